Source: an optimization exercise on an open RTL-to-GDS flow (aim: small area). Production flows keep margins and buffers that such runs may drop. In this exercise RTL edits were held to simulation tests only and were not proved equivalent to the original. The runs stand in the order in which they began. Some may have run side by side, so a run need not build on the results above it, and the first need not be the original design. Not every run is shown, and edits may drop behaviour that the tests do not exercise.

--- flow/run.sh ---
#!/bin/bash
# synth_recipe.tcl (not shown) runs the flow's synth.tcl, then flattens the netlist and writes it again
# the make line also repeats each setting of config.mk as NAME=value (left out here)
make -C /OpenROAD-flow-scripts/flow DESIGN_CONFIG=/design/flow/config.mk WORK_HOME=/design/flow/orfs CLKGATE_MAP_FILE= SYNTH_SCRIPT=/design/flow/synth_recipe.tcl finish
--- flow/config.mk ---
export PLATFORM = sky130hd
export DESIGN_NAME = fetch_unit
export DESIGN_NICKNAME = fetch_unit
export VERILOG_FILES = /design/flow/design.v
export SDC_FILE = /design/flow/constraint.sdc
export NUM_CORES = 4
export LEC_CHECK = 0
export CAP_MARGIN = 20
export CORE_MARGIN = 2
export CORE_UTILIZATION = 40
export SLEW_MARGIN = 20
--- flow/constraint.sdc ---
create_clock -name core_clock -period 6.0 [get_ports {clock}]
set_input_delay 1.2000 -clock core_clock [delete_from_list [all_inputs] [get_ports {clock}]]
set_output_delay 1.2000 -clock core_clock [all_outputs]
set_load 0.01 [all_outputs]
--- flow/design.v ---
package fetch_pkg;
    localparam int xlen = 32;
    localparam int line_bits = 64;
    localparam logic [xlen-1:0] nop_inst = 32'h0000_0013;
    typedef struct packed {
        logic [xlen-1:0] inst;
        logic [xlen-1:0] pc;
        logic [xlen-1:0] npc;
        logic            valid;
    } fetch_packet_t;
    typedef struct packed {
        logic [line_bits-1:0] data;
        logic                 valid;
    } icache_rsp_t;
    typedef struct packed {
        logic            req;
        logic [xlen-1:0] pc;
    } redirect_t;
endpackage
`timescale 1ns/1ps
module fetch_unit #(
    parameter int                          BUF_DEPTH      = 8,
    parameter int                          DECODE_CREDITS = 4,
    parameter logic [fetch_pkg::xlen-1:0]  RESET_PC       = '0
) (
    input  logic                       clock,
    input  logic                       reset,
    input  fetch_pkg::redirect_t       resolved_branch,
    input  fetch_pkg::redirect_t       predicted_branch,
    input  fetch_pkg::icache_rsp_t     icache_rsp,
    input  logic                       credit_return,
    output logic                       icache_req,
    output logic [fetch_pkg::xlen-1:0] icache_addr,
    output fetch_pkg::fetch_packet_t   issue_packet
);
    localparam int xlen  = fetch_pkg::xlen;
    localparam int idx_w = $clog2(BUF_DEPTH);
    localparam int crd_w = $clog2(DECODE_CREDITS + 1);
    logic [xlen-1:0]  inst_q [0:BUF_DEPTH-1];
    logic [xlen-1:0]  pc_q   [0:BUF_DEPTH-1];
    logic [idx_w:0]   occ;
    logic             busy;
    logic             held;
    logic [crd_w-1:0] credits;
    logic             issue_valid;
    logic             flush;
    logic             fetch_start;
    logic [xlen-1:0]  start_pc;
    logic             push;
    logic             pop;
    logic             live;
    logic [xlen-1:0]  word;
    logic [xlen-1:0]  out_pc;
    assign flush = resolved_branch.req;
    assign fetch_start = !reset && !busy && !occ[idx_w];
    always_comb begin
        if (resolved_branch.req) begin
            start_pc = resolved_branch.pc;
        end else if (held) begin
            start_pc = pc_q[0];
        end else if (predicted_branch.req) begin
            start_pc = predicted_branch.pc;
        end else begin
            start_pc = pc_q[0] + 32'd4;
        end
    end
    assign icache_req  = fetch_start;
    assign icache_addr = {start_pc[xlen-1:3], 3'b000};
    always_ff @(posedge clock) begin
        if (reset) begin
            busy <= 1'b0;
            held <= 1'b1;
        end else begin
            if (fetch_start) begin
                busy <= 1'b1;
                held <= 1'b0;
            end else begin
                if (icache_rsp.valid) busy <= 1'b0;
                if (resolved_branch.req) held <= 1'b1;
            end
        end
    end
    assign push = busy && icache_rsp.valid && !held && !resolved_branch.req;
    assign word = pc_q[0][2] ? icache_rsp.data[2*xlen-1:xlen] : icache_rsp.data[xlen-1:0];
    always_ff @(posedge clock) begin
        if (reset) begin
            pc_q[0] <= RESET_PC;
        end else if (fetch_start || resolved_branch.req) begin
            pc_q[0] <= start_pc;
        end
    end
    always_ff @(posedge clock) begin
        if (push) begin
            inst_q[0] <= word;
        end
    end
    always_ff @(posedge clock) begin
        if (fetch_start) begin
            for (int k = 1; k < BUF_DEPTH; k++) begin
                pc_q[k]   <= pc_q[k-1];
                inst_q[k] <= inst_q[k-1];
            end
        end
    end
    assign live = busy && !held;
    assign pop  = (occ != '0) && !(occ == 1 && live) && (credits != '0) && !flush;
    always_ff @(posedge clock) begin
        if (reset) begin
            occ <= '0;
        end else if (flush) begin
            occ <= fetch_start ? 1 : 0;
        end else begin
            occ <= occ + (idx_w+1)'(fetch_start) - (idx_w+1)'(pop);
        end
    end
    always_ff @(posedge clock) begin
        if (reset) begin
            credits <= crd_w'(DECODE_CREDITS);
        end else begin
            case ({pop, credit_return})
                2'b10:   credits <= credits - 1'b1;
                2'b01:   credits <= credits + 1'b1;
                default: credits <= credits;
            endcase
        end
    end
    always_ff @(posedge clock) begin
        if (reset) begin
            issue_valid <= 1'b0;
        end else begin
            issue_valid <= pop;
        end
    end
    assign out_pc = pc_q[occ[idx_w-1:0]];
    always_comb begin
        issue_packet.inst  = inst_q[occ[idx_w-1:0]];
        issue_packet.pc    = out_pc;
        issue_packet.npc   = out_pc + 32'd4;
        issue_packet.valid = issue_valid;
    end
endmodule
==> out/metrics.csv, run 1 <==
metric,value,unit
kind of critical path,reg2out,
R2R Path End,pc_q[0][28],
status,timing/DRC/antenna clean,
largest net degree at the start of global routing,214,
buffers added on ports,260,
Post-DRT Antenna Nets,0,
Fillers,4931,
CP required,4800,ps
Peak Freq,172,MHz
met2 wire length,29500,µm
Worst R2R Start,pc_q[0][3],
Mapped Area,22800,µm²
R2R cell count,9,
global router's overall resource usage,0.205,
Worst slew margin,0.351,
Hold Slack,441,ps
Max-Cap Viols,0,
Avg WL per Cell,23.6,µm
unrepaired setup endpoints after global routing,false,
Die ar.,58800,µm²
post-synthesis register bit count,522,
skew final,24.0,ps
WL met1,27900,µm
CTS sink cnt,522,
synth warn,3,
Mapped Avg Cell Area,14.0,µm²
num ports,264,
global-route wire length before repair,93200,µm
critical path startpoint category,flop,
Worst-Margin Slew,973,ps
Final Hold Vio Count,0,
std cell rows,87,
gpl congestion,0.875,
Placeable Area,56400,µm²
post-synthesis sequential area ratio,0.670,
diode count,0,
hold path startpoint,inst_q[1][19],
antenna violations before repair,0,
die height,243,µm
CTS Hold Bufs,0,
cts bufs inserted,53,
Iter 0 DRT Violations,1581,
WHS Path Cells,0,
Final HPWL DP,41200,µm
Post-Route WL,62700,µm
H-tree depth,2,
"EDFF count, synth",480,
DR vias/cell,5.69,
final setup vio count,0,
Final Cycle Share,0.970,
nets,2004,
Max clock buf depth,3,
post-layout util,0.491,
Worst Hold Class,reg2reg,
Pre-antenna DRT Iters,5,
count of cell types in the netlist,92,
routed via count,15100,
Synth async-reset ratio,0,
P&R area growth vs syn,21.5,%
top_reg_cell synth,edfxtp_1,
hold path endpoint,inst_q[2][19],
DRC,0,
Final Critical Period,5820,ps
starting density of the core,0.404,
R2R Setup Slk,2740,ps
Final Max Slew Viols,0,
share of cells above drive strength 1,0.123,
endpoint class of the critical path,output port,
Clock Latency Late Sink,630,ps
Top Layer Used,met4,
CTS tree,done,
WP data arrival,4620,ps
Die Wd,243,µm
grt total ovfl,0,
clock-pin slew on the worst setup and hold paths,60,ps
crit-path max FO,13,
Clock Root Buffer,clkbuf_16,
routed wl met3,4100,µm
vias in the first global route,14800,
Post-Syn Instances,1631,
[how the worst max path moves through the flow]
stage / startpoint / end
finish: occ[1] / issue_packet[29]
global route: occ[1] / issue_packet[29]
CTS: occ[1] / issue_packet[29]
detailed placement: occ[0] / issue_packet[29]
global placement: occ[2] / issue_packet[29]
floorplan: reset / pc_q[0][2]
[sequential cells by signal, summed over array words and instances, names as in the netlist]
signal,cells
credits,3
pc_q,256
inst_q,256
busy,1
occ,4
issue_valid,1
held,1
[area by class of cell]
cell class / count / area, µm² / share of cell area
flip-flops and latches: 522 / 15300 / 0.552
multi-input cells: 947 / 6670 / 0.241
clock inverters: 23 / 181 / 0.00656
well taps: 756 / 946 / 0.0342
clock buffers: 71 / 1410 / 0.0511
repair buffers: 308 / 3080 / 0.111
inverters: 25 / 97.6 / 0.00353
[metal layers]
metal / global-route usage / vias up
met5: 0 / -
met1: 0.293 / 7615
li1: - / 6781
met3: 0.0355 / 87
met4: 0.0530 / 0
met2: 0.324 / 598
[worst max-delay path, cell delays in order, from the launching register on]
cell and delay (ps):
dfxtp_4 470, inv_1 90, ha_1 250, nor3_4 340
nand2_4 220, nand3_1 130, o21a_1 250, ha_1 240
nor3b_4 280, and4_1 340, nand4_4 210, nor3_2 220
xor2_1 330, clkdlybuf4s50_1 610
[repair_timing]
action                                  4_1_cts  5_1_grt
gates cloned                                  0        3
setup buffers                                 0        7
gates resized for setup                       1        5
endpoints found under the hold margin         0        0
pin swaps                                     0        2
endpoints found under the setup margin        3        8
[layout by cell type (no fill, tap or decap), drive strengths merged, types with 48 or more instances in the layout]
master	count
a21oi	57
a22oi	97
buf	48
clkbuf	72
clkdlybuf4s50	259
edfxtp	480
mux2	59
mux2i	50
nand2	118
nor2	114
o21ai	68
[metrics by stage]
| step | cell area [µm²] | std cells | worst slack (ps) | TNS (ps) |
|---|---|---|---|---|
| CTS | 27500 | 2641 | 0.369 | 0 |
| global placement | 25900 | 2547 | 729 | 0 |
| floorplan | 22800 | 1633 | -3000 | -1264490 |
| finish | 27700 | 2652 | 180 | 0 |
| global route | 27700 | 2652 | 38.5 | 0 |
| detailed placement | 25900 | 2547 | 666 | 0 |
[cells in the mapped netlist (23+ instances only)]
library cell	instances	area [µm²]
edfxtp_1	480	14400
nand2_1	116	435
nor2_1	111	417
a22oi_1	97	728
o21ai_0	64	320
clkbuf_1	59	221
mux2_2	59	664
a21oi_1	55	275
mux2i_1	50	500
buf_4	46	345
dfxtp_1	42	841
a221oi_1	33	289
nor3_1	33	165
a31oi_1	29	181
xnor2_1	26	228
nand3_1	23	115
[cell families (layout without fill, tap and decap cells)]
family,count (synthesis),count (layout),synth area share
flip-flops,522,522,0.670
AO/OA/AOI/OAI,393,393,0.124
AND/OR/NAND/NOR,375,377,0.0842
buffers and inverters,166,427,0.0393
multiplexers,114,114,0.0561
XOR/XNOR,47,47,0.0181
adder cells (fa/ha/maj),13,13,0.00780
other,1,3,0.000165
Power of run 1 is not shown: the default activity estimate is doubtful for this run.
==> inputs of run 2 (changes only) <==
--- a/flow/design.v
+++ b/flow/design.v
@@ -39,5 +39,5 @@
     logic [xlen-1:0]  inst_q [0:BUF_DEPTH-1];
     logic [xlen-1:0]  pc_q   [0:BUF_DEPTH-1];
-    logic [idx_w:0]   occ;
+    logic [BUF_DEPTH:0] occ;
     logic             busy;
     logic             held;
@@ -50,8 +50,9 @@
     logic             pop;
     logic             live;
+    logic             empty;
     logic [xlen-1:0]  word;
     logic [xlen-1:0]  out_pc;
     assign flush = resolved_branch.req;
-    assign fetch_start = !reset && !busy && !occ[idx_w];
+    assign fetch_start = !reset && !busy && !occ[BUF_DEPTH];
     always_comb begin
         if (resolved_branch.req) begin
@@ -103,13 +104,16 @@
         end
     end
-    assign live = busy && !held;
-    assign pop  = (occ != '0) && !(occ == 1 && live) && (credits != '0) && !flush;
+    assign live  = busy && !held;
+    assign empty = occ[0] || (occ[1] && live);
+    assign pop   = !empty && (credits != '0) && !flush;
     always_ff @(posedge clock) begin
         if (reset) begin
-            occ <= '0;
+            occ <= (BUF_DEPTH+1)'(1);
         end else if (flush) begin
-            occ <= fetch_start ? 1 : 0;
-        end else begin
-            occ <= occ + (idx_w+1)'(fetch_start) - (idx_w+1)'(pop);
+            occ <= fetch_start ? (BUF_DEPTH+1)'(2) : (BUF_DEPTH+1)'(1);
+        end else if (fetch_start && !pop) begin
+            occ <= {occ[BUF_DEPTH-1:0], 1'b0};
+        end else if (pop && !fetch_start) begin
+            occ <= {1'b0, occ[BUF_DEPTH:1]};
         end
     end
@@ -132,7 +136,15 @@
         end
     end
-    assign out_pc = pc_q[occ[idx_w-1:0]];
+    logic [xlen-1:0] out_inst;
     always_comb begin
-        issue_packet.inst  = inst_q[occ[idx_w-1:0]];
+        out_pc   = '0;
+        out_inst = '0;
+        for (int k = 0; k < BUF_DEPTH; k++) begin
+            out_pc   = out_pc   | (pc_q[k]   & {xlen{occ[k]}});
+            out_inst = out_inst | (inst_q[k] & {xlen{occ[k]}});
+        end
+    end
+    always_comb begin
+        issue_packet.inst  = out_inst;
         issue_packet.pc    = out_pc;
         issue_packet.npc   = out_pc + 32'd4;
==> out/metrics.csv, run 2 <==
metric,value,unit,change
nets,1840,,-8.2%
antenna violations before repair,0,,unchanged
"most common cell after layout, fill and taps aside",edfxtp_1,,
CTS Hold Bufs,0,,unchanged
Placeable Area,53600,µm²,-4.9%
endpoint class of the critical path,output port,,
hold path endpoint,pc_q[2][12],,
count of cell types in the netlist,67,,-27%
gpl congestion,0.884,,+1.0%
num ports,264,,unchanged
met2 wire length,27200,µm,-7.7%
Hold Slack,436,ps,-4.97 ps
Worst Hold Class,reg2reg,,
CP Launch Point,occ[1],,
Max clock buf depth,3,,unchanged
Final Max Slew Viols,0,,unchanged
R2R cell count,4,,-5
Final Hold Vio Count,0,,unchanged
most frequent cells in the layout,"480 x edfxtp_1, 275 x a22oi_1, 259 x clkdlybuf4s50_1",,
Mapped Avg Cell Area,14.5,µm²,+4.1%
largest family of logic cells by synthesized area,compound AO/OA/AOI/OAI gates,,
buffers added on ports,260,,unchanged
Iter 0 DRT Violations,1613,,+2.0%
kind of critical path,reg2out,,
WP data arrival,4210,ps,-410 ps
routed via count,14300,,-5.0%
Worst R2R Start,occ[8],,
Synth async-reset ratio,0,,unchanged
CP required,4800,ps,about the same
skew final,36.6,ps,+12.6 ps
post-CTS sizing,0,,-1
diode count,0,,unchanged
Fillers,4643,,-5.8%
Synth area leaders,"edfxtp_1 67%, a22oi_1 9.6%, dfxtp_1 4.4%, nand4_1 2.4%, mux2_2 1.8%",,
Avg WL per Cell,23.3,µm,-1.2%
synth warn,3,,unchanged
Worst-Margin Slew,1070,ps,+93.9 ps
Worst slew margin,0.287,,-0.0643
largest net degree at the start of global routing,161,,-25%
hold path startpoint,pc_q[1][12],,
"EDFF count, synth",480,,unchanged
WL met1,24200,µm,-13%
final setup vio count,0,,unchanged
clock-pin slew on the worst setup and hold paths,60,ps,about the same
CTS tree,done,,
R2R Setup Slk,2600,ps,-140 ps
post-synthesis xor/xnor area fraction,0.0183,,+0.000204
most numerous cell in the Yosys netlist,edfxtp_1,,
Simple-Gate Fraction of Synth Area,0.0764,,-0.00780
Fin Setup TNS,0,ps,unchanged
crit-path max FO,34,,+21
unrepaired setup endpoints after global routing,false,,
mux share of post-synthesis cell area,0.0205,,-0.0356
dpl cell area,24700,µm²,-4.7%
Post-Layout Cell Count,2441,,-8.0%
DR vias/cell,5.87,,+3.2%
Final HPWL DP,36400,µm,-12%
dpl cells,2343,,-8.0%
Top Layer Used,met4,,
Max-Cap Viols,0,,unchanged
Final Critical Period,5410,ps,-412 ps
Clock Latency Late Sink,620,ps,about the same
global-route wire length before repair,86400,µm,-7.2%
Synth top cells by count,"480 x edfxtp_1, 275 x a22oi_1, 82 x nand4_1",,
largest registers,"inst_q x256, pc_q x256, occ x9",,
Seq. cell area,15400,µm²,+0.65%
top_reg_cell synth,edfxtp_1,,
critical path startpoint category,flop,,
area of the multi-input gates,5440,µm²,-18%
Pre-antenna DRT Iters,5,,unchanged
top-area cell type share of the netlist area,0.669,,+0.0356
WHS Path Cells,0,,unchanged
vias in the first global route,14200,,-4.0%
std cell rows,85,,-2.3%
CTS sink cnt,527,,+0.96%
grt total ovfl,0,,unchanged
final instance area,26400,µm²,-4.4%
postcts setup bufs,0,,unchanged
Mapped Area,21600,µm²,-5.3%
starting density of the core,0.402,,-0.00164
Die Wd,236,µm,-2.7%
Post-DRT Antenna Nets,0,,unchanged
status,timing/DRC/antenna clean,,
P&R area growth vs syn,22.6,%,
Clock Root Buffer,clkbuf_16,,
Final Cycle Share,0.901,,-0.0686
Adder-Cell Fraction of Synth Area,0.00267,,-0.00513
share of cells above drive strength 1,0.101,,-0.0220
post-synthesis register bit count,527,,+0.96%
R2R Path End,pc_q[3][13],,
DRC,0,,unchanged
H-tree depth,2,,unchanged
Peak Freq,185,MHz,+7.6%
Compound-Gate Fraction of Synth Area,0.134,,+0.00955
Post-Route WL,57000,µm,-9.1%
Post-Syn Instances,1483,,-9.1%
Die ar.,55800,µm²,-5.2%
Synth area leader,edfxtp_1,,
post-synthesis sequential area ratio,0.712,,+0.0423
global router's overall resource usage,0.201,,-0.00418
cts bufs inserted,53,,unchanged
die height,236,µm,-2.7%
routed wl met3,3920,µm,-4.3%
run 2: layout make-up:
cell class | count | area share
multi-input cells | 802 | 0.206
flip-flops and latches | 527 | 0.581
inverters | 15 | 0.00312
clock inverters | 31 | 0.0137
repair buffers | 303 | 0.111
well taps | 696 | 0.0329
clock buffers | 67 | 0.0522
run 2: cells by family after synthesis:
logic type	Yosys count
other	1
XOR/XNOR	45
adder cells (fa/ha/maj)	4
buffers and inverters	156
multiplexers	40
AND/OR/NAND/NOR	311
flip-flops	527
AO/OA/AOI/OAI	399
run 2: worst max-delay path by stage:
stage | end | depth (start not counted)
2_1_floorplan | pc_q[0][24] | 8
3_3_place_gp | issue_packet[32] | 8
3_5_place_dp | issue_packet[32] | 8
4_1_cts | issue_packet[32] | 8
5_1_grt | issue_packet[29] | 9
6_report | issue_packet[32] | 8
run 2: worst max-delay path, stage by stage (launching register included):
cell,delay (ps)
dfxtp_2,920
buf_4,390
a22oi_1,120
nand4_1,330
nand4_1,230
nor3b_1,250
nand4_1,420
xnor2_1,310
clkdlybuf4s50_1,580
run 2: per-stage QoR:
step           utilization  setup slack [ps]
2_1_floorplan            -               537
3_3_place_gp         0.461              1250
3_5_place_dp         0.461              1290
4_1_cts              0.493               595
5_1_grt              0.493               395
6_report             0.493               591
run 2: layer usage:
| metal | vias to the layer above | GRT usage |
|---|---|---|
| li1 | 6370 | - |
| met1 | 7202 | 0.277 |
| met2 | 654 | 0.323 |
| met3 | 98 | 0.0298 |
| met4 | 0 | 0.0727 |
| met5 | - | 0 |
Power of run 2 is not shown: the default activity estimate is doubtful for this run.
==> inputs of run 3 (changes only) <==
--- a/flow/config.mk
+++ b/flow/config.mk
@@ -9,3 +9,4 @@
 export CORE_MARGIN = 2
 export CORE_UTILIZATION = 40
+export CTS_BUF_LIST = sky130_fd_sc_hd__clkbuf_4
 export SLEW_MARGIN = 20
==> out/metrics.csv, run 3 <==
metric,value,unit,change
DRC,0,,unchanged
post-CTS sizing,0,,unchanged
gpl congestion,0.884,,unchanged
Final HPWL DP,36400,µm,unchanged
Worst-Margin Slew,1040,ps,-31.6 ps
hold path endpoint,pc_q[4][8],,
CP required,4800,ps,about the same
synth warn,3,,unchanged
Mapped Area,21600,µm²,unchanged
count of cell types in the netlist,67,,unchanged
top_reg_cell synth,edfxtp_1,,
dpl cells,2343,,unchanged
setup ws final,246,ps,-345 ps
Die Wd,236,µm,unchanged
final setup vio count,0,,unchanged
top-area cell type share of the netlist area,0.669,,unchanged
CTS sink cnt,527,,unchanged
Max clock buf depth,3,,unchanged
clock-pin slew on the worst setup and hold paths,70,ps,about the same
R2R Setup Slk,2570,ps,-30 ps
Worst R2R Start,occ[8],,
Post-Route WL,58400,µm,+2.5%
Post-DRT Antenna Nets,0,,unchanged
R2R cell count,4,,unchanged
cell repeated most along the worst path,nand4_1,,
Fin Setup TNS,0,ps,unchanged
share of cells above drive strength 1,0.173,,+0.0722
H-tree depth,4,,+2
kind of critical path,reg2out,,
postcts setup bufs,0,,unchanged
status,timing/DRC/antenna clean,,
CP max-delay cell,dfxtp_2,,
num ports,264,,unchanged
Avg WL per Cell,22.5,µm,-3.7%
most numerous cell in the Yosys netlist,edfxtp_1,,
DR vias/cell,5.75,,-2.0%
Peak Freq,174,MHz,-6.0%
global-route wire length before repair,88600,µm,+2.5%
endpoint class of the critical path,output port,,
"Cell Chain, Critical Path",buf_4 > a22oi_1 > nand4_1 > nand4_1 > nor3b_1 > nand4_1 > xnor2_1 > clkdlybuf4s50_1,,
"most common cell after layout, fill and taps aside",edfxtp_1,,
Post-Syn Instances,1483,,unchanged
R2R Path End,pc_q[4][14],,
Final Cycle Share,0.959,,+0.0576
WP data arrival,4550,ps,+340 ps
Mapped Avg Cell Area,14.5,µm²,unchanged
Final Max Slew Viols,0,,unchanged
pre-CTS setup slack,1290,ps,unchanged
buffers added on ports,260,,unchanged
Clock Latency Late Sink,970,ps,+350 ps
Clock Root Buffer,clkbuf_4,,
die height,236,µm,unchanged
Final Critical Period,5750,ps,+345 ps
CP peak stage delay,940,ps,+20 ps
CTS Hold Bufs,0,,unchanged
Post-Layout Cell Count,2596,,+6.3%
"CP delay by family, top",simple AND/OR/NAND/NOR gates,,
Final Hold Vio Count,0,,unchanged
Synth area leader,edfxtp_1,,
largest registers,"inst_q x256, pc_q x256, occ x9",,
Die ar.,55800,µm²,unchanged
grt total ovfl,0,,unchanged
antenna violations before repair,2,,+2
Iter 0 DRT Violations,1757,,+8.9%
Worst Hold Class,reg2reg,,
Synth async-reset ratio,0,,unchanged
critical path startpoint category,flop,,
Worst slew margin,0.308,,+0.0211
Max-Cap Viols,0,,unchanged
Hold Slack,434,ps,-2.40 ps
vias in the first global route,15200,,+6.5%
std cell rows,85,,unchanged
post-synthesis register bit count,527,,unchanged
cts bufs inserted,142,,+170%
hold path startpoint,pc_q[3][8],,
Placeable Area,53600,µm²,unchanged
global router's overall resource usage,0.208,,+0.00779
most frequent cells in the layout,"480 x edfxtp_1, 275 x a22oi_1, 259 x clkdlybuf4s50_1",,
Synth area leaders,"edfxtp_1 67%, a22oi_1 9.6%, dfxtp_1 4.4%, nand4_1 2.4%, mux2_2 1.8%",,
WHS Path Cells,0,,unchanged
"Buf+Inv Stages, Crit Path",2,,unchanged
P&R area growth vs syn,23.5,%,
skew final,53.8,ps,+17.1 ps
post-synthesis sequential area ratio,0.712,,unchanged
crit-path max FO,34,,unchanged
routed via count,14900,,+4.2%
critical path depth,8,,unchanged
nets,1929,,+4.8%
Pre-antenna DRT Iters,6,,+1
"EDFF count, synth",480,,unchanged
CTS tree,done,,
largest net degree at the start of global routing,161,,unchanged
starting density of the core,0.402,,unchanged
Synth top cells by count,"480 x edfxtp_1, 275 x a22oi_1, 82 x nand4_1",,
unrepaired setup endpoints after global routing,false,,
-- run 3: through the flow --
step | area [µm²] | util
finish | 26600 | 0.497
CTS | 26600 | 0.496
global route | 26600 | 0.497
detailed placement | 24700 | 0.461
global placement | 24700 | 0.461
floorplan | 21600 | -
-- run 3: kinds of logic after synthesis --
kind of cell	synth area share
mux	0.0205
flops	0.712
compound gates	0.134
fa+ha+maj	0.00267
xor+xnor	0.0183
simple gates	0.0764
other cells	0.000174
buf+inv	0.0357
-- run 3: final cells by class --
cell class / instances / area, µm²
Fill cell: 4738 / 27000
Sequential cell: 527 / 15400
Multi-Input combinational cell: 802 / 5440
Timing Repair Buffer: 303 / 2930
Clock buffer: 210 / 1580
Tap cell: 696 / 871
Clock inverter: 38 / 333
Inverter: 15 / 82.6
Antenna cell: 5 / 12.5
-- run 3: worst reg2reg max path, cell delays in order (launching register included) --
cell,delay [ps]
dfxtp_1,330
or3_1,650
clkinv_16,310
buf_12,610
buf_4,1090
-- run 3: worst max path at each step --
stage | start | to | slack (ps)
after floorplan | reset | pc_q[0][24] | 540
after global placement | occ[2] | issue_packet[32] | 1250
after detailed placement | occ[5] | issue_packet[32] | 1290
after CTS | occ[5] | issue_packet[32] | 200
after global routing | occ[0] | issue_packet[29] | 10
final | occ[1] | issue_packet[32] | 250
-- run 3: routing by layer --
layer / vias up / GRT usage / wire length, µm
met5: - / 0 / 0
met2: 718 / 0.327 / 27700
met3: 121 / 0.0532 / 4300
met1: 7440 / 0.273 / 24400
met4: 0 / 0.0949 / 1970
li1: 6649 / - / -
Power of run 3 is not shown: the default activity estimate is doubtful for this run.
==> inputs of run 4 (changes only) <==
--- a/flow/config.mk
+++ b/flow/config.mk
@@ -9,4 +9,4 @@
 export CORE_MARGIN = 2
 export CORE_UTILIZATION = 40
-export CTS_BUF_LIST = sky130_fd_sc_hd__clkbuf_4
+export CTS_BUF_LIST = sky130_fd_sc_hd__clkbuf_8
 export SLEW_MARGIN = 20
==> out/metrics.csv, run 4 <==
metric,value,unit,change
status,timing/DRC/antenna clean,,
hold path startpoint,pc_q[1][12],,
Post-Route WL,57900,µm,-0.91%
postcts setup bufs,0,,unchanged
Avg WL per Cell,23.2,µm,+3.0%
skew final,45.3,ps,-8.51 ps
Fillers,4726,,-0.25%
Worst-Margin Slew,1060,ps,+26.6 ps
CP Launch Point,occ[1],,
vias in the first global route,14500,,-4.2%
Synth area leaders,"edfxtp_1 67%, a22oi_1 9.6%, dfxtp_1 4.4%, nand4_1 2.4%, mux2_2 1.8%",,
CTS Hold Bufs,0,,unchanged
cts bufs inserted,85,,-40%
top_reg_cell synth,edfxtp_1,,
post-synthesis xor/xnor area fraction,0.0183,,unchanged
Final Max Slew Viols,0,,unchanged
critical path startpoint category,flop,,
"most common cell after layout, fill and taps aside",edfxtp_1,,
grt total ovfl,0,,unchanged
gpl congestion,0.884,,unchanged
Placeable Area,53600,µm²,unchanged
die height,236,µm,unchanged
Clock Root Buffer,clkbuf_8,,
global router's overall resource usage,0.204,,-0.00410
Final Cycle Share,0.918,,-0.0409
antenna violations before repair,0,,-2
post-synthesis sequential area ratio,0.712,,unchanged
Max-Cap Viols,0,,unchanged
Synth async-reset ratio,0,,unchanged
Worst slew margin,0.290,,-0.0178
routed via count,14500,,-3.1%
nets,1872,,-3.0%
top-area cell type share of the netlist area,0.669,,unchanged
Fin Setup TNS,0,ps,unchanged
endpoint class of the critical path,output port,,
Die Wd,236,µm,unchanged
count of cell types in the netlist,67,,unchanged
Mapped Area,21600,µm²,unchanged
std cell rows,85,,unchanged
DRC,0,,unchanged
most frequent cells in the layout,"480 x edfxtp_1, 275 x a22oi_1, 259 x clkdlybuf4s50_1",,
Post-DRT Antenna Nets,0,,unchanged
Final Hold Vio Count,0,,unchanged
unrepaired setup endpoints after global routing,false,,
largest registers,"inst_q x256, pc_q x256, occ x9",,
largest net degree at the start of global routing,161,,unchanged
share of cells above drive strength 1,0.114,,-0.0587
mux share of post-synthesis cell area,0.0205,,unchanged
P&R area growth vs syn,21.8,%,
starting density of the core,0.402,,unchanged
H-tree depth,3,,-1
Iter 0 DRT Violations,1575,,-10%
CTS sink cnt,527,,unchanged
largest family of logic cells by synthesized area,compound AO/OA/AOI/OAI gates,,
Die ar.,55800,µm²,unchanged
post-synthesis register bit count,527,,unchanged
Adder-Cell Fraction of Synth Area,0.00267,,unchanged
most numerous cell in the Yosys netlist,edfxtp_1,,
Hold Slack,421,ps,-13.1 ps
final setup vio count,0,,unchanged
CTS tree,done,,
WP data arrival,4310,ps,-240 ps
global-route wire length before repair,87500,µm,-1.2%
synth warn,3,,unchanged
Worst Hold Class,reg2reg,,
Simple-Gate Fraction of Synth Area,0.0764,,unchanged
Final HPWL DP,36400,µm,unchanged
crit-path max FO,34,,unchanged
buffers added on ports,260,,unchanged
Clock Latency Late Sink,690,ps,-280 ps
Compound-Gate Fraction of Synth Area,0.134,,unchanged
Synth area leader,edfxtp_1,,
Worst R2R Start,occ[8],,
Peak Freq,182,MHz,+4.5%
Post-Syn Instances,1483,,unchanged
Final Critical Period,5510,ps,-245 ps
post-CTS sizing,0,,unchanged
num ports,264,,unchanged
"EDFF count, synth",480,,unchanged
kind of critical path,reg2out,,
Max clock buf depth,3,,unchanged
clock-pin slew on the worst setup and hold paths,70,ps,about the same
Synth top cells by count,"480 x edfxtp_1, 275 x a22oi_1, 82 x nand4_1",,
CP required,4800,ps,about the same
DR vias/cell,5.79,,+0.68%
Pre-antenna DRT Iters,6,,unchanged
Mapped Avg Cell Area,14.5,µm²,unchanged
-- run 4: cell types whose count changed in the layout (fill, tap and decap cells not counted), sizes merged --
cell and change:
clkbuf -123, inv +39, bufinv -5, clkinv -5, diode -4
-- run 4: final timing paths --
check | slack (ps) | cells after the start | end
setup / recovery | 490 | 8 | issue_packet[32]
hold / removal | 420 | 0 | pc_q[2][12]
setup reg to reg | 2560 | 4 | pc_q[4][14]
hold reg to reg | 420 | 0 | pc_q[2][12]
-- run 4: final cells by class --
cell class	instances	area, µm²	area share
Timing Repair Buffer	303	2930	0.112
Antenna cell	1	2.50	0.0000953
Multi-Input combinational cell	802	5440	0.207
Tap cell	696	871	0.0332
Inverter	15	82.6	0.00315
Sequential cell	527	15400	0.585
Clock inverter	67	350	0.0133
Clock buffer	87	1200	0.0456
-- run 4: worst max-delay path, cell delays in order (launching register included) --
cell	delay [ps]
dfxtp_2	930
buf_4	390
a22oi_1	130
nand4_1	340
nand4_1	230
nor3b_1	250
nand4_1	430
xnor2_1	310
clkdlybuf4s50_1	580
-- run 4: cells by family (layout without fill, tap and decap cells) --
group | count (synthesis) | count (layout)
adders and majority gates | 4 | 4
muxes | 40 | 40
buffers and inverters | 156 | 472
xor gates and xnor gates | 45 | 45
and+or+nand+nor | 311 | 311
other | 1 | 4
AOI/OAI and AO/OA | 399 | 399
DFF | 527 | 527
-- run 4: metal layers --
metal	vias up	GRT usage	part of all wire
met5	-	0	0
met4	0	0.0811	0.033
met3	118	0.0397	0.065
met2	627	0.324	0.47
met1	7275	0.277	0.43
li1	6442	-	-
-- run 4: stage by stage --
stage	std cells	setup slack, ps	area (µm²)	utilization
2_1_floorplan	1485	537	21600	-
3_3_place_gp	2343	1250	24700	0.461
3_5_place_dp	2343	1290	24700	0.461
4_1_cts	2497	517	26200	0.490
5_1_grt	2497	301	26200	0.490
6_report	2498	491	26200	0.490
Power of run 4 is not shown: the default activity estimate is doubtful for this run.
==> inputs of run 5 (changes only) <==
==> flow/flow/run.sh (new file) <==
#!/bin/bash
# Standard ORFS layout, with the port buffers made of the smallest buffer cell
# instead of the default pick. Every port still gets its own buffer.
set -euo pipefail
bash standard.sh "BUFFER_PORTS_ARGS=-buffer_cell sky130_fd_sc_hd__buf_1" finish > make_finish.log 2>&1
==> flow/standard.sh (new file) <==
#!/bin/bash
# synth_recipe.tcl (not shown) runs the flow's synth.tcl, then flattens the netlist and writes it again
# the make line also repeats each setting of config.mk as NAME=value (left out here)
make -C /OpenROAD-flow-scripts/flow DESIGN_CONFIG=/design/flow/config.mk WORK_HOME=/design/flow/orfs CLKGATE_MAP_FILE= SYNTH_SCRIPT=/design/flow/synth_recipe.tcl "${@:-finish}"
--- a/flow/config.mk
+++ b/flow/config.mk
@@ -9,4 +9,3 @@
 export CORE_MARGIN = 2
 export CORE_UTILIZATION = 40
-export CTS_BUF_LIST = sky130_fd_sc_hd__clkbuf_8
 export SLEW_MARGIN = 20
removed: flow/run.sh
==> out/metrics.csv, run 5 <==
metric,value,unit,change
Synth top cells by count,"480 x edfxtp_1, 275 x a22oi_1, 82 x nand4_1",,
Synth async-reset ratio,0,,unchanged
top_reg_cell synth,edfxtp_1,,
Post-Route WL,56400,µm,-2.5%
crit-path max FO,34,,unchanged
Fillers,4789,,+1.3%
CP max-delay cell,dfxtp_2,,
clock-pin slew on the worst setup and hold paths,60,ps,about the same
synth warn,3,,unchanged
Die Wd,236,µm,unchanged
WP data arrival,3820,ps,-490 ps
buffers added on ports,260,,unchanged
Avg WL per Cell,23.2,µm,about the same
cts bufs inserted,55,,-35%
kind of critical path,reg2out,,
Fin Setup TNS,0,ps,unchanged
largest registers,"inst_q x256, pc_q x256, occ x9",,
Synth area leader,edfxtp_1,,
Clock Root Buffer,clkbuf_16,,
Post-DRT Antenna Nets,0,,unchanged
antenna violations before repair,1,,+1
most frequent cells in the layout,"480 x edfxtp_1, 275 x a22oi_1, 259 x buf_1",,
Placeable Area,53600,µm²,unchanged
cell repeated most along the worst path,nand4_1,,
Worst-Margin Slew,1140,ps,+78.1 ps
WHS Path Cells,0,,unchanged
Final Critical Period,5020,ps,-493 ps
Final Hold Vio Count,0,,unchanged
largest net degree at the start of global routing,186,,+16%
global-route wire length before repair,84900,µm,-3.0%
H-tree depth,2,,-1
Iter 0 DRT Violations,1647,,+4.6%
Worst Hold Class,reg2reg,,
endpoint class of the critical path,output port,,
Mapped Avg Cell Area,14.5,µm²,unchanged
count of cell types in the netlist,67,,unchanged
num ports,264,,unchanged
share of cells above drive strength 1,0.0937,,-0.0206
gpl congestion,0.911,,+3.2%
Pre-antenna DRT Iters,8,,+2
status,timing/DRC/antenna clean,,
post-synthesis sequential area ratio,0.712,,unchanged
Final HPWL DP,34800,µm,-4.4%
DRC,0,,unchanged
P&R area growth vs syn,15.1,%,
postcts setup bufs,0,,unchanged
die height,236,µm,unchanged
Die ar.,55800,µm²,unchanged
skew final,45.0,ps,-0.283 ps
std cell rows,85,,unchanged
DR vias/cell,5.93,,+2.5%
post-synthesis register bit count,527,,unchanged
nets,1831,,-2.2%
CP required,4800,ps,about the same
most numerous cell in the Yosys netlist,edfxtp_1,,
vias in the first global route,14100,,-2.7%
"Cell Chain, Critical Path",a22oi_1 > nand4_1 > nand3_1 > nor2_1 > nand4_1 > xnor2_1 > buf_1,,
R2R Setup Slk,2950,ps,+390 ps
diode count,0,,-1
Final Max Slew Viols,0,,unchanged
CTS tree,done,,
critical path startpoint category,flop,,
Post-Syn Instances,1483,,unchanged
"most common cell after layout, fill and taps aside",edfxtp_1,,
grt total ovfl,0,,unchanged
top-area cell type share of the netlist area,0.669,,unchanged
"EDFF count, synth",480,,unchanged
global router's overall resource usage,0.196,,-0.00826
Clock Latency Late Sink,620,ps,-70 ps
CTS Hold Bufs,0,,unchanged
post-CTS sizing,0,,unchanged
R2R cell count,5,,+1
Max clock buf depth,3,,unchanged
Max-Cap Viols,0,,unchanged
Mapped Area,21600,µm²,unchanged
Final Cycle Share,0.836,,-0.0822
Peak Freq,199,MHz,+9.8%
routed via count,14400,,-0.12%
unrepaired setup endpoints after global routing,false,,
CP peak stage delay,1020,ps,+90 ps
Worst slew margin,0.240,,-0.0503
final setup vio count,0,,unchanged
CTS sink cnt,527,,unchanged
starting density of the core,0.402,,unchanged
Synth area leaders,"edfxtp_1 67%, a22oi_1 9.6%, dfxtp_1 4.4%, nand4_1 2.4%, mux2_2 1.8%",,
## run 5: final timing paths
check                                 start                to
worst max register to register       occ[8]            occ[1]
worst max-delay path                 occ[2]  issue_packet[32]
worst min-delay path            pc_q[6][18]       pc_q[7][18]
worst min register to register  pc_q[6][18]       pc_q[7][18]
## run 5: through the flow
step | worst slack, ps | utilization | std cells | cell area [µm²] | hold WS [ps]
2_1_floorplan | 537 | - | 1485 | 21600 | 403
3_3_place_gp | 1690 | 0.430 | 2331 | 23000 | 428
3_5_place_dp | 1630 | 0.430 | 2331 | 23000 | 434
4_1_cts | 1040 | 0.463 | 2434 | 24800 | 404
5_1_grt | 762 | 0.463 | 2435 | 24800 | 435
6_report | 985 | 0.463 | 2435 | 24800 | 402
## run 5: worst max-delay path: cells and delay by family (launching register included)
kind            cells  cell delay (ps)
xor+xnor            1              310
flops               1             1020
compound gates      1              210
buf+inv             1              180
simple gates        4             1460
## run 5: kinds of logic after synthesis
family,Yosys count,share of synthesized area
flops,527,0.712
compound gates,399,0.134
simple gates,311,0.0764
buf+inv,156,0.0357
xor+xnor,45,0.0183
mux,40,0.0205
fa+ha+maj,4,0.00267
other cells,1,0.000174
## run 5: routing by layer
layer  track usage  up-vias  wire length [µm]  share of wire
met4        0.0652        2              1520          0.027
met5             0        -                13        0.00023
met3        0.0328      106              4150          0.073
li1              -     6348                 -              -
met1         0.274     7368             23900           0.42
met2         0.312      620             26900           0.48
## run 5: cell type report
cell class	instances	area, µm²	share of cell area
repair buffers	292	1280	0.0516
inverters	15	82.6	0.00333
clock inverters	27	283	0.0114
clock buffers	76	1490	0.0599
well taps	696	871	0.0351
flip-flops and latches	527	15400	0.619
multi-input cells	802	5440	0.219
Power of run 5 is not shown: the default activity estimate is doubtful for this run.
==> inputs of run 6 (changes only) <==
--- a/flow/config.mk
+++ b/flow/config.mk
@@ -9,3 +9,6 @@
 export CORE_MARGIN = 2
 export CORE_UTILIZATION = 40
+export CTS_BUF_LIST = sky130_fd_sc_hd__clkbuf_8
+export CTS_CLUSTER_DIAMETER = 80
+export CTS_CLUSTER_SIZE = 16
 export SLEW_MARGIN = 20
==> out/metrics.csv, run 6 <==
metric,value,unit,change
H-tree depth,2,,unchanged
"EDFF count, synth",480,,unchanged
Worst Hold Class,reg2reg,,
crit-path max FO,31,,-8.8%
mux share of post-synthesis cell area,0.0205,,unchanged
cts bufs inserted,40,,-27%
Synth async-reset ratio,0,,unchanged
area of the multi-input gates,5440,µm²,unchanged
Clock Root Buffer,clkbuf_8,,
skew final,51.0,ps,+5.98 ps
WP data arrival,3840,ps,+20 ps
gpl congestion,0.911,,unchanged
Compound-Gate Fraction of Synth Area,0.134,,unchanged
CTS Hold Bufs,0,,unchanged
CTS sink cnt,527,,unchanged
nets,1816,,-0.82%
share of cells above drive strength 1,0.0801,,-0.0136
dpl cell area,23000,µm²,unchanged
Final Max Slew Viols,0,,unchanged
Die ar.,55800,µm²,unchanged
"Cell Chain, Critical Path",buf_4 > a22oi_1 > nand4_1 > nand4_1 > nor3b_1 > nand4_1 > xnor2_1 > buf_1,,
Peak Freq,198,MHz,-0.58%
R2R Setup Slk,2710,ps,-240 ps
Worst slew margin,0.176,,-0.0639
hold path endpoint,inst_q[2][11],,
std cell rows,85,,unchanged
Fillers,4891,,+2.1%
Post-Syn Instances,1483,,unchanged
Fin Setup TNS,0,ps,unchanged
final setup vio count,0,,unchanged
Post-Route WL,55900,µm,-0.91%
CP required,4800,ps,about the same
largest family of logic cells by synthesized area,compound AO/OA/AOI/OAI gates,,
"Buf+Inv Stages, Crit Path",2,,+1
Post-DRT Antenna Nets,0,,unchanged
routed via count,14200,,-1.4%
largest registers,"inst_q x256, pc_q x256, occ x9",,
status,timing/DRC/antenna clean,,
Placeable Area,53600,µm²,unchanged
global-route wire length before repair,83800,µm,-1.2%
Die Wd,236,µm,unchanged
die height,236,µm,unchanged
Iter 0 DRT Violations,1774,,+7.7%
Final Critical Period,5040,ps,+29.4 ps
CTS tree,done,,
Synth top cells by count,"480 x edfxtp_1, 275 x a22oi_1, 82 x nand4_1",,
Synth area leader,edfxtp_1,,
endpoint class of the critical path,output port,,
P&R area growth vs syn,10.0,%,
R2R Path End,occ[1],,
Final Hold Vio Count,0,,unchanged
Simple-Gate Fraction of Synth Area,0.0764,,unchanged
postcts setup bufs,0,,unchanged
top_reg_cell synth,edfxtp_1,,
Clock Latency Late Sink,640,ps,+20 ps
DRC,0,,unchanged
Adder-Cell Fraction of Synth Area,0.00267,,unchanged
Pre-antenna DRT Iters,6,,-2
buffers added on ports,260,,unchanged
Seq. cell area,15400,µm²,unchanged
top-area cell type share of the netlist area,0.669,,unchanged
post-CTS sizing,0,,unchanged
synth warn,3,,unchanged
final instance area,23700,µm²,-4.4%
kind of critical path,reg2out,,
post-synthesis xor/xnor area fraction,0.0183,,unchanged
WHS Path Cells,0,,unchanged
Worst-Margin Slew,1240,ps,+95.9 ps
Max clock buf depth,3,,unchanged
global router's overall resource usage,0.194,,-0.00192
Max-Cap Viols,0,,unchanged
"CP delay by family, top",simple AND/OR/NAND/NOR gates,,
clock-pin slew on the worst setup and hold paths,110,ps,+50 ps
Mapped Area,21600,µm²,unchanged
CP peak stage delay,930,ps,-90 ps
post-synthesis sequential area ratio,0.712,,unchanged
num ports,264,,unchanged
"most common cell after layout, fill and taps aside",edfxtp_1,,
grt total ovfl,0,,unchanged
most numerous cell in the Yosys netlist,edfxtp_1,,
R2R cell count,5,,unchanged
CP max-delay cell,dfxtp_2,,
hold path startpoint,inst_q[1][11],,
post-synthesis register bit count,527,,unchanged
Avg WL per Cell,23.3,µm,+0.75%
unrepaired setup endpoints after global routing,false,,
largest net degree at the start of global routing,186,,unchanged
starting density of the core,0.402,,unchanged
critical path startpoint category,flop,,
most frequent cells in the layout,"480 x edfxtp_1, 275 x a22oi_1, 259 x buf_1",,
antenna violations before repair,2,,+1
Final Cycle Share,0.841,,+0.00489
Mapped Avg Cell Area,14.5,µm²,unchanged
DR vias/cell,5.95,,+0.26%
Final HPWL DP,34800,µm,unchanged
vias in the first global route,14000,,-1.2%
Worst R2R Start,occ[8],,
count of cell types in the netlist,67,,unchanged
cell repeated most along the worst path,nand4_1,,
Synth area leaders,"edfxtp_1 67%, a22oi_1 9.6%, dfxtp_1 4.4%, nand4_1 2.4%, mux2_2 1.8%",,
## run 6: worst reg2reg max path: stages, from the launching register on
cell and delay, ps:
dfxtp_1 410, or3_1 570, clkinv_16 560, buf_12 520
a222oi_1 1000, o22ai_1 110
## run 6: routing by layer
metal	routed length (µm)	GRT usage	vias up	share of wire
met5	13	0	-	0.00023
met4	1290	0.0556	2	0.023
met3	4080	0.0337	84	0.073
met2	26700	0.312	651	0.48
met1	23800	0.272	7233	0.43
li1	-	-	6274	-
## run 6: area by class of cell
type,instances,share of cell area
clock inverter,21,0.00480
tap,696,0.0367
timing repair buffer,292,0.0543
multi-input combinational,802,0.230
inverter,15,0.00348
antenna,2,0.000211
clock buffer,40,0.0232
sequential,527,0.648
## run 6: metrics by stage
step / setup WS [ps] / hold WS [ps] / util / instances
2_1_floorplan: 537 / 403 / - / 1485
3_3_place_gp: 1690 / 428 / 0.430 / 2331
3_5_place_dp: 1630 / 434 / 0.430 / 2331
4_1_cts: 1010 / 449 / 0.442 / 2392
5_1_grt: 717 / 455 / 0.443 / 2395
6_report: 955 / 449 / 0.443 / 2395
## run 6: worst max-delay path by stage
stage | endpoint | startpoint | slack, ps | cells past startpoint
floorplan | pc_q[0][24] | reset | 540 | 8
global placement | icache_addr[4] | predicted_branch[32] | 1690 | 6
detailed placement | icache_addr[4] | predicted_branch[32] | 1630 | 6
CTS | issue_packet[32] | occ[5] | 1010 | 8
global route | issue_packet[32] | occ[5] | 720 | 8
finish | issue_packet[32] | occ[5] | 960 | 8
## run 6: cells by family (layout without fill, tap and decap cells)
| kind of cell | Yosys count | after routing |
|---|---|---|
| flip-flops | 527 | 527 |
| multiplexers | 40 | 40 |
| AND/OR/NAND/NOR | 311 | 311 |
| AO/OA/AOI/OAI | 399 | 399 |
| other | 1 | 5 |
| buffers and inverters | 156 | 368 |
| adder cells (fa/ha/maj) | 4 | 4 |
| XOR/XNOR | 45 | 45 |
Power of run 6 is not shown: the default activity estimate is doubtful for this run.
==> inputs of run 7 (changes only) <==
--- a/flow/config.mk
+++ b/flow/config.mk
@@ -9,6 +9,6 @@
 export CORE_MARGIN = 2
 export CORE_UTILIZATION = 40
-export CTS_BUF_LIST = sky130_fd_sc_hd__clkbuf_8
-export CTS_CLUSTER_DIAMETER = 80
-export CTS_CLUSTER_SIZE = 16
+export CTS_BUF_LIST = sky130_fd_sc_hd__clkbuf_16
+export CTS_CLUSTER_DIAMETER = 120
+export CTS_CLUSTER_SIZE = 28
 export SLEW_MARGIN = 20
==> out/metrics.csv, run 7 <==
metric,value,unit,change
status,timing/DRC/antenna clean,,
global-route wire length before repair,83300,µm,-0.64%
gpl congestion,0.911,,unchanged
R2R cell count,5,,unchanged
share of cells above drive strength 1,0.0692,,-0.0110
kind of critical path,reg2out,,
Die ar.,55800,µm²,unchanged
largest net degree at the start of global routing,186,,unchanged
Final Max Slew Viols,0,,unchanged
CTS tree,done,,
DRC,0,,unchanged
Pre-antenna DRT Iters,6,,unchanged
most numerous cell in the Yosys netlist,edfxtp_1,,
Worst Hold Class,reg2reg,,
std cell rows,85,,unchanged
crit path to,issue_packet[32],,
P&R area growth vs syn,10.0,%,about the same
met2 wire length,26400,µm,-0.95%
post-synthesis sequential area ratio,0.712,,unchanged
count of cell types in the netlist,67,,unchanged
WP data arrival,3760,ps,-80 ps
starting density of the core,0.402,,unchanged
postcts setup bufs,0,,unchanged
grt total ovfl,0,,unchanged
CTS Hold Bufs,0,,unchanged
Clock Latency Late Sink,600,ps,-40 ps
CP max-delay cell,dfxtp_2,,
CP Launch Point,occ[5],,
largest registers,"inst_q x256, pc_q x256, occ x9",,
diode count,0,,-2
crit-path max FO,31,,unchanged
Max-Cap Viols,0,,unchanged
Worst R2R Start,occ[8],,
"EDFF count, synth",480,,unchanged
most frequent cells in the layout,"480 x edfxtp_1, 275 x a22oi_1, 259 x buf_1",,
Iter 0 DRT Violations,1666,,-6.1%
top-area cell type share of the netlist area,0.669,,unchanged
CTS sink cnt,527,,unchanged
Mapped Area,21600,µm²,unchanged
skew final,34.7,ps,-16.2 ps
post-CTS sizing,0,,unchanged
critical path startpoint category,flop,,
Fin Setup TNS,0,ps,unchanged
Die Wd,236,µm,unchanged
nets,1798,,-0.99%
Clock Root Buffer,clkbuf_16,,
R2R Setup Slk,2690,ps,-20 ps
"Cell Chain, Critical Path",buf_4 > a22oi_1 > nand4_1 > nand4_1 > nor3b_1 > nand4_1 > xnor2_1 > buf_1,,
routed wl met3,3850,µm,-5.8%
routed via count,14100,,-0.71%
buffers added on ports,260,,unchanged
Peak Freq,202,MHz,+1.7%
Final HPWL DP,34800,µm,unchanged
Mapped Avg Cell Area,14.5,µm²,unchanged
DR vias/cell,5.96,,+0.21%
Worst slew margin,0.190,,+0.0142
CP required,4800,ps,about the same
Final Critical Period,4960,ps,-85.7 ps
die height,236,µm,unchanged
unrepaired setup endpoints after global routing,false,,
Synth top cells by count,"480 x edfxtp_1, 275 x a22oi_1, 82 x nand4_1",,
CP peak stage delay,940,ps,about the same
Synth area leaders,"edfxtp_1 67%, a22oi_1 9.6%, dfxtp_1 4.4%, nand4_1 2.4%, mux2_2 1.8%",,
antenna violations before repair,0,,-2
global router's overall resource usage,0.191,,-0.00276
vias in the first global route,13700,,-1.8%
Synth area leader,edfxtp_1,,
Worst-Margin Slew,1210,ps,-21.4 ps
synth warn,3,,unchanged
Top Layer Used,met4,,
Max clock buf depth,3,,unchanged
cell repeated most along the worst path,nand4_1,,
Synth async-reset ratio,0,,unchanged
num ports,264,,unchanged
Final Cycle Share,0.827,,-0.0143
post-synthesis register bit count,527,,unchanged
Post-DRT Antenna Nets,0,,unchanged
Avg WL per Cell,23.3,µm,-0.16%
"most common cell after layout, fill and taps aside",edfxtp_1,,
R2R Path End,occ[1],,
cts bufs inserted,23,,-43%
final setup vio count,0,,unchanged
top_reg_cell synth,edfxtp_1,,
Post-Route WL,55300,µm,-1.1%
clock-pin slew on the worst setup and hold paths,110,ps,about the same
Post-Syn Instances,1483,,unchanged
Final Hold Vio Count,0,,unchanged
Placeable Area,53600,µm²,unchanged
WL met1,23700,µm,-0.67%
H-tree depth,1,,-1
endpoint class of the critical path,output port,,
==> run 7: changes by cell type in the layout (fill, tap and decap cells not counted), sizes merged <==
| cell | delta |
|---|---|
| clkbuf | -17 |
| clkinvlp | -1 |
| clkinv | -1 |
| buf | -1 |
| diode | -2 |
==> run 7: logic make-up after synthesis <==
group / Yosys count / share of synthesized area
AOI/OAI and AO/OA: 399 / 0.134
xor gates and xnor gates: 45 / 0.0183
adders and majority gates: 4 / 0.00267
buffers and inverters: 156 / 0.0357
DFF: 527 / 0.712
muxes: 40 / 0.0205
other: 1 / 0.000174
and+or+nand+nor: 311 / 0.0764
==> run 7: critical path, delay by kind of cell (launching register included) <==
family	cells	cell delay, ps
and+or+nand+nor	4	1140
DFF	1	940
buffers and inverters	2	650
xor gates and xnor gates	1	310
AOI/OAI and AO/OA	1	120
==> run 7: worst min path at each step <==
stage	from	end	slack [ps]	cells past startpoint
detailed placement	inst_q[1][26]	inst_q[2][26]	430	0
finish	inst_q[1][16]	inst_q[2][16]	440	0
CTS	inst_q[5][2]	inst_q[6][2]	440	0
global placement	inst_q[6][27]	inst_q[7][27]	430	0
floorplan	pc_q[0][12]	pc_q[1][12]	400	0
global route	inst_q[5][2]	inst_q[6][2]	430	0
==> run 7: final cells by class <==
type | count | area (µm²)
multi-input combinational | 802 | 5440
timing repair buffer | 291 | 1260
tap | 696 | 871
clock inverter | 19 | 116
clock buffer | 23 | 576
fill | 4881 | 29900
sequential | 527 | 15400
inverter | 15 | 82.6
==> run 7: layer usage <==
metal  track usage  vias to the layer above
met3        0.0235                       72
li1              -                     6244
met4        0.0478                        0
met1         0.276                     7239
met2         0.309                      588
met5             0                        -
==> run 7: stage by stage <==
step / instance area [µm²] / hold WS [ps] / instances / util / worst slack [ps]
after floorplan: 21600 / 403 / 1485 / - / 537
after global placement: 23000 / 428 / 2331 / 0.430 / 1690
after detailed placement: 23000 / 434 / 2331 / 0.430 / 1630
after CTS: 23700 / 435 / 2373 / 0.442 / 1080
after global routing: 23700 / 434 / 2373 / 0.442 / 851
final: 23700 / 437 / 2373 / 0.442 / 1040
Power of run 7 is not shown: the default activity estimate is doubtful for this run.
==> inputs of run 8 (changes only) <==
--- a/flow/config.mk
+++ b/flow/config.mk
@@ -6,9 +6,9 @@
 export NUM_CORES = 4
 export LEC_CHECK = 0
-export CAP_MARGIN = 20
+export CAP_MARGIN = 0
 export CORE_MARGIN = 2
-export CORE_UTILIZATION = 40
+export CORE_UTILIZATION = 60
 export CTS_BUF_LIST = sky130_fd_sc_hd__clkbuf_16
 export CTS_CLUSTER_DIAMETER = 120
 export CTS_CLUSTER_SIZE = 28
-export SLEW_MARGIN = 20
+export SLEW_MARGIN = 0
==> out/metrics.csv, run 8 <==
metric,value,unit,change
share of cells above drive strength 1,0.0678,,-0.00134
buffers added on ports,260,,unchanged
most frequent cells in the layout,"480 x edfxtp_1, 275 x a22oi_1, 259 x buf_1",,
cts bufs inserted,22,,-4.3%
"EDFF count, synth",480,,unchanged
crit-path max FO,34,,+9.7%
kind of critical path,reg2out,,
CTS tree,done,,
Fillers,2656,,-46%
Max clock buf depth,3,,unchanged
unrepaired setup endpoints after global routing,false,,
Peak Freq,201,MHz,-0.47%
largest registers,"inst_q x256, pc_q x256, occ x9",,
top_reg_cell synth,edfxtp_1,,
global router's overall resource usage,0.270,,+0.0787
skew final,13.7,ps,-21.0 ps
status,timing/DRC/antenna clean,,
Clock Latency Late Sink,550,ps,-50 ps
WP data arrival,3780,ps,+20 ps
top-area cell type share of the netlist area,0.669,,unchanged
R2R Path End,credits[2],,
global routing's busiest layer,met1,,
WHS Path Cells,0,,unchanged
Synth async-reset ratio,0,,unchanged
vias in the first global route,13400,,-2.2%
Final Cycle Share,0.830,,+0.00386
H-tree depth,1,,unchanged
Die Wd,194,µm,-18%
grt met2 use,0.417,,+0.108
Max-Cap Viols,0,,unchanged
synth warn,3,,unchanged
CTS Hold Bufs,0,,unchanged
Clock Root Buffer,clkbuf_16,,
Worst slew margin,0.286,,+0.0958
post-CTS sizing,0,,unchanged
Synth top cells by count,"480 x edfxtp_1, 275 x a22oi_1, 82 x nand4_1",,
count of cell types in the netlist,67,,unchanged
Post-Syn Instances,1483,,unchanged
Final Critical Period,4980,ps,+23.2 ps
endpoint class of the critical path,output port,,
Final Hold Vio Count,0,,unchanged
routing usage on met1,0.418,,+0.143
hold path startpoint,inst_q[6][2],,
num ports,264,,unchanged
Fin Setup TNS,0,ps,unchanged
postcts setup bufs,0,,unchanged
Final HPWL DP,32500,µm,-6.7%
routed via count,14000,,-0.71%
CP required,4800,ps,about the same
Worst Hold Class,reg2reg,,
Post-DRT Antenna Nets,0,,unchanged
grt total ovfl,0,,unchanged
largest net degree at the start of global routing,205,,+10%
Iter 0 DRT Violations,1433,,-14%
Final Max Slew Viols,0,,unchanged
DR vias/cell,6.60,,+11%
nets,1797,,-0.056%
gpl congestion,0.897,,-1.6%
Post-Route WL,52200,µm,-5.6%
Pre-antenna DRT Iters,5,,-1
critical path startpoint category,flop,,
antenna violations before repair,0,,unchanged
global-route wire length before repair,79200,µm,-4.9%
Synth area leader,edfxtp_1,,
Avg WL per Cell,24.6,µm,+5.3%
GRT met3 Usage,0.0366,,+0.0131
post-synthesis register bit count,527,,unchanged
P&R area growth vs syn,8.10,%,
std cell rows,69,,-19%
post-synthesis sequential area ratio,0.712,,unchanged
DRC,0,,unchanged
Placeable Area,35500,µm²,-34%
starting density of the core,0.607,,+0.205
diode count,0,,unchanged
final setup vio count,0,,unchanged
hold path endpoint,inst_q[7][2],,
most numerous cell in the Yosys netlist,edfxtp_1,,
R2R Setup Slk,2610,ps,-80 ps
clock-pin slew on the worst setup and hold paths,110,ps,about the same
Mapped Avg Cell Area,14.5,µm²,unchanged
R2R cell count,10,,+5
"most common cell after layout, fill and taps aside",edfxtp_1,,
Die ar.,37500,µm²,-33%
CTS sink cnt,527,,unchanged
Worst R2R Start,occ[0],,
Synth area leaders,"edfxtp_1 67%, a22oi_1 9.6%, dfxtp_1 4.4%, nand4_1 2.4%, mux2_2 1.8%",,
die height,194,µm,-18%
Worst-Margin Slew,1070,ps,-144 ps
Mapped Area,21600,µm²,unchanged
[run 8: cell count changes in the layout (fill, tap and decap cells not counted)]
| cell | before | now |
|---|---|---|
| inv_1 | 27 | 19 |
| buf_12 | 4 | 1 |
| buf_4 | 27 | 30 |
| inv_16 | 2 | 0 |
| clkinv_4 | 1 | 0 |
| clkinvlp_4 | 0 | 1 |
| inv_8 | 1 | 0 |
[run 8: kinds of logic (layout without fill, tap and decap cells)]
family                     Yosys count  in the layout  synth area share
muxes                               40             40            0.0205
adders and majority gates            4              4           0.00267
buffers and inverters              156            337            0.0357
xor gates and xnor gates            45             45            0.0183
and+or+nand+nor                    311            311            0.0764
AOI/OAI and AO/OA                  399            399             0.134
DFF                                527            527             0.712
other                                1              3          0.000174
[run 8: per-stage QoR]
stage	setup slack [ps]	instances	utilization	hold slack, ps	cell area, µm²
floorplan	537	1485	-	403	21600
global placement	1510	2096	0.640	428	22700
detailed placement	1470	2096	0.640	433	22700
CTS	1020	2127	0.657	454	23300
global route	809	2127	0.657	457	23300
finish	1020	2127	0.657	451	23300
[run 8: metal layers]
metal  part of all wire  wire (µm)
met3              0.084       4410
met5                  0          0
met2               0.47      24500
met4              0.017        903
met1               0.43      22500
[run 8: worst max-delay path, cell delays in order (launching register included)]
cell	delay [ps]
dfxtp_2	960
buf_4	620
a22oi_1	180
nand4_1	270
nand4_1	170
nor2_1	440
nand4_1	200
xnor2_1	200
buf_1	170
[run 8: layout make-up]
cell class / instances / area, µm² / share of cell area
clock buffer: 23 / 576 / 0.0247
tap: 461 / 577 / 0.0248
clock inverter: 8 / 33.8 / 0.00145
inverter: 15 / 82.6 / 0.00354
timing repair buffer: 291 / 1220 / 0.0525
multi-input combinational: 802 / 5440 / 0.234
sequential: 527 / 15400 / 0.659
[run 8: how the worst max path moves through the flow]
stage,start,end,cells past startpoint
3_5_place_dp,predicted_branch[32],icache_addr[11],6
5_1_grt,occ[0],issue_packet[31],8
2_1_floorplan,reset,pc_q[0][24],8
3_3_place_gp,predicted_branch[32],icache_addr[11],6
6_report,occ[0],issue_packet[30],8
4_1_cts,occ[0],issue_packet[30],8
Power of run 8 is not shown: the default activity estimate is doubtful for this run.
==> inputs of run 9 (changes only) <==
--- a/flow/config.mk
+++ b/flow/config.mk
@@ -8,7 +8,7 @@
 export CAP_MARGIN = 0
 export CORE_MARGIN = 2
-export CORE_UTILIZATION = 60
+export CORE_UTILIZATION = 70
 export CTS_BUF_LIST = sky130_fd_sc_hd__clkbuf_16
-export CTS_CLUSTER_DIAMETER = 120
-export CTS_CLUSTER_SIZE = 28
+export CTS_CLUSTER_DIAMETER = 100
+export CTS_CLUSTER_SIZE = 32
 export SLEW_MARGIN = 0
==> out/metrics.csv, run 9 <==
metric,value,unit,change
largest registers,"inst_q x256, pc_q x256, occ x9",,
Max clock buf depth,3,,unchanged
status,timing/DRC/antenna clean,,
buffers added on ports,260,,unchanged
CP required,4800,ps,about the same
skew final,19.9,ps,+6.24 ps
unrepaired setup endpoints after global routing,false,,
vias in the first global route,13700,,+2.2%
Clock Root Buffer,clkbuf_16,,
grt total ovfl,0,,unchanged
Final Cycle Share,0.829,,-0.00139
Peak Freq,201,MHz,+0.17%
post-CTS sizing,0,,unchanged
Post-Route WL,52500,µm,+0.52%
gpl congestion,0.903,,+0.65%
CTS sink cnt,527,,unchanged
Worst slew margin,0.177,,-0.109
std cell rows,64,,-7.2%
critical path startpoint category,flop,,
"EDFF count, synth",480,,unchanged
Post-DRT Antenna Nets,0,,unchanged
Avg WL per Cell,25.4,µm,+3.3%
Clock Latency Late Sink,550,ps,about the same
Pre-antenna DRT Iters,5,,unchanged
routed via count,14400,,+2.6%
synth warn,3,,unchanged
P&R area growth vs syn,7.74,%,
crit-path max FO,32,,-5.9%
most frequent cells in the layout,"480 x edfxtp_1, 275 x a22oi_1, 259 x buf_1",,
hold path startpoint,inst_q[1][27],,
CTS tree,done,,
Worst-Margin Slew,1240,ps,+164 ps
post-synthesis sequential area ratio,0.712,,unchanged
Max-Cap Viols,0,,unchanged
CP Launch Point,occ[1],,
kind of critical path,reg2out,,
"most common cell after layout, fill and taps aside",edfxtp_1,,
die height,179,µm,-7.3%
Synth async-reset ratio,0,,unchanged
Synth area leaders,"edfxtp_1 67%, a22oi_1 9.6%, dfxtp_1 4.4%, nand4_1 2.4%, mux2_2 1.8%",,
post-synthesis register bit count,527,,unchanged
diode count,0,,unchanged
count of cell types in the netlist,67,,unchanged
Worst R2R Start,occ[1],,
postcts setup bufs,0,,unchanged
final setup vio count,0,,unchanged
Mapped Avg Cell Area,14.5,µm²,unchanged
Worst Hold Class,reg2reg,,
Mapped Area,21600,µm²,unchanged
DR vias/cell,6.96,,+5.5%
Iter 0 DRT Violations,1958,,+37%
Final Critical Period,4970,ps,-8.34 ps
WP data arrival,3770,ps,about the same
clock-pin slew on the worst setup and hold paths,120,ps,about the same
Die Wd,179,µm,-7.3%
antenna violations before repair,1,,+1
share of cells above drive strength 1,0.0675,,-0.000284
Synth area leader,edfxtp_1,,
Final HPWL DP,33100,µm,+2.0%
Fin Setup TNS,0,ps,unchanged
CTS Hold Bufs,0,,unchanged
largest net degree at the start of global routing,201,,-2.0%
most numerous cell in the Yosys netlist,edfxtp_1,,
Post-Syn Instances,1483,,unchanged
endpoint class of the critical path,output port,,
nets,1797,,unchanged
Final Hold Vio Count,0,,unchanged
top-area cell type share of the netlist area,0.669,,unchanged
H-tree depth,1,,unchanged
Placeable Area,30400,µm²,-14%
global router's overall resource usage,0.318,,+0.0476
R2R Setup Slk,2850,ps,+240 ps
DRC,0,,unchanged
Synth top cells by count,"480 x edfxtp_1, 275 x a22oi_1, 82 x nand4_1",,
top_reg_cell synth,edfxtp_1,,
Final Max Slew Viols,0,,unchanged
num ports,264,,unchanged
starting density of the core,0.708,,+0.101
cts bufs inserted,20,,-9.1%
global-route wire length before repair,80000,µm,+1.1%
Die ar.,32200,µm²,-14%
==> run 9: routing by layer <==
| metal | wire length, µm | track usage |
|---|---|---|
| met1 | 21200 | 0.471 |
| met2 | 24900 | 0.500 |
| met3 | 4960 | 0.0504 |
| met4 | 1420 | 0.0872 |
| met5 | 13 | 0 |
==> run 9: cell families after synthesis <==
group,Yosys count,synth area share
adder cells (fa/ha/maj),4,0.00267
buffers and inverters,156,0.0357
AND/OR/NAND/NOR,311,0.0764
flip-flops,527,0.712
XOR/XNOR,45,0.0183
other,1,0.000174
AO/OA/AOI/OAI,399,0.134
multiplexers,40,0.0205
==> run 9: final timing paths <==
path                            depth (start not counted)          endpoint
worst min register to register                          0     inst_q[2][27]
worst max register to register                         10        credits[2]
worst max-delay path                                    8  issue_packet[32]
worst min-delay path                                    0     inst_q[2][27]
==> run 9: worst max-delay path, stage by stage (launching register included) <==
cell	delay, ps
dfxtp_2	920
buf_4	440
a22oi_1	140
nand4_1	290
nand4_1	170
nor2_1	400
nand4_1	410
xnor2_1	270
buf_1	170
==> run 9: layout make-up <==
type                            instances  area [µm²]
Inverter                               15        82.6
Timing Repair Buffer                  293        1240
Fill cell                            1923        7210
Tap cell                              396         495
Sequential cell                       527       15400
Clock inverter                         15        72.6
Clock buffer                           21         526
Multi-Input combinational cell        802        5440
==> run 9: metrics by stage <==
stage	cell area (µm²)	hold slack (ps)	instances	utilization	worst slack, ps
detailed placement	22600	434	2033	0.744	1230
global route	23200	453	2069	0.763	772
finish	23200	440	2069	0.763	1030
global placement	22600	429	2033	0.744	1250
floorplan	21600	403	1485	-	537
CTS	23200	445	2069	0.763	1040
Power of run 9 is not shown: the default activity estimate is doubtful for this run.
==> inputs of run 10 (changes only) <==
--- a/flow/design.v
+++ b/flow/design.v
@@ -42,10 +42,9 @@
     logic             busy;
     logic             held;
-    logic [crd_w-1:0] credits;
+    logic [crd_w-1:0] used;
     logic             issue_valid;
     logic             flush;
     logic             fetch_start;
     logic [xlen-1:0]  start_pc;
-    logic             push;
     logic             pop;
     logic             live;
@@ -55,15 +54,13 @@
     assign flush = resolved_branch.req;
     assign fetch_start = !reset && !busy && !occ[BUF_DEPTH];
-    always_comb begin
-        if (resolved_branch.req) begin
-            start_pc = resolved_branch.pc;
-        end else if (held) begin
-            start_pc = pc_q[0];
-        end else if (predicted_branch.req) begin
-            start_pc = predicted_branch.pc;
-        end else begin
-            start_pc = pc_q[0] + 32'd4;
-        end
-    end
+    logic [xlen-1:0] seq_pc;
+    assign seq_pc = {pc_q[0][xlen-1:2] + (xlen-2)'(!held), pc_q[0][1:0]};
+    logic sel_res, sel_pred, sel_seq;
+    assign sel_res  = resolved_branch.req;
+    assign sel_pred = !resolved_branch.req && predicted_branch.req && !held;
+    assign sel_seq  = !resolved_branch.req && !(predicted_branch.req && !held);
+    assign start_pc = (resolved_branch.pc & {xlen{sel_res}})
+                    | (predicted_branch.pc & {xlen{sel_pred}})
+                    | (seq_pc & {xlen{sel_seq}});
     assign icache_req  = fetch_start;
     assign icache_addr = {start_pc[xlen-1:3], 3'b000};
@@ -82,15 +79,12 @@
         end
     end
-    assign push = busy && icache_rsp.valid && !held && !resolved_branch.req;
     assign word = pc_q[0][2] ? icache_rsp.data[2*xlen-1:xlen] : icache_rsp.data[xlen-1:0];
     always_ff @(posedge clock) begin
-        if (reset) begin
-            pc_q[0] <= RESET_PC;
-        end else if (fetch_start || resolved_branch.req) begin
-            pc_q[0] <= start_pc;
+        if (reset || fetch_start || resolved_branch.req) begin
+            pc_q[0] <= reset ? RESET_PC : start_pc;
         end
     end
     always_ff @(posedge clock) begin
-        if (push) begin
+        if (icache_rsp.valid) begin
             inst_q[0] <= word;
         end
@@ -106,5 +100,5 @@
     assign live  = busy && !held;
     assign empty = occ[0] || (occ[1] && live);
-    assign pop   = !empty && (credits != '0) && !flush;
+    assign pop   = !empty && !used[crd_w-1] && !flush;
     always_ff @(posedge clock) begin
         if (reset) begin
@@ -120,10 +114,10 @@
     always_ff @(posedge clock) begin
         if (reset) begin
-            credits <= crd_w'(DECODE_CREDITS);
+            used <= '0;
         end else begin
             case ({pop, credit_return})
-                2'b10:   credits <= credits - 1'b1;
-                2'b01:   credits <= credits + 1'b1;
-                default: credits <= credits;
+                2'b10:   used <= used + 1'b1;
+                2'b01:   used <= used - 1'b1;
+                default: used <= used;
             endcase
         end
--- a/flow/config.mk
+++ b/flow/config.mk
@@ -8,7 +8,7 @@
 export CAP_MARGIN = 0
 export CORE_MARGIN = 2
-export CORE_UTILIZATION = 70
+export CORE_UTILIZATION = 60
 export CTS_BUF_LIST = sky130_fd_sc_hd__clkbuf_16
-export CTS_CLUSTER_DIAMETER = 100
-export CTS_CLUSTER_SIZE = 32
+export CTS_CLUSTER_DIAMETER = 120
+export CTS_CLUSTER_SIZE = 28
 export SLEW_MARGIN = 0
==> out/metrics.csv, run 10 <==
metric,value,unit,change
hold path startpoint,inst_q[2][8],,
Worst-Margin Slew,1010,ps,-227 ps
post-synthesis xor/xnor area fraction,0.0231,,+0.00477
starting density of the core,0.613,,-0.0956
Synth async-reset ratio,0,,unchanged
Iter 0 DRT Violations,1329,,-32%
die height,192,µm,+7.1%
Max clock buf depth,3,,unchanged
"Buf+Inv Stages, Crit Path",1,,-1
cell repeated most along the worst path,nand4_1,,
"EDFF count, synth",512,,+6.7%
"most common cell after layout, fill and taps aside",edfxtp_1,,
DR vias/cell,6.44,,-7.5%
gpl congestion,0.801,,-11%
Worst R2R Start,pc_q[0][2],,
R2R Setup Slk,2550,ps,-300 ps
Post-Syn Instances,1373,,-7.4%
antenna violations before repair,1,,unchanged
WP data arrival,4020,ps,+250 ps
unrepaired setup endpoints after global routing,false,,
CP peak stage delay,920,ps,about the same
Final HPWL DP,30800,µm,-6.9%
Final Critical Period,5220,ps,+250 ps
Worst Hold Class,reg2reg,,
Avg WL per Cell,24.7,µm,-2.7%
Final Cycle Share,0.871,,+0.0417
num ports,264,,unchanged
Peak Freq,191,MHz,-4.8%
CP max-delay cell,dfxtp_2,,
most numerous cell in the Yosys netlist,edfxtp_1,,
Clock Root Buffer,clkbuf_16,,
WHS Path Cells,0,,unchanged
Mapped Avg Cell Area,15.5,µm²,+6.6%
critical path startpoint category,flop,,
postcts setup bufs,0,,unchanged
Placeable Area,34700,µm²,+14%
Final Max Slew Viols,0,,unchanged
Simple-Gate Fraction of Synth Area,0.0708,,-0.00563
vias in the first global route,12400,,-9.5%
post-synthesis sequential area ratio,0.737,,+0.0246
nets,1697,,-5.6%
kind of critical path,reg2out,,
grt total ovfl,0,,unchanged
largest registers,"inst_q x256, pc_q x256, occ x9",,
status,timing/DRC/antenna clean,,
most frequent cells in the layout,"512 x edfxtp_1, 257 x a22oi_1, 257 x buf_1",,
CTS tree,done,,
Synth area leaders,"edfxtp_1 72%, a22oi_1 9.1%, nand4_1 2.2%, buf_4 1.8%, mux2_2 1.7%",,
P&R area growth vs syn,8.12,%,
R2R cell count,8,,-2
Post-Route WL,50100,µm,-4.5%
routed via count,13100,,-9.3%
Fillers,2525,,+31%
Max-Cap Viols,0,,unchanged
Adder-Cell Fraction of Synth Area,0.00329,,+0.000624
DRC,0,,unchanged
hold path endpoint,inst_q[3][8],,
skew final,14.4,ps,-5.58 ps
setup ws final,776,ps,-250 ps
Compound-Gate Fraction of Synth Area,0.110,,-0.0239
cts bufs inserted,22,,+10%
Mapped Area,21300,µm²,-1.3%
final setup vio count,0,,unchanged
Synth top cells by count,"512 x edfxtp_1, 257 x a22oi_1, 75 x nand4_1",,
clock-pin slew on the worst setup and hold paths,100,ps,-20 ps
diode count,0,,unchanged
post-CTS sizing,0,,unchanged
top_reg_cell synth,edfxtp_1,,
CTS sink cnt,527,,unchanged
CP required,4800,ps,about the same
mux share of post-synthesis cell area,0.0212,,+0.000627
Final Hold Vio Count,0,,unchanged
Synth area leader,edfxtp_1,,
Clock Latency Late Sink,560,ps,about the same
count of cell types in the netlist,48,,-28%
share of cells above drive strength 1,0.0610,,-0.00655
synth warn,3,,unchanged
"Cell Chain, Critical Path",a22oi_1 > nand4_1 > and2_1 > nand4_1 > nor2_1 > and3_1 > xor2_1 > buf_1,,
largest net degree at the start of global routing,186,,-7.5%
top-area cell type share of the netlist area,0.723,,+0.0541
CP Launch Point,occ[3],,
pre-CTS setup slack,1440,ps,+215 ps
CTS Hold Bufs,0,,unchanged
global router's overall resource usage,0.265,,-0.0523
Worst slew margin,0.328,,+0.152
std cell rows,68,,+6.3%
global-route wire length before repair,73400,µm,-8.3%
Post-DRT Antenna Nets,0,,unchanged
post-synthesis register bit count,527,,unchanged
Pre-antenna DRT Iters,5,,unchanged
H-tree depth,1,,unchanged
"CP delay by family, top",simple AND/OR/NAND/NOR gates,,
R2R Path End,pc_q[0][30],,
Die ar.,37000,µm²,+15%
endpoint class of the critical path,output port,,
Die Wd,192,µm,+7.1%
buffers added on ports,260,,unchanged
crit-path max FO,32,,unchanged
largest family of logic cells by synthesized area,compound AO/OA/AOI/OAI gates,,
run 10: worst max-delay path by stage:
stage,to,cells past startpoint,slack (ps)
after detailed placement,issue_packet[18],8,1440
after global routing,issue_packet[25],9,640
final,issue_packet[18],8,780
after CTS,issue_packet[18],8,810
after global placement,icache_addr[17],6,1470
after floorplan,pc_q[0][0],4,-3670
run 10: logic make-up after synthesis:
group | count (synthesis)
AOI/OAI and AO/OA | 321
xor gates and xnor gates | 56
adders and majority gates | 5
buffers and inverters | 142
DFF | 527
muxes | 41
other | 1
and+or+nand+nor | 280
run 10: cell type report:
type	instances	area, µm²	share of cell area
multi-input cells	706	4870	0.212
repair buffers	280	1150	0.0502
inverters	21	82.6	0.00359
clock inverters	18	83.8	0.00365
clock buffers	22	551	0.0239
well taps	455	569	0.0248
flip-flops and latches	527	15700	0.682
run 10: metal layers:
layer	global-route usage	wire length (µm)	share of wire	vias up
li1	-	-	-	5792
met1	0.386	21000	0.42	6517
met2	0.427	23700	0.47	690
met3	0.0362	4140	0.083	71
met4	0.0728	1260	0.025	2
met5	0	10	0.00020	-
run 10: through the flow:
stage,hold slack (ps),setup TNS (ps),std cells,utilization,area [µm²]
detailed placement,433,0,1989,0.644,22400
finish,453,0,2029,0.663,23000
global placement,428,0,1989,0.644,22400
floorplan,427,-1286140,1375,-,21300
CTS,452,0,2029,0.663,23000
global route,462,0,2029,0.663,23000
run 10: worst register-to-register path, cell delays in order, from the launching register on:
cell and delay [ps]:
edfxtp_1 880, ha_1 340, ha_1 290, nand4_1 450, or2_1 490, nor3_1 250, xnor2_1 160, o221ai_1 150
nor2b_1 190
Power of run 10 is not shown: the default activity estimate is doubtful for this run.
==> inputs of run 11 (changes only) <==
--- a/flow/design.v
+++ b/flow/design.v
@@ -46,4 +46,7 @@
     logic             flush;
     logic             fetch_start;
+    logic             stay;
+    logic             load0;
+    logic             keep0;
     logic [xlen-1:0]  start_pc;
     logic             pop;
@@ -53,5 +56,6 @@
     logic [xlen-1:0]  out_pc;
     assign flush = resolved_branch.req;
-    assign fetch_start = !reset && !busy && !occ[BUF_DEPTH];
+    assign fetch_start = !reset && !busy && (|occ[BUF_DEPTH-1:0]);
+    assign stay        = reset || busy || occ[BUF_DEPTH];
     logic [xlen-1:0] seq_pc;
     assign seq_pc = {pc_q[0][xlen-1:2] + (xlen-2)'(!held), pc_q[0][1:0]};
@@ -80,20 +84,17 @@
     end
     assign word = pc_q[0][2] ? icache_rsp.data[2*xlen-1:xlen] : icache_rsp.data[xlen-1:0];
+    assign load0 = !reset && (fetch_start || resolved_branch.req);
+    assign keep0 = !reset && !resolved_branch.req && (busy || occ[BUF_DEPTH]);
     always_ff @(posedge clock) begin
-        if (reset || fetch_start || resolved_branch.req) begin
-            pc_q[0] <= reset ? RESET_PC : start_pc;
-        end
+        pc_q[0] <= (start_pc & {xlen{load0}}) | (pc_q[0] & {xlen{keep0}})
+                 | (RESET_PC & {xlen{reset}});
     end
     always_ff @(posedge clock) begin
-        if (icache_rsp.valid) begin
-            inst_q[0] <= word;
-        end
+        inst_q[0] <= (word & {xlen{icache_rsp.valid}}) | (inst_q[0] & {xlen{!busy}});
     end
     always_ff @(posedge clock) begin
-        if (fetch_start) begin
-            for (int k = 1; k < BUF_DEPTH; k++) begin
-                pc_q[k]   <= pc_q[k-1];
-                inst_q[k] <= inst_q[k-1];
-            end
+        for (int k = 1; k < BUF_DEPTH; k++) begin
+            pc_q[k]   <= (pc_q[k-1] & {xlen{fetch_start}})   | (pc_q[k] & {xlen{stay}});
+            inst_q[k] <= (inst_q[k-1] & {xlen{fetch_start}}) | (inst_q[k] & {xlen{stay}});
         end
     end
==> out/metrics.csv, run 11 <==
metric,value,unit,change
status,timing/DRC/antenna clean,,
Post-DRT Antenna Nets,0,,unchanged
DR vias/cell,6.66,,+3.3%
post-synthesis sequential area ratio,0.504,,-0.232
Post-Route WL,56600,µm,+13%
top_reg_cell synth,dfxtp_1,,
Post-Syn Instances,2069,,+51%
most frequent cells in the layout,"517 x dfxtp_1, 432 x a22o_1, 264 x a22oi_1",,
dpl cell area,21900,µm²,-2.1%
H-tree depth,1,,unchanged
"most common cell after layout, fill and taps aside",dfxtp_1,,
Synth top cells by count,"527 x dfxtp_1, 432 x a22o_1, 264 x a22oi_1",,
DRC,0,,unchanged
vias in the first global route,16400,,+32%
most numerous cell in the Yosys netlist,dfxtp_1,,
Mapped Area,20900,µm²,-1.7%
Worst-Margin Slew,1240,ps,+230 ps
Final Max Slew Viols,0,,unchanged
global router's overall resource usage,0.301,,+0.0359
Die Wd,191,µm,-0.83%
Final Critical Period,5100,ps,-126 ps
Clock Latency Late Sink,570,ps,about the same
diode count,0,,unchanged
endpoint class of the critical path,output port,,
CTS sink cnt,527,,unchanged
final setup vio count,0,,unchanged
Mapped Avg Cell Area,10.1,µm²,-35%
starting density of the core,0.607,,-0.00585
top-area cell type share of the netlist area,0.504,,-0.218
Synth area leader,dfxtp_1,,
Pre-antenna DRT Iters,5,,unchanged
Worst Hold Class,reg2reg,,
"EDFF count, synth",0,,-100%
Die ar.,36400,µm²,-1.6%
buffers added on ports,260,,unchanged
Iter 0 DRT Violations,1599,,+20%
CP required,4800,ps,about the same
clock-pin slew on the worst setup and hold paths,110,ps,about the same
crit-path max FO,38,,+19%
critical path startpoint category,flop,,
CTS Hold Bufs,0,,unchanged
antenna violations before repair,0,,-1
postcts setup bufs,0,,unchanged
Placeable Area,34500,µm²,-0.74%
synth warn,3,,unchanged
Max-Cap Viols,0,,unchanged
CTS tree,done,,
global-route wire length before repair,89400,µm,+22%
CP peak stage delay,1050,ps,+130 ps
routed via count,17500,,+34%
Peak Freq,196,MHz,+2.5%
WP data arrival,3900,ps,-120 ps
final instance area,22500,µm²,-2.3%
P&R area growth vs syn,7.40,%,
Clock Root Buffer,clkbuf_16,,
Worst slew margin,0.174,,-0.155
Final HPWL DP,33400,µm,+8.3%
Post-Layout Cell Count,2632,,+30%
Synth async-reset ratio,0,,unchanged
Max clock buf depth,3,,unchanged
post-CTS sizing,0,,unchanged
dpl cells,2607,,+31%
Synth area leaders,"dfxtp_1 50%, a22o_1 18%, a22oi_1 9.5%, o21ai_0 2.6%, nand4_1 2.5%",,
Final Cycle Share,0.850,,-0.0211
die height,191,µm,-0.83%
grt total ovfl,0,,unchanged
unrepaired setup endpoints after global routing,false,,
kind of critical path,reg2out,,
Avg WL per Cell,21.5,µm,-13%
std cell rows,68,,unchanged
num ports,264,,unchanged
cell repeated most along the worst path,nand4_1,,
Fillers,2871,,+14%
Fin Setup TNS,0,ps,unchanged
largest net degree at the start of global routing,220,,+18%
gpl congestion,0.838,,+4.5%
share of cells above drive strength 1,0.0510,,-0.0100
nets,2315,,+36%
Hold Slack,475,ps,+21.6 ps
largest registers,"inst_q x256, pc_q x256, occ x9",,
CP max-delay cell,dfxtp_2,,
post-synthesis register bit count,527,,unchanged
cts bufs inserted,22,,unchanged
skew final,31.4,ps,+17.0 ps
count of cell types in the netlist,57,,+19%
Final Hold Vio Count,0,,unchanged
"Cell Chain, Critical Path",a22oi_1 > nand4_1 > ha_1 > nand3_1 > nor2_1 > nand4_1 > xnor2_1 > buf_1,,
## run 11: critical path, delay by kind of cell, from the launching register on
family | cells | cell delay, ps
fa+ha+maj | 1 | 230
xor+xnor | 1 | 250
compound gates | 1 | 170
flops | 1 | 1050
simple gates | 4 | 1460
buf+inv | 1 | 170
## run 11: layer usage
layer / wire length, µm / global-route usage
met5: 0 / 0
met1: 24900 / 0.415
met3: 3290 / 0.0300
met2: 26200 / 0.485
met4: 2260 / 0.125
## run 11: layout make-up
| cell class | instances | area [µm²] | area share |
|---|---|---|---|
| Clock buffer | 22 | 551 | 0.0245 |
| Clock inverter | 3 | 25.0 | 0.00111 |
| Inverter | 44 | 173 | 0.00769 |
| Multi-Input combinational cell | 1294 | 9360 | 0.417 |
| Sequential cell | 527 | 10600 | 0.470 |
| Tap cell | 455 | 569 | 0.0253 |
| Timing Repair Buffer | 287 | 1220 | 0.0542 |
## run 11: metrics by stage
| step | setup slack, ps | utilization |
|---|---|---|
| 6_report | 902 | 0.652 |
| 5_1_grt | 587 | 0.652 |
| 4_1_cts | 959 | 0.652 |
| 3_5_place_dp | 1510 | 0.635 |
| 3_3_place_gp | 1680 | 0.635 |
| 2_1_floorplan | 2430 | - |
## run 11: cell families after synthesis
family / count (synthesis) / share of synthesized area
multiplexers: 38 / 0.0201
buffers and inverters: 250 / 0.0488
AND/OR/NAND/NOR: 326 / 0.0790
other: 1 / 0.000179
flip-flops: 527 / 0.504
adder cells (fa/ha/maj): 5 / 0.00335
XOR/XNOR: 50 / 0.0209
AO/OA/AOI/OAI: 872 / 0.323
## run 11: final timing paths
kind / endpoint / slack, ps / startpoint / cells past startpoint
setup / recovery: issue_packet[27] / 900 / occ[6] / 8
hold / removal: inst_q[0][8] / 480 / inst_q[0][8] / 2
hold reg to reg: inst_q[0][8] / 480 / inst_q[0][8] / 2
setup reg to reg: pc_q[5][3] / 2140 / occ[6] / 6
Power of run 11 is not shown: the default activity estimate is doubtful for this run.
==> inputs of run 12 (changes only) <==
--- a/flow/config.mk
+++ b/flow/config.mk
@@ -12,3 +12,5 @@
 export CTS_CLUSTER_DIAMETER = 120
 export CTS_CLUSTER_SIZE = 28
+export GPL_ROUTABILITY_DRIVEN = 0
+export GPL_TIMING_DRIVEN = 0
 export SLEW_MARGIN = 0
==> out/metrics.csv, run 12 <==
metric,value,unit,change
Post-Layout Cell Count,2807,,+6.6%
most numerous cell in the Yosys netlist,dfxtp_1,,
Synth async-reset ratio,0,,unchanged
Clock Latency Late Sink,590,ps,+20 ps
global-route wire length before repair,109000,µm,+22%
antenna violations before repair,0,,unchanged
Final Hold Vio Count,0,,unchanged
unrepaired setup endpoints after global routing,false,,
postcts setup bufs,0,,unchanged
Placeable Area,34500,µm²,unchanged
Simple-Gate Fraction of Synth Area,0.0790,,unchanged
endpoint class of the critical path,output port,,
Max clock buf depth,3,,unchanged
R2R Setup Slk,2600,ps,+460 ps
top-area cell type share of the netlist area,0.504,,unchanged
CTS tree,done,,
largest net degree at the start of global routing,29,,-87%
WHS Path Cells,2,,unchanged
Final HPWL DP,48600,µm,+46%
critical path startpoint category,flop,,
R2R Path End,occ[4],,
pre-CTS setup slack,1380,ps,-128 ps
top_reg_cell synth,dfxtp_1,,
skew final,17.5,ps,-13.9 ps
kind of critical path,reg2out,,
Synth area leaders,"dfxtp_1 50%, a22o_1 18%, a22oi_1 9.5%, o21ai_0 2.6%, nand4_1 2.5%",,
R2R cell count,6,,unchanged
final setup vio count,0,,unchanged
post-synthesis register bit count,527,,unchanged
DRC,0,,unchanged
Pre-antenna DRT Iters,8,,+3
vias in the first global route,18300,,+12%
"EDFF count, synth",0,,unchanged
Die Wd,191,µm,unchanged
Worst R2R Start,occ[5],,
Final Max Slew Viols,0,,unchanged
"most common cell after layout, fill and taps aside",dfxtp_1,,
hold path startpoint,inst_q[0][30],,
Post-Route WL,73500,µm,+30%
Die ar.,36400,µm²,unchanged
mux share of post-synthesis cell area,0.0201,,unchanged
CTS Hold Bufs,0,,unchanged
die height,191,µm,unchanged
Mapped Area,20900,µm²,unchanged
routed via count,19400,,+11%
P&R area growth vs syn,10.1,%,
starting density of the core,0.607,,unchanged
H-tree depth,1,,unchanged
Post-DRT Antenna Nets,0,,unchanged
CP required,4800,ps,about the same
post-synthesis sequential area ratio,0.504,,unchanged
Fin Setup TNS,0,ps,unchanged
Avg WL per Cell,26.2,µm,+22%
synth warn,3,,unchanged
Final Cycle Share,0.893,,+0.0430
grt total ovfl,0,,unchanged
global router's overall resource usage,0.394,,+0.0923
Compound-Gate Fraction of Synth Area,0.323,,unchanged
crit-path max FO,10,,-74%
status,timing/DRC/antenna clean,,
Post-Syn Instances,2069,,unchanged
cts bufs inserted,22,,unchanged
count of cell types in the netlist,57,,unchanged
Final Critical Period,5360,ps,+258 ps
Worst slew margin,0.176,,+0.00208
setup ws final,644,ps,-258 ps
Worst Hold Class,reg2reg,,
num ports,264,,unchanged
Peak Freq,187,MHz,-4.8%
most frequent cells in the layout,"527 x dfxtp_1, 432 x a22o_1, 282 x buf_1",,
Mapped Avg Cell Area,10.1,µm²,unchanged
Adder-Cell Fraction of Synth Area,0.00335,,unchanged
nets,2491,,+7.6%
Worst-Margin Slew,1240,ps,-1.78 ps
Max-Cap Viols,0,,unchanged
post-synthesis xor/xnor area fraction,0.0209,,unchanged
largest family of logic cells by synthesized area,compound AO/OA/AOI/OAI gates,,
std cell rows,68,,unchanged
diode count,0,,unchanged
DR vias/cell,6.92,,+4.0%
WP data arrival,4160,ps,+260 ps
Clock Root Buffer,clkbuf_16,,
dpl cells,2783,,+6.8%
Synth top cells by count,"527 x dfxtp_1, 432 x a22o_1, 264 x a22oi_1",,
share of cells above drive strength 1,0.0502,,-0.000818
clock-pin slew on the worst setup and hold paths,110,ps,about the same
Synth area leader,dfxtp_1,,
buffers added on ports,257,,-1.2%
Iter 0 DRT Violations,2279,,+43%
CTS sink cnt,527,,unchanged
post-CTS sizing,0,,unchanged
hold path endpoint,inst_q[0][30],,
largest registers,"inst_q x256, pc_q x256, occ x9",,
-- run 12: cell type report --
cell class | count | area (µm²)
Timing Repair Buffer | 257 | 965
Fill cell | 2954 | 11400
Inverter | 44 | 165
Sequential cell | 527 | 10600
Multi-Input combinational cell | 1294 | 9350
Buffer | 206 | 856
Clock inverter | 2 | 23.8
Clock buffer | 22 | 551
Tap cell | 455 | 569
-- run 12: worst max-delay path, stage by stage, from the launching register on --
cell and delay [ps]:
dfxtp_1 480, clkbuf_1 780, a22oi_1 170, nand4_1 350
ha_1 250, nand3_1 180, nor2_1 760, nand4_1 220
xnor2_1 210, buf_1 170
-- run 12: worst max-delay path by stage --
| stage | to | from | cells after the start |
|---|---|---|---|
| 2_1_floorplan | icache_req | reset | 5 |
| 3_3_place_gp | icache_req | reset | 6 |
| 3_5_place_dp | issue_packet[27] | occ[0] | 9 |
| 4_1_cts | issue_packet[27] | occ[0] | 9 |
| 5_1_grt | issue_packet[27] | occ[1] | 9 |
| 6_report | issue_packet[27] | occ[1] | 9 |
-- run 12: logic make-up (layout without fill, tap and decap cells) --
family / after synthesis / in the layout
other: 1 / 3
buffers and inverters: 250 / 531
and+or+nand+nor: 326 / 326
DFF: 527 / 527
adders and majority gates: 5 / 5
xor gates and xnor gates: 50 / 50
AOI/OAI and AO/OA: 872 / 872
muxes: 38 / 38
-- run 12: stage by stage --
stage / hold WS [ps] / util / cell area [µm²]
floorplan: 443 / - / 20900
global placement: 457 / 0.652 / 22500
detailed placement: 456 / 0.652 / 22500
CTS: 481 / 0.668 / 23000
global route: 501 / 0.668 / 23000
finish: 482 / 0.668 / 23000
-- run 12: layer usage --
layer / vias up / global-route usage / wire length, µm
met3: 235 / 0.0646 / 7700
met4: 0 / 0.217 / 4170
li1: 8484 / - / -
met5: - / 0 / 0
met1: 9387 / 0.511 / 28500
met2: 1321 / 0.627 / 33100
Power of run 12 is not shown: the default activity estimate is doubtful for this run.
==> inputs of run 13 (changes only) <==
--- a/flow/design.v
+++ b/flow/design.v
@@ -47,6 +47,4 @@
     logic             fetch_start;
     logic             stay;
-    logic             load0;
-    logic             keep0;
     logic [xlen-1:0]  start_pc;
     logic             pop;
@@ -58,13 +56,16 @@
     assign fetch_start = !reset && !busy && (|occ[BUF_DEPTH-1:0]);
     assign stay        = reset || busy || occ[BUF_DEPTH];
+    logic            inc;
     logic [xlen-1:0] seq_pc;
-    assign seq_pc = {pc_q[0][xlen-1:2] + (xlen-2)'(!held), pc_q[0][1:0]};
+    assign inc    = fetch_start && !held;
+    assign seq_pc = {pc_q[0][xlen-1:2] + (xlen-2)'(inc), pc_q[0][1:0]};
     logic sel_res, sel_pred, sel_seq;
-    assign sel_res  = resolved_branch.req;
-    assign sel_pred = !resolved_branch.req && predicted_branch.req && !held;
-    assign sel_seq  = !resolved_branch.req && !(predicted_branch.req && !held);
+    assign sel_res  = !reset && resolved_branch.req;
+    assign sel_pred = !resolved_branch.req && predicted_branch.req && inc;
+    assign sel_seq  = !reset && !resolved_branch.req && !(predicted_branch.req && inc);
     assign start_pc = (resolved_branch.pc & {xlen{sel_res}})
                     | (predicted_branch.pc & {xlen{sel_pred}})
-                    | (seq_pc & {xlen{sel_seq}});
+                    | (seq_pc & {xlen{sel_seq}})
+                    | (RESET_PC & {xlen{reset}});
     assign icache_req  = fetch_start;
     assign icache_addr = {start_pc[xlen-1:3], 3'b000};
@@ -84,9 +85,6 @@
     end
     assign word = pc_q[0][2] ? icache_rsp.data[2*xlen-1:xlen] : icache_rsp.data[xlen-1:0];
-    assign load0 = !reset && (fetch_start || resolved_branch.req);
-    assign keep0 = !reset && !resolved_branch.req && (busy || occ[BUF_DEPTH]);
     always_ff @(posedge clock) begin
-        pc_q[0] <= (start_pc & {xlen{load0}}) | (pc_q[0] & {xlen{keep0}})
-                 | (RESET_PC & {xlen{reset}});
+        pc_q[0] <= start_pc;
     end
     always_ff @(posedge clock) begin
--- a/flow/config.mk
+++ b/flow/config.mk
@@ -12,5 +12,3 @@
 export CTS_CLUSTER_DIAMETER = 120
 export CTS_CLUSTER_SIZE = 28
-export GPL_ROUTABILITY_DRIVEN = 0
-export GPL_TIMING_DRIVEN = 0
 export SLEW_MARGIN = 0
==> out/metrics.csv, run 13 <==
metric,value,unit,change
post-synthesis sequential area ratio,0.512,,+0.00754
CP max-delay cell,nor4_4,,
area of the multi-input gates,8830,µm²,-5.6%
unrepaired setup endpoints after global routing,false,,
top-area cell type share of the netlist area,0.512,,+0.00754
pre-CTS setup slack,819,ps,-565 ps
share of cells above drive strength 1,0.0562,,+0.00603
Final Cycle Share,0.859,,-0.0338
Hold Slack,477,ps,-5.12 ps
DR vias/cell,6.52,,-5.8%
diode count,0,,unchanged
count of cell types in the netlist,52,,-8.8%
cts bufs inserted,22,,unchanged
global router's overall resource usage,0.277,,-0.116
routed via count,16400,,-16%
"EDFF count, synth",0,,unchanged
Synth top cells by count,"527 x dfxtp_1, 412 x a22o_1, 283 x a22oi_1",,
die height,189,µm,-0.72%
Die Wd,189,µm,-0.72%
Worst-Margin Slew,1090,ps,-144 ps
largest family of logic cells by synthesized area,compound AO/OA/AOI/OAI gates,,
most frequent cells in the layout,"517 x dfxtp_1, 412 x a22o_1, 283 x a22oi_1",,
vias in the first global route,15100,,-18%
endpoint class of the critical path,output port,,
Mapped Avg Cell Area,10.5,µm²,+3.5%
num ports,264,,unchanged
Pre-antenna DRT Iters,5,,-3
CTS sink cnt,527,,unchanged
Fin Setup TNS,0,ps,unchanged
Post-Syn Instances,1969,,-4.8%
Synth area leader,dfxtp_1,,
Mapped Area,20600,µm²,-1.5%
antenna violations before repair,0,,unchanged
Peak Freq,194,MHz,+3.9%
Compound-Gate Fraction of Synth Area,0.312,,-0.0107
skew final,23.0,ps,+5.55 ps
std cell rows,67,,-1.5%
nets,2203,,-12%
Worst Hold Class,reg2reg,,
Die ar.,35800,µm²,-1.4%
H-tree depth,1,,unchanged
critical path startpoint category,input pin,,
Synth async-reset ratio,0,,unchanged
most numerous cell in the Yosys netlist,dfxtp_1,,
mux share of post-synthesis cell area,0.0175,,-0.00261
"Cell Chain, Critical Path",buf_1 > buf_4 > a211o_2 > nor2_1 > ha_1 > ha_1 > nand3_1 > nor4_4 > nand2_2 > nor3_1 > xnor2_1 > o21ai_1 > buf_1,,
top_reg_cell synth,dfxtp_1,,
CTS tree,done,,
Final Critical Period,5150,ps,-203 ps
P&R area growth vs syn,6.32,%,
WP data arrival,3950,ps,-210 ps
status,timing/DRC/antenna clean,,
"most common cell after layout, fill and taps aside",dfxtp_1,,
CP required,4800,ps,about the same
post-synthesis register bit count,527,,unchanged
final setup vio count,0,,unchanged
Final Hold Vio Count,0,,unchanged
setup ws final,847,ps,+203 ps
global-route wire length before repair,81800,µm,-25%
postcts setup bufs,0,,unchanged
Max clock buf depth,3,,unchanged
post-layout util,0.650,,-0.0183
Post-DRT Antenna Nets,0,,unchanged
Iter 0 DRT Violations,1665,,-27%
kind of critical path,in2out,,
starting density of the core,0.611,,+0.00452
buffers added on ports,260,,+1.2%
Max-Cap Viols,0,,unchanged
largest net degree at the start of global routing,236,,+710%
Final Max Slew Viols,0,,unchanged
Avg WL per Cell,20.7,µm,-21%
Final HPWL DP,29800,µm,-39%
Worst slew margin,0.271,,+0.0957
grt total ovfl,0,,unchanged
CTS Hold Bufs,0,,unchanged
Post-Route WL,52000,µm,-29%
synth warn,3,,unchanged
Synth area leaders,"dfxtp_1 51%, a22o_1 18%, a22oi_1 10%, nand4_1 2.2%, o21ai_0 2.2%",,
crit-path max FO,10,,unchanged
Placeable Area,33700,µm²,-2.2%
Clock Latency Late Sink,570,ps,-20 ps
largest registers,"inst_q x256, pc_q x256, occ x9",,
DRC,0,,unchanged
Seq. cell area,10600,µm²,+0.12%
clock-pin slew on the worst setup and hold paths,100,ps,about the same
Fillers,2822,,-4.5%
post-synthesis xor/xnor area fraction,0.0234,,+0.00244
Simple-Gate Fraction of Synth Area,0.0704,,-0.00860
Adder-Cell Fraction of Synth Area,0.00340,,+0.0000500
post-CTS sizing,0,,unchanged
CP peak stage delay,500,ps,-280 ps
gpl congestion,0.796,,
R2R Setup Slk,2650,ps,+50 ps
Clock Root Buffer,clkbuf_16,,
==> run 13: changes by cell type after synthesis, sizes merged, moves of 17 or more <==
cell,change
o21ai,-17
a22oi,+23
clkbuf,-29
a21oi,-17
nand2,-37
a22o,-20
buf,+40
==> run 13: worst paths after layout <==
| kind | from | endpoint | cells past startpoint |
|---|---|---|---|
| worst max-delay path | reset | icache_addr[26] | 13 |
| worst min-delay path | inst_q[0][6] | inst_q[0][6] | 2 |
| worst max register to register | occ[2] | pc_q[0][26] | 11 |
| worst min register to register | inst_q[0][6] | inst_q[0][6] | 2 |
==> run 13: area by class of cell <==
type / instances / share of cell area
clock inverters: 2 / 0.00109
clock buffers: 22 / 0.0251
repair buffers: 286 / 0.0546
well taps: 448 / 0.0256
inverters: 47 / 0.00840
multi-input cells: 1180 / 0.403
flip-flops and latches: 527 / 0.482
==> run 13: worst max-delay path, delay by kind of cell <==
| family | cells | cell delay [ps] |
|---|---|---|
| AOI/OAI and AO/OA | 2 | 420 |
| xor gates and xnor gates | 1 | 90 |
| adders and majority gates | 2 | 500 |
| buffers and inverters | 3 | 410 |
| and+or+nand+nor | 5 | 1320 |
==> run 13: per-stage QoR <==
| stage | std cells | cell area (µm²) |
|---|---|---|
| floorplan | 1971 | 20600 |
| global placement | 2488 | 21300 |
| detailed placement | 2488 | 21300 |
| CTS | 2512 | 21900 |
| global route | 2512 | 21900 |
| finish | 2512 | 21900 |
==> run 13: layer usage <==
| metal | wire, µm | global-route usage | up-vias |
|---|---|---|---|
| met5 | 0 | 0 | - |
| met3 | 3290 | 0.0334 | 79 |
| met1 | 24100 | 0.403 | 8034 |
| li1 | - | - | 7692 |
| met2 | 23500 | 0.438 | 577 |
| met4 | 1130 | 0.0751 | 0 |
==> run 13: cells by family after synthesis <==
| logic type | count (synthesis) |
|---|---|
| multiplexers | 32 |
| XOR/XNOR | 55 |
| AND/OR/NAND/NOR | 263 |
| other | 1 |
| flip-flops | 527 |
| AO/OA/AOI/OAI | 822 |
| buffers and inverters | 264 |
| adder cells (fa/ha/maj) | 5 |
Power of run 13 is not shown: the default activity estimate is doubtful for this run.
==> inputs of run 14 (changes only) <==
--- a/flow/config.mk
+++ b/flow/config.mk
@@ -10,5 +10,5 @@
 export CORE_UTILIZATION = 60
 export CTS_BUF_LIST = sky130_fd_sc_hd__clkbuf_16
-export CTS_CLUSTER_DIAMETER = 120
-export CTS_CLUSTER_SIZE = 28
+export CTS_CLUSTER_DIAMETER = 150
+export CTS_CLUSTER_SIZE = 32
 export SLEW_MARGIN = 0
==> out/metrics.csv, run 14 <==
metric,value,unit,change
WHS Path Cells,2,,unchanged
Final Critical Period,5150,ps,-5.37 ps
Worst slew margin,0.253,,-0.0186
pre-CTS setup slack,819,ps,unchanged
R2R cell count,11,,unchanged
std cell rows,67,,unchanged
antenna violations before repair,0,,unchanged
setup ws final,852,ps,+5.37 ps
Max-Cap Viols,0,,unchanged
Avg WL per Cell,20.7,µm,about the same
Worst-Margin Slew,1120,ps,+28.0 ps
Die ar.,35800,µm²,unchanged
starting density of the core,0.611,,unchanged
endpoint class of the critical path,output port,,
most numerous cell in the Yosys netlist,dfxtp_1,,
Mapped Area,20600,µm²,unchanged
Post-Route WL,51900,µm,-0.14%
CP required,4800,ps,about the same
Synth top cells by count,"527 x dfxtp_1, 412 x a22o_1, 283 x a22oi_1",,
cts bufs inserted,20,,-9.1%
Synth area leader,dfxtp_1,,
Post-DRT Antenna Nets,0,,unchanged
Mapped Avg Cell Area,10.5,µm²,unchanged
H-tree depth,1,,unchanged
Post-Syn Instances,1969,,unchanged
DRC,0,,unchanged
postcts setup bufs,0,,unchanged
die height,189,µm,unchanged
Peak Freq,194,MHz,+0.10%
share of cells above drive strength 1,0.0553,,-0.000915
Iter 0 DRT Violations,1686,,+1.3%
nets,2201,,-0.091%
clock-pin slew on the worst setup and hold paths,110,ps,about the same
critical path startpoint category,input pin,,
post-CTS sizing,0,,unchanged
gpl congestion,0.796,,unchanged
unrepaired setup endpoints after global routing,false,,
grt total ovfl,0,,unchanged
"most common cell after layout, fill and taps aside",dfxtp_1,,
global-route wire length before repair,81700,µm,-0.14%
skew final,20.8,ps,-2.22 ps
global router's overall resource usage,0.276,,-0.000960
routed via count,16400,,-0.073%
Worst Hold Class,reg2reg,,
count of cell types in the netlist,52,,unchanged
top-area cell type share of the netlist area,0.512,,unchanged
largest registers,"inst_q x256, pc_q x256, occ x9",,
CTS tree,done,,
crit-path max FO,10,,unchanged
Clock Root Buffer,clkbuf_16,,
Final Hold Vio Count,0,,unchanged
Pre-antenna DRT Iters,6,,+1
post-synthesis sequential area ratio,0.512,,unchanged
synth warn,3,,unchanged
Final Max Slew Viols,0,,unchanged
top_reg_cell synth,dfxtp_1,,
DR vias/cell,6.52,,about the same
Fin Setup TNS,0,ps,unchanged
P&R area growth vs syn,6.18,%,
status,timing/DRC/antenna clean,,
Final Cycle Share,0.858,,-0.000895
Synth async-reset ratio,0,,unchanged
WP data arrival,3950,ps,about the same
kind of critical path,in2out,,
final setup vio count,0,,unchanged
Final HPWL DP,29800,µm,unchanged
buffers added on ports,260,,unchanged
Die Wd,189,µm,unchanged
Placeable Area,33700,µm²,unchanged
CTS Hold Bufs,0,,unchanged
diode count,0,,unchanged
CTS sink cnt,527,,unchanged
Max clock buf depth,3,,unchanged
post-synthesis register bit count,527,,unchanged
vias in the first global route,15100,,-0.093%
Synth area leaders,"dfxtp_1 51%, a22o_1 18%, a22oi_1 10%, nand4_1 2.2%, o21ai_0 2.2%",,
Clock Latency Late Sink,560,ps,about the same
largest net degree at the start of global routing,236,,unchanged
most frequent cells in the layout,"517 x dfxtp_1, 412 x a22o_1, 283 x a22oi_1",,
"EDFF count, synth",0,,unchanged
num ports,264,,unchanged
## run 14: routing by layer
layer,wire (µm),share of wire,track usage,vias to the layer above
met5,0,0,0,-
met4,961,0.018,0.0662,0
met3,3610,0.069,0.0350,70
met2,23500,0.45,0.438,617
met1,23900,0.46,0.403,8006
li1,-,-,-,7677
## run 14: critical path: stages
cell,delay [ps]
buf_1,70
buf_4,170
a211o_2,280
nor2_1,180
ha_1,290
ha_1,220
nand3_1,250
nor4_4,500
nand2_2,170
nor3_1,220
xnor2_1,90
o21ai_1,140
buf_1,170
## run 14: cell type report
class,count,area (µm²)
clock buffer,21,526
clock inverter,1,20.0
fill,2809,11800
inverter,47,184
multi-input combinational,1180,8830
sequential,527,10600
tap,448,561
timing repair buffer,286,1200
## run 14: path summary, 6_finish.rpt
check	start	endpoint	slack, ps
min	inst_q[1][14]	inst_q[1][14]	480
max reg2reg	occ[2]	pc_q[0][26]	2670
min reg2reg	inst_q[1][14]	inst_q[1][14]	480
max	reset	icache_addr[26]	850
## run 14: logic make-up after synthesis
kind of cell | Yosys count | synth area share
AND/OR/NAND/NOR | 263 | 0.0704
other | 1 | 0.000182
flip-flops | 527 | 0.512
AO/OA/AOI/OAI | 822 | 0.312
buffers and inverters | 264 | 0.0607
multiplexers | 32 | 0.0175
XOR/XNOR | 55 | 0.0234
adder cells (fa/ha/maj) | 5 | 0.00340
## run 14: metrics by stage
| stage | instances | hold slack, ps | area (µm²) | utilization |
|---|---|---|---|---|
| floorplan | 1971 | 443 | 20600 | - |
| global placement | 2488 | 456 | 21300 | 0.633 |
| detailed placement | 2488 | 456 | 21300 | 0.633 |
| CTS | 2510 | 475 | 21900 | 0.649 |
| global route | 2510 | 494 | 21900 | 0.649 |
| finish | 2510 | 475 | 21900 | 0.649 |
Power of run 14 is not shown: the default activity estimate is doubtful for this run.
==> inputs of run 15 (changes only) <==
--- a/flow/config.mk
+++ b/flow/config.mk
@@ -9,6 +9,6 @@
 export CORE_MARGIN = 2
 export CORE_UTILIZATION = 60
-export CTS_BUF_LIST = sky130_fd_sc_hd__clkbuf_16
-export CTS_CLUSTER_DIAMETER = 150
-export CTS_CLUSTER_SIZE = 32
+export CTS_BUF_LIST = sky130_fd_sc_hd__clkbuf_8
+export CTS_CLUSTER_DIAMETER = 60
+export CTS_CLUSTER_SIZE = 14
 export SLEW_MARGIN = 0
==> out/metrics.csv, run 15 <==
metric,value,unit,change
final setup vio count,0,,unchanged
"Cell Chain, Critical Path",buf_1 > buf_4 > a211o_2 > nor2_1 > ha_1 > ha_1 > nand3_1 > nor4_4 > nand2_2 > nor3_1 > xnor2_1 > o21ai_1 > buf_1,,
R2R cell count,11,,unchanged
crit-path max FO,10,,unchanged
Synth top cells by count,"527 x dfxtp_1, 412 x a22o_1, 283 x a22oi_1",,
CP peak stage delay,500,ps,about the same
Final Hold Vio Count,0,,unchanged
top_reg_cell synth,dfxtp_1,,
Worst R2R Start,occ[2],,
Fin Setup TNS,0,ps,unchanged
Post-DRT Antenna Nets,0,,unchanged
post-synthesis register bit count,527,,unchanged
CP Launch Point,reset,,
cts bufs inserted,43,,+110%
Pre-antenna DRT Iters,8,,+2
count of cell types in the netlist,52,,unchanged
dpl cell area,21300,µm²,unchanged
Compound-Gate Fraction of Synth Area,0.312,,unchanged
Fillers,2842,,+1.2%
R2R Path End,pc_q[0][26],,
R2R Setup Slk,2640,ps,-30 ps
Clock Latency Late Sink,580,ps,+20 ps
Worst Hold Class,reg2reg,,
buffers added on ports,260,,unchanged
CTS tree,done,,
antenna violations before repair,0,,unchanged
WHS Path Cells,2,,unchanged
post-synthesis xor/xnor area fraction,0.0234,,unchanged
synth warn,3,,unchanged
hold path startpoint,inst_q[1][14],,
critical path startpoint category,input pin,,
starting density of the core,0.611,,unchanged
Final Critical Period,5170,ps,+18.3 ps
most frequent cells in the layout,"517 x dfxtp_1, 412 x a22o_1, 283 x a22oi_1",,
Post-Route WL,52500,µm,+0.99%
nets,2224,,+1.0%
CP required,4800,ps,about the same
Synth async-reset ratio,0,,unchanged
Adder-Cell Fraction of Synth Area,0.00340,,unchanged
mux share of post-synthesis cell area,0.0175,,unchanged
"most common cell after layout, fill and taps aside",dfxtp_1,,
vias in the first global route,15300,,+1.3%
num ports,264,,unchanged
kind of critical path,in2out,,
Final Cycle Share,0.861,,+0.00305
CTS Hold Bufs,0,,unchanged
CTS sink cnt,527,,unchanged
Synth area leaders,"dfxtp_1 51%, a22o_1 18%, a22oi_1 10%, nand4_1 2.2%, o21ai_0 2.2%",,
H-tree depth,2,,+1
Max clock buf depth,3,,unchanged
global router's overall resource usage,0.280,,+0.00389
gpl congestion,0.796,,unchanged
Worst slew margin,0.259,,+0.00579
DR vias/cell,6.53,,+0.11%
Final HPWL DP,29800,µm,unchanged
Mapped Area,20600,µm²,unchanged
Mapped Avg Cell Area,10.5,µm²,unchanged
P&R area growth vs syn,6.59,%,
Max-Cap Viols,0,,unchanged
Clock Root Buffer,clkbuf_8,,
post-synthesis sequential area ratio,0.512,,unchanged
die height,189,µm,unchanged
share of cells above drive strength 1,0.0661,,+0.0108
Simple-Gate Fraction of Synth Area,0.0704,,unchanged
Avg WL per Cell,20.7,µm,about the same
routed via count,16600,,+1.1%
Placeable Area,33700,µm²,unchanged
grt total ovfl,0,,unchanged
clock-pin slew on the worst setup and hold paths,90,ps,-20 ps
endpoint class of the critical path,output port,,
skew final,18.1,ps,-2.76 ps
Die ar.,35800,µm²,unchanged
diode count,0,,unchanged
WP data arrival,3970,ps,+20 ps
DRC,0,,unchanged
largest registers,"inst_q x256, pc_q x256, occ x9",,
postcts setup bufs,0,,unchanged
"CP delay by family, top",simple AND/OR/NAND/NOR gates,,
std cell rows,67,,unchanged
post-CTS sizing,0,,unchanged
"Buf+Inv Stages, Crit Path",3,,unchanged
CP max-delay cell,nor4_4,,
Peak Freq,194,MHz,-0.35%
status,timing/DRC/antenna clean,,
"EDFF count, synth",0,,unchanged
Worst-Margin Slew,1110,ps,-8.68 ps
Die Wd,189,µm,unchanged
most numerous cell in the Yosys netlist,dfxtp_1,,
Synth area leader,dfxtp_1,,
Post-Syn Instances,1969,,unchanged
Final Max Slew Viols,0,,unchanged
global-route wire length before repair,82500,µm,+0.97%
top-area cell type share of the netlist area,0.512,,unchanged
unrepaired setup endpoints after global routing,false,,
hold path endpoint,inst_q[1][14],,
Iter 0 DRT Violations,1620,,-3.9%
largest family of logic cells by synthesized area,compound AO/OA/AOI/OAI gates,,
largest net degree at the start of global routing,236,,unchanged
final instance area,22000,µm²,+0.39%
run 15: cell counts after synthesis:
Identical to the previous run, type by type.
run 15: cell type report:
| type | count | area, µm² | area share |
|---|---|---|---|
| Sequential cell | 527 | 10600 | 0.481 |
| Clock buffer | 45 | 619 | 0.0282 |
| Tap cell | 448 | 561 | 0.0255 |
| Inverter | 47 | 184 | 0.00837 |
| Timing Repair Buffer | 286 | 1200 | 0.0545 |
| Clock inverter | 3 | 12.5 | 0.000570 |
| Multi-Input combinational cell | 1180 | 8830 | 0.402 |
run 15: worst register-to-register path: cells and delay by family, from the launching register on:
| family | cells | cell delay, ps |
|---|---|---|
| flip-flops | 1 | 680 |
| adder cells (fa/ha/maj) | 2 | 510 |
| AO/OA/AOI/OAI | 2 | 440 |
| XOR/XNOR | 1 | 150 |
| AND/OR/NAND/NOR | 6 | 1450 |
run 15: how the worst max path moves through the flow:
| stage | to | slack (ps) | cells past startpoint |
|---|---|---|---|
| 6_report | icache_addr[26] | 830 | 13 |
| 5_1_grt | icache_addr[26] | 480 | 12 |
| 4_1_cts | icache_addr[26] | 770 | 12 |
| 3_5_place_dp | icache_addr[26] | 820 | 13 |
| 3_3_place_gp | icache_addr[26] | 890 | 13 |
| 2_1_floorplan | icache_addr[26] | 1310 | 12 |
run 15: layer usage:
| metal | global-route usage | vias to the layer above | routed length, µm |
|---|---|---|---|
| met5 | 0 | - | 0 |
| met4 | 0.0778 | 0 | 1070 |
| met3 | 0.0374 | 74 | 3730 |
| met2 | 0.438 | 659 | 23500 |
| met1 | 0.408 | 8102 | 24200 |
| li1 | - | 7722 | - |
run 15: per-stage QoR:
step | cells | setup WS (ps) | hold slack (ps) | utilization
global route | 2536 | 481 | 491 | 0.652
detailed placement | 2488 | 819 | 456 | 0.633
finish | 2536 | 834 | 472 | 0.652
CTS | 2536 | 769 | 471 | 0.652
global placement | 2488 | 892 | 456 | 0.633
floorplan | 1971 | 1310 | 443 | -
run 15: cell families (layout without fill, tap and decap cells):
group                    Yosys count  in the layout
AO/OA/AOI/OAI                    822            822
XOR/XNOR                          55             55
adder cells (fa/ha/maj)            5              5
buffers and inverters            264            381
flip-flops                       527            527
multiplexers                      32             32
other                              1              3
AND/OR/NAND/NOR                  263            263
Power of run 15 is not shown: the default activity estimate is doubtful for this run.
==> inputs of run 16 (changes only) <==
--- a/flow/design.v
+++ b/flow/design.v
@@ -51,5 +51,6 @@
     logic             live;
     logic             empty;
-    logic [xlen-1:0]  word;
+    logic             hi_half;
+    logic             lo_half;
     logic [xlen-1:0]  out_pc;
     assign flush = resolved_branch.req;
@@ -84,10 +85,15 @@
         end
     end
-    assign word = pc_q[0][2] ? icache_rsp.data[2*xlen-1:xlen] : icache_rsp.data[xlen-1:0];
+    assign hi_half = pc_q[0][2];
+    always_ff @(posedge clock) begin
+        lo_half <= !start_pc[2];
+    end
     always_ff @(posedge clock) begin
         pc_q[0] <= start_pc;
     end
     always_ff @(posedge clock) begin
-        inst_q[0] <= (word & {xlen{icache_rsp.valid}}) | (inst_q[0] & {xlen{!busy}});
+        inst_q[0] <= (icache_rsp.data[2*xlen-1:xlen] & {xlen{icache_rsp.valid && hi_half}})
+                   | (icache_rsp.data[xlen-1:0] & {xlen{icache_rsp.valid && lo_half}})
+                   | (inst_q[0] & {xlen{!busy}});
     end
     always_ff @(posedge clock) begin
--- a/flow/config.mk
+++ b/flow/config.mk
@@ -9,6 +9,6 @@
 export CORE_MARGIN = 2
 export CORE_UTILIZATION = 60
-export CTS_BUF_LIST = sky130_fd_sc_hd__clkbuf_8
-export CTS_CLUSTER_DIAMETER = 60
-export CTS_CLUSTER_SIZE = 14
+export CTS_BUF_LIST = sky130_fd_sc_hd__clkbuf_16
+export CTS_CLUSTER_DIAMETER = 120
+export CTS_CLUSTER_SIZE = 28
 export SLEW_MARGIN = 0
==> out/metrics.csv, run 16 <==
metric,value,unit,change
R2R Setup Slk,2500,ps,-140 ps
Avg WL per Cell,21.1,µm,+1.8%
synth warn,3,,unchanged
Worst Hold Class,reg2reg,,
grt total ovfl,0,,unchanged
Worst-Margin Slew,1110,ps,+1.05 ps
die height,188,µm,-0.66%
share of cells above drive strength 1,0.0409,,-0.0252
most numerous cell in the Yosys netlist,dfxtp_1,,
antenna violations before repair,0,,unchanged
crit-path max FO,24,,+14
"most common cell after layout, fill and taps aside",dfxtp_1,,
CP required,4800,ps,about the same
Worst slew margin,0.255,,-0.00406
diode count,0,,unchanged
R2R cell count,6,,-5
Clock Root Buffer,clkbuf_16,,
global-route wire length before repair,82300,µm,-0.21%
Final Cycle Share,0.868,,+0.00704
gpl congestion,0.781,,-1.8%
status,timing/DRC/antenna clean,,
nets,2169,,-2.5%
post-synthesis sequential area ratio,0.520,,+0.00795
skew final,18.5,ps,+0.449 ps
Synth area leaders,"dfxtp_1 52%, a22o_1 18%, a22oi_1 12%, nand4_1 2.5%, o21ai_0 2.2%",,
Final Critical Period,5210,ps,+42.2 ps
routed via count,16400,,-0.98%
Fin Setup TNS,0,ps,unchanged
hold path startpoint,inst_q[0][14],,
Die ar.,35400,µm²,-1.3%
Final Hold Vio Count,0,,unchanged
kind of critical path,reg2out,,
num ports,264,,unchanged
post-synthesis register bit count,528,,+0.19%
Pre-antenna DRT Iters,5,,-3
Synth area leader,dfxtp_1,,
Mapped Avg Cell Area,10.5,µm²,+0.39%
Post-DRT Antenna Nets,0,,unchanged
H-tree depth,1,,-1
most frequent cells in the layout,"519 x dfxtp_1, 413 x a22o_1, 319 x a22oi_1",,
Placeable Area,33400,µm²,-0.75%
buffers added on ports,260,,unchanged
Post-Route WL,52200,µm,-0.53%
global router's overall resource usage,0.281,,+0.000409
Die Wd,188,µm,-0.66%
vias in the first global route,15100,,-0.85%
hold path endpoint,inst_q[0][14],,
Peak Freq,192,MHz,-0.81%
DR vias/cell,6.62,,+1.3%
unrepaired setup endpoints after global routing,false,,
CP max-delay cell,dfxtp_2,,
count of cell types in the netlist,52,,unchanged
critical path startpoint category,flop,,
WP data arrival,4010,ps,+40 ps
Iter 0 DRT Violations,1578,,-2.6%
Final HPWL DP,30200,µm,+1.5%
cell repeated most along the worst path,ha_1,,
Synth top cells by count,"528 x dfxtp_1, 413 x a22o_1, 319 x a22oi_1",,
cts bufs inserted,22,,-49%
Worst R2R Start,occ[5],,
clock-pin slew on the worst setup and hold paths,100,ps,about the same
Max-Cap Viols,0,,unchanged
P&R area growth vs syn,6.71,%,
Final Max Slew Viols,0,,unchanged
WHS Path Cells,2,,unchanged
top-area cell type share of the netlist area,0.520,,+0.00795
area of the multi-input gates,8550,µm²,-3.1%
starting density of the core,0.608,,-0.00367
Seq. cell area,10600,µm²,+0.18%
Post-Syn Instances,1935,,-1.7%
DRC,0,,unchanged
final setup vio count,0,,unchanged
CP peak stage delay,810,ps,+310 ps
Synth async-reset ratio,0,,unchanged
CTS tree,done,,
post-CTS sizing,0,,unchanged
top_reg_cell synth,dfxtp_1,,
Fillers,2803,,-1.4%
"EDFF count, synth",0,,unchanged
CP Launch Point,occ[5],,
postcts setup bufs,0,,unchanged
Max clock buf depth,3,,unchanged
CTS sink cnt,528,,+0.19%
R2R Path End,inst_q[5][12],,
std cell rows,67,,unchanged
"Cell Chain, Critical Path",nor4_1 > a211o_2 > nor2_2 > ha_1 > ha_1 > nand2_1 > nor4_4 > nand4_1 > nor2_1 > xnor2_1 > o21ai_0 > buf_1,,
Clock Latency Late Sink,560,ps,-20 ps
Mapped Area,20300,µm²,-1.3%
endpoint class of the critical path,output port,,
CTS Hold Bufs,0,,unchanged
largest registers,"inst_q x256, pc_q x256, occ x9",,
largest net degree at the start of global routing,207,,-12%
## run 16: layer usage
layer	routed length (µm)	global-route usage	up-vias
li1	-	-	7616
met1	23700	0.406	8047
met2	23900	0.454	665
met3	3790	0.0357	67
met4	804	0.0548	0
met5	0	0	-
## run 16: worst max path at each step
| stage | endpoint | slack (ps) | cells past startpoint |
|---|---|---|---|
| final | icache_addr[28] | 790 | 12 |
| after global routing | icache_addr[26] | 500 | 12 |
| after global placement | icache_addr[28] | 950 | 13 |
| after floorplan | icache_addr[26] | 1400 | 12 |
| after detailed placement | icache_addr[28] | 910 | 13 |
| after CTS | icache_addr[28] | 740 | 12 |
## run 16: logic make-up (layout without fill, tap and decap cells)
logic type / Yosys count / count (layout) / synth area share
AO/OA/AOI/OAI: 849 / 849 / 0.327
XOR/XNOR: 57 / 57 / 0.0246
adder cells (fa/ha/maj): 5 / 5 / 0.00345
buffers and inverters: 262 / 355 / 0.0600
flip-flops: 528 / 528 / 0.520
other: 1 / 3 / 0.000184
AND/OR/NAND/NOR: 233 / 233 / 0.0649
## run 16: per-stage QoR
stage | util | setup WS [ps] | hold WS [ps] | std cells | area [µm²]
2_1_floorplan | - | 1400 | 443 | 1937 | 20300
3_3_place_gp | 0.630 | 952 | 456 | 2454 | 21100
3_5_place_dp | 0.630 | 910 | 455 | 2454 | 21100
4_1_cts | 0.649 | 744 | 479 | 2478 | 21700
5_1_grt | 0.649 | 499 | 499 | 2478 | 21700
6_report | 0.649 | 792 | 478 | 2478 | 21700
## run 16: critical path, delay by kind of cell (launching register included)
family                     cells  cell delay, ps
DFF                            1             810
AOI/OAI and AO/OA              2             550
and+or+nand+nor                6            1310
xor gates and xnor gates       1              70
buffers and inverters          1             190
adders and majority gates      2             510
## run 16: layout make-up
class,instances,share of cell area
clock buffer,23,0.0265
clock inverter,1,0.00138
inverter,43,0.00779
multi-input combinational,1147,0.394
sequential,528,0.488
tap,448,0.0258
timing repair buffer,288,0.0564
Power of run 16 is not shown: the default activity estimate is doubtful for this run.
==> inputs of run 17 (changes only) <==
--- a/flow/design.v
+++ b/flow/design.v
@@ -35,5 +35,4 @@
 );
     localparam int xlen  = fetch_pkg::xlen;
-    localparam int idx_w = $clog2(BUF_DEPTH);
     localparam int crd_w = $clog2(DECODE_CREDITS + 1);
     logic [xlen-1:0]  inst_q [0:BUF_DEPTH-1];
@@ -41,4 +40,5 @@
     logic [BUF_DEPTH:0] occ;
     logic             busy;
+    logic             idle;
     logic             held;
     logic [crd_w-1:0] used;
@@ -73,4 +73,13 @@
     always_ff @(posedge clock) begin
         if (reset) begin
+            idle <= 1'b1;
+        end else if (fetch_start) begin
+            idle <= 1'b0;
+        end else if (icache_rsp.valid) begin
+            idle <= 1'b1;
+        end
+    end
+    always_ff @(posedge clock) begin
+        if (reset) begin
             busy <= 1'b0;
             held <= 1'b1;
@@ -95,5 +104,5 @@
         inst_q[0] <= (icache_rsp.data[2*xlen-1:xlen] & {xlen{icache_rsp.valid && hi_half}})
                    | (icache_rsp.data[xlen-1:0] & {xlen{icache_rsp.valid && lo_half}})
-                   | (inst_q[0] & {xlen{!busy}});
+                   | (inst_q[0] & {xlen{idle}});
     end
     always_ff @(posedge clock) begin
==> out/metrics.csv, run 17 <==
metric,value,unit,change
status,timing/DRC/antenna clean,,
Clock Latency Late Sink,560,ps,about the same
Synth async-reset ratio,0,,unchanged
P&R area growth vs syn,6.53,%,
hold path startpoint,pc_q[7][24],,
std cell rows,67,,unchanged
critical path startpoint category,flop,,
Max clock buf depth,3,,unchanged
Max-Cap Viols,0,,unchanged
Worst slew margin,0.232,,-0.0221
largest net degree at the start of global routing,252,,+22%
count of cell types in the netlist,46,,-12%
diode count,0,,unchanged
gpl congestion,0.762,,-2.5%
Mapped Avg Cell Area,10.8,µm²,+2.4%
dpl cells,2396,,-2.4%
Pre-antenna DRT Iters,6,,+1
buffers added on ports,260,,unchanged
post-synthesis register bit count,529,,+0.19%
kind of critical path,reg2out,,
num ports,264,,unchanged
Final Max Slew Viols,0,,unchanged
Clock Root Buffer,clkbuf_16,,
"most common cell after layout, fill and taps aside",dfxtp_1,,
CTS tree,done,,
CP peak stage delay,780,ps,-30 ps
grt total ovfl,0,,unchanged
"EDFF count, synth",0,,unchanged
routed via count,16000,,-2.3%
clock-pin slew on the worst setup and hold paths,100,ps,about the same
Peak Freq,187,MHz,-2.4%
cts bufs inserted,22,,unchanged
starting density of the core,0.607,,-0.000985
Synth area leaders,"dfxtp_1 52%, a22o_1 19%, a22oi_1 11%, nand4_1 2.5%, clkbuf_1 1.9%",,
Post-DRT Antenna Nets,0,,unchanged
die height,188,µm,-0.20%
Post-Route WL,50300,µm,-3.5%
Post-Syn Instances,1881,,-2.8%
Final Cycle Share,0.889,,+0.0209
Final Critical Period,5330,ps,+126 ps
dpl cell area,21000,µm²,-0.49%
DR vias/cell,6.62,,about the same
skew final,11.7,ps,-6.78 ps
Placeable Area,33400,µm²,-0.25%
Fillers,2772,,-1.1%
CTS Hold Bufs,0,,unchanged
most numerous cell in the Yosys netlist,dfxtp_1,,
Final HPWL DP,28200,µm,-6.8%
Worst R2R Start,occ[5],,
postcts setup bufs,0,,unchanged
Synth area leader,dfxtp_1,,
global router's overall resource usage,0.275,,-0.00591
largest registers,"inst_q x256, pc_q x256, occ x9",,
Post-Layout Cell Count,2420,,-2.3%
Die Wd,188,µm,-0.20%
CTS sink cnt,529,,+0.19%
top_reg_cell synth,dfxtp_1,,
Final Hold Vio Count,0,,unchanged
Avg WL per Cell,20.8,µm,-1.2%
synth warn,3,,unchanged
antenna violations before repair,0,,unchanged
most frequent cells in the layout,"521 x dfxtp_1, 445 x a22o_1, 285 x a22oi_1",,
Synth top cells by count,"529 x dfxtp_1, 445 x a22o_1, 285 x a22oi_1",,
Iter 0 DRT Violations,1714,,+8.6%
final setup vio count,0,,unchanged
"Cell Chain, Critical Path",nor4_1 > a211o_1 > nor2_1 > ha_1 > ha_1 > nand3_2 > or4_4 > nor2_2 > nand4_1 > xor2_1 > o21ai_0 > buf_1,,
Worst-Margin Slew,1150,ps,+38.1 ps
CP max-delay cell,dfxtp_2,,
Worst Hold Class,reg2reg,,
endpoint class of the critical path,output port,,
post-CTS sizing,0,,unchanged
cell repeated most along the worst path,ha_1,,
H-tree depth,1,,unchanged
Die ar.,35200,µm²,-0.40%
share of cells above drive strength 1,0.0365,,-0.00438
DRC,0,,unchanged
vias in the first global route,14600,,-3.9%
global-route wire length before repair,80400,µm,-2.4%
Mapped Area,20200,µm²,-0.41%
WP data arrival,4130,ps,+120 ps
top-area cell type share of the netlist area,0.523,,+0.00314
crit-path max FO,24,,unchanged
CP required,4800,ps,about the same
CP Launch Point,occ[5],,
Fin Setup TNS,0,ps,unchanged
unrepaired setup endpoints after global routing,false,,
nets,2111,,-2.7%
final instance area,21600,µm²,-0.59%
post-synthesis sequential area ratio,0.523,,+0.00314
==> run 17: cell count changes after synthesis, sizes merged, moves of 3 or more <==
cell	change
a222oi	+32
a22o	+31
a22oi	-34
and4	+3
buf	+8
clkbuf	-9
inv	+3
nand2	-30
nor2	+5
o21ai	-63
==> run 17: cell type report <==
type / instances / area, µm² / area share
clock buffers: 23 / 576 / 0.0267
flip-flops and latches: 529 / 10600 / 0.492
clock inverters: 1 / 5.00 / 0.000232
multi-input cells: 1090 / 8460 / 0.392
repair buffers: 283 / 1190 / 0.0550
inverters: 46 / 180 / 0.00835
well taps: 448 / 561 / 0.0260
==> run 17: stage by stage <==
stage                     worst slack [ps]  hold slack, ps   util
after floorplan                       1210             443      -
after global placement                 795             458  0.629
after global routing                   359             499  0.646
final                                  666             484  0.646
after detailed placement               745             456  0.629
after CTS                              655             488  0.646
==> run 17: logic make-up (layout without fill, tap and decap cells) <==
kind of cell               after synthesis  count (layout)  synth area share
xor gates and xnor gates                57              57            0.0247
adders and majority gates                5               5           0.00346
and+or+nand+nor                        208             208            0.0581
buffers and inverters                  264             353            0.0605
AOI/OAI and AO/OA                      817             817             0.330
DFF                                    529             529             0.523
other                                    1               3          0.000185
==> run 17: critical path: cells and delay by family (launching register included) <==
kind / cells / cell delay (ps)
adder cells (fa/ha/maj): 2 / 520
AND/OR/NAND/NOR: 6 / 1450
AO/OA/AOI/OAI: 2 / 490
XOR/XNOR: 1 / 160
buffers and inverters: 1 / 180
flip-flops: 1 / 780
==> run 17: path summary, 6_finish.rpt <==
| path | endpoint | cells past startpoint | slack, ps |
|---|---|---|---|
| worst max register to register | pc_q[0][28] | 11 | 2510 |
| worst max-delay path | icache_addr[26] | 12 | 670 |
| worst min-delay path | pc_q[7][24] | 1 | 480 |
| worst min register to register | pc_q[7][24] | 1 | 480 |
==> run 17: per-layer routing <==
metal  share of wire  up-vias  global-route usage
met5               0        -                   0
met4           0.021        0              0.0663
met3           0.062       67              0.0313
met2            0.45      554               0.429
met1            0.47     7874               0.408
li1                -     7519                   -
Power of run 17 is not shown: the default activity estimate is doubtful for this run.
==> inputs of run 18 (changes only) <==
==> flow/run.sh (new file) <==
#!/bin/bash
# synth_recipe.tcl (not shown) runs the flow's synth.tcl, then flattens the netlist and writes it again
# the make line also repeats each setting of config.mk as NAME=value (left out here)
make -C /OpenROAD-flow-scripts/flow DESIGN_CONFIG=/design/flow/config.mk WORK_HOME=/design/flow/orfs CLKGATE_MAP_FILE= SYNTH_SCRIPT=/design/flow/synth_recipe.tcl finish
removed: flow/flow/run.sh
removed: flow/standard.sh
==> out/metrics.csv, run 18 <==
metric,value,unit,change
status,timing/DRC/antenna clean,,
skew final,11.7,ps,-0.0605 ps
endpoint class of the critical path,output port,,
Post-Route WL,51300,µm,+1.9%
final instance area,23200,µm²,+7.7%
CP max-delay cell,or4_4,,
diode count,0,,unchanged
Max clock buf depth,3,,unchanged
Synth async-reset ratio,0,,unchanged
"EDFF count, synth",0,,unchanged
antenna violations before repair,0,,unchanged
die height,188,µm,unchanged
cts bufs inserted,22,,unchanged
global-route wire length before repair,81600,µm,+1.5%
post-synthesis xor/xnor area fraction,0.0247,,unchanged
CP required,4800,ps,about the same
post-synthesis sequential area ratio,0.523,,unchanged
vias in the first global route,15100,,+3.5%
share of cells above drive strength 1,0.0390,,+0.00246
CTS Hold Bufs,0,,unchanged
most frequent cells in the layout,"521 x dfxtp_1, 445 x a22o_1, 285 x a22oi_1",,
std cell rows,67,,unchanged
WP data arrival,4620,ps,+490 ps
Simple-Gate Fraction of Synth Area,0.0581,,unchanged
critical path startpoint category,input pin,,
H-tree depth,1,,unchanged
Mapped Area,20200,µm²,unchanged
top-area cell type share of the netlist area,0.523,,unchanged
largest net degree at the start of global routing,180,,-29%
grt total ovfl,0,,unchanged
Post-DRT Antenna Nets,0,,unchanged
count of cell types in the netlist,46,,unchanged
Avg WL per Cell,21.2,µm,+1.7%
"most common cell after layout, fill and taps aside",dfxtp_1,,
Placeable Area,33400,µm²,unchanged
Post-Syn Instances,1881,,unchanged
starting density of the core,0.607,,unchanged
Worst-Margin Slew,1240,ps,+89.1 ps
Worst R2R Start,occ[1],,
Pre-antenna DRT Iters,8,,+2
largest registers,"inst_q x256, pc_q x256, occ x9",,
Adder-Cell Fraction of Synth Area,0.00346,,unchanged
P&R area growth vs syn,14.7,%,
Mapped Avg Cell Area,10.8,µm²,unchanged
CTS tree,done,,
CTS sink cnt,529,,unchanged
gpl congestion,0.795,,+4.3%
Worst slew margin,0.173,,-0.0594
dpl cell area,22600,µm²,+7.8%
Clock Latency Late Sink,560,ps,about the same
Die ar.,35200,µm²,unchanged
Synth area leaders,"dfxtp_1 52%, a22o_1 19%, a22oi_1 11%, nand4_1 2.5%, clkbuf_1 1.9%",,
kind of critical path,in2out,,
buffers added on ports,260,,unchanged
nets,2115,,+0.19%
Final Cycle Share,0.969,,+0.0803
most numerous cell in the Yosys netlist,dfxtp_1,,
Final Critical Period,5820,ps,+482 ps
Compound-Gate Fraction of Synth Area,0.330,,unchanged
DRC,0,,unchanged
Die Wd,188,µm,unchanged
Final HPWL DP,29100,µm,+3.3%
num ports,264,,unchanged
post-synthesis register bit count,529,,unchanged
global router's overall resource usage,0.275,,+0.000605
CP Launch Point,reset,,
Synth area leader,dfxtp_1,,
crit-path max FO,4,,-83%
Peak Freq,172,MHz,-8.3%
hold path startpoint,inst_q[7][6],,
pre-CTS setup slack,63.0,ps,-682 ps
Iter 0 DRT Violations,1760,,+2.7%
clock-pin slew on the worst setup and hold paths,100,ps,about the same
Synth top cells by count,"529 x dfxtp_1, 445 x a22o_1, 285 x a22oi_1",,
Max-Cap Viols,0,,unchanged
Final Hold Vio Count,0,,unchanged
largest family of logic cells by synthesized area,compound AO/OA/AOI/OAI gates,,
"Cell Chain, Critical Path",clkdlybuf4s50_1 > a211o_1 > nor2_1 > ha_2 > ha_1 > nand3_2 > or4_4 > or3_4 > xor2_1 > o21ai_1 > clkdlybuf4s50_1,,
Final Max Slew Viols,0,,unchanged
top_reg_cell synth,dfxtp_1,,
routed via count,16200,,+0.98%
postcts setup bufs,0,,unchanged
Fin Setup TNS,0,ps,unchanged
cell repeated most along the worst path,clkdlybuf4s50_1,,
final setup vio count,0,,unchanged
Worst Hold Class,reg2reg,,
unrepaired setup endpoints after global routing,false,,
synth warn,3,,unchanged
CP peak stage delay,590,ps,-190 ps
DR vias/cell,6.67,,+0.81%
Clock Root Buffer,clkbuf_16,,
setup ws final,184,ps,-482 ps
mux share of post-synthesis cell area,0,,unchanged
-- run 18: logic make-up (layout without fill, tap and decap cells) --
family / Yosys count / count (layout)
compound gates: 817 / 817
xor+xnor: 57 / 57
fa+ha+maj: 5 / 5
buf+inv: 264 / 357
flops: 529 / 529
other cells: 1 / 3
simple gates: 208 / 208
-- run 18: area by class of cell --
cell class / count / area [µm²]
Inverter: 46 / 180
Multi-Input combinational cell: 1090 / 8470
Tap cell: 448 / 561
Clock inverter: 1 / 5.00
Clock buffer: 23 / 576
Sequential cell: 529 / 10600
Timing Repair Buffer: 287 / 2830
Fill cell: 2625 / 10100
-- run 18: critical path: cells and delay by family --
family,cells,cell delay [ps]
AOI/OAI and AO/OA,2,410
xor gates and xnor gates,1,150
adders and majority gates,2,470
buffers and inverters,2,1010
and+or+nand+nor,4,1360
-- run 18: repair_timing --
action                     4_1_cts  5_1_grt
setup endpoints to repair        0        4
resized for setup                0        3
hold endpoints to repair         0        0
-- run 18: worst paths after layout --
path / endpoint / slack [ps] / cells after the start
max: icache_addr[20] / 180 / 11
min: inst_q[7][6] / 490 / 1
max reg2reg: used[2] / 2840 / 10
min reg2reg: inst_q[7][6] / 490 / 1
-- run 18: per-stage QoR --
stage	utilization	hold WS [ps]	std cells
3_3_place_gp	0.678	457	2400
4_1_cts	0.696	488	2424
3_5_place_dp	0.678	457	2400
5_1_grt	0.696	493	2424
6_report	0.696	486	2424
2_1_floorplan	-	443	1883
-- run 18: per-layer routing --
| layer | up-vias | wire length (µm) | track usage |
|---|---|---|---|
| met3 | 61 | 3230 | 0.0335 |
| met5 | - | 0 | 0 |
| met2 | 573 | 23700 | 0.440 |
| met1 | 8003 | 23600 | 0.402 |
| met4 | 0 | 735 | 0.0612 |
| li1 | 7534 | - | - |
Power of run 18 is not shown: the default activity estimate is doubtful for this run.
==> inputs of run 19 (changes only) <==
==> flow/flow/run.sh (new file) <==
#!/bin/bash
# Standard ORFS layout, with the port buffers made of the smallest buffer cell
# instead of the default pick. Every port still gets its own buffer.
set -euo pipefail
bash standard.sh "BUFFER_PORTS_ARGS=-buffer_cell sky130_fd_sc_hd__buf_1" finish > make_finish.log 2>&1
==> flow/standard.sh (new file) <==
#!/bin/bash
# synth_recipe.tcl (not shown) runs the flow's synth.tcl, then flattens the netlist and writes it again
# the make line also repeats each setting of config.mk as NAME=value (left out here)
make -C /OpenROAD-flow-scripts/flow DESIGN_CONFIG=/design/flow/config.mk WORK_HOME=/design/flow/orfs CLKGATE_MAP_FILE= SYNTH_SCRIPT=/design/flow/synth_recipe.tcl "${@:-finish}"
--- a/flow/config.mk
+++ b/flow/config.mk
@@ -12,3 +12,4 @@
 export CTS_CLUSTER_DIAMETER = 120
 export CTS_CLUSTER_SIZE = 28
+export PLACE_DENSITY = 0.75
 export SLEW_MARGIN = 0
removed: flow/run.sh
==> out/metrics.csv, run 19 <==
metric,value,unit,change
Post-Route WL,50900,µm,-0.85%
diode count,0,,unchanged
H-tree depth,1,,unchanged
global router's overall resource usage,0.274,,-0.00109
WP data arrival,4130,ps,-490 ps
Worst slew margin,0.263,,+0.0900
nets,2112,,-0.14%
Max-Cap Viols,0,,unchanged
count of cell types in the netlist,46,,unchanged
Final HPWL DP,28700,µm,-1.3%
Die ar.,35200,µm²,unchanged
starting density of the core,0.607,,unchanged
Avg WL per Cell,21.0,µm,-0.73%
CP required,4800,ps,about the same
largest registers,"inst_q x256, pc_q x256, occ x9",,
Synth async-reset ratio,0,,unchanged
gpl congestion,0.798,,+0.40%
Final Hold Vio Count,0,,unchanged
Post-DRT Antenna Nets,0,,unchanged
largest net degree at the start of global routing,263,,+46%
Final Cycle Share,0.888,,-0.0812
CTS sink cnt,529,,unchanged
synth warn,3,,unchanged
postcts setup bufs,0,,unchanged
share of cells above drive strength 1,0.0370,,-0.00197
Worst-Margin Slew,1110,ps,-135 ps
Clock Latency Late Sink,560,ps,about the same
Max clock buf depth,3,,unchanged
Mapped Avg Cell Area,10.8,µm²,unchanged
P&R area growth vs syn,6.56,%,
endpoint class of the critical path,output port,,
Synth area leaders,"dfxtp_1 52%, a22o_1 19%, a22oi_1 11%, nand4_1 2.5%, clkbuf_1 1.9%",,
R2R cell count,12,,+2
global-route wire length before repair,80800,µm,-1.0%
Clock Root Buffer,clkbuf_16,,
Fin Setup TNS,0,ps,unchanged
top-area cell type share of the netlist area,0.523,,unchanged
cts bufs inserted,22,,unchanged
grt total ovfl,0,,unchanged
hold path startpoint,pc_q[7][27],,
Placeable Area,33400,µm²,unchanged
die height,188,µm,unchanged
status,timing/DRC/antenna clean,,
crit-path max FO,18,,+14
clock-pin slew on the worst setup and hold paths,100,ps,about the same
Die Wd,188,µm,unchanged
DRC,0,,unchanged
post-synthesis register bit count,529,,unchanged
std cell rows,67,,unchanged
most frequent cells in the layout,"521 x dfxtp_1, 445 x a22o_1, 285 x a22oi_1",,
buffers added on ports,260,,unchanged
critical path startpoint category,flop,,
num ports,264,,unchanged
Worst Hold Class,reg2reg,,
Pre-antenna DRT Iters,6,,-2
Mapped Area,20200,µm²,unchanged
Seq. cell area,10600,µm²,unchanged
post-synthesis sequential area ratio,0.523,,unchanged
"most common cell after layout, fill and taps aside",dfxtp_1,,
Final Max Slew Viols,0,,unchanged
Post-Syn Instances,1881,,unchanged
CTS Hold Bufs,0,,unchanged
Synth area leader,dfxtp_1,,
CTS tree,done,,
R2R Setup Slk,2510,ps,-330 ps
area of the multi-input gates,8460,µm²,about the same
"EDFF count, synth",0,,unchanged
most numerous cell in the Yosys netlist,dfxtp_1,,
WHS Path Cells,1,,unchanged
skew final,10.6,ps,-1.07 ps
top_reg_cell synth,dfxtp_1,,
DR vias/cell,6.70,,+0.36%
post-CTS sizing,0,,unchanged
hold path endpoint,pc_q[7][27],,
final setup vio count,0,,unchanged
Iter 0 DRT Violations,1906,,+8.3%
Peak Freq,188,MHz,+9.1%
Fillers,2716,,+3.5%
unrepaired setup endpoints after global routing,false,,
kind of critical path,reg2out,,
R2R Path End,pc_q[0][24],,
Synth top cells by count,"529 x dfxtp_1, 445 x a22o_1, 285 x a22oi_1",,
Worst R2R Start,occ[7],,
vias in the first global route,14900,,-1.1%
routed via count,16200,,+0.23%
Final Critical Period,5330,ps,-487 ps
antenna violations before repair,0,,unchanged
[run 19: logic make-up (layout without fill, tap and decap cells)]
kind of cell               after synthesis  count (layout)  synth area share
AOI/OAI and AO/OA                      817             817             0.330
DFF                                    529             529             0.523
buffers and inverters                  264             354            0.0605
and+or+nand+nor                        208             208            0.0581
xor gates and xnor gates                57              57            0.0247
adders and majority gates                5               5           0.00346
other                                    1               3          0.000185
[run 19: per-layer routing]
| layer | vias to the layer above | GRT usage | wire, µm |
|---|---|---|---|
| met5 | - | 0 | 0 |
| met4 | 0 | 0.0681 | 919 |
| met3 | 62 | 0.0363 | 3650 |
| met2 | 702 | 0.433 | 23100 |
| met1 | 7926 | 0.399 | 23200 |
| li1 | 7519 | - | - |
[run 19: layout make-up]
cell class,count,area share
clock inverters,1,0.000232
repair buffers,284,0.0553
well taps,448,0.0260
clock buffers,23,0.0267
inverters,46,0.00835
flip-flops and latches,529,0.491
multi-input cells,1090,0.392
[run 19: per-stage QoR]
step / setup slack (ps) / cells / utilization / hold slack (ps) / area, µm²
final: 672 / 2421 / 0.647 / 485 / 21600
after CTS: 637 / 2421 / 0.647 / 488 / 21600
after floorplan: 1210 / 1883 / - / 443 / 20300
after detailed placement: 733 / 2397 / 0.629 / 457 / 21000
after global routing: 355 / 2421 / 0.647 / 495 / 21600
after global placement: 824 / 2397 / 0.629 / 457 / 21000
[run 19: critical path, stage by stage (launching register included)]
cell     delay (ps)
dfxtp_2         660
nor4_1           90
a211o_1         270
buf_4           190
nor2_1          170
ha_1            260
ha_1            230
nand3_2         140
or4_4           570
nor2_2          280
nand3_1         130
xor2_1          150
o21ai_0         240
buf_1           190
[run 19: worst max path at each step]
stage                      start               to  slack (ps)  cells after the start
after detailed placement   reset  icache_addr[24]         730                     13
after floorplan            reset  icache_addr[28]        1210                     12
after global routing      occ[7]  icache_addr[24]         350                     13
after global placement     reset  icache_addr[26]         820                     13
after CTS                 occ[7]  icache_addr[24]         640                     13
final                     occ[7]  icache_addr[24]         670                     13
Power of run 19 is not shown: the default activity estimate is doubtful for this run.

==> what the ideal ports hide <==
The flow's constraints put no driver on any port. The routed layouts listed below were extracted and timed again, unchanged, in two steps.
Step 1: set_driving_cell puts a clkbuf_16 on clock and a buf_2 on each other input, an assumption about the parent block.
Step 2 times the ports against the registers' clock, not the clock port: input delays grow and output delays shrink by t, the midpoint of the rising clock arrivals with the driver on.
a / b / c = no drivers / after step 1 / after step 2; a / b = the first two.
run | t (ns) | slack for setup (ns) | worst register clock-pin slew, ns | pins driven straight from the clock port
run 1 | 0.667 | 0.180 / 0.124 / 0.791 | 0.07 / 0.07 | 1
run 2 | 0.657 | 0.591 / 0.532 / 1.189 | 0.07 / 0.07 | 1
run 3 | 0.994 | 0.246 / 0.191 / 1.185 | 0.07 / 0.07 | 1
run 4 | 0.724 | 0.491 / 0.438 / 1.161 | 0.07 / 0.07 | 1
run 5 | 0.664 | 0.985 / 0.924 / 1.571 | 0.07 / 0.07 | 1
run 6 | 0.672 | 0.955 / 0.901 / 1.550 | 0.11 / 0.11 | 1
run 7 | 0.638 | 1.041 / 0.984 / 1.504 | 0.12 / 0.12 | 1
run 8 | 0.603 | 1.018 / 0.961 / 1.410 | 0.11 / 0.11 | 1
run 9 | 0.595 | 1.026 / 0.969 / 1.108 | 0.12 / 0.12 | 1
run 10 | 0.615 | 0.776 / 0.719 / 1.335 | 0.11 / 0.11 | 1
run 11 | 0.614 | 0.902 / 0.846 / 1.460 | 0.11 / 0.11 | 1
run 12 | 0.635 | 0.644 / 0.586 / 1.221 | 0.12 / 0.12 | 1
run 13 | 0.617 | 0.847 / 0.797 / 0.828 | 0.11 / 0.11 | 1
run 14 | 0.609 | 0.852 / 0.816 / 0.833 | 0.12 / 0.12 | 1
run 15 | 0.626 | 0.834 / 0.784 / 0.815 | 0.10 / 0.10 | 1
run 16 | 0.606 | 0.792 / 0.739 / 0.877 | 0.11 / 0.11 | 1
run 17 | 0.611 | 0.666 / 0.611 / 0.732 | 0.11 / 0.11 | 1
run 18 | 0.604 | 0.184 / 0.164 / 0.164 | 0.11 / 0.11 | 1
run 19 | 0.602 | 0.672 / 0.619 / 0.670 | 0.11 / 0.11 | 1
After both steps setup and hold are still met in every run listed. The setup slack of run 18, which loses most, moves by -0.020 ns with the drivers and by -0.020 ns with both steps.
